This design comes from an exercise in tuning for a short achievable clock period and few clock cycles on the open sky130 flow, not from production work.
At most, simulation tests tie the RTL to the original design; equivalence was not proved.
Runs are listed by start time; runs that overlapped did not see each other's results, and the first one shown may already differ from the original design.
Some runs may be left out. An edit can pass the tests and still lose a function that they never use.
No functional check of the RTL was part of runs 2 to 4.

==> design.v <==
`default_nettype none
package armPkg;
    localparam int DATA_W     = 32;
    localparam int REG_ADDR_W = 4;
    localparam logic [REG_ADDR_W-1:0] PC_REG  = 4'd15;
    localparam logic [DATA_W-1:0]     PC_STEP = 32'd4;
    localparam int COND_LSB = 28;
    localparam int OP_LSB   = 26;
    localparam int I_BIT    = 25;
    localparam int CMD_LSB  = 21;
    localparam int S_BIT    = 20;
    localparam int L_BIT    = 20;
    localparam int RN_LSB   = 16;
    localparam int RD_LSB   = 12;
    localparam int ROT_LSB  = 8;
    localparam logic [3:0] CMD_AND = 4'b0000;
    localparam logic [3:0] CMD_SUB = 4'b0010;
    localparam logic [3:0] CMD_ADD = 4'b0100;
    localparam logic [3:0] CMD_CMP = 4'b1010;
    localparam logic [3:0] CMD_ORR = 4'b1100;
    localparam logic [1:0] OP_DP  = 2'b00;
    localparam logic [1:0] OP_MEM = 2'b01;
    localparam logic [1:0] OP_BR  = 2'b10;
    localparam logic SRCB_REG   = 1'b0;
    localparam logic SRCB_IMM   = 1'b1;
    localparam logic RES_ALUOUT = 1'b0;
    localparam logic RES_DATA   = 1'b1;
    typedef enum logic [3:0] {
        FETCH, DECODE, MEMADR, MEMRD, MEMWB, MEMWRITE,
        EXECR, EXECI, ALUWB, ALUNOWB, BRANCH
    } fsmState_t;
    typedef enum logic [1:0] {
        ALU_ADD, ALU_SUB, ALU_AND, ALU_ORR
    } aluOp_t;
    typedef enum logic [3:0] {
        EQ, NE, CS, CC, MI, PL, VS, VC, HI, LS, GE, LT, GT, LE, AL
    } cond_t;
endpackage
`default_nettype wire
`timescale 1ns/1ns
`default_nettype none
import armPkg::*;
module alu (
    input  logic [DATA_W-1:0] a,
    input  logic [DATA_W-1:0] b,
    input  armPkg::aluOp_t            op,
    output logic [DATA_W-1:0] result,
    output logic [3:0]        flags
);
    logic              isSub;
    logic              isArith;
    logic [DATA_W-1:0] bIn;
    logic [DATA_W:0]   sum;
    assign isSub   = (op == ALU_SUB);
    assign isArith = (op == ALU_ADD) || isSub;
    assign bIn     = isSub ? ~b : b;
    assign sum     = {1'b0, a} + {1'b0, bIn} + {{DATA_W{1'b0}}, isSub};
    always_comb begin
        case (op)
            ALU_AND: result = a & b;
            ALU_ORR: result = a | b;
            default: result = sum[DATA_W-1:0];
        endcase
    end
    assign flags[3] = result[DATA_W-1];
    assign flags[2] = (result == '0);
    assign flags[1] = isArith & sum[DATA_W];
    assign flags[0] = isArith & (a[DATA_W-1] == bIn[DATA_W-1])
                    & (result[DATA_W-1] != a[DATA_W-1]);
endmodule
`default_nettype wire
`timescale 1ns/1ns
`default_nettype none
import armPkg::*;
module regFile (
    input  logic                  clk,
    input  logic                  we,
    input  logic [REG_ADDR_W-1:0] ra1,
    input  logic [REG_ADDR_W-1:0] ra2,
    input  logic [REG_ADDR_W-1:0] wa,
    input  logic [DATA_W-1:0]     wd,
    input  logic [DATA_W-1:0]     r15,
    output logic [DATA_W-1:0]     rd1,
    output logic [DATA_W-1:0]     rd2
);
    logic [DATA_W-1:0] regs [0:PC_REG-1];
    always_ff @(posedge clk) begin
        if (we && (wa != PC_REG)) begin
            regs[wa] <= wd;
        end
    end
    assign rd1 = (ra1 == PC_REG) ? r15 : regs[ra1];
    assign rd2 = (ra2 == PC_REG) ? r15 : regs[ra2];
endmodule
`default_nettype wire
`timescale 1ns/1ns
`default_nettype none
import armPkg::*;
module programCounter (
    input  logic              clk,
    input  logic              reset,
    input  logic              pcStep,
    input  logic              pcBranch,
    input  logic [DATA_W-1:0] branchOffset,
    output logic [DATA_W-1:0] pc,
    output logic [DATA_W-1:0] pcPlus8
);
    assign pcPlus8 = pc + PC_STEP;
    always_ff @(posedge clk or posedge reset) begin
        if (reset) begin
            pc <= '0;
        end else if (pcBranch) begin
            pc <= pcPlus8 + branchOffset;
        end else if (pcStep) begin
            pc <= pc + PC_STEP;
        end
    end
endmodule
`default_nettype wire
`timescale 1ns/1ns
`default_nettype none
import armPkg::*;
module condUnit (
    input  logic              clk,
    input  logic              reset,
    input  logic [DATA_W-1:0] instr,
    input  logic [3:0]        aluFlags,
    input  logic              regReq,
    input  logic              memReq,
    input  logic              brReq,
    input  logic              flagReq,
    output logic              regWrite,
    output logic              pcBranch,
    output logic              memWrite
);
    logic [3:0] flags;
    logic       n;
    logic       z;
    logic       c;
    logic       v;
    logic       ge;
    logic       condPass;
    logic       condHeld;
    logic       isArith;
    logic [3:0] cmd;
    armPkg::cond_t      cond;
    assign {n, z, c, v} = flags;
    assign ge   = (n == v);
    assign cond = armPkg::cond_t'(instr[COND_LSB +: 4]);
    assign cmd  = instr[CMD_LSB +: 4];
    assign isArith = (cmd == CMD_ADD) || (cmd == CMD_SUB) || (cmd == CMD_CMP);
    always_comb begin
        case (cond)
            EQ: condPass = z;
            NE: condPass = ~z;
            CS: condPass = c;
            CC: condPass = ~c;
            MI: condPass = n;
            PL: condPass = ~n;
            VS: condPass = v;
            VC: condPass = ~v;
            HI: condPass = c & ~z;
            LS: condPass = ~c | z;
            GE: condPass = ge;
            LT: condPass = ~ge;
            GT: condPass = ~z & ge;
            LE: condPass = z | ~ge;
            default: condPass = 1'b1;
        endcase
    end
    assign regWrite = regReq & condHeld;
    assign pcBranch = brReq & condPass;
    assign memWrite     = memReq & condPass;
    always_ff @(posedge clk or posedge reset) begin
        if (reset) begin
            flags    <= '0;
            condHeld <= 1'b0;
        end else begin
            condHeld <= condPass;
            if (flagReq && condPass) begin
                flags[3:2] <= aluFlags[3:2];
                if (isArith) begin
                    flags[1:0] <= aluFlags[1:0];
                end
            end
        end
    end
endmodule
`default_nettype wire
`timescale 1ns/1ns
`default_nettype none
import armPkg::*;
module mainFsm (
    input  logic              clk,
    input  logic              reset,
    input  logic [DATA_W-1:0] instr,
    output logic              irWrite,
    output logic              adrSrc,
    output logic              srcBSel,
    output logic              resultSrc,
    output armPkg::aluOp_t            aluOp,
    output logic              abWrite,
    output logic              pcStep,
    output logic [1:0]        immClass,
    output logic              regReq,
    output logic              memReq,
    output logic              brReq,
    output logic              flagReq
);
    armPkg::fsmState_t  state;
    armPkg::fsmState_t  nextState;
    logic [1:0] opClass;
    logic [3:0] cmd;
    logic       immBit;
    logic       loadBit;
    logic       setFlags;
    logic       isCmp;
    armPkg::aluOp_t     dpOp;
    assign opClass  = instr[OP_LSB +: 2];
    assign cmd      = instr[CMD_LSB +: 4];
    assign immBit   = instr[I_BIT];
    assign loadBit  = instr[L_BIT];
    assign setFlags = instr[S_BIT];
    assign isCmp    = (cmd == CMD_CMP);
    always_comb begin
        case (cmd)
            CMD_AND: dpOp = ALU_AND;
            CMD_SUB: dpOp = ALU_SUB;
            CMD_CMP: dpOp = ALU_SUB;
            CMD_ORR: dpOp = ALU_ORR;
            default: dpOp = ALU_ADD;
        endcase
    end
    assign immClass = opClass;
    always_ff @(posedge clk or posedge reset) begin
        if (reset) begin
            state <= FETCH;
        end else begin
            state <= nextState;
        end
    end
    always_comb begin
        nextState = FETCH;
        case (state)
            FETCH: nextState = DECODE;
            DECODE: begin
                case (opClass)
                    OP_DP:   nextState = immBit ? EXECI : EXECR;
                    OP_MEM:  nextState = MEMADR;
                    OP_BR:   nextState = BRANCH;
                    default: nextState = FETCH;
                endcase
            end
            EXECR: nextState = isCmp ? ALUNOWB : ALUWB;
            EXECI: nextState = isCmp ? ALUNOWB : ALUWB;
            MEMADR: nextState = loadBit ? MEMRD : MEMWRITE;
            MEMRD: nextState = MEMWB;
            default: nextState = FETCH;
        endcase
    end
    always_comb begin
        irWrite   = 1'b0;
        adrSrc    = 1'b0;
        srcBSel   = SRCB_REG;
        resultSrc = RES_ALUOUT;
        aluOp     = ALU_ADD;
        abWrite   = 1'b0;
        pcStep    = 1'b0;
        regReq        = 1'b0;
        memReq        = 1'b0;
        brReq         = 1'b0;
        flagReq       = 1'b0;
        case (state)
            FETCH: begin
                irWrite = 1'b1;
                pcStep  = 1'b1;
            end
            DECODE: abWrite = 1'b1;
            MEMADR: srcBSel = SRCB_IMM;
            MEMRD: begin
                adrSrc  = 1'b1;
                srcBSel = SRCB_IMM;
            end
            MEMWB: begin
                resultSrc = RES_DATA;
                regReq        = 1'b1;
            end
            MEMWRITE: begin
                adrSrc = 1'b1;
                memReq     = 1'b1;
            end
            EXECR: begin
                aluOp = dpOp;
                flagReq   = setFlags | isCmp;
            end
            EXECI: begin
                aluOp   = dpOp;
                srcBSel = SRCB_IMM;
                flagReq     = setFlags | isCmp;
            end
            ALUWB: regReq = 1'b1;
            BRANCH: brReq = 1'b1;
            default: begin
            end
        endcase
    end
endmodule
`default_nettype wire
`timescale 1ns/1ns
`default_nettype none
import armPkg::*;
module datapath (
    input  logic              clk,
    input  logic              reset,
    input  logic [DATA_W-1:0] readData,
    input  logic              irWrite,
    input  logic              adrSrc,
    input  logic              srcBSel,
    input  logic              resultSrc,
    input  armPkg::aluOp_t            aluOp,
    input  logic              abWrite,
    input  logic              pcStep,
    input  logic [1:0]        immClass,
    input  logic              regWrite,
    input  logic              pcBranch,
    output logic [DATA_W-1:0] instr,
    output logic [3:0]        aluFlags,
    output logic [DATA_W-1:0] adr,
    output logic [DATA_W-1:0] writeData
);
    logic [DATA_W-1:0]     pc;
    logic [DATA_W-1:0]     pcPlus8;
    logic [DATA_W-1:0]     dataReg;
    logic [DATA_W-1:0]     aReg;
    logic [DATA_W-1:0]     bReg;
    logic [DATA_W-1:0]     rd1;
    logic [DATA_W-1:0]     rd2;
    logic [DATA_W-1:0]     extImm;
    logic [DATA_W-1:0]     srcB;
    logic [DATA_W-1:0]     aluResult;
    logic [DATA_W-1:0]     aluOut;
    logic [DATA_W-1:0]     result;
    logic [2*DATA_W-1:0]   immRot;
    logic [REG_ADDR_W-1:0] ra2;
    always_ff @(posedge clk or posedge reset) begin
        if (reset) begin
            instr <= '0;
        end else if (irWrite) begin
            instr <= readData;
        end
    end
    always_ff @(posedge clk) begin
        dataReg <= readData;
        aluOut  <= aluResult;
        if (abWrite) begin
            aReg <= rd1;
            bReg <= rd2;
        end
    end
    programCounter uPc (
        .clk          (clk),
        .reset        (reset),
        .pcStep       (pcStep),
        .pcBranch     (pcBranch),
        .branchOffset (extImm),
        .pc           (pc),
        .pcPlus8      (pcPlus8)
    );
    assign ra2 = (immClass == OP_MEM) ? instr[RD_LSB +: REG_ADDR_W]
                                          : instr[REG_ADDR_W-1:0];
    regFile uRegs (
        .clk (clk),
        .we  (regWrite),
        .ra1 (instr[RN_LSB +: REG_ADDR_W]),
        .ra2 (ra2),
        .wa  (instr[RD_LSB +: REG_ADDR_W]),
        .wd  (result),
        .r15 (pcPlus8),
        .rd1 (rd1),
        .rd2 (rd2)
    );
    assign immRot = {2{{(DATA_W-8){1'b0}}, instr[7:0]}} >> {instr[ROT_LSB +: 4], 1'b0};
    always_comb begin
        case (immClass)
            OP_DP:   extImm = immRot[DATA_W-1:0];
            OP_MEM:  extImm = {{(DATA_W-12){1'b0}}, instr[11:0]};
            default: extImm = {{(DATA_W-26){instr[23]}}, instr[23:0], 2'b00};
        endcase
    end
    assign srcB = (srcBSel == SRCB_IMM) ? extImm : bReg;
    alu uAlu (
        .a      (aReg),
        .b      (srcB),
        .op     (aluOp),
        .result (aluResult),
        .flags  (aluFlags)
    );
    assign result    = (resultSrc == RES_DATA) ? dataReg : aluOut;
    assign adr       = adrSrc ? aluOut : pc;
    assign writeData = bReg;
endmodule
`default_nettype wire
`timescale 1ns/1ns
`default_nettype none
import armPkg::*;
module armMulticycle (
    input  logic              clk,
    input  logic              reset,
    input  logic [DATA_W-1:0] readData,
    output logic [DATA_W-1:0] adr,
    output logic [DATA_W-1:0] writeData,
    output logic              memWrite
);
    logic [DATA_W-1:0] instr;
    logic [3:0]        aluFlags;
    logic              regReq;
    logic              memReq;
    logic              brReq;
    logic              flagReq;
    logic              irWrite;
    logic              adrSrc;
    logic              srcBSel;
    logic              resultSrc;
    armPkg::aluOp_t            aluOp;
    logic              abWrite;
    logic              pcStep;
    logic [1:0]        immClass;
    logic              regWrite;
    logic              pcBranch;
    mainFsm uFsm (
        .clk     (clk),
        .reset   (reset),
        .instr   (instr),
        .irWrite   (irWrite),
        .adrSrc    (adrSrc),
        .srcBSel   (srcBSel),
        .resultSrc (resultSrc),
        .aluOp     (aluOp),
        .abWrite   (abWrite),
        .pcStep    (pcStep),
        .immClass  (immClass),
        .regReq  (regReq),
        .memReq  (memReq),
        .brReq   (brReq),
        .flagReq (flagReq)
    );
    condUnit uCond (
        .clk      (clk),
        .reset    (reset),
        .instr    (instr),
        .aluFlags (aluFlags),
        .regReq   (regReq),
        .memReq   (memReq),
        .brReq    (brReq),
        .flagReq  (flagReq),
        .regWrite (regWrite),
        .pcBranch (pcBranch),
        .memWrite (memWrite)
    );
    datapath uDp (
        .clk       (clk),
        .reset     (reset),
        .readData  (readData),
        .irWrite   (irWrite),
        .adrSrc    (adrSrc),
        .srcBSel   (srcBSel),
        .resultSrc (resultSrc),
        .aluOp     (aluOp),
        .abWrite   (abWrite),
        .pcStep    (pcStep),
        .immClass  (immClass),
        .regWrite  (regWrite),
        .pcBranch  (pcBranch),
        .instr     (instr),
        .aluFlags  (aluFlags),
        .adr       (adr),
        .writeData (writeData)
    );
endmodule
`default_nettype wire
==> run.sh <==
#!/bin/bash
# synth_recipe.tcl (not shown) runs the flow's synth.tcl, then flattens the netlist and writes it again
# the make line also repeats each setting of config.mk as NAME=value (left out here)
make -C /OpenROAD-flow-scripts/flow DESIGN_CONFIG=/design/flow/config.mk WORK_HOME=/design/flow/orfs CLKGATE_MAP_FILE= SYNTH_SCRIPT=/design/flow/synth_recipe.tcl finish
==> config.mk <==
export PLATFORM = sky130hd
export DESIGN_NAME = armMulticycle
export DESIGN_NICKNAME = armMulticycle
export VERILOG_FILES = /design/flow/design.v
export SDC_FILE = /design/flow/constraint.sdc
export NUM_CORES = 4
export LEC_CHECK = 0
export CAP_MARGIN = 20
export CORE_MARGIN = 2
export CORE_UTILIZATION = 40
export SLEW_MARGIN = 20
==> constraint.sdc <==
create_clock -name core_clock -period 8.0 [get_ports {clk}]
set_input_delay 1.6000 -clock core_clock [delete_from_list [all_inputs] [get_ports {clk}]]
set_output_delay 1.6000 -clock core_clock [all_outputs]
set_load 0.01 [all_outputs]
==> results by group, run 1 <==
CTS
  • # hold bufs at CTS: 0
  • Root Buffer: clkbuf_16
  • Longest Clk Path Bufs: 3
  • H-tree depth: 3
  • Post-CTS Setup Inserts: 0
  • TritonCTS clock tree: built
  • Clock transition at path regs: 0.06 ns
  • # resized after CTS: 0
  • Num CTS Buffers: 76
  • Clock tree sinks: 681
  • Clock insertion delay at the later pin of the skew report: 0.66 ns

Layout
  • Finished Layout Cells: 4613
  • Share of cells above drive strength 1: 0.1284
  • Area growth from synthesis to layout: 12.96%
  • Nets@finish: 3468

Place
  • Gp weighted congestion: 0.9654
  • Post-DP HPWL: 85730 um
  • Placed Instances: 4476
  • # port buffers: 98
  • Dpl ws: 1.481 ns

Yosys
  • Top FF cell, synth: edfxtp_1
  • Seq cells post-synth: 681
  • Syn Inst Count: 3367
  • Cell variety after synth: 92
  • Synthesized area: 37040 um2
  • Post-synth EDFFs: 544
  • Async set-reset flop share out of synthesis: 0.1072
  • Synth Area per Inst: 11.00 um2
  • Seq/Total Area, Yosys: 0.5249
  • Synth warn: 6

Flow run
  • Max-cap check violation count: 0

Critical path
  • Setup crit end kind: register
  • Critical-path cell list: mux2_2 > mux2i_1 > o31ai_1 > o21ai_0 > xnor2_1 > ha_1 > nand2b_1 > a21oi_1 > nor4_1 > or2_2 > o2111a_1 > or3_2 > or4b_1 > or4_1 > nor4_1 > nand3b_1 > o31ai_1
  • Req. time, crit path: 8.56 ns
  • Crit path DAT: 7.08 ns
  • CP Launch Type: register
  • CP max stage cell: dfrtp_1
  • Setup CP Type: register to register
  • Max FO, Critical Path: 24
  • Crit-path max cell delay: 0.88 ns

Drt
  • Met1 Wirelength: 53950 um
  • Post-route DRC violation count: 0
  • Vias: 28780
  • Drt total wl: 130300 um
  • Iteration-0 DRC Markers: 3605
  • Vias per cell: 6.239
  • Met3 wire length: 13060 um
  • First-pass iteration count of the detailed router: 6
  • WL/cell: 28.25 um
  • Antenna viol nets, final: 0
  • Routed wl met2: 58380 um
  • Max layer used: met4

Timing
  • Rel. slew slack: 0.2132
  • Final worst setup slack: 1.482 ns
  • Final Skew: 0.05132 ns
  • Post-Route Setup TNS: 0 ns
  • F_max: 153.4 MHz
  • Fin crit share: 0.8148
  • Final Slew Violations: 0
  • Final min period: 6.518 ns
  • Worst-margin pin slew: 1.174 ns
  • Hold Vio Cnt, Final: 0
  • Endpoints failing setup: 0
  • RSZ-0062 raised after global routing: no

Die
  • Chip width: 308.3 um
  • IO Count: 99
  • Area of the die: 95060 um2
  • Site row count: 111
  • Initial Util: 0.4041
  • Core Area: 91660 um2
  • Chip height: 308.3 um

Global routing
  • First-pass GRT wire length: 188400 um
  • Grt ovf: 0
  • GRT Overall Usage: 0.2714
  • Initial antenna violation count: 5
  • Largest net degree at the start of global routing: 111
  • Vias in the first global route: 27230

Status
  • Status: complete, no violations

Worst hold path
  • Hold crit path type: register to register
## cell usage in the layout, fill, tap and decap left out, types with 18 or more instances in the layout
| cell | n |
|---|---|
| nand2_1 | 648 |
| a311oi_1 | 67 |
| nor2_1 | 119 |
| a31oi_1 | 36 |
| o311ai_0 | 18 |
| dfrtp_1 | 69 |
| inv_1 | 75 |
| o211ai_1 | 27 |
| nor2b_1 | 26 |
| buf_4 | 61 |
| mux2i_1 | 98 |
| maj3_1 | 22 |
| clkdlybuf4s50_1 | 98 |
| xor2_1 | 38 |
| o21ai_0 | 178 |
| and3_1 | 46 |
| a211oi_1 | 26 |
| a21o_1 | 28 |
| a21oi_1 | 117 |
| mux2_2 | 97 |
| nor3_1 | 31 |
| nand2b_1 | 20 |
| dfxtp_1 | 64 |
| mux4_2 | 101 |
| nand3_1 | 182 |
| edfxtp_1 | 544 |
| o22ai_1 | 29 |
| clkbuf_16 | 76 |
| xnor2_1 | 74 |
| clkbuf_1 | 18 |
| ha_1 | 64 |
## Yosys cell counts (67+ instances only)
library cell	count	share of area
a21oi_1	117	0.016
a311oi_1	67	0.016
clkbuf_1	193	0.020
dfrtp_1	73	0.049
edfxtp_1	544	0.44
inv_1	76	0.0077
mux2_2	99	0.030
mux2i_1	102	0.028
mux4_2	101	0.061
nand2_1	650	0.066
nand3_1	182	0.025
nor2_1	134	0.014
o21ai_0	178	0.024
xnor2_1	74	0.017
## layout make-up
| type | instances | area (um2) |
|---|---|---|
| Clock buffer | 101 | 2066 |
| Clock inverter | 35 | 494.2 |
| Fill cell | 8343 | 49820 |
| Tap cell | 1186 | 1484 |
| Sequential cell | 681 | 19460 |
| Multi-Input combinational cell | 2371 | 16560 |
| Antenna cell | 1 | 2.502 |
| Timing Repair Buffer | 162 | 1490 |
| Inverter | 76 | 286.5 |
## path summary, 6_finish.rpt
path / from / to / slack (ns) / depth (start not counted)
setup / recovery: uDp.instr[8] / uCond.flags[2] / 1.48 / 17
setup reg to reg: uDp.instr[8] / uCond.flags[2] / 1.48 / 17
hold / removal: uDp.uPc.pc[14] / uDp.uPc.pc[14] / 0.53 / 2
hold reg to reg: uDp.uPc.pc[14] / uDp.uPc.pc[14] / 0.53 / 2
max in group asynchronous: reset / uDp.instr[18] / 5.40 / 3
min in group asynchronous: reset / uDp.uPc.pc[1] / 1.35 / 2
## cell families after synthesis
group,after synthesis,share of synthesized area
adder cells (fa/ha/maj),88,0.02864
buffers and inverters,315,0.03432
AND/OR/NAND/NOR,1194,0.1444
multiplexers,302,0.1191
flip-flops,681,0.5249
XOR/XNOR,112,0.02648
AO/OA/AOI/OAI,675,0.1222
## per-stage QoR
| step | util | hold WS [ns] | cell area (um2) |
|---|---|---|---|
| floorplan | - | 0.4458 | 37040 |
| finish | 0.4565 | 0.5327 | 41840 |
| global route | 0.4565 | 0.5522 | 41840 |
| global placement | 0.4283 | 0.4918 | 39260 |
| detailed placement | 0.4285 | 0.5034 | 39280 |
| CTS | 0.4565 | 0.5230 | 41840 |
## per-layer routing
| layer | track usage | vias to the layer above |
|---|---|---|
| met2 | 0.4208 | 1610 |
| met1 | 0.3793 | 14270 |
| met3 | 0.05181 | 290 |
| li1 | - | 12610 |
| met4 | 0.09779 | 0 |
| met5 | 0 | - |
## flip-flops by register name (all words and copies together), names as in the netlist
signal / cells
uDp.aReg: 32
uFsm.state: 4
uDp.dataReg: 32
uCond.flags: 4
uDp.instr: 32
uDp.uPc.pc: 32
uDp.aluOut: 32
uDp.uRegs.regs: 480
uCond.condHeld: 1
uDp.bReg: 32
## worst max-delay path: cells and delay by family (launching register included)
family                   cells  cell delay [ns]
adder cells (fa/ha/maj)      1             0.36
XOR/XNOR                     1             0.13
AO/OA/AOI/OAI                5             1.52
AND/OR/NAND/NOR              8             2.74
multiplexers                 2             0.84
flip-flops                   1             0.88
Testbench counts, summed over its fixed seeds: cycles 282,797.
Power of run 1 is not shown: the default activity estimate is doubtful for this run.
==> run 2, diff against run 1 <==
==> design.v (replaced) <==
`default_nettype none
package armPkg;
    localparam int DATA_W     = 32;
    localparam int REG_ADDR_W = 4;
    localparam logic [REG_ADDR_W-1:0] PC_REG  = 4'd15;
    localparam logic [DATA_W-1:0]     PC_STEP = 32'd4;
    localparam int COND_LSB = 28;
    localparam int OP_LSB   = 26;
    localparam int I_BIT    = 25;
    localparam int CMD_LSB  = 21;
    localparam int S_BIT    = 20;
    localparam int L_BIT    = 20;
    localparam int RN_LSB   = 16;
    localparam int RD_LSB   = 12;
    localparam int ROT_LSB  = 8;
    localparam logic [3:0] CMD_AND = 4'b0000;
    localparam logic [3:0] CMD_SUB = 4'b0010;
    localparam logic [3:0] CMD_ADD = 4'b0100;
    localparam logic [3:0] CMD_CMP = 4'b1010;
    localparam logic [3:0] CMD_ORR = 4'b1100;
    localparam logic [1:0] OP_DP  = 2'b00;
    localparam logic [1:0] OP_MEM = 2'b01;
    localparam logic [1:0] OP_BR  = 2'b10;
    localparam logic SRCB_REG   = 1'b0;
    localparam logic SRCB_IMM   = 1'b1;
    localparam logic RES_ALUOUT = 1'b0;
    localparam logic RES_DATA   = 1'b1;
    typedef enum logic [3:0] {
        FETCH, DECODE, MEMADR, MEMRD, MEMWB, MEMWRITE,
        EXECR, EXECI, ALUWB, ALUNOWB, BRANCH
    } fsmState_t;
    typedef enum logic [1:0] {
        ALU_ADD, ALU_SUB, ALU_AND, ALU_ORR
    } aluOp_t;
    typedef enum logic [3:0] {
        EQ, NE, CS, CC, MI, PL, VS, VC, HI, LS, GE, LT, GT, LE, AL
    } cond_t;
endpackage
`default_nettype wire
`timescale 1ns/1ns
`default_nettype none
import armPkg::*;
module fastAdd #(
    parameter int W = 32
) (
    input  logic [W-1:0] a,
    input  logic [W-1:0] b,
    input  logic         cin,
    output logic [W-1:0] sum,
    output logic         cout
);
    localparam int L = $clog2(W) + 1;
    logic [W:0] g [0:L];
    logic [W:0] p [0:L];
    assign g[0][0] = cin;
    assign p[0][0] = 1'b0;
    assign g[0][W:1] = a & b;
    assign p[0][W:1] = a ^ b;
    genvar lv, i;
    generate
        for (lv = 0; lv < L; lv++) begin : gLevel
            for (i = 0; i <= W; i++) begin : gBit
                if (i >= (1 << lv)) begin : gMerge
                    assign g[lv+1][i] = g[lv][i] | (p[lv][i] & g[lv][i-(1<<lv)]);
                    assign p[lv+1][i] = p[lv][i] & p[lv][i-(1<<lv)];
                end else begin : gPass
                    assign g[lv+1][i] = g[lv][i];
                    assign p[lv+1][i] = p[lv][i];
                end
            end
        end
    endgenerate
    assign sum  = p[0][W:1] ^ g[L][W-1:0];
    assign cout = g[L][W];
endmodule
module alu (
    input  logic [DATA_W-1:0] a,
    input  logic [DATA_W-1:0] b,
    input  armPkg::aluOp_t    op,
    output logic [DATA_W-1:0] result,
    output logic [3:0]        flags
);
    logic              isSub;
    logic              isArith;
    logic [DATA_W-1:0] bIn;
    logic [DATA_W-1:0] sum;
    logic              cout;
    assign isSub   = (op == ALU_SUB);
    assign isArith = (op == ALU_ADD) || isSub;
    assign bIn     = isSub ? ~b : b;
    fastAdd #(.W(DATA_W)) uAdd (
        .a    (a),
        .b    (bIn),
        .cin  (isSub),
        .sum  (sum),
        .cout (cout)
    );
    always_comb begin
        case (op)
            ALU_AND: result = a & b;
            ALU_ORR: result = a | b;
            default: result = sum;
        endcase
    end
    assign flags[3] = result[DATA_W-1];
    assign flags[2] = (result == '0);
    assign flags[1] = isArith & cout;
    assign flags[0] = isArith & (a[DATA_W-1] == bIn[DATA_W-1])
                    & (result[DATA_W-1] != a[DATA_W-1]);
endmodule
`default_nettype wire
`timescale 1ns/1ns
`default_nettype none
import armPkg::*;
module regFile (
    input  logic                  clk,
    input  logic                  we,
    input  logic [REG_ADDR_W-1:0] wa,
    input  logic [DATA_W-1:0]     wd,
    input  logic                  fwdEn,
    input  logic [REG_ADDR_W-1:0] fwdA,
    input  logic [DATA_W-1:0]     fwdD,
    input  logic [REG_ADDR_W-1:0] ra1,
    input  logic [REG_ADDR_W-1:0] ra2,
    input  logic [DATA_W-1:0]     r15,
    output logic [DATA_W-1:0]     rd1,
    output logic [DATA_W-1:0]     rd2
);
    logic [DATA_W-1:0] regs [0:PC_REG-1];
    always_ff @(posedge clk) begin
        if (we && (wa != PC_REG)) begin
            regs[wa] <= wd;
        end
    end
    always_comb begin
        if (ra1 == PC_REG)                 rd1 = r15;
        else if (fwdEn && (fwdA == ra1))   rd1 = fwdD;
        else                               rd1 = regs[ra1];
        if (ra2 == PC_REG)                 rd2 = r15;
        else if (fwdEn && (fwdA == ra2))   rd2 = fwdD;
        else                               rd2 = regs[ra2];
    end
endmodule
`default_nettype wire
`timescale 1ns/1ns
`default_nettype none
import armPkg::*;
module programCounter (
    input  logic              clk,
    input  logic              reset,
    input  logic              fetch,
    input  logic              takenBr,
    input  logic [DATA_W-1:0] target,
    output logic [DATA_W-1:0] fetchAdr,
    output logic [DATA_W-1:0] fetchPlus8
);
    logic [DATA_W-1:0] seqPc;
    assign fetchAdr   = takenBr ? target : seqPc;
    assign fetchPlus8 = fetchAdr + 32'd8;
    always_ff @(posedge clk or posedge reset) begin
        if (reset) begin
            seqPc <= '0;
        end else if (fetch) begin
            seqPc <= fetchAdr + PC_STEP;
        end
    end
endmodule
`default_nettype wire
`timescale 1ns/1ns
`default_nettype none
import armPkg::*;
module condUnit (
    input  logic [3:0] cond,
    input  logic [3:0] flags,
    output logic       condPass
);
    logic n;
    logic z;
    logic c;
    logic v;
    logic ge;
    assign {n, z, c, v} = flags;
    assign ge = (n == v);
    always_comb begin
        case (cond)
            4'd0:  condPass = z;
            4'd1:  condPass = ~z;
            4'd2:  condPass = c;
            4'd3:  condPass = ~c;
            4'd4:  condPass = n;
            4'd5:  condPass = ~n;
            4'd6:  condPass = v;
            4'd7:  condPass = ~v;
            4'd8:  condPass = c & ~z;
            4'd9:  condPass = ~c | z;
            4'd10: condPass = ge;
            4'd11: condPass = ~ge;
            4'd12: condPass = ~z & ge;
            4'd13: condPass = z | ~ge;
            default: condPass = 1'b1;
        endcase
    end
endmodule
`default_nettype wire
`timescale 1ns/1ns
`default_nettype none
import armPkg::*;
module mainFsm (
    input  logic [DATA_W-1:0] instr,
    output logic              isDp,
    output logic              isMem,
    output logic              isBr,
    output logic              isLoad,
    output armPkg::aluOp_t    aluOp,
    output logic              setFlags,
    output logic              setCv,
    output logic              dpWrite,
    output logic              ldWrite
);
    logic [1:0] opClass;
    logic [3:0] cmd;
    logic       isCmp;
    logic       rdIsPc;
    assign opClass = instr[OP_LSB +: 2];
    assign cmd     = instr[CMD_LSB +: 4];
    assign isCmp   = (cmd == CMD_CMP);
    assign rdIsPc  = (instr[RD_LSB +: REG_ADDR_W] == PC_REG);
    assign isDp   = (opClass == OP_DP);
    assign isMem  = (opClass == OP_MEM);
    assign isBr   = (opClass == OP_BR);
    assign isLoad = instr[L_BIT];
    always_comb begin
        case (cmd)
            CMD_AND: aluOp = ALU_AND;
            CMD_SUB: aluOp = ALU_SUB;
            CMD_CMP: aluOp = ALU_SUB;
            CMD_ORR: aluOp = ALU_ORR;
            default: aluOp = ALU_ADD;
        endcase
    end
    assign setFlags = instr[S_BIT] | isCmp;
    assign setCv    = (cmd == CMD_ADD) || (cmd == CMD_SUB) || isCmp;
    assign dpWrite = ~isCmp & ~rdIsPc;
    assign ldWrite = instr[L_BIT] & ~rdIsPc;
endmodule
`default_nettype wire
`timescale 1ns/1ns
`default_nettype none
import armPkg::*;
module datapath (
    input  logic              clk,
    input  logic              reset,
    input  logic [DATA_W-1:0] readData,
    output logic [DATA_W-1:0] adr,
    output logic [DATA_W-1:0] writeData,
    output logic              memWrite
);
    logic              vE;
    logic [DATA_W-1:0] instr;
    logic              eIsDp;
    logic              eIsMem;
    logic              eIsBr;
    logic              eIsLoad;
    armPkg::aluOp_t    eAluOp;
    logic              eSetFlags;
    logic              eSetCv;
    logic              eDpWrite;
    logic              eLdWrite;
    logic [DATA_W-1:0] opA;
    logic [DATA_W-1:0] opB;
    logic [DATA_W-1:0] immX;
    logic [3:0]        flags;
    logic              condPass;
    logic              memAct;
    logic              takenBr;
    logic              fetch;
    logic [DATA_W-1:0] target;
    logic [DATA_W-1:0] aluResult;
    logic [3:0]        aluFlags;
    logic              dpWe;
    logic              regWe;
    logic [DATA_W-1:0] wd;
    logic [DATA_W-1:0] fetchAdr;
    logic [DATA_W-1:0] fetchPlus8;
    logic              dIsDp;
    logic              dIsMem;
    logic              dIsBr;
    logic              dIsLoad;
    armPkg::aluOp_t    dAluOp;
    logic              dSetFlags;
    logic              dSetCv;
    logic              dDpWrite;
    logic              dLdWrite;
    logic [1:0]        dClass;
    logic [REG_ADDR_W-1:0] ra2;
    logic [DATA_W-1:0] rd1;
    logic [DATA_W-1:0] rd2;
    logic [2*DATA_W-1:0] immRot;
    logic [DATA_W-1:0] dOpA;
    logic [DATA_W-1:0] dOpB;
    logic [DATA_W-1:0] dImmX;
    condUnit uCond (
        .cond     (instr[COND_LSB +: 4]),
        .flags    (flags),
        .condPass (condPass)
    );
    assign memAct  = vE & eIsMem & condPass;
    assign takenBr = vE & eIsBr & condPass;
    assign fetch   = ~memAct;
    fastAdd #(.W(DATA_W)) uTarget (
        .a    (opA),
        .b    (immX),
        .cin  (1'b0),
        .sum  (target),
        .cout ()
    );
    alu uAlu (
        .a      (opA),
        .b      (opB),
        .op     (eAluOp),
        .result (aluResult),
        .flags  (aluFlags)
    );
    assign dpWe  = vE & eIsDp & condPass & eDpWrite;
    assign regWe = dpWe | (memAct & eLdWrite);
    assign wd    = eIsMem ? readData : aluResult;
    assign adr       = memAct ? target : fetchAdr;
    assign memWrite  = memAct & ~eIsLoad & ~reset;
    assign writeData = opB;
    always_ff @(posedge clk or posedge reset) begin
        if (reset) begin
            flags <= '0;
            vE    <= 1'b0;
        end else begin
            vE <= fetch;
            if (vE && eIsDp && condPass && eSetFlags) begin
                flags[3:2] <= aluFlags[3:2];
                if (eSetCv) begin
                    flags[1:0] <= aluFlags[1:0];
                end
            end
        end
    end
    programCounter uPc (
        .clk        (clk),
        .reset      (reset),
        .fetch      (fetch),
        .takenBr    (takenBr),
        .target     (target),
        .fetchAdr   (fetchAdr),
        .fetchPlus8 (fetchPlus8)
    );
    mainFsm uDec (
        .instr    (readData),
        .isDp     (dIsDp),
        .isMem    (dIsMem),
        .isBr     (dIsBr),
        .isLoad   (dIsLoad),
        .aluOp    (dAluOp),
        .setFlags (dSetFlags),
        .setCv    (dSetCv),
        .dpWrite  (dDpWrite),
        .ldWrite  (dLdWrite)
    );
    assign dClass = readData[OP_LSB +: 2];
    assign ra2 = (dClass == OP_MEM) ? readData[RD_LSB +: REG_ADDR_W]
                                    : readData[REG_ADDR_W-1:0];
    regFile uRegs (
        .clk   (clk),
        .we    (regWe),
        .wa    (instr[RD_LSB +: REG_ADDR_W]),
        .wd    (wd),
        .fwdEn (dpWe),
        .fwdA  (instr[RD_LSB +: REG_ADDR_W]),
        .fwdD  (aluResult),
        .ra1   (readData[RN_LSB +: REG_ADDR_W]),
        .ra2   (ra2),
        .r15   (fetchPlus8),
        .rd1   (rd1),
        .rd2   (rd2)
    );
    assign immRot = {2{{(DATA_W-8){1'b0}}, readData[7:0]}} >> {readData[ROT_LSB +: 4], 1'b0};
    assign dOpA  = (dClass == OP_BR) ? fetchPlus8 : rd1;
    assign dOpB  = ((dClass == OP_DP) && readData[I_BIT]) ? immRot[DATA_W-1:0] : rd2;
    assign dImmX = (dClass == OP_BR) ? {{(DATA_W-26){readData[23]}}, readData[23:0], 2'b00}
                                     : {{(DATA_W-12){1'b0}}, readData[11:0]};
    always_ff @(posedge clk) begin
        if (fetch) begin
            instr     <= readData;
            eIsDp     <= dIsDp;
            eIsMem    <= dIsMem;
            eIsBr     <= dIsBr;
            eIsLoad   <= dIsLoad;
            eAluOp    <= dAluOp;
            eSetFlags <= dSetFlags;
            eSetCv    <= dSetCv;
            eDpWrite  <= dDpWrite;
            eLdWrite  <= dLdWrite;
            opA       <= dOpA;
            opB       <= dOpB;
            immX      <= dImmX;
        end
    end
endmodule
`default_nettype wire
`timescale 1ns/1ns
`default_nettype none
import armPkg::*;
module armMulticycle (
    input  logic              clk,
    input  logic              reset,
    input  logic [DATA_W-1:0] readData,
    output logic [DATA_W-1:0] adr,
    output logic [DATA_W-1:0] writeData,
    output logic              memWrite
);
    datapath uDp (
        .clk       (clk),
        .reset     (reset),
        .readData  (readData),
        .adr       (adr),
        .writeData (writeData),
        .memWrite  (memWrite)
    );
endmodule
`default_nettype wire
==> run 2 against run 1 <==
  * Routed wire length shrank 10%
  * Non-clock buffer count grew 2
  * Worst setup slack gained 0.29 ns
==> results by group, run 2 <==
Status
  • Status: complete, no violations

Critical path
  • Crit-path max cell delay: 0.57 ns (-0.31 ns)
  • Setup crit end kind: output port
  • Crit path DAT: 4.63 ns (-2.45 ns)
  • CP max stage cell: clkdlybuf4s50_1
  • Critical-path cell list: ha_1 > a21oi_1 > o21ai_1 > a311o_1 > a221oi_1 > and2_1 > o21ai_0 > a21oi_1 > xnor2_1 > o21ai_0 > nand2_1 > o21ai_0 > clkdlybuf4s50_1
  • CP Launch Type: register
  • Req. time, crit path: 6.40 ns (-2.16 ns)
  • Top cell by count, worst path: o21ai_0
  • Max FO, Critical Path: 8 (-67%)
  • Setup CP Type: register to output port

Drt
  • Vias: 27080 (-5.9%)
  • Antenna viol nets, final: 0 (unchanged)
  • Drt total wl: 116700 um (-10%)
  • WL/cell: 26.92 um (-4.7%)
  • Post-route DRC violation count: 0 (unchanged)
  • Vias per cell: 6.245 (about the same)
  • First-pass iteration count of the detailed router: 6 (unchanged)
  • Iteration-0 DRC Markers: 3076 (-15%)

CTS
  • Clock transition at path regs: 0.06 ns (about the same)
  • Clock insertion delay at the later pin of the skew report: 0.64 ns (-0.02 ns)
  • # resized after CTS: 0 (unchanged)
  • Clock tree sinks: 625 (-8.2%)
  • Root Buffer: clkbuf_16
  • TritonCTS clock tree: built
  • Post-CTS Setup Inserts: 0 (unchanged)
  • H-tree depth: 3 (unchanged)
  • # hold bufs at CTS: 0 (unchanged)
  • Num CTS Buffers: 68 (-11%)
  • Longest Clk Path Bufs: 3 (unchanged)

Timing
  • F_max: 160.6 MHz (+4.7%)
  • Endpoints failing setup: 0 (unchanged)
  • Post-Route Setup TNS: 0 ns (unchanged)
  • Hold Vio Cnt, Final: 0 (unchanged)
  • Worst-margin pin slew: 1.097 ns (-0.07683 ns)
  • Final Skew: 0.02920 ns (-0.02211 ns)
  • Fin crit share: 0.7783 (-0.03648)
  • RSZ-0062 raised after global routing: no
  • Rel. slew slack: 0.2687 (+0.05548)
  • Hold_ws: 0.4895 ns (-0.04321 ns)
  • Final Slew Violations: 0 (unchanged)
  • Final min period: 6.227 ns (-0.2918 ns)

Yosys
  • Top cells by area, synth: edfxtp_1, mux4_2, nand2_1
  • Synth warn: 9 (+3)
  • Post-synth top area share: 0.4776 (+0.03664)
  • Seq/Total Area, Yosys: 0.5027 (-0.02222)
  • Syn Inst Count: 3088 (-8.3%)
  • Cell variety after synth: 94 (+2.2%)
  • Top FF cell, synth: edfxtp_1
  • Synth top cells by count: edfxtp_1, nand2_1, mux4_2
  • Synthesized area: 36970 um2 (-0.20%)
  • Synth area leader: edfxtp_1
  • Synth Area per Inst: 11.97 um2 (+8.8%)
  • Post-synth EDFFs: 588 (+8.1%)
  • Most frequent cell after synthesis: edfxtp_1
  • Seq cells post-synth: 625 (-8.2%)
  • Async set-reset flop share out of synthesis: 0.05920 (-0.04800)

Layout
  • Antenna cells: 0 (-1)
  • Top reg by flops: uDp.uRegs.regs
  • Most frequent cells in the layout: edfxtp_1, nand2_1, mux4_2
  • Largest register FFs: 480 (unchanged)
  • Share of cells above drive strength 1: 0.1543 (+0.02586)
  • Leading cell type in the layout, fill and taps excluded: edfxtp_1
  • Area growth from synthesis to layout: 12.35%
  • Nets@finish: 3203 (-7.6%)
  • Final Cell Area: 41530 um2 (-0.74%)

Global routing
  • First-pass GRT wire length: 171300 um (-9.1%)
  • Largest net degree at the start of global routing: 115 (+3.6%)
  • Vias in the first global route: 26010 (-4.5%)
  • Grt ovf: 0 (unchanged)
  • GRT Overall Usage: 0.2431 (-0.02833)
  • Initial antenna violation count: 3 (-2)

Die
  • Initial Util: 0.4033 (-0.0008190)
  • Site row count: 111 (unchanged)
  • Chip width: 308.0 um (-0.10%)
  • Area of the die: 94870 um2 (-0.20%)
  • Chip height: 308.0 um (-0.10%)
  • IO Count: 99 (unchanged)
  • Core Area: 91660 um2 (unchanged)

Place
  • Post-DP HPWL: 77670 um (-9.4%)
  • Gp weighted congestion: 0.9492 (-1.7%)
  • DP Area: 39300 um2 (about the same)
  • # port buffers: 98 (unchanged)

Worst hold path
  • Hold crit path type: register to register

Flow run
  • Max-cap check violation count: 0 (unchanged)
==> run 2: cell types whose count changed in the layout (fill, tap and decap cells not counted), sizes merged, moves of 33 or more <==
cell / before / now
nand2: 650 / 379
a311oi: 68 / 35
mux2: 99 / 44
mux4: 101 / 198
edfxtp: 544 / 588
dfxtp: 64 / 0
dfrtp: 73 / 37
a211oi: 26 / 60
nand3: 182 / 46
nor2: 134 / 192
a21oi: 117 / 180
==> run 2: per-layer routing <==
metal | global-route usage | part of all wire | up-vias
met4 | 0.08168 | 0.034 | 6
met1 | 0.3208 | 0.41 | 13570
li1 | - | - | 12070
met3 | 0.04631 | 0.083 | 202
met5 | 0 | 0.00028 | -
met2 | 0.4024 | 0.48 | 1237
==> run 2: cells by family (layout without fill, tap and decap cells) <==
logic type | after synthesis | after routing | synth area share
mux | 366 | 366 | 0.1676
flops | 625 | 625 | 0.5027
xor+xnor | 141 | 141 | 0.03341
simple gates | 848 | 848 | 0.1067
buf+inv | 271 | 333 | 0.02880
compound gates | 740 | 740 | 0.1298
fa+ha+maj | 97 | 97 | 0.03107
==> run 2: cell type report <==
type / instances / area, um2
clock inverter: 37 / 412.9
inverter: 50 / 192.7
timing repair buffer: 164 / 1538
clock buffer: 82 / 1797
multi-input combinational: 2192 / 17530
tap: 1186 / 1484
sequential: 625 / 18580
fill: 8240 / 50130
==> run 2: worst paths after layout <==
path	startpoint	end	slack, ns	cells past startpoint
max in group asynchronous	reset	uDp.uPc.seqPc[20]	6.12	3
min	uDp.uPc.seqPc[26]	uDp.uPc.seqPc[26]	0.49	2
max reg2reg	uDp.eAluOp[1]	uDp.flags[2]	2.81	14
max	uDp.opA[16]	adr[31]	1.77	13
min in group asynchronous	reset	uDp.flags[0]	1.43	3
min reg2reg	uDp.uPc.seqPc[26]	uDp.uPc.seqPc[26]	0.49	2
==> run 2: worst max-delay path, delay by kind of cell, from the launching register on <==
| family | cells | cell delay, ns |
|---|---|---|
| buffers and inverters | 1 | 0.57 |
| DFF | 1 | 0.45 |
| AOI/OAI and AO/OA | 8 | 2.09 |
| xor gates and xnor gates | 1 | 0.12 |
| and+or+nand+nor | 2 | 0.34 |
| adders and majority gates | 1 | 0.44 |
==> run 2: metrics by stage <==
step                      worst slack [ns]  instances  utilization
after floorplan                      1.032       3088            -
after global placement               2.075       4217       0.4287
after detailed placement             2.086       4217       0.4288
after CTS                            1.758       4336       0.4529
after global routing                 1.463       4336       0.4531
final                                1.773       4336       0.4531
Power of run 2 is not shown: the default activity estimate is doubtful for this run.
==> run 3, diff against run 2 <==
--- a/config.mk
+++ b/config.mk
@@ -5,7 +5,9 @@
 export SDC_FILE = /design/flow/constraint.sdc
 export NUM_CORES = 4
 export LEC_CHECK = 0
+export ABC_CLOCK_PERIOD_IN_PS = 3000
 export CAP_MARGIN = 20
 export CORE_MARGIN = 2
 export CORE_UTILIZATION = 40
+export SETUP_SLACK_MARGIN = 4
 export SLEW_MARGIN = 20
==> run 3 against run 2 <==
  * Routed wire length grew 16%
  * Sequential share of layout area down 5.1 points
  * Non-clock buffer count grew 274
  * Cell count up 6.7%
  * Register-to-register slack improved by 0.69 ns
  * Maximum frequency grew 21%
==> results by group, run 3 <==
Timing
  • F_max: 194.7 MHz (+21%)
  • Final Skew: 0.03881 ns (+0.009608 ns)
  • RSZ-0062 raised after global routing: yes
  • Fin crit share: 0.6420 (-0.1364)
  • Final Slew Violations: 0 (unchanged)
  • Hold Vio Cnt, Final: 0 (unchanged)
  • Final min period: 5.136 ns (-1.091 ns)
  • Worst-margin pin slew: 1.112 ns (+0.01470 ns)
  • Endpoints failing setup: 0 (unchanged)
  • Post-Route Setup TNS: 0 ns (unchanged)
  • Rel. slew slack: 0.2565 (-0.01220)

Layout
  • Area growth from synthesis to layout: 26.68%
  • Share of cells above drive strength 1: 0.3179 (+0.1636)
  • Finished Layout Cells: 4625 (+6.7%)
  • Largest register FFs: 480 (unchanged)
  • Leading cell type in the layout, fill and taps excluded: edfxtp_1
  • Most frequent cells in the layout: edfxtp_1, nand2_1, buf_4
  • Nets@finish: 3488 (+8.9%)
  • Top reg by flops: uDp.uRegs.regs
  • Final Util: 0.5109 (+0.05779)

Drt
  • Antenna viol nets, final: 0 (unchanged)
  • Vias: 29940 (+11%)
  • Iteration-0 DRC Markers: 4302 (+40%)
  • Post-route DRC violation count: 0 (unchanged)
  • WL/cell: 29.18 um (+8.4%)
  • Drt total wl: 135000 um (+16%)
  • First-pass iteration count of the detailed router: 8 (+2)
  • Vias per cell: 6.474 (+3.7%)

Die
  • IO Count: 99 (unchanged)
  • Area of the die: 94870 um2 (unchanged)
  • Chip width: 308.0 um (unchanged)
  • Site row count: 111 (unchanged)
  • Chip height: 308.0 um (unchanged)
  • Core Area: 91660 um2 (unchanged)
  • Initial Util: 0.4033 (unchanged)

Worst hold path
  • Hold endpoint: uDp.uPc.seqPc[31]
  • Min-Delay Path Depth: 2 (unchanged)
  • Worst hold start: uDp.uPc.seqPc[31]
  • Hold crit path type: register to register

Yosys
  • Post-synth EDFFs: 588 (unchanged)
  • Synthesized area: 36970 um2 (unchanged)
  • Most frequent cell after synthesis: edfxtp_1
  • Post-synth top area share: 0.4776 (unchanged)
  • Largest family of logic cells by synthesized area: multiplexers
  • Top FF cell, synth: edfxtp_1
  • Mux cell area share after synthesis: 0.1676 (unchanged)
  • Top cells by area, synth: edfxtp_1, mux4_2, nand2_1
  • Synth Area per Inst: 11.97 um2 (unchanged)
  • Synth area leader: edfxtp_1
  • Synth warn: 9 (unchanged)
  • Seq/Total Area, Yosys: 0.5027 (unchanged)
  • Seq cells post-synth: 625 (unchanged)
  • Adder-Cell Fraction of Synth Area: 0.03107 (unchanged)
  • Async set-reset flop share out of synthesis: 0.05920 (unchanged)
  • Syn Inst Count: 3088 (unchanged)
  • Cell variety after synth: 94 (unchanged)
  • Synth top cells by count: edfxtp_1, nand2_1, mux4_2
  • Compound-cell area share of the yosys netlist: 0.1298 (unchanged)
  • Simple-gate share of the synthesized area: 0.1067 (unchanged)
  • XOR/XNOR Fraction of Synth Area: 0.03341 (unchanged)

Critical path
  • Reg-to-reg endpoint: uDp.flags[2]
  • Crit path DAT: 3.54 ns (-1.09 ns)
  • Flop-to-flop setup slack: 3.50 ns (+0.69 ns)
  • Critical R2R Launch: uDp.instr[29]
  • Cells on worst reg2reg path: 24 (+10)
  • Setup CP Type: register to output port
  • Req. time, crit path: 6.40 ns (about the same)
  • Max FO, Critical Path: 3 (-5)
  • Setup crit end kind: output port
  • CP Launch Type: register

Global routing
  • Initial antenna violation count: 1 (-2)
  • GR Layer Usage met3: 0.04563 (-0.0006871)
  • GRT Overall Usage: 0.2686 (+0.02549)
  • Met2 Resource Use GR: 0.4312 (+0.02881)
  • Largest net degree at the start of global routing: 93 (-19%)
  • Grt ovf: 0 (unchanged)
  • GRT busiest layer: met2
  • Vias in the first global route: 27820 (+6.9%)
  • Met1 usage: 0.3591 (+0.03827)
  • First-pass GRT wire length: 188700 um (+10%)

CTS
  • Longest Clk Path Bufs: 3 (unchanged)
  • Root Buffer: clkbuf_16
  • Clock transition at path regs: 0.06 ns (about the same)
  • H-tree depth: 3 (unchanged)
  • Clock insertion delay at the later pin of the skew report: 0.65 ns (about the same)
  • # hold bufs at CTS: 0 (unchanged)
  • Num CTS Buffers: 69 (+1.5%)
  • TritonCTS clock tree: built
  • Clock tree sinks: 625 (unchanged)

Place
  • Post-DP HPWL: 76830 um (-1.1%)
  • Gp weighted congestion: 0.9589 (+1.0%)
  • # port buffers: 98 (unchanged)
  • Placed Instances: 4208 (-0.21%)

Status
  • Status: complete, no violations

Flow run
  • Max-cap check violation count: 0 (unchanged)
==> run 3: cell counts after synthesis <==
No cell type changed its count.
==> run 3: area by class of cell <==
class                      instances  area (um2)
clock inverter                    35       414.1
timing repair buffer             438        4285
clock buffer                      88        1808
inverter                          50       209.0
sequential                       625       18580
fill                            7598       44830
antenna                            1       2.502
tap                             1186        1484
timing repair inverter             3       26.28
multi-input combinational       2199       20020
==> run 3: how the worst max path moves through the flow <==
stage	start	endpoint	slack (ns)	cells after the start
CTS	uDp.opA[20]	adr[30]	2.95	10
floorplan	uDp.instr[29]	uDp.uRegs.regs[13][0]	3.41	10
finish	uDp.opA[1]	adr[31]	2.86	13
detailed placement	readData[27]	uDp.opB[29]	2.31	10
global placement	readData[27]	uDp.opB[29]	2.32	10
global route	uDp.opA[1]	adr[31]	2.75	13
==> run 3: stage by stage <==
stage                     worst slack, ns  instance area (um2)  hold WS (ns)
after floorplan                     3.412                37450        0.4418
after global placement              2.322                39560        0.4563
after detailed placement            2.307                39570        0.4745
after CTS                           2.947                44990        0.4865
after global routing                2.749                46830        0.5322
final                               2.864                46830        0.4925
==> run 3: logic make-up after synthesis <==
| family | after synthesis |
|---|---|
| xor+xnor | 141 |
| buf+inv | 271 |
| compound gates | 740 |
| fa+ha+maj | 97 |
| flops | 625 |
| simple gates | 848 |
| mux | 366 |
==> run 3: metal layers <==
metal / wire length (um) / part of all wire
met1: 51860 / 0.38
met4: 6979 / 0.052
met3: 13550 / 0.10
met2: 62570 / 0.46
met5: 9 / 0.000067
==> run 3: critical path: stages (launching register included) <==
cell and delay, ns:
edfxtp_1 0.50, ha_4 0.33, a211oi_4 0.08, o31a_1 0.35
a21o_4 0.27, a211o_4 0.37, and2_4 0.18, o21ai_2 0.13
a21oi_2 0.08, xnor2_2 0.16, o21ai_2 0.15, nand2_1 0.08
o21ai_2 0.06, buf_2 0.14
==> run 3: repair_timing <==
action / CTS / global route
setup endpoints to repair: 536 / 586
hold endpoints to repair: 0 / 0
gates cloned: 15 / 12
pin swaps: 108 / 113
gates resized for setup: 420 / 251
setup buffers: 180 / 86
Power of run 3 is not shown: the default activity estimate is doubtful for this run.
==> run 4, diff against run 3 <==
--- a/design.v
+++ b/design.v
@@ -124,7 +124,8 @@
     input  logic [REG_ADDR_W-1:0] ra2,
     input  logic [DATA_W-1:0]     r15,
     output logic [DATA_W-1:0]     rd1,
-    output logic [DATA_W-1:0]     rd2
+    output logic [DATA_W-1:0]     rd2,
+    output logic [DATA_W-1:0]     rd1Raw
 );
     logic [DATA_W-1:0] regs [0:PC_REG-1];
     always_ff @(posedge clk) begin
@@ -132,6 +133,7 @@
             regs[wa] <= wd;
         end
     end
+    assign rd1Raw = (ra1 == PC_REG) ? r15 : regs[ra1];
     always_comb begin
         if (ra1 == PC_REG)                 rd1 = r15;
         else if (fwdEn && (fwdA == ra1))   rd1 = fwdD;
@@ -148,20 +150,25 @@
 module programCounter (
     input  logic              clk,
     input  logic              reset,
-    input  logic              fetch,
-    input  logic              takenBr,
-    input  logic [DATA_W-1:0] target,
-    output logic [DATA_W-1:0] fetchAdr,
-    output logic [DATA_W-1:0] fetchPlus8
+    input  logic [DATA_W-1:0] nextAdr,
+    input  logic              saveSeq,
+    output logic [DATA_W-1:0] adr,
+    output logic [DATA_W-1:0] adrPlus4,
+    output logic [DATA_W-1:0] adrPlus8,
+    output logic [DATA_W-1:0] seqPc
 );
-    logic [DATA_W-1:0] seqPc;
-    assign fetchAdr   = takenBr ? target : seqPc;
-    assign fetchPlus8 = fetchAdr + 32'd8;
+    assign adrPlus4 = adr + PC_STEP;
+    assign adrPlus8 = adr + 32'd8;
     always_ff @(posedge clk or posedge reset) begin
         if (reset) begin
-            seqPc <= '0;
-        end else if (fetch) begin
-            seqPc <= fetchAdr + PC_STEP;
+            adr <= '0;
+        end else begin
+            adr <= nextAdr;
+        end
+    end
+    always_ff @(posedge clk) begin
+        if (saveSeq) begin
+            seqPc <= adrPlus4;
         end
     end
 endmodule
@@ -255,33 +262,35 @@
     output logic [DATA_W-1:0] writeData,
     output logic              memWrite
 );
+    logic              accCyc;
+    logic              stCyc;
+    logic              ldWe;
+    logic [REG_ADDR_W-1:0] ldRd;
+    logic [DATA_W-1:0] stData;
     logic              vE;
-    logic [DATA_W-1:0] instr;
-    logic              eIsDp;
-    logic              eIsMem;
-    logic              eIsBr;
-    logic              eIsLoad;
+    logic [3:0]        eCond;
+    logic [REG_ADDR_W-1:0] eRd;
     armPkg::aluOp_t    eAluOp;
     logic              eSetFlags;
     logic              eSetCv;
     logic              eDpWrite;
-    logic              eLdWrite;
     logic [DATA_W-1:0] opA;
     logic [DATA_W-1:0] opB;
-    logic [DATA_W-1:0] immX;
     logic [3:0]        flags;
-    logic              condPass;
-    logic              memAct;
-    logic              takenBr;
-    logic              fetch;
-    logic [DATA_W-1:0] target;
+    logic              condE;
     logic [DATA_W-1:0] aluResult;
     logic [3:0]        aluFlags;
     logic              dpWe;
+    logic              flagWe;
+    logic [3:0]        flagsNext;
     logic              regWe;
+    logic [REG_ADDR_W-1:0] wa;
     logic [DATA_W-1:0] wd;
-    logic [DATA_W-1:0] fetchAdr;
-    logic [DATA_W-1:0] fetchPlus8;
+    logic [DATA_W-1:0] adrPlus4;
+    logic [DATA_W-1:0] adrPlus8;
+    logic [DATA_W-1:0] seqPc;
+    logic [DATA_W-1:0] nextAdr;
+    logic              fetchCyc;
     logic              dIsDp;
     logic              dIsMem;
     logic              dIsBr;
@@ -291,28 +300,22 @@
     logic              dSetCv;
     logic              dDpWrite;
     logic              dLdWrite;
-    logic [1:0]        dClass;
+    logic              condF;
+    logic              hazard;
+    logic              memGo;
+    logic              brGo;
+    logic [REG_ADDR_W-1:0] rn;
     logic [REG_ADDR_W-1:0] ra2;
     logic [DATA_W-1:0] rd1;
     logic [DATA_W-1:0] rd2;
+    logic [DATA_W-1:0] rd1Raw;
     logic [2*DATA_W-1:0] immRot;
-    logic [DATA_W-1:0] dOpA;
-    logic [DATA_W-1:0] dOpB;
-    logic [DATA_W-1:0] dImmX;
-    condUnit uCond (
-        .cond     (instr[COND_LSB +: 4]),
+    logic [DATA_W-1:0] memAdr;
+    logic [DATA_W-1:0] brTarget;
+    condUnit uCondE (
+        .cond     (eCond),
         .flags    (flags),
-        .condPass (condPass)
-    );
-    assign memAct  = vE & eIsMem & condPass;
-    assign takenBr = vE & eIsBr & condPass;
-    assign fetch   = ~memAct;
-    fastAdd #(.W(DATA_W)) uTarget (
-        .a    (opA),
-        .b    (immX),
-        .cin  (1'b0),
-        .sum  (target),
-        .cout ()
+        .condPass (condE)
     );
     alu uAlu (
         .a      (opA),
@@ -321,35 +324,28 @@
         .result (aluResult),
         .flags  (aluFlags)
     );
-    assign dpWe  = vE & eIsDp & condPass & eDpWrite;
-    assign regWe = dpWe | (memAct & eLdWrite);
-    assign wd    = eIsMem ? readData : aluResult;
-    assign adr       = memAct ? target : fetchAdr;
-    assign memWrite  = memAct & ~eIsLoad & ~reset;
-    assign writeData = opB;
+    assign dpWe   = vE & condE & eDpWrite;
+    assign flagWe = vE & condE & eSetFlags;
+    always_comb begin
+        flagsNext = flags;
+        if (flagWe) begin
+            flagsNext[3:2] = aluFlags[3:2];
+            if (eSetCv) begin
+                flagsNext[1:0] = aluFlags[1:0];
+            end
+        end
+    end
     always_ff @(posedge clk or posedge reset) begin
         if (reset) begin
             flags <= '0;
-            vE    <= 1'b0;
         end else begin
-            vE <= fetch;
-            if (vE && eIsDp && condPass && eSetFlags) begin
-                flags[3:2] <= aluFlags[3:2];
-                if (eSetCv) begin
-                    flags[1:0] <= aluFlags[1:0];
-                end
-            end
+            flags <= flagsNext;
         end
     end
-    programCounter uPc (
-        .clk        (clk),
-        .reset      (reset),
-        .fetch      (fetch),
-        .takenBr    (takenBr),
-        .target     (target),
-        .fetchAdr   (fetchAdr),
-        .fetchPlus8 (fetchPlus8)
-    );
+    assign regWe = dpWe | (accCyc & ldWe);
+    assign wa    = accCyc ? ldRd : eRd;
+    assign wd    = accCyc ? readData : aluResult;
+    assign fetchCyc = ~accCyc;
     mainFsm uDec (
         .instr    (readData),
         .isDp     (dIsDp),
@@ -362,45 +358,79 @@
         .dpWrite  (dDpWrite),
         .ldWrite  (dLdWrite)
     );
-    assign dClass = readData[OP_LSB +: 2];
-    assign ra2 = (dClass == OP_MEM) ? readData[RD_LSB +: REG_ADDR_W]
-                                    : readData[REG_ADDR_W-1:0];
+    condUnit uCondF (
+        .cond     (readData[COND_LSB +: 4]),
+        .flags    (flagsNext),
+        .condPass (condF)
+    );
+    assign rn  = readData[RN_LSB +: REG_ADDR_W];
+    assign ra2 = dIsMem ? readData[RD_LSB +: REG_ADDR_W] : readData[REG_ADDR_W-1:0];
     regFile uRegs (
-        .clk   (clk),
-        .we    (regWe),
-        .wa    (instr[RD_LSB +: REG_ADDR_W]),
-        .wd    (wd),
-        .fwdEn (dpWe),
-        .fwdA  (instr[RD_LSB +: REG_ADDR_W]),
-        .fwdD  (aluResult),
-        .ra1   (readData[RN_LSB +: REG_ADDR_W]),
-        .ra2   (ra2),
-        .r15   (fetchPlus8),
-        .rd1   (rd1),
-        .rd2   (rd2)
+        .clk    (clk),
+        .we     (regWe),
+        .wa     (wa),
+        .wd     (wd),
+        .fwdEn  (dpWe),
+        .fwdA   (eRd),
+        .fwdD   (aluResult),
+        .ra1    (rn),
+        .ra2    (ra2),
+        .r15    (adrPlus8),
+        .rd1    (rd1),
+        .rd2    (rd2),
+        .rd1Raw (rd1Raw)
+    );
+    assign hazard = dIsMem & vE & eDpWrite & (eRd == rn);
+    assign memAdr   = rd1Raw + {{(DATA_W-12){1'b0}}, readData[11:0]};
+    assign brTarget = adrPlus8 + {{(DATA_W-26){readData[23]}}, readData[23:0], 2'b00};
+    assign memGo = fetchCyc & dIsMem & condF & ~hazard;
+    assign brGo  = fetchCyc & dIsBr & condF;
+    always_comb begin
+        if (accCyc)                    nextAdr = seqPc;
+        else if (dIsMem && hazard)     nextAdr = adr;
+        else if (memGo)                nextAdr = memAdr;
+        else if (brGo)                 nextAdr = brTarget;
+        else                           nextAdr = adrPlus4;
+    end
+    programCounter uPc (
+        .clk      (clk),
+        .reset    (reset),
+        .nextAdr  (nextAdr),
+        .saveSeq  (memGo),
+        .adr      (adr),
+        .adrPlus4 (adrPlus4),
+        .adrPlus8 (adrPlus8),
+        .seqPc    (seqPc)
     );
+    always_ff @(posedge clk or posedge reset) begin
+        if (reset) begin
+            accCyc <= 1'b0;
+            stCyc  <= 1'b0;
+            vE     <= 1'b0;
+        end else begin
+            accCyc <= memGo;
+            stCyc  <= memGo & ~dIsLoad;
+            vE     <= fetchCyc & dIsDp;
+        end
+    end
     assign immRot = {2{{(DATA_W-8){1'b0}}, readData[7:0]}} >> {readData[ROT_LSB +: 4], 1'b0};
-    assign dOpA  = (dClass == OP_BR) ? fetchPlus8 : rd1;
-    assign dOpB  = ((dClass == OP_DP) && readData[I_BIT]) ? immRot[DATA_W-1:0] : rd2;
-    assign dImmX = (dClass == OP_BR) ? {{(DATA_W-26){readData[23]}}, readData[23:0], 2'b00}
-                                     : {{(DATA_W-12){1'b0}}, readData[11:0]};
     always_ff @(posedge clk) begin
-        if (fetch) begin
-            instr     <= readData;
-            eIsDp     <= dIsDp;
-            eIsMem    <= dIsMem;
-            eIsBr     <= dIsBr;
-            eIsLoad   <= dIsLoad;
+        if (fetchCyc) begin
+            eCond     <= readData[COND_LSB +: 4];
+            eRd       <= readData[RD_LSB +: REG_ADDR_W];
             eAluOp    <= dAluOp;
             eSetFlags <= dSetFlags;
             eSetCv    <= dSetCv;
             eDpWrite  <= dDpWrite;
-            eLdWrite  <= dLdWrite;
-            opA       <= dOpA;
-            opB       <= dOpB;
-            immX      <= dImmX;
+            opA       <= rd1;
+            opB       <= readData[I_BIT] ? immRot[DATA_W-1:0] : rd2;
+            ldWe      <= dLdWrite;
+            ldRd      <= readData[RD_LSB +: REG_ADDR_W];
+            stData    <= rd2;
         end
     end
+    assign writeData = stData;
+    assign memWrite  = stCyc & ~reset;
 endmodule
 `default_nettype wire
 `timescale 1ns/1ns
--- a/config.mk
+++ b/config.mk
@@ -9,5 +9,5 @@
 export CAP_MARGIN = 20
 export CORE_MARGIN = 2
 export CORE_UTILIZATION = 40
-export SETUP_SLACK_MARGIN = 4
+export SETUP_SLACK_MARGIN = 5
 export SLEW_MARGIN = 20
==> run 4 against run 3 <==
  * Highest routed layer unchanged
  * Still clean
  * Critical path depth is 10 higher
  * Maximum frequency down 2.8%
  * Critical endpoint is now uDp.uPc.adr[27]
  * Global-route usage increased by 5.0 points
  * Cell count grew 6.2%
  * Non-clock buffer count rose by 173
==> results by group, run 4 <==
Status
  • Status: complete, no violations

Drt
  • Antenna viol nets, final: 0 (unchanged)
  • First-pass iteration count of the detailed router: 7 (-1)
  • Iteration-0 DRC Markers: 4725 (+9.8%)
  • Drt total wl: 167200 um (+24%)
  • WL/cell: 34.04 um (+17%)
  • Vias: 32430 (+8.3%)
  • Met3 wire length: 18930 um (+40%)
  • Routed wl met2: 74000 um (+18%)
  • Met1 Wirelength: 60560 um (+17%)
  • Max layer used: met5
  • Vias per cell: 6.603 (+2.0%)
  • Post-route DRC violation count: 0 (unchanged)

CTS
  • H-tree depth: 3 (unchanged)
  • Clock tree sinks: 661 (+5.8%)
  • TritonCTS clock tree: built
  • Num CTS Buffers: 75 (+8.7%)
  • Clock insertion delay at the later pin of the skew report: 0.66 ns (about the same)
  • Root Buffer: clkbuf_16
  • Clock transition at path regs: 0.06 ns (about the same)
  • Longest Clk Path Bufs: 3 (unchanged)

Yosys
  • Seq/Total Area, Yosys: 0.5152 (+0.01253)
  • Synth warn: 9 (unchanged)
  • Most frequent cell after synthesis: edfxtp_1
  • Post-synth top area share: 0.4896 (+0.01199)
  • Synth Area per Inst: 12.33 um2 (+3.0%)
  • Synthesized area: 38150 um2 (+3.2%)
  • Synth top cells by count: edfxtp_1, nand2_1, nor2_1
  • Seq cells post-synth: 661 (+5.8%)
  • Async set-reset flop share out of synthesis: 0.05900 (-0.0001985)
  • Synth area leader: edfxtp_1
  • Top FF cell, synth: edfxtp_1
  • Cell variety after synth: 88 (-6.4%)
  • Top cells by area, synth: edfxtp_1, mux4_2, mux2_2
  • Syn Inst Count: 3093 (+0.16%)
  • Post-synth EDFFs: 622 (+5.8%)

Timing
  • Final Skew: 0.03699 ns (-0.001816 ns)
  • RSZ-0062 raised after global routing: yes
  • Final min period: 5.284 ns (+0.1478 ns)
  • Worst-margin pin slew: 1.265 ns (+0.1535 ns)
  • Hold Vio Cnt, Final: 0 (unchanged)
  • Post-Route Setup TNS: 0 ns (unchanged)
  • Endpoints failing setup: 0 (unchanged)
  • F_max: 189.3 MHz (-2.8%)
  • Fin crit share: 0.6604 (+0.01847)
  • Final Slew Violations: 0 (unchanged)
  • Rel. slew slack: 0.1537 (-0.1028)

Place
  • Gp weighted congestion: 0.9952 (+3.8%)
  • DP Area: 41630 um2 (+5.2%)
  • # port buffers: 98 (unchanged)
  • Post-DP HPWL: 96250 um (+25%)

Layout
  • Share of cells above drive strength 1: 0.4007 (+0.08280)
  • Leading cell type in the layout, fill and taps excluded: edfxtp_1
  • Most frequent cells in the layout: edfxtp_1, nand2_1, buf_4
  • Register area: 19690 um2 (+6.0%)
  • Area growth from synthesis to layout: 38.93%
  • Area of the multi-input gates: 21220 um2 (+6.0%)
  • Largest register FFs: 480 (unchanged)
  • Top reg by flops: uDp.uRegs.regs
  • Nets@finish: 3702 (+6.1%)
  • Final Cell Area: 53000 um2 (+13%)
  • Fill cell count: 7424 (-2.3%)

Die
  • Area of the die: 97860 um2 (+3.2%)
  • IO Count: 99 (unchanged)
  • Site row count: 113 (+1.8%)
  • Initial Util: 0.4027 (-0.0005956)
  • Core Area: 94730 um2 (+3.3%)
  • Chip height: 312.8 um (+1.6%)
  • Chip width: 312.8 um (+1.6%)

Critical path
  • Cells on worst reg2reg path: 23 (-4.2%)
  • Setup crit end kind: register
  • Crit path DAT: 5.85 ns (+2.31 ns)
  • Max FO, Critical Path: 8 (+5)
  • CP Launch Type: register
  • Setup CP Type: register to register
  • Req. time, crit path: 8.57 ns (+2.17 ns)

Global routing
  • Initial antenna violation count: 4 (+3)
  • GRT Overall Usage: 0.3189 (+0.05028)
  • Grt ovf: 0 (unchanged)
  • First-pass GRT wire length: 225300 um (+19%)
  • Largest net degree at the start of global routing: 64 (-31%)
  • Vias in the first global route: 30900 (+11%)

Flow run
  • Max-cap check violation count: 0 (unchanged)

Worst hold path
  • Min-Delay Path Depth: 2 (unchanged)
  • Hold crit path type: register to register
-- run 4: final timing paths --
kind	from	to	slack, ns
setup / recovery	uDp.eAluOp[1]	uDp.uPc.adr[27]	2.72
hold reg to reg	uDp.uPc.seqPc[2]	uDp.uPc.adr[2]	0.48
setup reg to reg	uDp.eAluOp[1]	uDp.uPc.adr[27]	2.72
hold / removal	uDp.uPc.seqPc[2]	uDp.uPc.adr[2]	0.48
min in group asynchronous	reset	uDp.stCyc	1.22
max in group asynchronous	reset	uDp.uPc.adr[0]	6.18
-- run 4: worst max-delay path: stages (launching register included) --
cell	delay [ns]
edfxtp_1	0.45
inv_4	0.13
nand2_8	0.13
buf_6	0.16
xnor2_4	0.12
ha_4	0.31
nand4_1	0.10
a221o_1	0.35
a21o_4	0.26
a2111o_1	0.43
buf_6	0.15
nand3_4	0.06
and3_4	0.25
nand2_2	0.06
or4b_4	0.54
nor4_4	0.17
buf_6	0.18
mux2i_4	0.08
or3_4	0.43
o21ai_4	0.25
buf_12	0.15
buf_16	0.14
a221oi_4	0.06
nor2_1	0.19
-- run 4: layer usage --
| layer | GRT usage | up-vias |
|---|---|---|
| met1 | 0.4117 | 16310 |
| met2 | 0.4967 | 2359 |
| met3 | 0.06960 | 593 |
| li1 | - | 13170 |
| met5 | 0 | - |
| met4 | 0.1852 | 4 |
-- run 4: cell families (layout without fill, tap and decap cells) --
family	after synthesis	after routing	share of synthesized area
adders and majority gates	104	104	0.03300
xor gates and xnor gates	163	163	0.03742
and+or+nand+nor	761	770	0.09174
DFF	661	661	0.5152
buffers and inverters	276	815	0.02808
muxes	393	398	0.1674
other	0	1	0
AOI/OAI and AO/OA	735	735	0.1272
-- run 4: area by class of cell --
type | instances | area share
timing repair buffer | 611 | 0.1493
clock inverter | 42 | 0.006492
tap | 1265 | 0.02987
multi-input combinational | 2170 | 0.4004
sequential | 661 | 0.3716
antenna | 1 | 0.00004722
inverter | 68 | 0.005359
clock buffer | 94 | 0.03695
-- run 4: repair_timing --
action,4_1_cts,5_1_grt
endpoints found under the setup margin,1174,1093
setup buffers,249,111
hold buffers,0,0
cloned,45,33
pin swaps,137,162
gates resized for setup,818,280
endpoints found under the hold margin,0,0
-- run 4: per-stage QoR --
stage                     cells  setup slack, ns  hold slack (ns)    util
after floorplan            3093            1.960           0.4354       -
after detailed placement   4337            1.074           0.4699  0.4395
after global routing       4911            2.602           0.5006  0.5594
final                      4912            2.716           0.4816  0.5595
after global placement     4336            1.102           0.4564  0.4393
after CTS                  4767            2.666           0.4831  0.5279
Power of run 4 is not shown: the default activity estimate is doubtful for this run.
==> run 5, diff against run 4 <==
--- a/design.v
+++ b/design.v
@@ -49,7 +49,8 @@
     output logic [W-1:0] sum,
     output logic         cout
 );
-    localparam int L = $clog2(W) + 1;
+    localparam int L = (W < 2) ? 1 : (W < 4) ? 2 : (W < 8) ? 3 : (W < 16) ? 4 :
+                       (W < 32) ? 5 : (W < 64) ? 6 : 7;
     logic [W:0] g [0:L];
     logic [W:0] p [0:L];
     assign g[0][0] = cin;
@@ -124,8 +125,7 @@
     input  logic [REG_ADDR_W-1:0] ra2,
     input  logic [DATA_W-1:0]     r15,
     output logic [DATA_W-1:0]     rd1,
-    output logic [DATA_W-1:0]     rd2,
-    output logic [DATA_W-1:0]     rd1Raw
+    output logic [DATA_W-1:0]     rd2
 );
     logic [DATA_W-1:0] regs [0:PC_REG-1];
     always_ff @(posedge clk) begin
@@ -133,7 +133,6 @@
             regs[wa] <= wd;
         end
     end
-    assign rd1Raw = (ra1 == PC_REG) ? r15 : regs[ra1];
     always_comb begin
         if (ra1 == PC_REG)                 rd1 = r15;
         else if (fwdEn && (fwdA == ra1))   rd1 = fwdD;
@@ -150,25 +149,20 @@
 module programCounter (
     input  logic              clk,
     input  logic              reset,
-    input  logic [DATA_W-1:0] nextAdr,
-    input  logic              saveSeq,
-    output logic [DATA_W-1:0] adr,
-    output logic [DATA_W-1:0] adrPlus4,
-    output logic [DATA_W-1:0] adrPlus8,
-    output logic [DATA_W-1:0] seqPc
+    input  logic              fetch,
+    input  logic              takenBr,
+    input  logic [DATA_W-1:0] target,
+    output logic [DATA_W-1:0] fetchAdr,
+    output logic [DATA_W-1:0] fetchPlus8
 );
-    assign adrPlus4 = adr + PC_STEP;
-    assign adrPlus8 = adr + 32'd8;
+    logic [DATA_W-1:0] seqPc;
+    assign fetchAdr   = takenBr ? target : seqPc;
+    assign fetchPlus8 = fetchAdr + 32'd8;
     always_ff @(posedge clk or posedge reset) begin
         if (reset) begin
-            adr <= '0;
-        end else begin
-            adr <= nextAdr;
-        end
-    end
-    always_ff @(posedge clk) begin
-        if (saveSeq) begin
-            seqPc <= adrPlus4;
+            seqPc <= '0;
+        end else if (fetch) begin
+            seqPc <= fetchAdr + PC_STEP;
         end
     end
 endmodule
@@ -262,35 +256,33 @@
     output logic [DATA_W-1:0] writeData,
     output logic              memWrite
 );
-    logic              accCyc;
-    logic              stCyc;
-    logic              ldWe;
-    logic [REG_ADDR_W-1:0] ldRd;
-    logic [DATA_W-1:0] stData;
     logic              vE;
-    logic [3:0]        eCond;
-    logic [REG_ADDR_W-1:0] eRd;
+    logic [DATA_W-1:0] instr;
+    logic              eIsDp;
+    logic              eIsMem;
+    logic              eIsBr;
+    logic              eIsLoad;
     armPkg::aluOp_t    eAluOp;
     logic              eSetFlags;
     logic              eSetCv;
     logic              eDpWrite;
+    logic              eLdWrite;
     logic [DATA_W-1:0] opA;
     logic [DATA_W-1:0] opB;
+    logic [DATA_W-1:0] immX;
     logic [3:0]        flags;
-    logic              condE;
+    logic              condPass;
+    logic              memAct;
+    logic              takenBr;
+    logic              fetch;
+    logic [DATA_W-1:0] target;
     logic [DATA_W-1:0] aluResult;
     logic [3:0]        aluFlags;
     logic              dpWe;
-    logic              flagWe;
-    logic [3:0]        flagsNext;
     logic              regWe;
-    logic [REG_ADDR_W-1:0] wa;
     logic [DATA_W-1:0] wd;
-    logic [DATA_W-1:0] adrPlus4;
-    logic [DATA_W-1:0] adrPlus8;
-    logic [DATA_W-1:0] seqPc;
-    logic [DATA_W-1:0] nextAdr;
-    logic              fetchCyc;
+    logic [DATA_W-1:0] fetchAdr;
+    logic [DATA_W-1:0] fetchPlus8;
     logic              dIsDp;
     logic              dIsMem;
     logic              dIsBr;
@@ -300,22 +292,28 @@
     logic              dSetCv;
     logic              dDpWrite;
     logic              dLdWrite;
-    logic              condF;
-    logic              hazard;
-    logic              memGo;
-    logic              brGo;
-    logic [REG_ADDR_W-1:0] rn;
+    logic [1:0]        dClass;
     logic [REG_ADDR_W-1:0] ra2;
     logic [DATA_W-1:0] rd1;
     logic [DATA_W-1:0] rd2;
-    logic [DATA_W-1:0] rd1Raw;
     logic [2*DATA_W-1:0] immRot;
-    logic [DATA_W-1:0] memAdr;
-    logic [DATA_W-1:0] brTarget;
-    condUnit uCondE (
-        .cond     (eCond),
+    logic [DATA_W-1:0] dOpA;
+    logic [DATA_W-1:0] dOpB;
+    logic [DATA_W-1:0] dImmX;
+    condUnit uCond (
+        .cond     (instr[COND_LSB +: 4]),
         .flags    (flags),
-        .condPass (condE)
+        .condPass (condPass)
+    );
+    assign memAct  = vE & eIsMem & condPass;
+    assign takenBr = vE & eIsBr & condPass;
+    assign fetch   = ~memAct;
+    fastAdd #(.W(DATA_W)) uTarget (
+        .a    (opA),
+        .b    (immX),
+        .cin  (1'b0),
+        .sum  (target),
+        .cout ()
     );
     alu uAlu (
         .a      (opA),
@@ -324,28 +322,35 @@
         .result (aluResult),
         .flags  (aluFlags)
     );
-    assign dpWe   = vE & condE & eDpWrite;
-    assign flagWe = vE & condE & eSetFlags;
-    always_comb begin
-        flagsNext = flags;
-        if (flagWe) begin
-            flagsNext[3:2] = aluFlags[3:2];
-            if (eSetCv) begin
-                flagsNext[1:0] = aluFlags[1:0];
-            end
-        end
-    end
+    assign dpWe  = vE & eIsDp & condPass & eDpWrite;
+    assign regWe = dpWe | (memAct & eLdWrite);
+    assign wd    = eIsMem ? readData : aluResult;
+    assign adr       = memAct ? target : fetchAdr;
+    assign memWrite  = memAct & ~eIsLoad & ~reset;
+    assign writeData = opB;
     always_ff @(posedge clk or posedge reset) begin
         if (reset) begin
             flags <= '0;
+            vE    <= 1'b0;
         end else begin
-            flags <= flagsNext;
+            vE <= fetch;
+            if (vE && eIsDp && condPass && eSetFlags) begin
+                flags[3:2] <= aluFlags[3:2];
+                if (eSetCv) begin
+                    flags[1:0] <= aluFlags[1:0];
+                end
+            end
         end
     end
-    assign regWe = dpWe | (accCyc & ldWe);
-    assign wa    = accCyc ? ldRd : eRd;
-    assign wd    = accCyc ? readData : aluResult;
-    assign fetchCyc = ~accCyc;
+    programCounter uPc (
+        .clk        (clk),
+        .reset      (reset),
+        .fetch      (fetch),
+        .takenBr    (takenBr),
+        .target     (target),
+        .fetchAdr   (fetchAdr),
+        .fetchPlus8 (fetchPlus8)
+    );
     mainFsm uDec (
         .instr    (readData),
         .isDp     (dIsDp),
@@ -358,79 +363,45 @@
         .dpWrite  (dDpWrite),
         .ldWrite  (dLdWrite)
     );
-    condUnit uCondF (
-        .cond     (readData[COND_LSB +: 4]),
-        .flags    (flagsNext),
-        .condPass (condF)
-    );
-    assign rn  = readData[RN_LSB +: REG_ADDR_W];
-    assign ra2 = dIsMem ? readData[RD_LSB +: REG_ADDR_W] : readData[REG_ADDR_W-1:0];
+    assign dClass = readData[OP_LSB +: 2];
+    assign ra2 = (dClass == OP_MEM) ? readData[RD_LSB +: REG_ADDR_W]
+                                    : readData[REG_ADDR_W-1:0];
     regFile uRegs (
-        .clk    (clk),
-        .we     (regWe),
-        .wa     (wa),
-        .wd     (wd),
-        .fwdEn  (dpWe),
-        .fwdA   (eRd),
-        .fwdD   (aluResult),
-        .ra1    (rn),
-        .ra2    (ra2),
-        .r15    (adrPlus8),
-        .rd1    (rd1),
-        .rd2    (rd2),
-        .rd1Raw (rd1Raw)
+        .clk   (clk),
+        .we    (regWe),
+        .wa    (instr[RD_LSB +: REG_ADDR_W]),
+        .wd    (wd),
+        .fwdEn (dpWe),
+        .fwdA  (instr[RD_LSB +: REG_ADDR_W]),
+        .fwdD  (aluResult),
+        .ra1   (readData[RN_LSB +: REG_ADDR_W]),
+        .ra2   (ra2),
+        .r15   (fetchPlus8),
+        .rd1   (rd1),
+        .rd2   (rd2)
     );
-    assign hazard = dIsMem & vE & eDpWrite & (eRd == rn);
-    assign memAdr   = rd1Raw + {{(DATA_W-12){1'b0}}, readData[11:0]};
-    assign brTarget = adrPlus8 + {{(DATA_W-26){readData[23]}}, readData[23:0], 2'b00};
-    assign memGo = fetchCyc & dIsMem & condF & ~hazard;
-    assign brGo  = fetchCyc & dIsBr & condF;
-    always_comb begin
-        if (accCyc)                    nextAdr = seqPc;
-        else if (dIsMem && hazard)     nextAdr = adr;
-        else if (memGo)                nextAdr = memAdr;
-        else if (brGo)                 nextAdr = brTarget;
-        else                           nextAdr = adrPlus4;
-    end
-    programCounter uPc (
-        .clk      (clk),
-        .reset    (reset),
-        .nextAdr  (nextAdr),
-        .saveSeq  (memGo),
-        .adr      (adr),
-        .adrPlus4 (adrPlus4),
-        .adrPlus8 (adrPlus8),
-        .seqPc    (seqPc)
-    );
-    always_ff @(posedge clk or posedge reset) begin
-        if (reset) begin
-            accCyc <= 1'b0;
-            stCyc  <= 1'b0;
-            vE     <= 1'b0;
-        end else begin
-            accCyc <= memGo;
-            stCyc  <= memGo & ~dIsLoad;
-            vE     <= fetchCyc & dIsDp;
-        end
-    end
     assign immRot = {2{{(DATA_W-8){1'b0}}, readData[7:0]}} >> {readData[ROT_LSB +: 4], 1'b0};
+    assign dOpA  = (dClass == OP_BR) ? fetchPlus8 : rd1;
+    assign dOpB  = ((dClass == OP_DP) && readData[I_BIT]) ? immRot[DATA_W-1:0] : rd2;
+    assign dImmX = (dClass == OP_BR) ? {{(DATA_W-26){readData[23]}}, readData[23:0], 2'b00}
+                                     : {{(DATA_W-12){1'b0}}, readData[11:0]};
     always_ff @(posedge clk) begin
-        if (fetchCyc) begin
-            eCond     <= readData[COND_LSB +: 4];
-            eRd       <= readData[RD_LSB +: REG_ADDR_W];
+        if (fetch) begin
+            instr     <= readData;
+            eIsDp     <= dIsDp;
+            eIsMem    <= dIsMem;
+            eIsBr     <= dIsBr;
+            eIsLoad   <= dIsLoad;
             eAluOp    <= dAluOp;
             eSetFlags <= dSetFlags;
             eSetCv    <= dSetCv;
             eDpWrite  <= dDpWrite;
-            opA       <= rd1;
-            opB       <= readData[I_BIT] ? immRot[DATA_W-1:0] : rd2;
-            ldWe      <= dLdWrite;
-            ldRd      <= readData[RD_LSB +: REG_ADDR_W];
-            stData    <= rd2;
+            eLdWrite  <= dLdWrite;
+            opA       <= dOpA;
+            opB       <= dOpB;
+            immX      <= dImmX;
         end
     end
-    assign writeData = stData;
-    assign memWrite  = stCyc & ~reset;
 endmodule
 `default_nettype wire
 `timescale 1ns/1ns
--- a/config.mk
+++ b/config.mk
@@ -9,5 +9,5 @@
 export CAP_MARGIN = 20
 export CORE_MARGIN = 2
 export CORE_UTILIZATION = 40
-export SETUP_SLACK_MARGIN = 5
+export SETUP_SLACK_MARGIN = 4
 export SLEW_MARGIN = 20
==> run 5 against run 4 <==
  * Still clean
  * Worst setup slack improved by 0.15 ns
  * Non-clock buffer count fell by 173
  * Synthesized area fell by 3.1%
  * Routed wire length fell by 19%
  * Maximum frequency rose by 2.9%
  * Clock skew rose by 0.0018 ns
  * Utilization fell by 4.9 points
  * Global-route usage fell by 5.0 points
  * Die area fell by 3.1%
  * Via count fell by 7.7%
  * Cell count fell by 5.8%
  * Sequential share of layout area rose by 2.5 points
  * Critical path type is now register to output port
  * Largest cell class unchanged
==> results by group, run 5 <==
Status
  • Status: complete, no violations

Yosys
  • Post-synth EDFFs: 588 (-5.5%)
  • Synth warn: 9 (unchanged)
  • Top cells by area, synth: edfxtp_1, mux4_2, nand2_1
  • Cell variety after synth: 94 (+6.8%)
  • Top FF cell, synth: edfxtp_1
  • Post-synth top area share: 0.4776 (-0.01199)
  • Seq cells post-synth: 625 (-5.4%)
  • Seq/Total Area, Yosys: 0.5027 (-0.01253)
  • Async set-reset flop share out of synthesis: 0.05920 (+0.0001985)
  • Synth top cells by count: edfxtp_1, nand2_1, mux4_2
  • Synth Area per Inst: 11.97 um2 (-2.9%)
  • Syn Inst Count: 3088 (-0.16%)
  • Synth area leader: edfxtp_1
  • Synthesized area: 36970 um2 (-3.1%)
  • Most frequent cell after synthesis: edfxtp_1

Drt
  • WL/cell: 29.18 um (-14%)
  • Met1 Wirelength: 51860 um (-14%)
  • Drt total wl: 135000 um (-19%)
  • Vias per cell: 6.474 (-2.0%)
  • Post-route DRC violation count: 0 (unchanged)
  • Max layer used: met5
  • Iteration-0 DRC Markers: 4302 (-9.0%)
  • First-pass iteration count of the detailed router: 8 (+1)
  • Routed wl met2: 62570 um (-15%)
  • Antenna viol nets, final: 0 (unchanged)
  • Vias: 29940 (-7.7%)
  • Met3 wire length: 13550 um (-28%)

Critical path
  • Crit path DAT: 3.54 ns (-2.31 ns)
  • CP max stage cell: edfxtp_1
  • Critical-path cell list: ha_4 > a211oi_4 > o31a_1 > a21o_4 > a211o_4 > and2_4 > o21ai_2 > a21oi_2 > xnor2_2 > o21ai_2 > nand2_1 > o21ai_2 > buf_2
  • Top cell by count, worst path: o21ai_2
  • Top cell family by delay on the critical path: compound AO/OA/AOI/OAI gates
  • Crit-path max cell delay: 0.50 ns (-0.04 ns)
  • Setup crit end kind: output port
  • Req. time, crit path: 6.40 ns (-2.17 ns)
  • CP Launch Type: register
  • Setup CP Type: register to output port
  • Max FO, Critical Path: 3 (-5)
  • Worst path bufs/invs: 1 (-5)

Die
  • Core Area: 91660 um2 (-3.2%)
  • Area of the die: 94870 um2 (-3.1%)
  • Chip height: 308.0 um (-1.5%)
  • Site row count: 111 (-1.8%)
  • Initial Util: 0.4033 (+0.0005956)
  • Chip width: 308.0 um (-1.5%)
  • IO Count: 99 (unchanged)

CTS
  • H-tree depth: 3 (unchanged)
  • # hold bufs at CTS: 0 (unchanged)
  • TritonCTS clock tree: built
  • Clock insertion delay at the later pin of the skew report: 0.65 ns (about the same)
  • Clock transition at path regs: 0.06 ns (about the same)
  • Num CTS Buffers: 69 (-8.0%)
  • Longest Clk Path Bufs: 3 (unchanged)
  • Root Buffer: clkbuf_16
  • Clock tree sinks: 625 (-5.4%)

Global routing
  • Grt ovf: 0 (unchanged)
  • Largest net degree at the start of global routing: 93 (+45%)
  • First-pass GRT wire length: 188700 um (-16%)
  • GRT Overall Usage: 0.2686 (-0.05028)
  • Vias in the first global route: 27820 (-10%)
  • Initial antenna violation count: 1 (-3)

Timing
  • Post-Route Setup TNS: 0 ns (unchanged)
  • Final Slew Violations: 0 (unchanged)
  • Worst-margin pin slew: 1.112 ns (-0.1535 ns)
  • Final min period: 5.136 ns (-0.1478 ns)
  • Final Skew: 0.03881 ns (+0.001816 ns)
  • Rel. slew slack: 0.2565 (+0.1028)
  • Fin crit share: 0.6420 (-0.01847)
  • Hold Vio Cnt, Final: 0 (unchanged)
  • RSZ-0062 raised after global routing: yes
  • Endpoints failing setup: 0 (unchanged)
  • F_max: 194.7 MHz (+2.9%)

Layout
  • Leading cell type in the layout, fill and taps excluded: edfxtp_1
  • Nets@finish: 3488 (-5.8%)
  • Area growth from synthesis to layout: 26.68%
  • Share of cells above drive strength 1: 0.3179 (-0.08280)
  • Register area: 18580 um2 (-5.6%)
  • Top reg by flops: uDp.uRegs.regs
  • Largest register FFs: 480 (unchanged)
  • Most frequent cells in the layout: edfxtp_1, nand2_1, buf_4
  • Fill cell count: 7598 (+2.3%)
  • Area of the multi-input gates: 20020 um2 (-5.7%)

Place
  • Post-DP HPWL: 76830 um (-20%)
  • # port buffers: 98 (unchanged)
  • Gp weighted congestion: 0.9589 (-3.6%)

Flow run
  • Max-cap check violation count: 0 (unchanged)

Worst hold path
  • Hold crit path type: register to register
## run 5: changes by cell type after synthesis, sizes merged, moves of 17 or more
cell | before | now
a211oi | 90 | 60
a221o | 24 | 0
a311oi | 3 | 35
and2 | 8 | 26
edfxtp | 622 | 588
inv | 66 | 48
mux2 | 97 | 44
nand2 | 263 | 379
nor2 | 234 | 192
nor3 | 65 | 48
o211ai | 14 | 39
o21ai | 146 | 197
o22ai | 50 | 13
xnor2 | 116 | 98
## run 5: metal layers
metal,track usage,up-vias
li1,-,12680
met1,0.3591,14890
met2,0.4312,1963
met3,0.04563,401
met4,0.1170,2
met5,0,-
## run 5: cell families (layout without fill, tap and decap cells)
logic type,count (synthesis),in the layout,synth area share
multiplexers,366,368,0.1676
AND/OR/NAND/NOR,848,853,0.1067
adder cells (fa/ha/maj),97,97,0.03107
other,0,1,0
AO/OA/AOI/OAI,740,740,0.1298
XOR/XNOR,141,141,0.03341
buffers and inverters,271,614,0.02880
flip-flops,625,625,0.5027
## run 5: area by class of cell
class / instances / area share
multi-input combinational: 2199 / 0.4275
sequential: 625 / 0.3968
timing repair buffer: 438 / 0.09150
clock buffer: 88 / 0.03861
tap: 1186 / 0.03169
clock inverter: 35 / 0.008843
inverter: 50 / 0.004462
timing repair inverter: 3 / 0.0005610
antenna: 1 / 0.00005343
## run 5: final timing paths
path                                   startpoint  slack (ns)  cells past startpoint           endpoint
worst max-delay path                   uDp.opA[1]        2.86                     13            adr[31]
worst min-delay path            uDp.uPc.seqPc[31]        0.49                      2  uDp.uPc.seqPc[31]
worst max register to register      uDp.instr[29]        3.50                     24       uDp.flags[2]
worst min register to register  uDp.uPc.seqPc[31]        0.49                      2  uDp.uPc.seqPc[31]
max in group asynchronous                   reset        6.06                      3   uDp.uPc.seqPc[9]
min in group asynchronous                   reset        1.51                      3       uDp.flags[3]
## run 5: worst reg2reg max path: stages, from the launching register on
cell and delay, ns:
edfxtp_1 0.39, mux4_2 0.58, xnor2_4 0.17, nand2_2 0.09
buf_6 0.09, buf_6 0.08, buf_6 0.08, buf_6 0.08
buf_6 0.08, buf_6 0.09, buf_6 0.09, buf_6 0.08
buf_6 0.08, buf_6 0.08, buf_6 0.08, buf_6 0.08
buf_6 0.08, o2111a_2 0.33, nor4bb_4 0.26, o2111ai_2 0.22
nor4b_4 0.34, nand4_1 0.16, nor3_1 0.22, nand4b_1 0.27
o31ai_2 0.30
## run 5: timing repair
action / CTS / global route
pin swaps: 108 / 113
resized for setup: 420 / 251
setup buffers: 180 / 86
cloned: 15 / 12
setup endpoints to repair: 536 / 586
## run 5: through the flow
stage                     area [um2]  worst slack (ns)  utilization  hold WS, ns  cells
after detailed placement       39570             2.307       0.4317       0.4745   4208
after floorplan                37450             3.412            -       0.4418   3088
final                          46830             2.864       0.5109       0.4925   4625
after CTS                      44990             2.947       0.4909       0.4865   4526
after global routing           46830             2.749       0.5109       0.5322   4624
after global placement         39560             2.322       0.4316       0.4563   4208
Testbench counts for the RTL of run 5, summed over its fixed seeds: cycles 86,984.
Power of run 5 is not shown: the default activity estimate is doubtful for this run.
==> run 6, diff against run 5 <==
--- a/design.v
+++ b/design.v
@@ -76,38 +76,39 @@
 endmodule
 module alu (
     input  logic [DATA_W-1:0] a,
-    input  logic [DATA_W-1:0] b,
-    input  armPkg::aluOp_t    op,
+    input  logic [DATA_W-1:0] bx,
+    input  logic              isSub,
+    input  logic              isArith,
+    input  logic              isAnd,
+    input  logic              isOrr,
     output logic [DATA_W-1:0] result,
     output logic [3:0]        flags
 );
-    logic              isSub;
-    logic              isArith;
-    logic [DATA_W-1:0] bIn;
     logic [DATA_W-1:0] sum;
     logic              cout;
-    assign isSub   = (op == ALU_SUB);
-    assign isArith = (op == ALU_ADD) || isSub;
-    assign bIn     = isSub ? ~b : b;
+    logic              zSum;
+    logic              zAnd;
+    logic              zOrr;
     fastAdd #(.W(DATA_W)) uAdd (
         .a    (a),
-        .b    (bIn),
+        .b    (bx),
         .cin  (isSub),
         .sum  (sum),
         .cout (cout)
     );
     always_comb begin
-        case (op)
-            ALU_AND: result = a & b;
-            ALU_ORR: result = a | b;
-            default: result = sum;
-        endcase
+        if (isAnd)      result = a & bx;
+        else if (isOrr) result = a | bx;
+        else            result = sum;
     end
+    assign zSum = &((a ^ bx) ~^ {a[DATA_W-2:0] | bx[DATA_W-2:0], isSub});
+    assign zAnd = ~|(a & bx);
+    assign zOrr = ~|(a | bx);
     assign flags[3] = result[DATA_W-1];
-    assign flags[2] = (result == '0);
+    assign flags[2] = isAnd ? zAnd : (isOrr ? zOrr : zSum);
     assign flags[1] = isArith & cout;
-    assign flags[0] = isArith & (a[DATA_W-1] == bIn[DATA_W-1])
-                    & (result[DATA_W-1] != a[DATA_W-1]);
+    assign flags[0] = isArith & (a[DATA_W-1] == bx[DATA_W-1])
+                    & (sum[DATA_W-1] != a[DATA_W-1]);
 endmodule
 `default_nettype wire
 `timescale 1ns/1ns
@@ -124,15 +125,51 @@
     input  logic [REG_ADDR_W-1:0] ra1,
     input  logic [REG_ADDR_W-1:0] ra2,
     input  logic [DATA_W-1:0]     r15,
+    input  logic [11:0]           offset,
     output logic [DATA_W-1:0]     rd1,
-    output logic [DATA_W-1:0]     rd2
+    output logic [DATA_W-1:0]     rd2,
+    output logic [13:0]           adrLo,
+    output logic                  adrCarry,
+    output logic [DATA_W-1:14]    adrHi,
+    output logic [DATA_W-1:14]    adrHiInc
 );
-    logic [DATA_W-1:0] regs [0:PC_REG-1];
+    logic [DATA_W-1:0]  regs  [0:PC_REG-1];
+    logic [DATA_W-1:0]  base  [0:PC_REG];
+    logic [14:0]        lo    [0:PC_REG];
+    logic [DATA_W-1:14] hiInc [0:PC_REG];
     always_ff @(posedge clk) begin
         if (we && (wa != PC_REG)) begin
             regs[wa] <= wd;
         end
     end
+    genvar r;
+    generate
+        for (r = 0; r <= PC_REG; r++) begin : gSum
+            if (r == PC_REG) begin : gPc
+                assign base[r] = r15;
+            end else begin : gReg
+                assign base[r] = regs[r];
+            end
+            fastAdd #(.W(14)) uLo (
+                .a    (base[r][13:0]),
+                .b    ({2'b00, offset}),
+                .cin  (1'b0),
+                .sum  (lo[r][13:0]),
+                .cout (lo[r][14])
+            );
+            fastAdd #(.W(DATA_W-14)) uHiInc (
+                .a    (base[r][DATA_W-1:14]),
+                .b    ('0),
+                .cin  (1'b1),
+                .sum  (hiInc[r]),
+                .cout ()
+            );
+        end
+    endgenerate
+    assign adrLo    = lo[ra1][13:0];
+    assign adrCarry = lo[ra1][14];
+    assign adrHi    = base[ra1][DATA_W-1:14];
+    assign adrHiInc = hiInc[ra1];
     always_comb begin
         if (ra1 == PC_REG)                 rd1 = r15;
         else if (fwdEn && (fwdA == ra1))   rd1 = fwdD;
@@ -149,20 +186,77 @@
 module programCounter (
     input  logic              clk,
     input  logic              reset,
-    input  logic              fetch,
-    input  logic              takenBr,
-    input  logic [DATA_W-1:0] target,
-    output logic [DATA_W-1:0] fetchAdr,
-    output logic [DATA_W-1:0] fetchPlus8
+    input  logic              selMemNext,
+    input  logic              selBrNext,
+    input  logic [13:0]       memLoNext,
+    input  logic [DATA_W-1:14] memHi0Next,
+    input  logic [DATA_W-1:14] memHi1Next,
+    input  logic              memCarryNext,
+    input  logic [13:0]       brLoNext,
+    input  logic [DATA_W-1:14] brHi0Next,
+    input  logic [DATA_W-1:14] brHi1Next,
+    input  logic              brCarryNext,
+    input  logic [DATA_W-1:0] slowNext,
+    input  logic              saveSeq,
+    output logic [DATA_W-1:0] adr,
+    output logic [DATA_W-1:0] adrPlus4,
+    output logic [DATA_W-1:0] adrPlus8,
+    output logic [DATA_W-1:0] seqPc
 );
-    logic [DATA_W-1:0] seqPc;
-    assign fetchAdr   = takenBr ? target : seqPc;
-    assign fetchPlus8 = fetchAdr + 32'd8;
+    logic               selMem;
+    logic               selBr;
+    logic [13:0]        memLo;
+    logic [DATA_W-1:14] memHi0;
+    logic [DATA_W-1:14] memHi1;
+    logic               memCarry;
+    logic [13:0]        brLo;
+    logic [DATA_W-1:14] brHi0;
+    logic [DATA_W-1:14] brHi1;
+    logic               brCarry;
+    logic [DATA_W-1:0]  slowAdr;
+    logic [DATA_W-1:0]  memAdr;
+    logic [DATA_W-1:0]  brAdr;
+    assign memAdr = {memCarry ? memHi1 : memHi0, memLo};
+    assign brAdr  = {brCarry ? brHi1 : brHi0, brLo};
+    assign adr    = selMem ? memAdr : (selBr ? brAdr : slowAdr);
+    fastAdd #(.W(DATA_W)) uPlus4 (
+        .a    (adr),
+        .b    (PC_STEP),
+        .cin  (1'b0),
+        .sum  (adrPlus4),
+        .cout ()
+    );
+    fastAdd #(.W(DATA_W)) uPlus8 (
+        .a    (adr),
+        .b    (32'd8),
+        .cin  (1'b0),
+        .sum  (adrPlus8),
+        .cout ()
+    );
     always_ff @(posedge clk or posedge reset) begin
         if (reset) begin
-            seqPc <= '0;
-        end else if (fetch) begin
-            seqPc <= fetchAdr + PC_STEP;
+            selMem  <= 1'b0;
+            selBr   <= 1'b0;
+            slowAdr <= '0;
+        end else begin
+            selMem  <= selMemNext;
+            selBr   <= selBrNext;
+            slowAdr <= slowNext;
+        end
+    end
+    always_ff @(posedge clk) begin
+        memLo    <= memLoNext;
+        memHi0   <= memHi0Next;
+        memHi1   <= memHi1Next;
+        memCarry <= memCarryNext;
+        brLo     <= brLoNext;
+        brHi0    <= brHi0Next;
+        brHi1    <= brHi1Next;
+        brCarry  <= brCarryNext;
+    end
+    always_ff @(posedge clk) begin
+        if (saveSeq) begin
+            seqPc <= adrPlus4;
         end
     end
 endmodule
@@ -212,7 +306,10 @@
     output logic              isMem,
     output logic              isBr,
     output logic              isLoad,
-    output armPkg::aluOp_t    aluOp,
+    output logic              isSub,
+    output logic              isArith,
+    output logic              isAnd,
+    output logic              isOrr,
     output logic              setFlags,
     output logic              setCv,
     output logic              dpWrite,
@@ -230,15 +327,10 @@
     assign isMem  = (opClass == OP_MEM);
     assign isBr   = (opClass == OP_BR);
     assign isLoad = instr[L_BIT];
-    always_comb begin
-        case (cmd)
-            CMD_AND: aluOp = ALU_AND;
-            CMD_SUB: aluOp = ALU_SUB;
-            CMD_CMP: aluOp = ALU_SUB;
-            CMD_ORR: aluOp = ALU_ORR;
-            default: aluOp = ALU_ADD;
-        endcase
-    end
+    assign isAnd   = (cmd == CMD_AND);
+    assign isOrr   = (cmd == CMD_ORR);
+    assign isSub   = (cmd == CMD_SUB) || isCmp;
+    assign isArith = ~isAnd & ~isOrr;
     assign setFlags = instr[S_BIT] | isCmp;
     assign setCv    = (cmd == CMD_ADD) || (cmd == CMD_SUB) || isCmp;
     assign dpWrite = ~isCmp & ~rdIsPc;
@@ -256,152 +348,228 @@
     output logic [DATA_W-1:0] writeData,
     output logic              memWrite
 );
+    logic              accCyc;
+    logic              stCyc;
+    logic              ldWe;
+    logic [REG_ADDR_W-1:0] ldRd;
+    logic [DATA_W-1:0] stData;
     logic              vE;
-    logic [DATA_W-1:0] instr;
-    logic              eIsDp;
-    logic              eIsMem;
-    logic              eIsBr;
-    logic              eIsLoad;
-    armPkg::aluOp_t    eAluOp;
+    logic [3:0]        eCond;
+    logic [REG_ADDR_W-1:0] eRd;
+    logic              eIsSub;
+    logic              eIsArith;
+    logic              eIsAnd;
+    logic              eIsOrr;
     logic              eSetFlags;
     logic              eSetCv;
     logic              eDpWrite;
-    logic              eLdWrite;
     logic [DATA_W-1:0] opA;
-    logic [DATA_W-1:0] opB;
-    logic [DATA_W-1:0] immX;
+    logic [DATA_W-1:0] opBx;
     logic [3:0]        flags;
-    logic              condPass;
-    logic              memAct;
-    logic              takenBr;
-    logic              fetch;
-    logic [DATA_W-1:0] target;
+    logic              condE;
     logic [DATA_W-1:0] aluResult;
     logic [3:0]        aluFlags;
     logic              dpWe;
+    logic              flagWe;
+    logic [3:0]        flagsNext;
     logic              regWe;
+    logic [REG_ADDR_W-1:0] wa;
     logic [DATA_W-1:0] wd;
-    logic [DATA_W-1:0] fetchAdr;
-    logic [DATA_W-1:0] fetchPlus8;
+    logic [DATA_W-1:0] adrPlus4;
+    logic [DATA_W-1:0] adrPlus8;
+    logic [DATA_W-1:0] seqPc;
+    logic [DATA_W-1:0] slowAdr;
+    logic              fetchCyc;
     logic              dIsDp;
     logic              dIsMem;
     logic              dIsBr;
     logic              dIsLoad;
-    armPkg::aluOp_t    dAluOp;
+    logic              dIsSub;
+    logic              dIsArith;
+    logic              dIsAnd;
+    logic              dIsOrr;
     logic              dSetFlags;
     logic              dSetCv;
     logic              dDpWrite;
     logic              dLdWrite;
-    logic [1:0]        dClass;
+    logic              condF;
+    logic              hazard;
+    logic              memGo;
+    logic              brGo;
+    logic [REG_ADDR_W-1:0] rn;
     logic [REG_ADDR_W-1:0] ra2;
     logic [DATA_W-1:0] rd1;
     logic [DATA_W-1:0] rd2;
+    logic [DATA_W-1:0] opBVal;
     logic [2*DATA_W-1:0] immRot;
-    logic [DATA_W-1:0] dOpA;
-    logic [DATA_W-1:0] dOpB;
-    logic [DATA_W-1:0] dImmX;
-    condUnit uCond (
-        .cond     (instr[COND_LSB +: 4]),
+    logic [13:0]       memLo;
+    logic              memCarry;
+    logic [DATA_W-1:14] memHi;
+    logic [DATA_W-1:14] memHiInc;
+    logic [11:0]       brLo;
+    logic              brCarry;
+    logic [DATA_W-1:14] brHi0;
+    logic [DATA_W-1:14] brHi1;
+    condUnit uCondE (
+        .cond     (eCond),
         .flags    (flags),
-        .condPass (condPass)
-    );
-    assign memAct  = vE & eIsMem & condPass;
-    assign takenBr = vE & eIsBr & condPass;
-    assign fetch   = ~memAct;
-    fastAdd #(.W(DATA_W)) uTarget (
-        .a    (opA),
-        .b    (immX),
-        .cin  (1'b0),
-        .sum  (target),
-        .cout ()
+        .condPass (condE)
     );
     alu uAlu (
-        .a      (opA),
-        .b      (opB),
-        .op     (eAluOp),
-        .result (aluResult),
-        .flags  (aluFlags)
-    );
-    assign dpWe  = vE & eIsDp & condPass & eDpWrite;
-    assign regWe = dpWe | (memAct & eLdWrite);
-    assign wd    = eIsMem ? readData : aluResult;
-    assign adr       = memAct ? target : fetchAdr;
-    assign memWrite  = memAct & ~eIsLoad & ~reset;
-    assign writeData = opB;
+        .a       (opA),
+        .bx      (opBx),
+        .isSub   (eIsSub),
+        .isArith (eIsArith),
+        .isAnd   (eIsAnd),
+        .isOrr   (eIsOrr),
+        .result  (aluResult),
+        .flags   (aluFlags)
+    );
+    assign dpWe   = vE & condE & eDpWrite;
+    assign flagWe = vE & condE & eSetFlags;
+    always_comb begin
+        flagsNext = flags;
+        if (flagWe) begin
+            flagsNext[3:2] = aluFlags[3:2];
+            if (eSetCv) begin
+                flagsNext[1:0] = aluFlags[1:0];
+            end
+        end
+    end
     always_ff @(posedge clk or posedge reset) begin
         if (reset) begin
             flags <= '0;
-            vE    <= 1'b0;
         end else begin
-            vE <= fetch;
-            if (vE && eIsDp && condPass && eSetFlags) begin
-                flags[3:2] <= aluFlags[3:2];
-                if (eSetCv) begin
-                    flags[1:0] <= aluFlags[1:0];
-                end
-            end
+            flags <= flagsNext;
         end
     end
-    programCounter uPc (
-        .clk        (clk),
-        .reset      (reset),
-        .fetch      (fetch),
-        .takenBr    (takenBr),
-        .target     (target),
-        .fetchAdr   (fetchAdr),
-        .fetchPlus8 (fetchPlus8)
-    );
+    assign regWe = dpWe | (accCyc & ldWe);
+    assign wa    = accCyc ? ldRd : eRd;
+    assign wd    = accCyc ? readData : aluResult;
+    assign fetchCyc = ~accCyc;
     mainFsm uDec (
         .instr    (readData),
         .isDp     (dIsDp),
         .isMem    (dIsMem),
         .isBr     (dIsBr),
         .isLoad   (dIsLoad),
-        .aluOp    (dAluOp),
+        .isSub    (dIsSub),
+        .isArith  (dIsArith),
+        .isAnd    (dIsAnd),
+        .isOrr    (dIsOrr),
         .setFlags (dSetFlags),
         .setCv    (dSetCv),
         .dpWrite  (dDpWrite),
         .ldWrite  (dLdWrite)
     );
-    assign dClass = readData[OP_LSB +: 2];
-    assign ra2 = (dClass == OP_MEM) ? readData[RD_LSB +: REG_ADDR_W]
-                                    : readData[REG_ADDR_W-1:0];
+    condUnit uCondF (
+        .cond     (readData[COND_LSB +: 4]),
+        .flags    (flagsNext),
+        .condPass (condF)
+    );
+    assign rn  = readData[RN_LSB +: REG_ADDR_W];
+    assign ra2 = dIsMem ? readData[RD_LSB +: REG_ADDR_W] : readData[REG_ADDR_W-1:0];
     regFile uRegs (
-        .clk   (clk),
-        .we    (regWe),
-        .wa    (instr[RD_LSB +: REG_ADDR_W]),
-        .wd    (wd),
-        .fwdEn (dpWe),
-        .fwdA  (instr[RD_LSB +: REG_ADDR_W]),
-        .fwdD  (aluResult),
-        .ra1   (readData[RN_LSB +: REG_ADDR_W]),
-        .ra2   (ra2),
-        .r15   (fetchPlus8),
-        .rd1   (rd1),
-        .rd2   (rd2)
+        .clk    (clk),
+        .we     (regWe),
+        .wa     (wa),
+        .wd     (wd),
+        .fwdEn  (dpWe),
+        .fwdA   (eRd),
+        .fwdD   (aluResult),
+        .ra1    (rn),
+        .ra2    (ra2),
+        .r15    (adrPlus8),
+        .offset   (readData[11:0]),
+        .rd1      (rd1),
+        .rd2      (rd2),
+        .adrLo    (memLo),
+        .adrCarry (memCarry),
+        .adrHi    (memHi),
+        .adrHiInc (memHiInc)
+    );
+    assign hazard = dIsMem & vE & eDpWrite & (eRd == rn);
+    fastAdd #(.W(12)) uBrLo (
+        .a    (adrPlus8[13:2]),
+        .b    (readData[11:0]),
+        .cin  (1'b0),
+        .sum  (brLo),
+        .cout (brCarry)
+    );
+    fastAdd #(.W(DATA_W-14)) uBrHi0 (
+        .a    (adrPlus8[DATA_W-1:14]),
+        .b    ({{(DATA_W-26){readData[23]}}, readData[23:12]}),
+        .cin  (1'b0),
+        .sum  (brHi0),
+        .cout ()
+    );
+    fastAdd #(.W(DATA_W-14)) uBrHi1 (
+        .a    (adrPlus8[DATA_W-1:14]),
+        .b    ({{(DATA_W-26){readData[23]}}, readData[23:12]}),
+        .cin  (1'b1),
+        .sum  (brHi1),
+        .cout ()
+    );
+    assign memGo = fetchCyc & dIsMem & condF & ~hazard;
+    assign brGo  = fetchCyc & dIsBr & condF;
+    always_comb begin
+        if (accCyc)                    slowAdr = seqPc;
+        else if (dIsMem && hazard)     slowAdr = adr;
+        else                           slowAdr = adrPlus4;
+    end
+    programCounter uPc (
+        .clk          (clk),
+        .reset        (reset),
+        .selMemNext   (memGo),
+        .selBrNext    (brGo),
+        .memLoNext    (memLo),
+        .memHi0Next   (memHi),
+        .memHi1Next   (memHiInc),
+        .memCarryNext (memCarry),
+        .brLoNext     ({brLo, adrPlus8[1:0]}),
+        .brHi0Next    (brHi0),
+        .brHi1Next    (brHi1),
+        .brCarryNext  (brCarry),
+        .slowNext     (slowAdr),
+        .saveSeq      (fetchCyc),
+        .adr          (adr),
+        .adrPlus4     (adrPlus4),
+        .adrPlus8     (adrPlus8),
+        .seqPc        (seqPc)
     );
+    always_ff @(posedge clk or posedge reset) begin
+        if (reset) begin
+            accCyc <= 1'b0;
+            stCyc  <= 1'b0;
+            vE     <= 1'b0;
+        end else begin
+            accCyc <= memGo;
+            stCyc  <= memGo & ~dIsLoad;
+            vE     <= fetchCyc & dIsDp;
+        end
+    end
     assign immRot = {2{{(DATA_W-8){1'b0}}, readData[7:0]}} >> {readData[ROT_LSB +: 4], 1'b0};
-    assign dOpA  = (dClass == OP_BR) ? fetchPlus8 : rd1;
-    assign dOpB  = ((dClass == OP_DP) && readData[I_BIT]) ? immRot[DATA_W-1:0] : rd2;
-    assign dImmX = (dClass == OP_BR) ? {{(DATA_W-26){readData[23]}}, readData[23:0], 2'b00}
-                                     : {{(DATA_W-12){1'b0}}, readData[11:0]};
+    assign opBVal = readData[I_BIT] ? immRot[DATA_W-1:0] : rd2;
     always_ff @(posedge clk) begin
-        if (fetch) begin
-            instr     <= readData;
-            eIsDp     <= dIsDp;
-            eIsMem    <= dIsMem;
-            eIsBr     <= dIsBr;
-            eIsLoad   <= dIsLoad;
-            eAluOp    <= dAluOp;
+        if (fetchCyc) begin
+            eCond     <= readData[COND_LSB +: 4];
+            eRd       <= readData[RD_LSB +: REG_ADDR_W];
+            eIsSub    <= dIsSub;
+            eIsArith  <= dIsArith;
+            eIsAnd    <= dIsAnd;
+            eIsOrr    <= dIsOrr;
             eSetFlags <= dSetFlags;
             eSetCv    <= dSetCv;
             eDpWrite  <= dDpWrite;
-            eLdWrite  <= dLdWrite;
-            opA       <= dOpA;
-            opB       <= dOpB;
-            immX      <= dImmX;
+            opA       <= rd1;
+            opBx      <= dIsSub ? ~opBVal : opBVal;
+            ldWe      <= dLdWrite;
+            ldRd      <= readData[RD_LSB +: REG_ADDR_W];
+            stData    <= rd2;
         end
     end
+    assign writeData = stData;
+    assign memWrite  = stCyc & ~reset;
 endmodule
 `default_nettype wire
 `timescale 1ns/1ns
==> flow/run.sh (new file) <==
#!/bin/bash
# The standard layout (standard.sh) with these settings changed, passed on
# make's command line as standard.sh passes its own:
# - ADDER_MAP_FILE empty: Yosys leaves adders as plain gates for abc,
#   instead of chains of full-adder cells abc cannot restructure.
# - SCRIPTS_DIR: a copy of ORFS's scripts whose abc_speed.script maps for
#   delay without the structural choices (&dch, &synch2) that let abc trade
#   the parallel-prefix adders for ripple-carry chains to save area.
# - MATCH_CELL_FOOTPRINT=0: the resizer may swap a cell for any size of the
#   same function, not only ones of the same width (the platform sets 1).
# - BUFFER_PORTS_ARGS: the port buffers are buf_8 cells.
set -euo pipefail
cp -r "$FLOW_HOME/scripts" own_scripts
printf '%s\n' '&get -n' '&st' '&syn2' '&if -g -K 6' '&st' '&nf' '&put' \
    'buffer -c' 'topo' 'stime -c' 'upsize -c' 'dnsize -c' > own_scripts/abc_speed.script
sed -e "s#CLKGATE_MAP_FILE= #CLKGATE_MAP_FILE= ADDER_MAP_FILE= SCRIPTS_DIR=$PWD/own_scripts MATCH_CELL_FOOTPRINT=0 'BUFFER_PORTS_ARGS=-buffer_cell sky130_fd_sc_hd__buf_8' #" standard.sh > own_standard.sh
grep -q 'MATCH_CELL_FOOTPRINT=0' own_standard.sh
bash own_standard.sh > standard.log 2>&1
==> standard.sh (new file) <==
#!/bin/bash
# synth_recipe.tcl (not shown) runs the flow's synth.tcl, then flattens the netlist and writes it again
# the make line also repeats each setting of config.mk as NAME=value (left out here)
make -C /OpenROAD-flow-scripts/flow DESIGN_CONFIG=/design/flow/config.mk WORK_HOME=/design/flow/orfs CLKGATE_MAP_FILE= SYNTH_SCRIPT=/design/flow/synth_recipe.tcl "${@:-finish}"
--- a/config.mk
+++ b/config.mk
@@ -9,5 +9,6 @@
 export CAP_MARGIN = 20
 export CORE_MARGIN = 2
 export CORE_UTILIZATION = 40
-export SETUP_SLACK_MARGIN = 4
+export SETUP_SLACK_MARGIN = 5
 export SLEW_MARGIN = 20
+export TNS_END_PERCENT = 10
removed: run.sh
==> run 6 against run 5 <==
  * Still clean on timing, DRC and antenna
  * Synthesized area increased by 74%
  * Critical path depth decreased by 8
  * Maximum frequency increased by 24%
  * First-iteration DRC count increased to 2.6 times the previous value
  * Global-route usage increased by 15 points
  * Via count increased by 130%
  * Critical path type unchanged
  * Largest cell class unchanged
==> results by group, run 6 <==
Place
  • # port buffers: 98 (unchanged)
  • Post-DP HPWL: 240900 um (+210%)
  • Gp weighted congestion: 1.041 (+8.6%)

Timing
  • Fin crit share: 0.5184 (-0.1235)
  • RSZ-0062 raised after global routing: yes
  • Worst-margin pin slew: 1.283 ns (+0.1717 ns)
  • Endpoints failing setup: 0 (unchanged)
  • Rel. slew slack: 0.1353 (-0.1211)
  • Final Slew Violations: 0 (unchanged)
  • Post-Route Setup TNS: 0 ns (unchanged)
  • F_max: 241.1 MHz (+24%)
  • Final Skew: 0.03647 ns (-0.002337 ns)
  • Final min period: 4.147 ns (-0.9883 ns)
  • Hold Vio Cnt, Final: 0 (unchanged)

Yosys
  • Synthesized area: 64290 um2 (+74%)
  • Post-synth top area share: 0.3064 (-0.1712)
  • Most frequent cell after synthesis: nand2_1
  • Top cells by area, synth: edfxtp_1, mux4_2, xnor2_1
  • Seq/Total Area, Yosys: 0.3537 (-0.1489)
  • Synth area leader: edfxtp_1
  • Cell variety after synth: 116 (+23%)
  • Post-synth EDFFs: 656 (+12%)
  • Simple-gate share of the synthesized area: 0.1693 (+0.06258)
  • Mux cell area share after synthesis: 0.1235 (-0.04410)
  • Adder-Cell Fraction of Synth Area: 0.01874 (-0.01233)
  • Compound-cell area share of the yosys netlist: 0.1738 (+0.04407)
  • Syn Inst Count: 6778 (+120%)
  • Synth warn: 22 (+13)
  • Synth top cells by count: nand2_1, edfxtp_1, nor2_1
  • Async set-reset flop share out of synthesis: 0.05013 (-0.009075)
  • Largest family of logic cells by synthesized area: compound AO/OA/AOI/OAI gates
  • Seq cells post-synth: 798 (+28%)
  • Synth Area per Inst: 9.485 um2 (-21%)
  • XOR/XNOR Fraction of Synth Area: 0.1225 (+0.08905)
  • Top FF cell, synth: edfxtp_1

Global routing
  • Grt ovf: 0 (unchanged)
  • GR Layer Usage met3: 0.1596 (+0.1140)
  • Largest net degree at the start of global routing: 76 (-18%)
  • Met1 usage: 0.5324 (+0.1733)
  • Met2 Resource Use GR: 0.6071 (+0.1759)
  • GRT busiest layer: met2
  • Initial antenna violation count: 18 (+17)
  • First-pass GRT wire length: 487400 um (+160%)
  • Vias in the first global route: 60910 (+120%)
  • GRT Overall Usage: 0.4220 (+0.1534)

Drt
  • Drt total wl: 368800 um (+170%)
  • Vias per cell: 7.136 (+10%)
  • Post-route DRC violation count: 0 (unchanged)
  • WL/cell: 38.78 um (+33%)
  • Iteration-0 DRC Markers: 11090 (+160%)
  • First-pass iteration count of the detailed router: 8 (unchanged)
  • Vias: 67860 (+130%)
  • Antenna viol nets, final: 0 (unchanged)

Critical path
  • Req. time, crit path: 6.40 ns (about the same)
  • Crit-path max cell delay: 0.53 ns (+0.03 ns)
  • Crit path DAT: 2.55 ns (-0.99 ns)
  • Max FO, Critical Path: 6 (+3)
  • Setup CP Type: register to output port
  • Worst path bufs/invs: 3 (+2)
  • Top cell family by delay on the critical path: buffers and inverters
  • CP Launch Type: register
  • Setup crit end kind: output port
  • Critical-path cell list: buf_6 > mux2_2 > o21ai_4 > inv_1 > buf_8
  • CP max stage cell: dfrtp_4

CTS
  • # hold bufs at CTS: 0 (unchanged)
  • Root Buffer: clkbuf_16
  • Clock transition at path regs: 0.06 ns (about the same)
  • H-tree depth: 3 (unchanged)
  • Longest Clk Path Bufs: 3 (unchanged)
  • Clock tree sinks: 798 (+28%)
  • Num CTS Buffers: 96 (+39%)
  • TritonCTS clock tree: built
  • Clock insertion delay at the later pin of the skew report: 0.77 ns (+0.12 ns)

Layout
  • Top reg by flops: uDp.uRegs.regs
  • Most frequent cells in the layout: edfxtp_1, nand2_1, buf_4
  • Largest register FFs: 512 (+6.7%)
  • Fill cell count: 13930 (+83%)
  • Area of the multi-input gates: 45390 um2 (+130%)
  • Nets@finish: 7371 (+110%)
  • Register area: 22760 um2 (+22%)
  • Area growth from synthesis to layout: 32.52%
  • Leading cell type in the layout, fill and taps excluded: edfxtp_1
  • Final Util: 0.5324 (+0.02151)
  • Share of cells above drive strength 1: 0.3151 (-0.002830)

Die
  • IO Count: 99 (unchanged)
  • Core Area: 160000 um2 (+75%)
  • Chip width: 404.9 um (+31%)
  • Area of the die: 163900 um2 (+73%)
  • Chip height: 404.9 um (+31%)
  • Initial Util: 0.4018 (-0.001536)
  • Site row count: 147 (+32%)

Flow run
  • Max-cap check violation count: 0 (unchanged)

Worst hold path
  • Hold crit path type: register to register

Status
  • Status: complete, no violations
==> run 6: cell count changes after synthesis, sizes merged, moves of 114 or more <==
cell / delta
xnor2: +472
nor2: +429
a21oi: +289
nand2: +280
xor2: +240
nand3: +218
clkbuf: +193
a31oi: +179
o22ai: +164
a221oi: +114
==> run 6: what timing repair did <==
item | in CTS | in global routing
resized for setup | 853 | 512
setup endpoints to repair | 1309 | 1278
setup buffers | 372 | 233
gates cloned | 49 | 25
pin swaps | 205 | 158
==> run 6: per-layer routing <==
metal / up-vias / routed length (um) / part of all wire
li1: 27070 / - / -
met1: 33390 / 130100 / 0.35
met2: 5932 / 149900 / 0.41
met3: 1449 / 56000 / 0.15
met4: 20 / 32660 / 0.089
met5: - / 117 / 0.00032
==> run 6: cells by family (layout without fill, tap and decap cells) <==
family | count (synthesis) | in the layout
and+or+nand+nor | 2281 | 2283
AOI/OAI and AO/OA | 1665 | 1665
xor gates and xnor gates | 869 | 869
DFF | 798 | 798
buffers and inverters | 621 | 1227
muxes | 423 | 423
adders and majority gates | 120 | 120
other | 1 | 39
==> run 6: area by class of cell <==
type / count / area share
Multi-Input combinational cell: 5392 / 0.5328
Inverter: 116 / 0.006550
Sequential cell: 798 / 0.2671
Antenna cell: 7 / 0.0002056
Clock buffer: 115 / 0.03030
Timing Repair Buffer: 930 / 0.1241
Clock inverter: 63 / 0.007872
Tap cell: 2086 / 0.03063
Timing Repair inverter: 3 / 0.0003965
==> run 6: metrics by stage <==
stage / instances / worst slack (ns) / hold WS, ns / instance area, um2
2_1_floorplan: 6809 / 3.945 / 0.4254 / 65100
3_3_place_gp: 8643 / 1.620 / 0.4387 / 68370
3_5_place_dp: 8646 / 2.164 / 0.4439 / 68400
4_1_cts: 9245 / 3.811 / 0.4628 / 80050
5_1_grt: 9503 / 3.850 / 0.4688 / 85180
6_report: 9510 / 3.853 / 0.4613 / 85200
==> run 6: worst paths after layout <==
path	from	end	slack (ns)	cells after the start
max in group asynchronous	reset	uDp.uPc.selBr	6.36	3
min	uDp.uPc.seqPc[0]	uDp.uPc.slowAdr[0]	0.46	2
min reg2reg	uDp.uPc.seqPc[0]	uDp.uPc.slowAdr[0]	0.46	2
max reg2reg	uDp.uPc.selBr	uDp.uPc.memHi1[31]	3.89	14
min in group asynchronous	reset	uDp.stCyc	1.03	3
max	uDp.uPc.selBr	adr[5]	3.85	5
==> run 6: tightest hold or removal path, delay by kind of cell, from the launching register on <==
| family | cells | cell delay [ns] |
|---|---|---|
| AND/OR/NAND/NOR | 2 | 0.10 |
| flip-flops | 1 | 0.33 |
Testbench counts for the RTL of run 6, summed over its fixed seeds: cycles 87,423.
Power of run 6 is not shown: the default activity estimate is doubtful for this run.
==> run 7, diff against run 6 <==
--- a/design.v
+++ b/design.v
@@ -124,10 +124,12 @@
     input  logic [DATA_W-1:0]     fwdD,
     input  logic [REG_ADDR_W-1:0] ra1,
     input  logic [REG_ADDR_W-1:0] ra2,
+    input  logic [REG_ADDR_W-1:0] ra3,
     input  logic [DATA_W-1:0]     r15,
     input  logic [11:0]           offset,
     output logic [DATA_W-1:0]     rd1,
     output logic [DATA_W-1:0]     rd2,
+    output logic [DATA_W-1:0]     rd3,
     output logic [13:0]           adrLo,
     output logic                  adrCarry,
     output logic [DATA_W-1:14]    adrHi,
@@ -177,6 +179,9 @@
         if (ra2 == PC_REG)                 rd2 = r15;
         else if (fwdEn && (fwdA == ra2))   rd2 = fwdD;
         else                               rd2 = regs[ra2];
+        if (ra3 == PC_REG)                 rd3 = r15;
+        else if (fwdEn && (fwdA == ra3))   rd3 = fwdD;
+        else                               rd3 = regs[ra3];
     end
 endmodule
 `default_nettype wire
@@ -196,15 +201,27 @@
     input  logic [DATA_W-1:14] brHi0Next,
     input  logic [DATA_W-1:14] brHi1Next,
     input  logic              brCarryNext,
+    input  logic [13:0]       br8LoNext,
+    input  logic [DATA_W-1:14] br8Hi0Next,
+    input  logic [DATA_W-1:14] br8Hi1Next,
+    input  logic              br8CarryNext,
     input  logic [DATA_W-1:0] slowNext,
+    input  logic [DATA_W-1:0] slow8Next,
     input  logic              saveSeq,
     output logic [DATA_W-1:0] adr,
+    output logic              fetchCyc,
     output logic [DATA_W-1:0] adrPlus4,
-    output logic [DATA_W-1:0] adrPlus8,
-    output logic [DATA_W-1:0] seqPc
+    output logic [DATA_W-1:0] pc8,
+    output logic [DATA_W-1:0] pc12,
+    output logic [DATA_W-1:0] pc16,
+    output logic [DATA_W-1:0] seqPc,
+    output logic [DATA_W-1:0] seq8
 );
-    logic               selMem;
-    logic               selBr;
+    logic               aMem;
+    logic               aBr;
+    logic               aSlow;
+    logic               pNotMem;
+    logic               pNotBr;
     logic [13:0]        memLo;
     logic [DATA_W-1:14] memHi0;
     logic [DATA_W-1:14] memHi1;
@@ -213,12 +230,22 @@
     logic [DATA_W-1:14] brHi0;
     logic [DATA_W-1:14] brHi1;
     logic               brCarry;
+    logic [13:0]        br8Lo;
+    logic [DATA_W-1:14] br8Hi0;
+    logic [DATA_W-1:14] br8Hi1;
+    logic               br8Carry;
     logic [DATA_W-1:0]  slowAdr;
+    logic [DATA_W-1:0]  slow8;
     logic [DATA_W-1:0]  memAdr;
     logic [DATA_W-1:0]  brAdr;
+    logic [DATA_W-1:0]  br8Adr;
     assign memAdr = {memCarry ? memHi1 : memHi0, memLo};
     assign brAdr  = {brCarry ? brHi1 : brHi0, brLo};
-    assign adr    = selMem ? memAdr : (selBr ? brAdr : slowAdr);
+    assign br8Adr = {br8Carry ? br8Hi1 : br8Hi0, br8Lo};
+    assign adr    = ({DATA_W{aMem}} & memAdr) | ({DATA_W{aBr}} & brAdr)
+                  | ({DATA_W{aSlow}} & slowAdr);
+    assign pc8    = pNotBr ? slow8 : br8Adr;
+    assign fetchCyc = pNotMem;
     fastAdd #(.W(DATA_W)) uPlus4 (
         .a    (adr),
         .b    (PC_STEP),
@@ -226,22 +253,37 @@
         .sum  (adrPlus4),
         .cout ()
     );
-    fastAdd #(.W(DATA_W)) uPlus8 (
-        .a    (adr),
+    fastAdd #(.W(DATA_W)) uPlus12 (
+        .a    (pc8),
+        .b    (PC_STEP),
+        .cin  (1'b0),
+        .sum  (pc12),
+        .cout ()
+    );
+    fastAdd #(.W(DATA_W)) uPlus16 (
+        .a    (pc8),
         .b    (32'd8),
         .cin  (1'b0),
-        .sum  (adrPlus8),
+        .sum  (pc16),
         .cout ()
     );
     always_ff @(posedge clk or posedge reset) begin
         if (reset) begin
-            selMem  <= 1'b0;
-            selBr   <= 1'b0;
+            aMem    <= 1'b0;
+            aBr     <= 1'b0;
+            aSlow   <= 1'b1;
+            pNotMem <= 1'b1;
+            pNotBr  <= 1'b1;
             slowAdr <= '0;
+            slow8   <= 32'd8;
         end else begin
-            selMem  <= selMemNext;
-            selBr   <= selBrNext;
+            aMem    <= selMemNext;
+            aBr     <= selBrNext;
+            aSlow   <= ~selMemNext & ~selBrNext;
+            pNotMem <= ~selMemNext;
+            pNotBr  <= ~selBrNext;
             slowAdr <= slowNext;
+            slow8   <= slow8Next;
         end
     end
     always_ff @(posedge clk) begin
@@ -253,10 +295,15 @@
         brHi0    <= brHi0Next;
         brHi1    <= brHi1Next;
         brCarry  <= brCarryNext;
+        br8Lo    <= br8LoNext;
+        br8Hi0   <= br8Hi0Next;
+        br8Hi1   <= br8Hi1Next;
+        br8Carry <= br8CarryNext;
     end
     always_ff @(posedge clk) begin
         if (saveSeq) begin
             seqPc <= adrPlus4;
+            seq8  <= pc12;
         end
     end
 endmodule
@@ -349,12 +396,13 @@
     output logic              memWrite
 );
     logic              accCyc;
+    logic              ldCyc;
     logic              stCyc;
     logic              ldWe;
     logic [REG_ADDR_W-1:0] ldRd;
     logic [DATA_W-1:0] stData;
     logic              vE;
-    logic [3:0]        eCond;
+    logic              eCondPass;
     logic [REG_ADDR_W-1:0] eRd;
     logic              eIsSub;
     logic              eIsArith;
@@ -376,7 +424,15 @@
     logic [REG_ADDR_W-1:0] wa;
     logic [DATA_W-1:0] wd;
     logic [DATA_W-1:0] adrPlus4;
-    logic [DATA_W-1:0] adrPlus8;
+    logic [DATA_W-1:0] pc8;
+    logic [DATA_W-1:0] pc12;
+    logic [DATA_W-1:0] pc16;
+    logic [DATA_W-1:0] seq8;
+    logic [DATA_W-1:0] slow8;
+    logic [11:0]       br8Lo;
+    logic              br8Carry;
+    logic [DATA_W-1:14] br8Hi0;
+    logic [DATA_W-1:14] br8Hi1;
     logic [DATA_W-1:0] seqPc;
     logic [DATA_W-1:0] slowAdr;
     logic              fetchCyc;
@@ -397,9 +453,9 @@
     logic              memGo;
     logic              brGo;
     logic [REG_ADDR_W-1:0] rn;
-    logic [REG_ADDR_W-1:0] ra2;
     logic [DATA_W-1:0] rd1;
     logic [DATA_W-1:0] rd2;
+    logic [DATA_W-1:0] rd3;
     logic [DATA_W-1:0] opBVal;
     logic [2*DATA_W-1:0] immRot;
     logic [13:0]       memLo;
@@ -410,11 +466,7 @@
     logic              brCarry;
     logic [DATA_W-1:14] brHi0;
     logic [DATA_W-1:14] brHi1;
-    condUnit uCondE (
-        .cond     (eCond),
-        .flags    (flags),
-        .condPass (condE)
-    );
+    assign condE = eCondPass;
     alu uAlu (
         .a       (opA),
         .bx      (opBx),
@@ -443,10 +495,10 @@
             flags <= flagsNext;
         end
     end
-    assign regWe = dpWe | (accCyc & ldWe);
-    assign wa    = accCyc ? ldRd : eRd;
-    assign wd    = accCyc ? readData : aluResult;
-    assign fetchCyc = ~accCyc;
+    assign regWe = dpWe | (ldCyc & ldWe);
+    assign wa    = ldCyc ? ldRd : eRd;
+    assign wd    = ldCyc ? readData : aluResult;
+    assign accCyc = ~fetchCyc;
     mainFsm uDec (
         .instr    (readData),
         .isDp     (dIsDp),
@@ -468,7 +520,6 @@
         .condPass (condF)
     );
     assign rn  = readData[RN_LSB +: REG_ADDR_W];
-    assign ra2 = dIsMem ? readData[RD_LSB +: REG_ADDR_W] : readData[REG_ADDR_W-1:0];
     regFile uRegs (
         .clk    (clk),
         .we     (regWe),
@@ -478,11 +529,13 @@
         .fwdA   (eRd),
         .fwdD   (aluResult),
         .ra1    (rn),
-        .ra2    (ra2),
-        .r15    (adrPlus8),
+        .ra2    (readData[REG_ADDR_W-1:0]),
+        .ra3    (readData[RD_LSB +: REG_ADDR_W]),
+        .r15    (pc8),
         .offset   (readData[11:0]),
         .rd1      (rd1),
         .rd2      (rd2),
+        .rd3      (rd3),
         .adrLo    (memLo),
         .adrCarry (memCarry),
         .adrHi    (memHi),
@@ -490,21 +543,42 @@
     );
     assign hazard = dIsMem & vE & eDpWrite & (eRd == rn);
     fastAdd #(.W(12)) uBrLo (
-        .a    (adrPlus8[13:2]),
+        .a    (pc8[13:2]),
         .b    (readData[11:0]),
         .cin  (1'b0),
         .sum  (brLo),
         .cout (brCarry)
     );
+    fastAdd #(.W(12)) uBr8Lo (
+        .a    (pc16[13:2]),
+        .b    (readData[11:0]),
+        .cin  (1'b0),
+        .sum  (br8Lo),
+        .cout (br8Carry)
+    );
+    fastAdd #(.W(DATA_W-14)) uBr8Hi0 (
+        .a    (pc16[DATA_W-1:14]),
+        .b    ({{(DATA_W-26){readData[23]}}, readData[23:12]}),
+        .cin  (1'b0),
+        .sum  (br8Hi0),
+        .cout ()
+    );
+    fastAdd #(.W(DATA_W-14)) uBr8Hi1 (
+        .a    (pc16[DATA_W-1:14]),
+        .b    ({{(DATA_W-26){readData[23]}}, readData[23:12]}),
+        .cin  (1'b1),
+        .sum  (br8Hi1),
+        .cout ()
+    );
     fastAdd #(.W(DATA_W-14)) uBrHi0 (
-        .a    (adrPlus8[DATA_W-1:14]),
+        .a    (pc8[DATA_W-1:14]),
         .b    ({{(DATA_W-26){readData[23]}}, readData[23:12]}),
         .cin  (1'b0),
         .sum  (brHi0),
         .cout ()
     );
     fastAdd #(.W(DATA_W-14)) uBrHi1 (
-        .a    (adrPlus8[DATA_W-1:14]),
+        .a    (pc8[DATA_W-1:14]),
         .b    ({{(DATA_W-26){readData[23]}}, readData[23:12]}),
         .cin  (1'b1),
         .sum  (brHi1),
@@ -513,9 +587,16 @@
     assign memGo = fetchCyc & dIsMem & condF & ~hazard;
     assign brGo  = fetchCyc & dIsBr & condF;
     always_comb begin
-        if (accCyc)                    slowAdr = seqPc;
-        else if (dIsMem && hazard)     slowAdr = adr;
-        else                           slowAdr = adrPlus4;
+        if (accCyc) begin
+            slowAdr = seqPc;
+            slow8   = seq8;
+        end else if (dIsMem && hazard) begin
+            slowAdr = adr;
+            slow8   = pc8;
+        end else begin
+            slowAdr = adrPlus4;
+            slow8   = pc12;
+        end
     end
     programCounter uPc (
         .clk          (clk),
@@ -526,24 +607,33 @@
         .memHi0Next   (memHi),
         .memHi1Next   (memHiInc),
         .memCarryNext (memCarry),
-        .brLoNext     ({brLo, adrPlus8[1:0]}),
+        .brLoNext     ({brLo, pc8[1:0]}),
         .brHi0Next    (brHi0),
         .brHi1Next    (brHi1),
         .brCarryNext  (brCarry),
+        .br8LoNext    ({br8Lo, pc16[1:0]}),
+        .br8Hi0Next   (br8Hi0),
+        .br8Hi1Next   (br8Hi1),
+        .br8CarryNext (br8Carry),
         .slowNext     (slowAdr),
+        .slow8Next    (slow8),
         .saveSeq      (fetchCyc),
         .adr          (adr),
+        .fetchCyc     (fetchCyc),
         .adrPlus4     (adrPlus4),
-        .adrPlus8     (adrPlus8),
-        .seqPc        (seqPc)
+        .pc8          (pc8),
+        .pc12         (pc12),
+        .pc16         (pc16),
+        .seqPc        (seqPc),
+        .seq8         (seq8)
     );
     always_ff @(posedge clk or posedge reset) begin
         if (reset) begin
-            accCyc <= 1'b0;
+            ldCyc  <= 1'b0;
             stCyc  <= 1'b0;
             vE     <= 1'b0;
         end else begin
-            accCyc <= memGo;
+            ldCyc  <= memGo & dIsLoad;
             stCyc  <= memGo & ~dIsLoad;
             vE     <= fetchCyc & dIsDp;
         end
@@ -552,7 +642,7 @@
     assign opBVal = readData[I_BIT] ? immRot[DATA_W-1:0] : rd2;
     always_ff @(posedge clk) begin
         if (fetchCyc) begin
-            eCond     <= readData[COND_LSB +: 4];
+            eCondPass <= condF;
             eRd       <= readData[RD_LSB +: REG_ADDR_W];
             eIsSub    <= dIsSub;
             eIsArith  <= dIsArith;
@@ -565,7 +655,7 @@
             opBx      <= dIsSub ? ~opBVal : opBVal;
             ldWe      <= dLdWrite;
             ldRd      <= readData[RD_LSB +: REG_ADDR_W];
-            stData    <= rd2;
+            stData    <= rd3;
         end
     end
     assign writeData = stData;
==> run 7 against run 6 <==
  * Design area grew 7.1%
  * Synthesized area is 16% higher
  * Sequential share of layout area up 1.2 points
  * Worst hold slack about the same
  * Still clean on timing, DRC and antenna
  * Non-clock buffer count is 213 lower
  * First-iteration DRC count up 19%
  * Cell count is 7.5% higher
  * Utilization down 3.9 points
==> results by group, run 7 <==
Status
  • Status: complete, no violations

CTS
  • # hold bufs at CTS: 0 (unchanged)
  • Root Buffer: clkbuf_16
  • Longest Clk Path Bufs: 3 (unchanged)
  • H-tree depth: 3 (unchanged)
  • TritonCTS clock tree: built
  • Num CTS Buffers: 104 (+8.3%)
  • Clock insertion delay at the later pin of the skew report: 0.81 ns (+0.04 ns)
  • Clock tree sinks: 911 (+14%)
  • Clock transition at path regs: 0.07 ns (about the same)

Timing
  • Worst-margin pin slew: 1.367 ns (+0.08360 ns)
  • RSZ-0062 raised after global routing: yes
  • Final Skew: 0.08763 ns (+0.05115 ns)
  • Fin crit share: 0.5200 (+0.001608)
  • Final worst setup slack: 3.840 ns (-0.01286 ns)
  • Final Slew Violations: 0 (unchanged)
  • F_max: 240.4 MHz (-0.31%)
  • Endpoints failing setup: 0 (unchanged)
  • Final min period: 4.160 ns (+0.01286 ns)
  • Rel. slew slack: 0.08865 (-0.04669)
  • Hold Vio Cnt, Final: 0 (unchanged)
  • Post-Route Setup TNS: 0 ns (unchanged)

Drt
  • Iteration-0 DRC Markers: 13180 (+19%)
  • First-pass iteration count of the detailed router: 9 (+1)
  • Post-route DRC violation count: 0 (unchanged)
  • Vias: 73050 (+7.6%)
  • Drt total wl: 399700 um (+8.4%)
  • WL/cell: 39.12 um (+0.88%)
  • Antenna viol nets, final: 0 (unchanged)
  • Vias per cell: 7.148 (+0.17%)

Die
  • Chip width: 435.2 um (+7.5%)
  • Core Area: 185000 um2 (+16%)
  • Site row count: 158 (+7.5%)
  • Area of the die: 189400 um2 (+16%)
  • IO Count: 99 (unchanged)
  • Chip height: 435.2 um (+7.5%)
  • Initial Util: 0.4020 (about the same)

Yosys
  • XOR/XNOR Fraction of Synth Area: 0.1167 (-0.005760)
  • Compound-cell area share of the yosys netlist: 0.1583 (-0.01556)
  • Most frequent cell after synthesis: edfxtp_1
  • Top FF cell, synth: edfxtp_1
  • Seq/Total Area, Yosys: 0.3425 (-0.01123)
  • Mux cell area share after synthesis: 0.1767 (+0.05315)
  • Synth warn: 22 (unchanged)
  • Synth top cells by count: edfxtp_1, xnor2_1, nand2_1
  • Post-synth top area share: 0.2765 (-0.02989)
  • Syn Inst Count: 7500 (+11%)
  • Simple-gate share of the synthesized area: 0.1421 (-0.02712)
  • Adder-Cell Fraction of Synth Area: 0.01837 (-0.0003748)
  • Top cells by area, synth: edfxtp_1, mux4_2, xnor2_1
  • Synth area leader: edfxtp_1
  • Post-synth EDFFs: 685 (+4.4%)
  • Synthesized area: 74390 um2 (+16%)
  • Seq cells post-synth: 911 (+14%)
  • Async set-reset flop share out of synthesis: 0.08342 (+0.03330)
  • Cell variety after synth: 120 (+3.4%)
  • Synth Area per Inst: 9.919 um2 (+4.6%)
  • Largest family of logic cells by synthesized area: multiplexers

Global routing
  • GRT Overall Usage: 0.3997 (-0.02224)
  • Largest net degree at the start of global routing: 84 (+11%)
  • First-pass GRT wire length: 536600 um (+10%)
  • Initial antenna violation count: 39 (+21)
  • Vias in the first global route: 66720 (+9.5%)
  • Grt ovf: 0 (unchanged)

Critical path
  • Setup crit end kind: output port
  • Max FO, Critical Path: 8 (+2)
  • Critical R2R Launch: uDp.uPc.pNotBr
  • Req. time, crit path: 6.40 ns (about the same)
  • Critical path origin: uDp.uPc.memCarry
  • CP Launch Type: register
  • Crit path DAT: 2.56 ns (about the same)
  • Flop-to-flop setup slack: 3.85 ns (-0.04 ns)
  • Reg-to-reg endpoint: uDp.uPc.memLo[11]
  • Setup CP Type: register to output port
  • Cells on worst reg2reg path: 12 (-2)

Place
  • # port buffers: 98 (unchanged)
  • Dpl ws: 2.038 ns (-0.1263 ns)
  • Gp weighted congestion: 1.050 (+0.88%)
  • DP Area: 78230 um2 (+14%)
  • Post-DP HPWL: 265100 um (+10%)

Worst hold path
  • Worst hold start: uDp.uPc.seq8[1]
  • Hold endpoint: uDp.uPc.slow8[1]
  • Hold crit path type: register to register
  • Min-Delay Path Depth: 1 (-1)

Flow run
  • Max-cap check violation count: 0 (unchanged)

Layout
  • Area of the multi-input gates: 50310 um2 (+11%)
  • Nets@finish: 7672 (+4.1%)
  • Top reg by flops: uDp.uRegs.regs
  • Final Cell Area: 91260 um2 (+7.1%)
  • Final Util: 0.4932 (-0.03922)
  • Leading cell type in the layout, fill and taps excluded: edfxtp_1
  • Register area: 25500 um2 (+12%)
  • Largest register FFs: 512 (unchanged)
  • Fill cell count: 16640 (+19%)
  • Share of cells above drive strength 1: 0.2826 (-0.03251)
  • Area growth from synthesis to layout: 22.68%
  • Most frequent cells in the layout: edfxtp_1, nand2_1, xnor2_1
[run 7: through the flow]
step,std cells,hold slack [ns]
4_1_cts,10020,0.4529
3_5_place_dp,9564,0.4649
6_report,10220,0.4616
3_3_place_gp,9562,0.4568
5_1_grt,10210,0.4639
2_1_floorplan,7531,0.4371
[run 7: worst max path at each step]
stage                   endpoint  depth (start not counted)
2_1_floorplan  uDp.uPc.memLo[12]                         11
3_3_place_gp   uDp.uPc.memLo[11]                         11
3_5_place_dp   uDp.uPc.memLo[11]                         11
4_1_cts                  adr[16]                          7
5_1_grt                  adr[16]                          7
6_report                 adr[30]                          7
[run 7: repair_timing]
item                       4_1_cts  5_1_grt
gates resized for setup        550      374
setup endpoints to repair      916      832
setup buffers                  219      182
pin swaps                      117      107
gates cloned                    35       10
[run 7: logic make-up (layout without fill, tap and decap cells)]
logic type	count (synthesis)	in the layout
AND/OR/NAND/NOR	2188	2188
AO/OA/AOI/OAI	1735	1736
XOR/XNOR	981	981
flip-flops	911	911
buffers and inverters	855	1050
multiplexers	693	695
adder cells (fa/ha/maj)	136	136
other	1	42
[run 7: per-layer routing]
layer / global-route usage / up-vias / wire, um
li1: - / 28980 / -
met3: 0.1674 / 1711 / 63980
met5: 0.005544 / - / 444
met4: 0.2911 / 46 / 37010
met1: 0.4979 / 35780 / 140400
met2: 0.5509 / 6529 / 157900
[run 7: critical path: stages (launching register included)]
cell and delay (ns):
dfxtp_4 0.35, buf_12 0.16, buf_12 0.13, clkbuf_16 0.16
buf_4 0.13, mux2i_4 0.48, o221ai_4 0.20, buf_8 0.16
[run 7: area by class of cell]
type	instances	area share
timing repair buffer	717	0.08916
clock buffer	131	0.03108
multi-input combinational	5768	0.5513
antenna	10	0.0002742
clock inverter	66	0.008857
tap	2480	0.03400
sequential	911	0.2794
inverter	136	0.005882
Testbench counts for the RTL of run 7, summed over its fixed seeds: cycles 87,423.
Power of run 7 is not shown: the default activity estimate is doubtful for this run.
==> run 8, diff against run 7 <==
--- a/design.v
+++ b/design.v
@@ -211,6 +211,8 @@
     output logic [DATA_W-1:0] adr,
     output logic              fetchCyc,
     output logic [DATA_W-1:0] adrPlus4,
+    output logic [DATA_W-1:0] pcF,
+    output logic [DATA_W-1:0] pcFp4,
     output logic [DATA_W-1:0] pc8,
     output logic [DATA_W-1:0] pc12,
     output logic [DATA_W-1:0] pc16,
@@ -218,33 +220,50 @@
     output logic [DATA_W-1:0] seq8
 );
     logic               aMem;
+    logic               aMemC0;
+    logic               aMemC1;
     logic               aBr;
+    logic               aBrC0;
+    logic               aBrC1;
     logic               aSlow;
     logic               pNotMem;
     logic               pNotBr;
+    logic               pBr80;
+    logic               pBr81;
     logic [13:0]        memLo;
     logic [DATA_W-1:14] memHi0;
     logic [DATA_W-1:14] memHi1;
-    logic               memCarry;
     logic [13:0]        brLo;
     logic [DATA_W-1:14] brHi0;
     logic [DATA_W-1:14] brHi1;
-    logic               brCarry;
     logic [13:0]        br8Lo;
     logic [DATA_W-1:14] br8Hi0;
     logic [DATA_W-1:14] br8Hi1;
-    logic               br8Carry;
     logic [DATA_W-1:0]  slowAdr;
     logic [DATA_W-1:0]  slow8;
-    logic [DATA_W-1:0]  memAdr;
-    logic [DATA_W-1:0]  brAdr;
-    logic [DATA_W-1:0]  br8Adr;
-    assign memAdr = {memCarry ? memHi1 : memHi0, memLo};
-    assign brAdr  = {brCarry ? brHi1 : brHi0, brLo};
-    assign br8Adr = {br8Carry ? br8Hi1 : br8Hi0, br8Lo};
-    assign adr    = ({DATA_W{aMem}} & memAdr) | ({DATA_W{aBr}} & brAdr)
-                  | ({DATA_W{aSlow}} & slowAdr);
-    assign pc8    = pNotBr ? slow8 : br8Adr;
+    logic [DATA_W-1:0]  pcNext8;
+    assign adr[13:0]        = ({14{aMem}} & memLo) | ({14{aBr}} & brLo)
+                            | ({14{aSlow}} & slowAdr[13:0]);
+    assign adr[DATA_W-1:14] = ({(DATA_W-14){aMemC0}} & memHi0)
+                            | ({(DATA_W-14){aMemC1}} & memHi1)
+                            | ({(DATA_W-14){aBrC0}} & brHi0)
+                            | ({(DATA_W-14){aBrC1}} & brHi1)
+                            | ({(DATA_W-14){aSlow}} & slowAdr[DATA_W-1:14]);
+    assign pcNext8[13:0]        = pNotBr ? slow8[13:0] : br8Lo;
+    assign pcNext8[DATA_W-1:14] = ({(DATA_W-14){pNotBr}} & slow8[DATA_W-1:14])
+                                | ({(DATA_W-14){pBr80}} & br8Hi0)
+                                | ({(DATA_W-14){pBr81}} & br8Hi1);
+    logic [DATA_W-1:0] seq4;
+    assign pcF   = pNotMem ? adr : seqPc;
+    assign pcFp4 = pNotMem ? adrPlus4 : seq4;
+    assign pc8   = pNotMem ? pcNext8 : seq8;
+    fastAdd #(.W(DATA_W)) uSeq4 (
+        .a    (seqPc),
+        .b    (PC_STEP),
+        .cin  (1'b0),
+        .sum  (seq4),
+        .cout ()
+    );
     assign fetchCyc = pNotMem;
     fastAdd #(.W(DATA_W)) uPlus4 (
         .a    (adr),
@@ -270,18 +289,30 @@
     always_ff @(posedge clk or posedge reset) begin
         if (reset) begin
             aMem    <= 1'b0;
+            aMemC0  <= 1'b0;
+            aMemC1  <= 1'b0;
             aBr     <= 1'b0;
+            aBrC0   <= 1'b0;
+            aBrC1   <= 1'b0;
             aSlow   <= 1'b1;
             pNotMem <= 1'b1;
             pNotBr  <= 1'b1;
+            pBr80   <= 1'b0;
+            pBr81   <= 1'b0;
             slowAdr <= '0;
             slow8   <= 32'd8;
         end else begin
             aMem    <= selMemNext;
+            aMemC0  <= selMemNext & ~memCarryNext;
+            aMemC1  <= selMemNext & memCarryNext;
             aBr     <= selBrNext;
+            aBrC0   <= selBrNext & ~brCarryNext;
+            aBrC1   <= selBrNext & brCarryNext;
             aSlow   <= ~selMemNext & ~selBrNext;
             pNotMem <= ~selMemNext;
             pNotBr  <= ~selBrNext;
+            pBr80   <= selBrNext & ~br8CarryNext;
+            pBr81   <= selBrNext & br8CarryNext;
             slowAdr <= slowNext;
             slow8   <= slow8Next;
         end
@@ -290,23 +321,78 @@
         memLo    <= memLoNext;
         memHi0   <= memHi0Next;
         memHi1   <= memHi1Next;
-        memCarry <= memCarryNext;
         brLo     <= brLoNext;
         brHi0    <= brHi0Next;
         brHi1    <= brHi1Next;
-        brCarry  <= brCarryNext;
         br8Lo    <= br8LoNext;
         br8Hi0   <= br8Hi0Next;
         br8Hi1   <= br8Hi1Next;
-        br8Carry <= br8CarryNext;
     end
     always_ff @(posedge clk) begin
         if (saveSeq) begin
-            seqPc <= adrPlus4;
+            seqPc <= pcFp4;
             seq8  <= pc12;
         end
     end
 endmodule
+module instrCache (
+    input  logic              clk,
+    input  logic              reset,
+    input  logic              fillEn,
+    input  logic [DATA_W-1:0] fillAdr,
+    input  logic [DATA_W-1:0] fillData,
+    input  logic              invEn,
+    input  logic [DATA_W-1:0] invAdr,
+    input  logic              lookEn,
+    input  logic [5:2]        lookIdx,
+    output logic              lookValid,
+    output logic [DATA_W-1:6] lookTag,
+    output logic [DATA_W-1:0] lookWord
+);
+    logic [15:0]         valid;
+    logic [DATA_W-1:6]   tags  [0:15];
+    logic [DATA_W-1:0]   words [0:15];
+    logic                fillEnR;
+    logic [DATA_W-1:2]   fillAdrR;
+    logic [DATA_W-1:0]   fillDataR;
+    logic                fillGo;
+    assign fillGo = fillEnR & ~(invEn & (invAdr[5:2] == fillAdrR[5:2]));
+    always_ff @(posedge clk or posedge reset) begin
+        if (reset) begin
+            valid   <= '0;
+            fillEnR <= 1'b0;
+        end else begin
+            fillEnR <= fillEn;
+            if (fillGo) begin
+                valid[fillAdrR[5:2]] <= 1'b1;
+            end
+            if (invEn) begin
+                valid[invAdr[5:2]] <= 1'b0;
+            end
+        end
+    end
+    always_ff @(posedge clk) begin
+        fillAdrR  <= fillAdr[DATA_W-1:2];
+        fillDataR <= fillData;
+        if (fillGo) begin
+            tags[fillAdrR[5:2]]  <= fillAdrR[DATA_W-1:6];
+            words[fillAdrR[5:2]] <= fillDataR;
+        end
+    end
+    always_ff @(posedge clk or posedge reset) begin
+        if (reset) begin
+            lookValid <= 1'b0;
+        end else if (lookEn) begin
+            lookValid <= valid[lookIdx] & ~(invEn & (invAdr[5:2] == lookIdx));
+        end
+    end
+    always_ff @(posedge clk) begin
+        if (lookEn) begin
+            lookTag  <= tags[lookIdx];
+            lookWord <= words[lookIdx];
+        end
+    end
+endmodule
 `default_nettype wire
 `timescale 1ns/1ns
 `default_nettype none
@@ -436,6 +522,14 @@
     logic [DATA_W-1:0] seqPc;
     logic [DATA_W-1:0] slowAdr;
     logic              fetchCyc;
+    logic              fValid;
+    logic              cacheValid;
+    logic [DATA_W-1:6] cacheTag;
+    logic              hitUse;
+    logic [DATA_W-1:0] cacheWord;
+    logic [DATA_W-1:0] instrF;
+    logic [DATA_W-1:0] pcF;
+    logic [DATA_W-1:0] pcFp4;
     logic              dIsDp;
     logic              dIsMem;
     logic              dIsBr;
@@ -499,8 +593,29 @@
     assign wa    = ldCyc ? ldRd : eRd;
     assign wd    = ldCyc ? readData : aluResult;
     assign accCyc = ~fetchCyc;
+    instrCache uCache (
+        .clk       (clk),
+        .reset     (reset),
+        .fillEn    (fetchCyc),
+        .fillAdr   (adr),
+        .fillData  (readData),
+        .invEn     (stCyc),
+        .invAdr    (adr),
+        .lookEn    (fValid),
+        .lookIdx   (pcFp4[5:2]),
+        .lookValid (cacheValid),
+        .lookTag   (cacheTag),
+        .lookWord  (cacheWord)
+    );
+    assign hitUse = accCyc & cacheValid & (cacheTag == seqPc[DATA_W-1:6])
+                  & ~(stCyc & (adr[DATA_W-1:2] == seqPc[DATA_W-1:2]))
+                  & ~(ldWe & ((ldRd == cacheWord[RN_LSB +: REG_ADDR_W])
+                            | (ldRd == cacheWord[REG_ADDR_W-1:0])
+                            | (ldRd == cacheWord[RD_LSB +: REG_ADDR_W])));
+    assign fValid = fetchCyc | hitUse;
+    assign instrF = accCyc ? cacheWord : readData;
     mainFsm uDec (
-        .instr    (readData),
+        .instr    (instrF),
         .isDp     (dIsDp),
         .isMem    (dIsMem),
         .isBr     (dIsBr),
@@ -515,11 +630,11 @@
         .ldWrite  (dLdWrite)
     );
     condUnit uCondF (
-        .cond     (readData[COND_LSB +: 4]),
+        .cond     (instrF[COND_LSB +: 4]),
         .flags    (flagsNext),
         .condPass (condF)
     );
-    assign rn  = readData[RN_LSB +: REG_ADDR_W];
+    assign rn  = instrF[RN_LSB +: REG_ADDR_W];
     regFile uRegs (
         .clk    (clk),
         .we     (regWe),
@@ -529,10 +644,10 @@
         .fwdA   (eRd),
         .fwdD   (aluResult),
         .ra1    (rn),
-        .ra2    (readData[REG_ADDR_W-1:0]),
-        .ra3    (readData[RD_LSB +: REG_ADDR_W]),
+        .ra2    (instrF[REG_ADDR_W-1:0]),
+        .ra3    (instrF[RD_LSB +: REG_ADDR_W]),
         .r15    (pc8),
-        .offset   (readData[11:0]),
+        .offset   (instrF[11:0]),
         .rd1      (rd1),
         .rd2      (rd2),
         .rd3      (rd3),
@@ -544,57 +659,57 @@
     assign hazard = dIsMem & vE & eDpWrite & (eRd == rn);
     fastAdd #(.W(12)) uBrLo (
         .a    (pc8[13:2]),
-        .b    (readData[11:0]),
+        .b    (instrF[11:0]),
         .cin  (1'b0),
         .sum  (brLo),
         .cout (brCarry)
     );
     fastAdd #(.W(12)) uBr8Lo (
         .a    (pc16[13:2]),
-        .b    (readData[11:0]),
+        .b    (instrF[11:0]),
         .cin  (1'b0),
         .sum  (br8Lo),
         .cout (br8Carry)
     );
     fastAdd #(.W(DATA_W-14)) uBr8Hi0 (
         .a    (pc16[DATA_W-1:14]),
-        .b    ({{(DATA_W-26){readData[23]}}, readData[23:12]}),
+        .b    ({{(DATA_W-26){instrF[23]}}, instrF[23:12]}),
         .cin  (1'b0),
         .sum  (br8Hi0),
         .cout ()
     );
     fastAdd #(.W(DATA_W-14)) uBr8Hi1 (
         .a    (pc16[DATA_W-1:14]),
-        .b    ({{(DATA_W-26){readData[23]}}, readData[23:12]}),
+        .b    ({{(DATA_W-26){instrF[23]}}, instrF[23:12]}),
         .cin  (1'b1),
         .sum  (br8Hi1),
         .cout ()
     );
     fastAdd #(.W(DATA_W-14)) uBrHi0 (
         .a    (pc8[DATA_W-1:14]),
-        .b    ({{(DATA_W-26){readData[23]}}, readData[23:12]}),
+        .b    ({{(DATA_W-26){instrF[23]}}, instrF[23:12]}),
         .cin  (1'b0),
         .sum  (brHi0),
         .cout ()
     );
     fastAdd #(.W(DATA_W-14)) uBrHi1 (
         .a    (pc8[DATA_W-1:14]),
-        .b    ({{(DATA_W-26){readData[23]}}, readData[23:12]}),
+        .b    ({{(DATA_W-26){instrF[23]}}, instrF[23:12]}),
         .cin  (1'b1),
         .sum  (brHi1),
         .cout ()
     );
-    assign memGo = fetchCyc & dIsMem & condF & ~hazard;
-    assign brGo  = fetchCyc & dIsBr & condF;
+    assign memGo = fValid & dIsMem & condF & ~hazard;
+    assign brGo  = fValid & dIsBr & condF;
     always_comb begin
-        if (accCyc) begin
+        if (!fValid) begin
             slowAdr = seqPc;
             slow8   = seq8;
         end else if (dIsMem && hazard) begin
-            slowAdr = adr;
+            slowAdr = pcF;
             slow8   = pc8;
         end else begin
-            slowAdr = adrPlus4;
+            slowAdr = pcFp4;
             slow8   = pc12;
         end
     end
@@ -617,10 +732,12 @@
         .br8CarryNext (br8Carry),
         .slowNext     (slowAdr),
         .slow8Next    (slow8),
-        .saveSeq      (fetchCyc),
+        .saveSeq      (fValid),
         .adr          (adr),
         .fetchCyc     (fetchCyc),
         .adrPlus4     (adrPlus4),
+        .pcF          (pcF),
+        .pcFp4        (pcFp4),
         .pc8          (pc8),
         .pc12         (pc12),
         .pc16         (pc16),
@@ -635,15 +752,15 @@
         end else begin
             ldCyc  <= memGo & dIsLoad;
             stCyc  <= memGo & ~dIsLoad;
-            vE     <= fetchCyc & dIsDp;
+            vE     <= fValid & dIsDp;
         end
     end
-    assign immRot = {2{{(DATA_W-8){1'b0}}, readData[7:0]}} >> {readData[ROT_LSB +: 4], 1'b0};
-    assign opBVal = readData[I_BIT] ? immRot[DATA_W-1:0] : rd2;
+    assign immRot = {2{{(DATA_W-8){1'b0}}, instrF[7:0]}} >> {instrF[ROT_LSB +: 4], 1'b0};
+    assign opBVal = instrF[I_BIT] ? immRot[DATA_W-1:0] : rd2;
     always_ff @(posedge clk) begin
-        if (fetchCyc) begin
+        begin
             eCondPass <= condF;
-            eRd       <= readData[RD_LSB +: REG_ADDR_W];
+            eRd       <= instrF[RD_LSB +: REG_ADDR_W];
             eIsSub    <= dIsSub;
             eIsArith  <= dIsArith;
             eIsAnd    <= dIsAnd;
@@ -654,7 +771,7 @@
             opA       <= rd1;
             opBx      <= dIsSub ? ~opBVal : opBVal;
             ldWe      <= dLdWrite;
-            ldRd      <= readData[RD_LSB +: REG_ADDR_W];
+            ldRd      <= instrF[RD_LSB +: REG_ADDR_W];
             stData    <= rd3;
         end
     end
==> run 8 against run 7 <==
  * Still clean on timing, DRC and antenna
  * Die area increased by 55%
  * Synthesized cell count is 50% higher
  * Non-clock buffer count rose by 407
  * Synthesized area increased by 55%
  * Worst hold slack better by 0.059 ns
  * Clock skew up 0.028 ns
  * First-iteration DRC count is 55% higher
==> results by group, run 8 <==
Status
  • Status: complete, no violations

Critical path
  • Worst path bufs/invs: 7 (+2)
  • Setup CP Type: register to register
  • Critical-path cell list: buf_6 > buf_12 > buf_16 > buf_4 > mux2i_4 > inv_2 > buf_4 > buf_6 > nand2_1 > nand3_1 > a311oi_4 > a21oi_1
  • Setup crit end kind: register
  • Top cell family by delay on the critical path: buffers and inverters
  • Crit path DAT: 5.25 ns (+2.69 ns)
  • Crit-path max cell delay: 0.93 ns (+0.45 ns)
  • CP Launch Type: register
  • Max FO, Critical Path: 44 (+36)
  • CP max stage cell: a21oi_1
  • Req. time, crit path: 8.65 ns (+2.25 ns)

Yosys
  • Async set-reset flop share out of synthesis: 0.05051 (-0.03292)
  • Synth area leader: edfxtp_1
  • Seq/Total Area, Yosys: 0.4828 (+0.1403)
  • Synth Area per Inst: 10.25 um2 (+3.3%)
  • Top cells by area, synth: edfxtp_1, mux4_2, nand2_1
  • Cell variety after synth: 119 (-0.83%)
  • Synth top cells by count: nand2_1, edfxtp_1, nor2_1
  • Seq cells post-synth: 1980 (+120%)
  • Post-synth EDFFs: 1562 (+130%)
  • Top FF cell, synth: edfxtp_1
  • Syn Inst Count: 11280 (+50%)
  • Synth warn: 23 (+4.5%)
  • Post-synth top area share: 0.4060 (+0.1295)
  • Synthesized area: 115500 um2 (+55%)
  • Most frequent cell after synthesis: nand2_1

Die
  • Initial Util: 0.4016 (-0.0004050)
  • Site row count: 197 (+25%)
  • Chip height: 541.4 um (+24%)
  • IO Count: 99 (unchanged)
  • Core Area: 287700 um2 (+55%)
  • Area of the die: 293100 um2 (+55%)
  • Chip width: 541.4 um (+24%)

CTS
  • Clock tree sinks: 1980 (+120%)
  • Clock transition at path regs: 0.06 ns (about the same)
  • Longest Clk Path Bufs: 4 (+1)
  • Clock insertion delay at the later pin of the skew report: 0.97 ns (+0.16 ns)
  • H-tree depth: 4 (+1)
  • TritonCTS clock tree: built
  • Num CTS Buffers: 220 (+110%)
  • Root Buffer: clkbuf_16

Global routing
  • Vias in the first global route: 95490 (+43%)
  • GR Layer Usage met3: 0.1351 (-0.03225)
  • Initial antenna violation count: 55 (+41%)
  • Met1 usage: 0.4852 (-0.01271)
  • Grt ovf: 0 (unchanged)
  • GRT busiest layer: met2
  • First-pass GRT wire length: 766900 um (+43%)
  • Met2 Resource Use GR: 0.5096 (-0.04132)
  • Largest net degree at the start of global routing: 158 (+88%)
  • GRT Overall Usage: 0.3702 (-0.02949)

Timing
  • Rel. slew slack: 0.1328 (+0.04417)
  • Final Slew Violations: 0 (unchanged)
  • RSZ-0062 raised after global routing: yes
  • F_max: 217.6 MHz (-9.5%)
  • Final Skew: 0.1159 ns (+0.02826 ns)
  • Final min period: 4.596 ns (+0.4353 ns)
  • Post-Route Setup TNS: 0 ns (unchanged)
  • Worst-margin pin slew: 1.293 ns (-0.07405 ns)
  • Fin crit share: 0.5745 (+0.05442)
  • Endpoints failing setup: 0 (unchanged)
  • Hold Vio Cnt, Final: 0 (unchanged)

Place
  • Gp weighted congestion: 1.113 (+6.0%)
  • # port buffers: 98 (unchanged)
  • Placed Instances: 14590 (+53%)
  • Post-DP HPWL: 376700 um (+42%)

Drt
  • Antenna viol nets, final: 0 (unchanged)
  • Vias: 110000 (+51%)
  • Drt total wl: 608600 um (+52%)
  • Iteration-0 DRC Markers: 20410 (+55%)
  • First-pass iteration count of the detailed router: 13 (+4)
  • WL/cell: 38.56 um (-1.4%)
  • Vias per cell: 6.967 (-2.5%)
  • Post-route DRC violation count: 0 (unchanged)

Layout
  • Area of the multi-input gates: 61790 um2 (+23%)
  • Share of cells above drive strength 1: 0.2414 (-0.04115)
  • Fill cell count: 25290 (+52%)
  • Most frequent cells in the layout: nand2_1, edfxtp_1, nor2_1
  • Finished Layout Cells: 15780 (+54%)
  • Nets@finish: 11790 (+54%)
  • Register area: 55960 um2 (+120%)
  • Area growth from synthesis to layout: 24.62%
  • Leading cell type in the layout, fill and taps excluded: nand2_1

Worst hold path
  • Hold crit path type: register to register

Flow run
  • Max-cap check violation count: 0 (unchanged)
run 8: worst paths after layout:
check	start	end	slack (ns)	cells after the start
max	uDp.uPc.pNotMem	uDp.stData[12]	3.40	12
min	uDp.uPc.seqPc[0]	uDp.uPc.slowAdr[0]	0.52	2
max reg2reg	uDp.uPc.pNotMem	uDp.stData[12]	3.40	12
min reg2reg	uDp.uPc.seqPc[0]	uDp.uPc.slowAdr[0]	0.52	2
max in group asynchronous	reset	uDp.uPc.aMemC0	6.02	3
min in group asynchronous	reset	uDp.uPc.slowAdr[6]	0.71	2
run 8: repair_timing:
item / in CTS / in global routing
pin swaps: 65 / 259
hold buffers: 0 / 0
endpoints found under the setup margin: 2040 / 2022
setup buffers: 172 / 428
cloned: 22 / 101
resized for setup: 390 / 1113
run 8: worst min-delay path, delay by kind of cell (launching register included):
kind	cells	cell delay (ns)
compound gates	1	0.10
simple gates	1	0.05
flops	1	0.33
run 8: kinds of logic after synthesis:
group	Yosys count	share of synthesized area
XOR/XNOR	1005	0.07681
other	1	0.00003246
AND/OR/NAND/NOR	4301	0.1676
multiplexers	558	0.09106
AO/OA/AOI/OAI	2259	0.1343
adder cells (fa/ha/maj)	131	0.01135
buffers and inverters	1041	0.03598
flip-flops	1980	0.4828
run 8: per-layer routing:
metal | vias up | share of wire
met2 | 9895 | 0.40
met5 | - | 0.0013
met4 | 38 | 0.086
met1 | 54190 | 0.36
li1 | 43350 | -
met3 | 2485 | 0.15
run 8: stage by stage:
step / utilization / hold slack (ns) / instance area, um2 / setup WS, ns
3_3_place_gp: 0.4234 / 0.4774 / 121800 / 1.470
6_report: 0.5005 / 0.5204 / 144000 / 3.404
3_5_place_dp: 0.4235 / 0.5043 / 121800 / 1.862
2_1_floorplan: - / 0.3890 / 115900 / 3.791
4_1_cts: 0.4628 / 0.4961 / 133100 / 3.520
5_1_grt: 0.5002 / 0.5086 / 143900 / 3.536
run 8: area by class of cell:
class	count	share of cell area
multi-input cells	8305	0.4292
flip-flops and latches	1980	0.3887
repair buffers	1124	0.09190
clock buffers	276	0.04084
well taps	3781	0.03286
clock inverters	133	0.01085
inverters	118	0.003763
diodes	55	0.0009560
repair inverters	10	0.0009386
Testbench counts for the RTL of run 8, summed over its fixed seeds: cycles 80,115.
Power of run 8 is not shown: the default activity estimate is doubtful for this run.

-- what the ideal ports hide --
No port has a modelled driver above. Below, the same layouts with a new extraction and two added sets of constraints.
Step 1 sets driving cells, clkbuf_16 on the clock port and buf_2 on the other inputs (assumed; they add their load-dependent delay and slew).
Step 2 also shifts input and output timing later by t, the mid clock arrival at the registers, as if the neighbouring blocks saw the same clock.
Three values: no drivers, after step 1, after step 2; two values: the first two.
| run | shift t [ns] | setup WS [ns] | hold WS [ns] |
|---|---|---|---|
| run 1 | 0.701 | 1.482 / 1.482 / 1.482 | 0.533 / 0.533 / 0.533 |
| run 2 | 0.694 | 1.773 / 1.701 / 2.033 | 0.490 / 0.490 / 0.490 |
| run 3 | 0.698 | 2.864 / 2.794 / 3.299 | 0.492 / 0.492 / 0.492 |
| run 4 | 0.712 | 2.716 / 2.465 / 1.753 | 0.482 / 0.482 / 0.482 |
| run 5 | 0.698 | 2.864 / 2.794 / 3.299 | 0.492 / 0.492 / 0.492 |
| run 6 | 0.828 | 3.853 / 3.611 / 2.783 | 0.461 / 0.461 / 0.461 |
| run 7 | 0.854 | 3.840 / 3.748 / 2.908 | 0.462 / 0.462 / 0.462 |
| run 8 | 1.028 | 3.404 / 3.367 / 2.732 | 0.520 / 0.520 / 0.520 |
After both steps every run listed still meets setup and hold. For run 6, which loses most, drivers alone change the setup slack by -0.242 ns; drivers and shift together by -1.070 ns.
